This design comes from an exercise in tuning for small area, a short achievable clock period and few clock cycles per item on the open sky130 flow, not from production work.
In this exercise RTL edits were held to simulation tests only and were not proved equivalent to the original.
Order is by start time. A run may have started before the one above it ended, and the first run may already hold edits.
The series may have gaps, and a smaller design here may also do less where the tests do not look.

File: design/flow/design.v
package ats_pkg;
    localparam int CFG_INDEX_W = 4;
    localparam int CFG_DATA_W  = 32;
    localparam logic [CFG_INDEX_W-1:0] REG_TONE_STEP     = 4'd0;
    localparam logic [CFG_INDEX_W-1:0] REG_VIBRATO_STEP  = 4'd1;
    localparam logic [CFG_INDEX_W-1:0] REG_VIBRATO_DEPTH = 4'd2;
    localparam logic [CFG_INDEX_W-1:0] REG_ATTACK_LEN    = 4'd3;
    localparam logic [CFG_INDEX_W-1:0] REG_DECAY_LEN     = 4'd4;
    localparam logic [CFG_INDEX_W-1:0] REG_NOTE_LEN      = 4'd5;
    localparam logic [CFG_INDEX_W-1:0] REG_RELEASE_LEN   = 4'd6;
    localparam logic [CFG_INDEX_W-1:0] REG_CHANNEL_GAINS = 4'd7;
    localparam logic [15:0] ENV_ONE     = 16'd32768;
    localparam logic [15:0] ENV_SUSTAIN = 16'd22938;
    localparam logic [15:0] ENV_DROP    = 16'd9830;
    localparam int QUOT_W = 15;
    localparam logic [2:0] EM_ZERO = 3'd0;
    localparam logic [2:0] EM_SUST = 3'd1;
    localparam logic [2:0] EM_ONE  = 3'd2;
    localparam logic [2:0] EM_ATT  = 3'd3;
    localparam logic [2:0] EM_DEC  = 3'd4;
    localparam logic [2:0] EM_REL  = 3'd5;
endpackage
module ats_sat
(
    input  logic signed [17:0] p_hi,
    input  logic               rnd,
    output logic signed [15:0] q
);
    logic signed [17:0] t;
    always_comb
    begin
        t = p_hi + 18'(rnd);
        if (t > 18'sd32767)
        begin
            q = 16'sd32767;
        end
        else if (t < -18'sd32768)
        begin
            q = -16'sd32768;
        end
        else
        begin
            q = 16'(t);
        end
    end
endmodule
module ats_mix
(
    input  logic signed [15:0] a,
    input  logic signed [15:0] b,
    output logic signed [15:0] y
);
    logic signed [16:0] s, sm, sp;
    always_comb
    begin
        s  = 17'(a) + 17'(b);
        sm = s - 17'sd1;
        sp = s + 17'sd1;
        if (s > 17'sd16384)
        begin
            y = (s > 17'sd32767) ? 16'sd32767 : 16'(sm);
        end
        else if (s < -17'sd16384)
        begin
            y = (s < -17'sd32767) ? -16'sd32767 : 16'(sp);
        end
        else
        begin
            y = 16'(s);
        end
    end
endmodule
module ats_sine_q
(
    input  logic [7:0]  idx,
    output logic [14:0] val
);
    always_comb
    begin
        case (idx)
            8'd0: val = 15'h0000;
            8'd1: val = 15'h00c9;
            8'd2: val = 15'h0192;
            8'd3: val = 15'h025b;
            8'd4: val = 15'h0324;
            8'd5: val = 15'h03ed;
            8'd6: val = 15'h04b6;
            8'd7: val = 15'h057f;
            8'd8: val = 15'h0648;
            8'd9: val = 15'h0711;
            8'd10: val = 15'h07d9;
            8'd11: val = 15'h08a2;
            8'd12: val = 15'h096a;
            8'd13: val = 15'h0a33;
            8'd14: val = 15'h0afb;
            8'd15: val = 15'h0bc4;
            8'd16: val = 15'h0c8c;
            8'd17: val = 15'h0d54;
            8'd18: val = 15'h0e1c;
            8'd19: val = 15'h0ee3;
            8'd20: val = 15'h0fab;
            8'd21: val = 15'h1072;
            8'd22: val = 15'h113a;
            8'd23: val = 15'h1201;
            8'd24: val = 15'h12c8;
            8'd25: val = 15'h138f;
            8'd26: val = 15'h1455;
            8'd27: val = 15'h151c;
            8'd28: val = 15'h15e2;
            8'd29: val = 15'h16a8;
            8'd30: val = 15'h176e;
            8'd31: val = 15'h1833;
            8'd32: val = 15'h18f9;
            8'd33: val = 15'h19be;
            8'd34: val = 15'h1a82;
            8'd35: val = 15'h1b47;
            8'd36: val = 15'h1c0b;
            8'd37: val = 15'h1ccf;
            8'd38: val = 15'h1d93;
            8'd39: val = 15'h1e57;
            8'd40: val = 15'h1f1a;
            8'd41: val = 15'h1fdd;
            8'd42: val = 15'h209f;
            8'd43: val = 15'h2161;
            8'd44: val = 15'h2223;
            8'd45: val = 15'h22e5;
            8'd46: val = 15'h23a6;
            8'd47: val = 15'h2467;
            8'd48: val = 15'h2528;
            8'd49: val = 15'h25e8;
            8'd50: val = 15'h26a8;
            8'd51: val = 15'h2767;
            8'd52: val = 15'h2826;
            8'd53: val = 15'h28e5;
            8'd54: val = 15'h29a3;
            8'd55: val = 15'h2a61;
            8'd56: val = 15'h2b1f;
            8'd57: val = 15'h2bdc;
            8'd58: val = 15'h2c99;
            8'd59: val = 15'h2d55;
            8'd60: val = 15'h2e11;
            8'd61: val = 15'h2ecc;
            8'd62: val = 15'h2f87;
            8'd63: val = 15'h3041;
            8'd64: val = 15'h30fb;
            8'd65: val = 15'h31b5;
            8'd66: val = 15'h326e;
            8'd67: val = 15'h3326;
            8'd68: val = 15'h33df;
            8'd69: val = 15'h3496;
            8'd70: val = 15'h354d;
            8'd71: val = 15'h3604;
            8'd72: val = 15'h36ba;
            8'd73: val = 15'h376f;
            8'd74: val = 15'h3824;
            8'd75: val = 15'h38d9;
            8'd76: val = 15'h398c;
            8'd77: val = 15'h3a40;
            8'd78: val = 15'h3af2;
            8'd79: val = 15'h3ba5;
            8'd80: val = 15'h3c56;
            8'd81: val = 15'h3d07;
            8'd82: val = 15'h3db8;
            8'd83: val = 15'h3e68;
            8'd84: val = 15'h3f17;
            8'd85: val = 15'h3fc5;
            8'd86: val = 15'h4073;
            8'd87: val = 15'h4121;
            8'd88: val = 15'h41ce;
            8'd89: val = 15'h427a;
            8'd90: val = 15'h4325;
            8'd91: val = 15'h43d0;
            8'd92: val = 15'h447a;
            8'd93: val = 15'h4524;
            8'd94: val = 15'h45cd;
            8'd95: val = 15'h4675;
            8'd96: val = 15'h471c;
            8'd97: val = 15'h47c3;
            8'd98: val = 15'h4869;
            8'd99: val = 15'h490f;
            8'd100: val = 15'h49b4;
            8'd101: val = 15'h4a58;
            8'd102: val = 15'h4afb;
            8'd103: val = 15'h4b9d;
            8'd104: val = 15'h4c3f;
            8'd105: val = 15'h4ce0;
            8'd106: val = 15'h4d81;
            8'd107: val = 15'h4e20;
            8'd108: val = 15'h4ebf;
            8'd109: val = 15'h4f5d;
            8'd110: val = 15'h4ffb;
            8'd111: val = 15'h5097;
            8'd112: val = 15'h5133;
            8'd113: val = 15'h51ce;
            8'd114: val = 15'h5268;
            8'd115: val = 15'h5302;
            8'd116: val = 15'h539b;
            8'd117: val = 15'h5432;
            8'd118: val = 15'h54c9;
            8'd119: val = 15'h5560;
            8'd120: val = 15'h55f5;
            8'd121: val = 15'h568a;
            8'd122: val = 15'h571d;
            8'd123: val = 15'h57b0;
            8'd124: val = 15'h5842;
            8'd125: val = 15'h58d3;
            8'd126: val = 15'h5964;
            8'd127: val = 15'h59f3;
            8'd128: val = 15'h5a82;
            8'd129: val = 15'h5b0f;
            8'd130: val = 15'h5b9c;
            8'd131: val = 15'h5c28;
            8'd132: val = 15'h5cb3;
            8'd133: val = 15'h5d3e;
            8'd134: val = 15'h5dc7;
            8'd135: val = 15'h5e4f;
            8'd136: val = 15'h5ed7;
            8'd137: val = 15'h5f5d;
            8'd138: val = 15'h5fe3;
            8'd139: val = 15'h6068;
            8'd140: val = 15'h60eb;
            8'd141: val = 15'h616e;
            8'd142: val = 15'h61f0;
            8'd143: val = 15'h6271;
            8'd144: val = 15'h62f1;
            8'd145: val = 15'h6370;
            8'd146: val = 15'h63ee;
            8'd147: val = 15'h646c;
            8'd148: val = 15'h64e8;
            8'd149: val = 15'h6563;
            8'd150: val = 15'h65dd;
            8'd151: val = 15'h6656;
            8'd152: val = 15'h66cf;
            8'd153: val = 15'h6746;
            8'd154: val = 15'h67bc;
            8'd155: val = 15'h6832;
            8'd156: val = 15'h68a6;
            8'd157: val = 15'h6919;
            8'd158: val = 15'h698b;
            8'd159: val = 15'h69fd;
            8'd160: val = 15'h6a6d;
            8'd161: val = 15'h6adc;
            8'd162: val = 15'h6b4a;
            8'd163: val = 15'h6bb7;
            8'd164: val = 15'h6c23;
            8'd165: val = 15'h6c8e;
            8'd166: val = 15'h6cf8;
            8'd167: val = 15'h6d61;
            8'd168: val = 15'h6dc9;
            8'd169: val = 15'h6e30;
            8'd170: val = 15'h6e96;
            8'd171: val = 15'h6efb;
            8'd172: val = 15'h6f5e;
            8'd173: val = 15'h6fc1;
            8'd174: val = 15'h7022;
            8'd175: val = 15'h7083;
            8'd176: val = 15'h70e2;
            8'd177: val = 15'h7140;
            8'd178: val = 15'h719d;
            8'd179: val = 15'h71f9;
            8'd180: val = 15'h7254;
            8'd181: val = 15'h72ae;
            8'd182: val = 15'h7307;
            8'd183: val = 15'h735e;
            8'd184: val = 15'h73b5;
            8'd185: val = 15'h740a;
            8'd186: val = 15'h745f;
            8'd187: val = 15'h74b2;
            8'd188: val = 15'h7504;
            8'd189: val = 15'h7555;
            8'd190: val = 15'h75a5;
            8'd191: val = 15'h75f3;
            8'd192: val = 15'h7641;
            8'd193: val = 15'h768d;
            8'd194: val = 15'h76d8;
            8'd195: val = 15'h7722;
            8'd196: val = 15'h776b;
            8'd197: val = 15'h77b3;
            8'd198: val = 15'h77fa;
            8'd199: val = 15'h783f;
            8'd200: val = 15'h7884;
            8'd201: val = 15'h78c7;
            8'd202: val = 15'h7909;
            8'd203: val = 15'h794a;
            8'd204: val = 15'h7989;
            8'd205: val = 15'h79c8;
            8'd206: val = 15'h7a05;
            8'd207: val = 15'h7a41;
            8'd208: val = 15'h7a7c;
            8'd209: val = 15'h7ab6;
            8'd210: val = 15'h7aee;
            8'd211: val = 15'h7b26;
            8'd212: val = 15'h7b5c;
            8'd213: val = 15'h7b91;
            8'd214: val = 15'h7bc5;
            8'd215: val = 15'h7bf8;
            8'd216: val = 15'h7c29;
            8'd217: val = 15'h7c59;
            8'd218: val = 15'h7c88;
            8'd219: val = 15'h7cb6;
            8'd220: val = 15'h7ce3;
            8'd221: val = 15'h7d0e;
            8'd222: val = 15'h7d39;
            8'd223: val = 15'h7d62;
            8'd224: val = 15'h7d89;
            8'd225: val = 15'h7db0;
            8'd226: val = 15'h7dd5;
            8'd227: val = 15'h7dfa;
            8'd228: val = 15'h7e1d;
            8'd229: val = 15'h7e3e;
            8'd230: val = 15'h7e5f;
            8'd231: val = 15'h7e7e;
            8'd232: val = 15'h7e9c;
            8'd233: val = 15'h7eb9;
            8'd234: val = 15'h7ed5;
            8'd235: val = 15'h7eef;
            8'd236: val = 15'h7f09;
            8'd237: val = 15'h7f21;
            8'd238: val = 15'h7f37;
            8'd239: val = 15'h7f4d;
            8'd240: val = 15'h7f61;
            8'd241: val = 15'h7f74;
            8'd242: val = 15'h7f86;
            8'd243: val = 15'h7f97;
            8'd244: val = 15'h7fa6;
            8'd245: val = 15'h7fb4;
            8'd246: val = 15'h7fc1;
            8'd247: val = 15'h7fcd;
            8'd248: val = 15'h7fd8;
            8'd249: val = 15'h7fe1;
            8'd250: val = 15'h7fe9;
            8'd251: val = 15'h7ff0;
            8'd252: val = 15'h7ff5;
            8'd253: val = 15'h7ff9;
            8'd254: val = 15'h7ffd;
            8'd255: val = 15'h7ffe;
            default: val = 15'h0000;
        endcase
    end
endmodule
module ats_sine_rom
(
    input  logic [9:0]  addr,
    output logic [15:0] data
);
    logic [7:0]  i;
    logic [14:0] qv;
    logic [15:0] mag;
    assign i = addr[8] ? (8'd0 - addr[7:0]) : addr[7:0];
    ats_sine_q u_q
    (
        .idx (i),
        .val (qv)
    );
    assign mag  = (addr[8] && addr[7:0] == 8'd0) ? 16'd32767 : {1'b0, qv};
    assign data = addr[9] ? (16'd0 - mag) : mag;
endmodule
module ats_divider
#(
    parameter int STEPS = 4
)
(
    input  logic [23:0]      den,
    input  logic [23:0]      r_in,
    input  logic [STEPS-1:0] bits,
    output logic [23:0]      r_out,
    output logic [STEPS-1:0] q
);
    logic [23:0] r [STEPS+1];
    assign r[0] = r_in;
    for (genvar k = 0; k < STEPS; k++)
    begin : g_step
        logic [24:0] t;
        logic [25:0] d;
        assign t = {r[k], bits[STEPS-1-k]};
        assign d = {1'b0, t} - {2'b0, den};
        assign q[STEPS-1-k] = !d[25];
        assign r[k+1] = d[25] ? t[23:0] : d[23:0];
    end
    assign r_out = r[STEPS];
endmodule
import ats_pkg::*;
module adsr_tone_synth_mixer_top
(
    input  logic                   clk,
    input  logic                   rst_n,
    input  logic                   cfg_we,
    input  logic [CFG_INDEX_W-1:0] cfg_index,
    input  logic [CFG_DATA_W-1:0]  cfg_data,
    input  logic                   in_valid,
    output logic                   in_ready,
    input  logic [31:0]            in_sample_position,
    input  logic                   in_note_start,
    input  logic                   in_square_wave,
    input  logic signed [15:0]     in_prior_left,
    input  logic signed [15:0]     in_prior_right,
    output logic                   out_valid,
    input  logic                   out_ready,
    output logic signed [15:0]     out_mixed_left,
    output logic signed [15:0]     out_mixed_right
);
    localparam int NS = 10;    
    logic [31:0] tone_step_reg, vib_step_reg;
    logic [15:0] vib_depth_reg;
    logic [23:0] attack_reg, decay_reg, note_len_reg, release_reg;
    logic [31:0] gains_reg;
    logic [31:0] origin_reg;
    logic          adv;
    logic [NS-1:0] vld;
    logic          ov, kv;
    logic [31:0]   o_reg, k_reg;
    logic accept;
    assign accept   = adv && in_valid;
    assign in_ready = adv;
    logic [31:0]        pos0;
    logic               sq0;
    logic signed [15:0] pl0, pr0;
    logic [9:0]         vidx1;
    logic [31:0]        tph1;
    logic [31:0]        n1;
    logic               sq1;
    logic signed [15:0] pl1, pr1;
    logic [31:0] vph_c, tph_c, n_c;
    assign vph_c = vib_step_reg * pos0;
    assign tph_c = tone_step_reg * pos0;
    assign n_c   = pos0 - origin_reg;
    logic signed [15:0] vs2;
    logic [31:0]        tph2;
    logic [2:0]         em2;
    logic [23:0]        x2;
    logic               sq2;
    logic signed [15:0] pl2, pr2;
    logic [15:0] vs_c;
    ats_sine_rom u_rom_v
    (
        .addr (vidx1),
        .data (vs_c)
    );
    logic [33:0] n_x, a_x, d_x, l_x, r_x;
    logic [2:0]  em_c;
    logic [23:0] x_c;
    assign n_x = 34'(n1);
    assign a_x = 34'(attack_reg);
    assign d_x = 34'(decay_reg);
    assign l_x = 34'(note_len_reg);
    assign r_x = 34'(release_reg);
    always_comb
    begin
        em_c = EM_ONE;
        x_c  = n1[23:0];
        if (n_x >= l_x + r_x)
        begin
            em_c = EM_ZERO;
        end
        else if (a_x != 0 && n_x < a_x)
        begin
            em_c = EM_ATT;
            x_c  = n1[23:0];
        end
        else if (d_x != 0 && n_x < a_x + d_x)
        begin
            em_c = EM_DEC;
            x_c  = 24'(n_x - a_x);
        end
        else if (d_x != 0 && n_x < l_x)
        begin
            em_c = EM_SUST;
        end
        else if (r_x != 0 && n_x >= l_x)
        begin
            em_c = EM_REL;
            x_c  = 24'(l_x + r_x - n_x);
        end
    end
    logic [9:0]         tidx3;
    logic [2:0]         em3;
    logic [23:0]        r3;
    logic [14:0]        nl3;
    logic               sq3;
    logic signed [15:0] pl3, pr3;
    logic signed [31:0] voff_c;
    logic [31:0]        tsum_c;
    logic [38:0]        nd_c, num_c;
    assign voff_c = $signed({16'd0, vib_depth_reg}) * 32'(vs2);
    assign tsum_c = tph2 + {voff_c[30:0], 1'b0};
    assign nd_c   = 39'(x2) * 39'(ENV_DROP);
    always_comb
    begin
        case (em2)
            EM_DEC:  num_c = nd_c;
            EM_REL:  num_c = {x2, 15'd0} - nd_c;
            default: num_c = {x2, 15'd0};
        endcase
    end
    logic signed [15:0] w4, w5, w6, w7;
    logic [2:0]         em4, em5, em6;
    logic [23:0]        r4, r5, r6;
    logic [10:0]        nl4;
    logic [6:0]         nl5;
    logic [2:0]         nl6;
    logic [3:0]         q4;
    logic [7:0]         q5;
    logic [11:0]        q6;
    logic [15:0]        e7;
    logic signed [15:0] pl4, pr4, pl5, pr5, pl6, pr6, pl7, pr7;
    logic [15:0] tw_c;
    ats_sine_rom u_rom_t
    (
        .addr (tidx3),
        .data (tw_c)
    );
    logic signed [15:0] w_c;
    assign w_c = !sq3 ? $signed(tw_c) : (($signed(tw_c) > 16'sd0) ? 16'sd32767 : -16'sd32767);
    logic [23:0] den3, den4, den5, den6;
    assign den3 = (em3 == EM_ATT) ? attack_reg : ((em3 == EM_DEC) ? decay_reg : release_reg);
    assign den4 = (em4 == EM_ATT) ? attack_reg : ((em4 == EM_DEC) ? decay_reg : release_reg);
    assign den5 = (em5 == EM_ATT) ? attack_reg : ((em5 == EM_DEC) ? decay_reg : release_reg);
    assign den6 = (em6 == EM_ATT) ? attack_reg : ((em6 == EM_DEC) ? decay_reg : release_reg);
    logic [23:0] r4_c, r5_c, r6_c, r7_c;
    logic [3:0]  q4_c, q5_c, q6_c;
    logic [2:0]  q7_c;
    ats_divider #(.STEPS(4)) u_div4 (.den(den3), .r_in(r3), .bits(nl3[14:11]), .r_out(r4_c), .q(q4_c));
    ats_divider #(.STEPS(4)) u_div5 (.den(den4), .r_in(r4), .bits(nl4[10:7]),  .r_out(r5_c), .q(q5_c));
    ats_divider #(.STEPS(4)) u_div6 (.den(den5), .r_in(r5), .bits(nl5[6:3]),   .r_out(r6_c), .q(q6_c));
    ats_divider #(.STEPS(3)) u_div7 (.den(den6), .r_in(r6), .bits(nl6[2:0]),   .r_out(r7_c), .q(q7_c));
    logic [14:0] quot_c;
    logic [15:0] e_c;
    assign quot_c = {q6, q7_c};
    always_comb
    begin
        case (em6)
            EM_ZERO: e_c = 16'd0;
            EM_SUST: e_c = ENV_SUSTAIN;
            EM_ATT:  e_c = {1'b0, quot_c};
            EM_DEC:  e_c = ENV_ONE - {1'b0, quot_c};
            EM_REL:  e_c = {1'b0, quot_c};
            default: e_c = ENV_ONE;
        endcase
    end
    logic signed [31:0] we8;
    logic signed [15:0] pl8, pr8;
    logic signed [32:0] we_c;
    assign we_c = $signed(w7) * $signed({1'b0, e7});
    logic signed [17:0] hl9, hr9;
    logic               rl9, rr9;
    logic signed [15:0] pl9, pr9;
    logic signed [48:0] gl_c, gr_c;
    assign gl_c = $signed(we8) * $signed({1'b0, gains_reg[15:0]});
    assign gr_c = $signed(we8) * $signed({1'b0, gains_reg[31:16]});
    logic signed [15:0] tl_c, tr_c, ml_c, mr_c;
    ats_sat u_sat_l (.p_hi(hl9), .rnd(rl9), .q(tl_c));
    ats_sat u_sat_r (.p_hi(hr9), .rnd(rr9), .q(tr_c));
    ats_mix u_mix_l (.a(tl_c), .b(pl9), .y(ml_c));
    ats_mix u_mix_r (.a(tr_c), .b(pr9), .y(mr_c));
    logic        push, pop;
    logic [31:0] x_res;
    logic        ov_n, kv_n;
    assign push  = adv && vld[NS-1];
    assign pop   = ov && out_ready;
    assign x_res = {ml_c, mr_c};
    always_comb
    begin
        if (ov && !pop)
        begin
            ov_n = 1'b1;
            kv_n = kv || push;
        end
        else
        begin
            ov_n = kv || push;
            kv_n = kv && push;
        end
    end
    always_ff @(posedge clk)
    begin
        if (ov && !pop)
        begin
            if (!kv)
            begin
                k_reg <= x_res;
            end
        end
        else
        begin
            o_reg <= kv ? k_reg : x_res;
            k_reg <= x_res;
        end
    end
    assign out_valid       = ov;
    assign out_mixed_left  = o_reg[31:16];
    assign out_mixed_right = o_reg[15:0];
    always_ff @(posedge clk or negedge rst_n)
    begin
        if (!rst_n)
        begin
            adv           <= 1'b1;
            vld           <= '0;
            ov            <= 1'b0;
            kv            <= 1'b0;
            origin_reg    <= '0;
            tone_step_reg <= '0;
            vib_step_reg  <= '0;
            vib_depth_reg <= '0;
            attack_reg    <= '0;
            decay_reg     <= '0;
            note_len_reg  <= '0;
            release_reg   <= '0;
            gains_reg     <= '0;
        end
        else
        begin
            ov  <= ov_n;
            kv  <= kv_n;
            adv <= !(ov_n && kv_n);
            if (adv)
            begin
                vld <= {vld[NS-2:0], in_valid};
            end
            if (accept && in_note_start)
            begin
                origin_reg <= in_sample_position;
            end
            if (cfg_we)
            begin
                case (cfg_index)
                    REG_TONE_STEP:     tone_step_reg <= cfg_data;
                    REG_VIBRATO_STEP:  vib_step_reg  <= cfg_data;
                    REG_VIBRATO_DEPTH: vib_depth_reg <= cfg_data[15:0];
                    REG_ATTACK_LEN:    attack_reg    <= cfg_data[23:0];
                    REG_DECAY_LEN:     decay_reg     <= cfg_data[23:0];
                    REG_NOTE_LEN:      note_len_reg  <= cfg_data[23:0];
                    REG_RELEASE_LEN:   release_reg   <= cfg_data[23:0];
                    REG_CHANNEL_GAINS: gains_reg     <= cfg_data;
                    default:
                    begin
                    end
                endcase
            end
        end
    end
    always_ff @(posedge clk)
    begin
        if (adv)
        begin
            pos0  <= in_sample_position;
            sq0   <= in_square_wave;
            pl0   <= in_prior_left;
            pr0   <= in_prior_right;
            vidx1 <= vph_c[31:22];
            tph1  <= tph_c;
            n1    <= n_c;
            sq1   <= sq0;
            pl1   <= pl0;
            pr1   <= pr0;
            vs2   <= $signed(vs_c);
            tph2  <= tph1;
            em2   <= em_c;
            x2    <= x_c;
            sq2   <= sq1;
            pl2   <= pl1;
            pr2   <= pr1;
            tidx3 <= tsum_c[31:22];
            em3   <= em2;
            r3    <= num_c[38:15];
            nl3   <= num_c[14:0];
            sq3   <= sq2;
            pl3   <= pl2;
            pr3   <= pr2;
            w4    <= w_c;
            em4   <= em3;
            r4    <= r4_c;
            nl4   <= nl3[10:0];
            q4    <= q4_c;
            pl4   <= pl3;
            pr4   <= pr3;
            w5    <= w4;
            em5   <= em4;
            r5    <= r5_c;
            nl5   <= nl4[6:0];
            q5    <= {q4, q5_c};
            pl5   <= pl4;
            pr5   <= pr4;
            w6    <= w5;
            em6   <= em5;
            r6    <= r6_c;
            nl6   <= nl5[2:0];
            q6    <= {q5, q6_c};
            pl6   <= pl5;
            pr6   <= pr5;
            w7    <= w6;
            e7    <= e_c;
            pl7   <= pl6;
            pr7   <= pr6;
            we8   <= we_c[31:0];
            pl8   <= pl7;
            pr8   <= pr7;
            hl9   <= gl_c[47:30];
            rl9   <= gl_c[47] && (gl_c[29:0] != 30'd0);
            hr9   <= gr_c[47:30];
            rr9   <= gr_c[47] && (gr_c[29:0] != 30'd0);
            pl9   <= pl8;
            pr9   <= pr8;
        end
    end
endmodule
File: design/flow/run.sh
#!/bin/bash
# synth_recipe.tcl (not shown) runs the flow's synth.tcl, then flattens the netlist and writes it again
# the make line also repeats each setting of config.mk as NAME=value (left out here)
make -C /OpenROAD-flow-scripts/flow DESIGN_CONFIG=/design/flow/config.mk WORK_HOME=/design/flow/orfs CLKGATE_MAP_FILE= SYNTH_SCRIPT=/design/flow/synth_recipe.tcl finish
File: design/flow/config.mk
export PLATFORM = sky130hd
export DESIGN_NAME = adsr_tone_synth_mixer_top
export DESIGN_NICKNAME = adsr_tone_synth_mixer_top
export VERILOG_FILES = /design/flow/design.v
export SDC_FILE = /design/flow/constraint.sdc
export NUM_CORES = 4
export LEC_CHECK = 0
export CAP_MARGIN = 20
export CORE_MARGIN = 2
export CORE_UTILIZATION = 30
export SETUP_SLACK_MARGIN = 0.3
export SLEW_MARGIN = 20
export SYNTH_MEMORY_MAX_BITS = 32768
File: design/flow/constraint.sdc
create_clock -name core_clock -period 20.0 [get_ports {clk}]
set_input_delay 4.0000 -clock core_clock [delete_from_list [all_inputs] [get_ports {clk}]]
set_output_delay 4.0000 -clock core_clock [all_outputs]
set_load 0.01 [all_outputs]
==> impl_results.md, run 1 <==
* Vias in the first global route at 134000
* CTS tree: built
* EDFF count, synth at 859
* Status: timing/DRC/antenna clean
* DP HPWL at 386000 um
* Syn nets at 22700
* CTS HTree Levels at 4
* Slowest cell on the critical path: and2_1
* Cell Area, Placed at 180000 um^2
* Simple logic cell fraction of the synthesized area at 14.7%
* Adder-Cell Fraction of Synth Area at 37.9%
* Final WL at 509000 um
* WS Path Type: reg2reg
* DRC errors left at 0
* Syn Inst Count at 18800
* TNS Setup at 0 ns
* Max Cap Violations at 0
* Die width at 756 um
* Final-report hold violation count at 0
* Clock Latency Late Sink at 0.91 ns
* Synthesized flop and latch total at 1144
* Slowest Stage Delay on Critical Path at 0.84 ns
* Final min period at 16.64 ns
* Syn Area/Cell at 9.02 um^2
* CP Data Required Time at 20.67 ns
* Worst Hold Class: reg2reg
* Distinct cells, synth at 110
* DR iter-0 viols at 10400
* IO buf count at 140
* Most used cell, CP: o21ai_0
* Setup violators final at 0
* Slew HR at 23.7%
* Worst-Margin Slew at 1.13 ns
* Chip Height at 756 um
* Core area at 565000 um^2
* Worst Skew at 0.124 ns
* Vias per cell at 5.01
* Unrepaired setup endpoints after global routing: false
* Routability cong. at 0.934
* Placed cells at 25900
* Total track usage at 17.6%
* Grt total ovfl at 0
* Initial antenna violation count at 41
* DR pass1 iterations at 6
* Antenna Violating Nets Remaining at 0
* Area delta synth->final at 8.78%
* Crit-path max FO at 36
* Post-synth ARST share at 22.1%
* Synth top area share at 27.0%
* Synth Flop Type: edfxtp_1
* # IOs at 141
* Largest net degree at the start of global routing at 100
* Finished Layout Cells at 26200
* Final Cycle Share at 83.2%
* Most numerous cell in the Yosys netlist: inv_1
* Vias at 131000
* Arrival time worst endpoint at 17.30 ns
* Cell accounting for the most synthesized area: fa_1
* CP startpoint kind: flip-flop
* Initial Utilization at 30.1%
* Row count at 276
* Layout cell share with drive strength beyond 1 at 5.45%
* Clock buffer depth at 4
* Clock sinks at 1144
* CTS Buf Count at 142
* Max-slew violations at 0
* Post-synthesis cell area at 170000 um^2
* Clock root cell: clkbuf_16
* Post-CTS setup buffers at 0
* Yosys warnings at 8
* Synth top area cells: fa_1 27%, edfxtp_1 15%, ha_1 11%
* Post-synthesis compound-gate area fraction at 11.9%
* Largest family of logic cells by synthesized area: adder cells
* Clock-pin slew on the worst setup and hold paths at 0.07 ns
* Post-CTS Resized at 0
* Die area at 572000 um^2
* Worst setup EP type: flip-flop
* Max frequency at 60.1 MHz
* Post-synthesis sequential area ratio at 19.3%
* Fin nets at 22500
* Post-route cell area at 185000 um^2
* Top post-synthesis cells by count: 3266 x inv_1, 2487 x nand2_1, 2287 x fa_1, 1479 x ha_1, 975 x and2_1
* XOR/XNOR Fraction of Synth Area at 4.24%
* Avg WL per Cell at 19.4 um
* First-pass GRT wire length at 792000 um
* Multiplexer share of the synthesized area at 2.72%
* Hold Buf Count CTS at 0
[stage by stage]
| step | util (%) | worst slack [ns] | hold WS (ns) |
|---|---|---|---|
| floorplan | - | 6.09 | 0.400 |
| global placement | 31.9 | 3.63 | 0.401 |
| detailed placement | 31.9 | 3.65 | 0.405 |
| CTS | 32.7 | 3.57 | 0.394 |
| global route | 32.7 | 1.88 | 0.406 |
| finish | 32.7 | 3.36 | 0.392 |
[area by class of cell]
| class | count | area [um^2] |
|---|---|---|
| diodes | 19 | 47.5 |
| clock buffers | 165 | 3730 |
| clock inverters | 90 | 960 |
| fillers | 58400 | 380000 |
| inverters | 3285 | 12300 |
| multi-input cells | 13600 | 122000 |
| flip-flops and latches | 1144 | 32800 |
| well taps | 7506 | 9390 |
| repair buffers | 448 | 3720 |
[worst paths after layout]
check | from | endpoint | slack, ns | cells after the start
hold / removal | pr6[3] | pr7[3] | 0.39 | 0
setup reg to reg | em3[0] | r4[21] | 3.36 | 58
hold reg to reg | pr6[3] | pr7[3] | 0.39 | 0
max in group asynchronous | rst_n | note_len_reg[22] | 14.33 | 4
setup / recovery | em3[0] | r4[21] | 3.36 | 58
min in group asynchronous | rst_n | ov | 3.02 | 1
[critical path: cells and delay by family, from the launching register on]
family	cells	cell delay, ns
compound gates	26	7.69
simple gates	15	3.25
buf+inv	8	2.24
fa+ha+maj	5	1.75
mux	3	0.67
flops	1	0.66
xor+xnor	1	0.09
[layout by cell type (no fill, tap or decap), drive strengths merged, types with 87 or more instances in the layout]
cell type,instances
and3,87
a21o,279
buf,316
inv,3295
and2,977
nor3,187
o211ai,131
a31oi,114
clkbuf,165
a21oi,882
a211oi,101
xnor2,591
dfrtp,252
o21a,91
ha,1479
clkdlybuf4s50,132
nor2b,128
o21ai,787
fa,2287
nand2b,137
edfxtp,859
mux2,313
nand3,200
xor2,232
o21bai,131
a21boi,92
nand2,2488
nor2,850
[cells by family (layout without fill, tap and decap cells)]
family,Yosys count,count (layout)
AND/OR/NAND/NOR,5377,5377
buffers and inverters,4129,3988
adder cells (fa/ha/maj),3777,3777
AO/OA/AOI/OAI,3180,3180
flip-flops,1144,1144
XOR/XNOR,823,823
multiplexers,407,407
other,0,19
[layer usage]
metal	vias to the layer above	global-route usage [%]	part of all wire, %
met5	-	0	0.041
met3	849	3.86	7.9
li1	60500	-	-
met2	4311	27.6	44
met4	30	5.50	3.4
met1	65600	24.0	45
Testbench counts, summed over its fixed seeds: cycles 4,352, items 3,072.
Power of run 1 is left out: the tool's default activity adds up to more than one toggle a clock period on the data nets, which glitch-free logic cannot reach.
==> run 2, diff against run 1 <==
--- a/design/flow/design.v
+++ b/design/flow/design.v
@@ -54,8 +54,8 @@
     always_comb
     begin
         s  = 17'(a) + 17'(b);
-        sm = s - 17'sd1;
-        sp = s + 17'sd1;
+        sm = 17'(a) + 17'(b) - 17'sd1;
+        sp = 17'(a) + 17'(b) + 17'sd1;
         if (s > 17'sd16384)
         begin
             y = (s > 17'sd32767) ? 16'sd32767 : 16'(sm);
@@ -70,6 +70,79 @@
         end
     end
 endmodule
+module ats_booth
+#(
+    parameter int WA = 16,
+    parameter int SA = 0,
+    parameter int WB = 16,
+    parameter int SB = 0,
+    parameter int WP = 32
+)
+(
+    input  logic [WA-1:0] a,
+    input  logic [WB-1:0] b,
+    input  logic          neg,
+    input  logic [WP-1:0] c,
+    output logic [WP-1:0] p
+);
+    localparam int WR  = WA + (SA ? 1 : 2);                   
+    localparam int NDB = SB ? (WB / 2) : (WB / 2 + 1);        
+    localparam int ND  = (NDB < (WP + 1) / 2) ? NDB : (WP + 1) / 2;
+    localparam int WBX = 2 * NDB + 1;
+    function automatic logic [WP-1:0] k_of();
+        logic [WP-1:0] k;
+        k = '0;
+        for (int i = 0; i < ND; i++)
+        begin
+            if (WR - 1 + 2 * i < WP)
+            begin
+                k = k - (WP'(1) << (WR - 1 + 2 * i));
+            end
+        end
+        k_of = k;
+    endfunction
+    localparam logic [WP-1:0] K = k_of();
+    logic [WR-1:0]  ax;
+    logic [WBX-1:0] bx;
+    assign ax = SA ? WR'($signed(a)) : WR'(a);
+    if (SB)
+    begin : g_bs
+        assign bx = {(WBX-1)'($signed(b)), 1'b0};
+    end
+    else
+    begin : g_bu
+        assign bx = {(WBX-1)'(b), 1'b0};
+    end
+    logic [WP-1:0] acc [ND+1];
+    logic [WP-1:0] negv;
+    assign acc[0] = c + K;
+    for (genvar i = 0; i < ND; i++)
+    begin : g_row
+        logic b0, b1, b2, one, two, ng;
+        logic [WR-1:0] m, u;
+        logic [WP-1:0] row;
+        assign b0  = bx[2 * i];
+        assign b1  = bx[2 * i + 1];
+        assign b2  = bx[2 * i + 2];
+        assign one = b0 ^ b1;
+        assign two = (b2 & ~b1 & ~b0) | (~b2 & b1 & b0);
+        assign ng  = (b2 & ~(b1 & b0)) ^ neg;
+        assign m   = one ? ax : (two ? {ax[WR-2:0], 1'b0} : '0);
+        assign u   = m ^ {WR{ng}};
+        assign row = WP'({~u[WR-1], u[WR-2:0]}) << (2 * i);
+        assign acc[i+1] = acc[i] + row;
+        assign negv[2 * i] = ng;
+        if (2 * i + 1 < WP)
+        begin : g_z
+            assign negv[2 * i + 1] = 1'b0;
+        end
+    end
+    for (genvar j = 2 * ND; j < WP; j++)
+    begin : g_zh
+        assign negv[j] = 1'b0;
+    end
+    assign p = acc[ND] + negv;
+endmodule
 module ats_sine_q
 (
     input  logic [7:0]  idx,
@@ -341,43 +414,74 @@
 module ats_sine_rom
 (
     input  logic [9:0]  addr,
-    output logic [15:0] data
+    output logic        sign,
+    output logic [14:0] mag
 );
     logic [7:0]  i;
     logic [14:0] qv;
-    logic [15:0] mag;
     assign i = addr[8] ? (8'd0 - addr[7:0]) : addr[7:0];
     ats_sine_q u_q
     (
         .idx (i),
         .val (qv)
     );
-    assign mag  = (addr[8] && addr[7:0] == 8'd0) ? 16'd32767 : {1'b0, qv};
-    assign data = addr[9] ? (16'd0 - mag) : mag;
+    assign mag  = (addr[8] && addr[7:0] == 8'd0) ? 15'd32767 : qv;
+    assign sign = addr[9];
 endmodule
-module ats_divider
-#(
-    parameter int STEPS = 4
-)
+module ats_div2
+(
+    input  logic [23:0] den,
+    input  logic [23:0] r_in,
+    input  logic        b,
+    output logic [23:0] r_out,
+    output logic        q
+);
+    logic [24:0] t;
+    logic [25:0] d;
+    assign t     = {r_in, b};
+    assign d     = {1'b0, t} - {2'b0, den};
+    assign q     = !d[25];
+    assign r_out = d[25] ? t[23:0] : d[23:0];
+endmodule
+module ats_div4
 (
-    input  logic [23:0]      den,
-    input  logic [23:0]      r_in,
-    input  logic [STEPS-1:0] bits,
-    output logic [23:0]      r_out,
-    output logic [STEPS-1:0] q
+    input  logic [23:0] den,
+    input  logic [25:0] den3,
+    input  logic [23:0] r_in,
+    input  logic [1:0]  b,
+    output logic [23:0] r_out,
+    output logic [1:0]  q
 );
-    logic [23:0] r [STEPS+1];
-    assign r[0] = r_in;
-    for (genvar k = 0; k < STEPS; k++)
-    begin : g_step
-        logic [24:0] t;
-        logic [25:0] d;
-        assign t = {r[k], bits[STEPS-1-k]};
-        assign d = {1'b0, t} - {2'b0, den};
-        assign q[STEPS-1-k] = !d[25];
-        assign r[k+1] = d[25] ? t[23:0] : d[23:0];
+    logic [25:0] t;
+    logic [26:0] d1, d2, d3;
+    logic        g1, g2, g3;
+    assign t  = {r_in, b};
+    assign d1 = {1'b0, t} - {3'b0, den};
+    assign d2 = {1'b0, t} - {2'b0, den, 1'b0};
+    assign d3 = {1'b0, t} - {1'b0, den3};
+    assign g1 = !d1[26];
+    assign g2 = !d2[26];
+    assign g3 = !d3[26];
+    assign q  = {g2, g3 | (g1 & !g2)};
+    always_comb
+    begin
+        if (g3)
+        begin
+            r_out = d3[23:0];
+        end
+        else if (g2)
+        begin
+            r_out = d2[23:0];
+        end
+        else if (g1)
+        begin
+            r_out = d1[23:0];
+        end
+        else
+        begin
+            r_out = t[23:0];
+        end
     end
-    assign r_out = r[STEPS];
 endmodule
 import ats_pkg::*;
 module adsr_tone_synth_mixer_top
@@ -399,12 +503,14 @@
     output logic signed [15:0]     out_mixed_left,
     output logic signed [15:0]     out_mixed_right
 );
-    localparam int NS = 10;    
+    localparam int NS = 9;    
     logic [31:0] tone_step_reg, vib_step_reg;
     logic [15:0] vib_depth_reg;
     logic [23:0] attack_reg, decay_reg, note_len_reg, release_reg;
     logic [31:0] gains_reg;
     logic [31:0] origin_reg;
+    logic [25:0] attack3_reg, decay3_reg, release3_reg;
+    logic [2:0]  em3, em4, em5;
     logic          adv;
     logic [NS-1:0] vld;
     logic          ov, kv;
@@ -417,29 +523,32 @@
     logic signed [15:0] pl0, pr0;
     logic [9:0]         vidx1;
     logic [31:0]        tph1;
-    logic [31:0]        n1;
+    logic [2:0]         em1;
+    logic [23:0]        x1;
     logic               sq1;
     logic signed [15:0] pl1, pr1;
     logic [31:0] vph_c, tph_c, n_c;
-    assign vph_c = vib_step_reg * pos0;
-    assign tph_c = tone_step_reg * pos0;
-    assign n_c   = pos0 - origin_reg;
-    logic signed [15:0] vs2;
-    logic [31:0]        tph2;
-    logic [2:0]         em2;
-    logic [23:0]        x2;
-    logic               sq2;
-    logic signed [15:0] pl2, pr2;
-    logic [15:0] vs_c;
-    ats_sine_rom u_rom_v
+    ats_booth #(.WA(32), .SA(0), .WB(32), .SB(0), .WP(32)) u_mul_v
     (
-        .addr (vidx1),
-        .data (vs_c)
+        .a   (vib_step_reg),
+        .b   (pos0),
+        .neg (1'b0),
+        .c   (32'd0),
+        .p   (vph_c)
+    );
+    ats_booth #(.WA(32), .SA(0), .WB(32), .SB(0), .WP(32)) u_mul_t
+    (
+        .a   (tone_step_reg),
+        .b   (pos0),
+        .neg (1'b0),
+        .c   (32'd0),
+        .p   (tph_c)
     );
+    assign n_c = pos0 - origin_reg;
     logic [33:0] n_x, a_x, d_x, l_x, r_x;
     logic [2:0]  em_c;
     logic [23:0] x_c;
-    assign n_x = 34'(n1);
+    assign n_x = 34'(n_c);
     assign a_x = 34'(attack_reg);
     assign d_x = 34'(decay_reg);
     assign l_x = 34'(note_len_reg);
@@ -447,7 +556,7 @@
     always_comb
     begin
         em_c = EM_ONE;
-        x_c  = n1[23:0];
+        x_c  = n_c[23:0];
         if (n_x >= l_x + r_x)
         begin
             em_c = EM_ZERO;
@@ -455,7 +564,7 @@
         else if (a_x != 0 && n_x < a_x)
         begin
             em_c = EM_ATT;
-            x_c  = n1[23:0];
+            x_c  = n_c[23:0];
         end
         else if (d_x != 0 && n_x < a_x + d_x)
         begin
@@ -472,86 +581,150 @@
             x_c  = 24'(l_x + r_x - n_x);
         end
     end
-    logic [9:0]         tidx3;
-    logic [2:0]         em3;
-    logic [23:0]        r3;
-    logic [14:0]        nl3;
-    logic               sq3;
-    logic signed [15:0] pl3, pr3;
-    logic signed [31:0] voff_c;
-    logic [31:0]        tsum_c;
-    logic [38:0]        nd_c, num_c;
-    assign voff_c = $signed({16'd0, vib_depth_reg}) * 32'(vs2);
-    assign tsum_c = tph2 + {voff_c[30:0], 1'b0};
-    assign nd_c   = 39'(x2) * 39'(ENV_DROP);
+    logic               vsg2;
+    logic [14:0]        vmag2;
+    logic [31:0]        tph2;
+    logic [2:0]         em2;
+    logic [23:0]        r2;
+    logic [14:0]        nl2;
+    logic               sq2;
+    logic signed [15:0] pl2, pr2;
+    logic        vsg_c;
+    logic [14:0] vmag_c;
+    ats_sine_rom u_rom_v
+    (
+        .addr (vidx1),
+        .sign (vsg_c),
+        .mag  (vmag_c)
+    );
+    logic [38:0] nd_c, num_c;
+    assign nd_c = 39'(x1) * 39'(ENV_DROP);
     always_comb
     begin
-        case (em2)
+        case (em1)
             EM_DEC:  num_c = nd_c;
-            EM_REL:  num_c = {x2, 15'd0} - nd_c;
-            default: num_c = {x2, 15'd0};
+            EM_REL:  num_c = {x1, 15'd0} - nd_c;
+            default: num_c = {x1, 15'd0};
         endcase
     end
-    logic signed [15:0] w4, w5, w6, w7;
-    logic [2:0]         em4, em5, em6;
-    logic [23:0]        r4, r5, r6;
-    logic [10:0]        nl4;
-    logic [6:0]         nl5;
-    logic [2:0]         nl6;
-    logic [3:0]         q4;
-    logic [7:0]         q5;
-    logic [11:0]        q6;
-    logic [15:0]        e7;
-    logic signed [15:0] pl4, pr4, pl5, pr5, pl6, pr6, pl7, pr7;
-    logic [15:0] tw_c;
+    logic [9:0]         tidx3;
+    logic [23:0]        r3;
+    logic [11:0]        nl3;
+    logic [2:0]         q3;
+    logic               sq3;
+    logic signed [15:0] pl3, pr3;
+    logic [30:0] tsum_c;
+    ats_booth #(.WA(15), .SA(0), .WB(16), .SB(0), .WP(31)) u_mul_vd
+    (
+        .a   (vmag2),
+        .b   (vib_depth_reg),
+        .neg (vsg2),
+        .c   (tph2[31:1]),
+        .p   (tsum_c)
+    );
+    logic [23:0] den2, den3, den4, den5;
+    logic [25:0] den3x2, den3x3, den3x4, den3x5;
+    assign den2   = (em2 == EM_ATT) ? attack_reg  : ((em2 == EM_DEC) ? decay_reg  : release_reg);
+    assign den3   = (em3 == EM_ATT) ? attack_reg  : ((em3 == EM_DEC) ? decay_reg  : release_reg);
+    assign den4   = (em4 == EM_ATT) ? attack_reg  : ((em4 == EM_DEC) ? decay_reg  : release_reg);
+    assign den5   = (em5 == EM_ATT) ? attack_reg  : ((em5 == EM_DEC) ? decay_reg  : release_reg);
+    assign den3x2 = (em2 == EM_ATT) ? attack3_reg : ((em2 == EM_DEC) ? decay3_reg : release3_reg);
+    assign den3x3 = (em3 == EM_ATT) ? attack3_reg : ((em3 == EM_DEC) ? decay3_reg : release3_reg);
+    assign den3x4 = (em4 == EM_ATT) ? attack3_reg : ((em4 == EM_DEC) ? decay3_reg : release3_reg);
+    assign den3x5 = (em5 == EM_ATT) ? attack3_reg : ((em5 == EM_DEC) ? decay3_reg : release3_reg);
+    logic [23:0] ra_c, r3_c, r4_c, r4m_c, r5_c, r5m_c, r6_c, r6m_c;
+    logic        qa_c;
+    logic [1:0]  q3_c, q4a_c, q4b_c, q5a_c, q5b_c, q6a_c, q6b_c;
+    ats_div2 u_div_3a (.den(den2), .r_in(r2), .b(nl2[14]), .r_out(ra_c), .q(qa_c));
+    ats_div4 u_div_3b (.den(den2), .den3(den3x2), .r_in(ra_c), .b(nl2[13:12]), .r_out(r3_c), .q(q3_c));
+    logic               wsg4;
+    logic [14:0]        wmag4;
+    logic [23:0]        r4;
+    logic [7:0]         nl4;
+    logic [6:0]         q4;
+    logic signed [15:0] pl4, pr4;
+    logic        tsg_c;
+    logic [14:0] tmag_c;
     ats_sine_rom u_rom_t
     (
         .addr (tidx3),
-        .data (tw_c)
+        .sign (tsg_c),
+        .mag  (tmag_c)
     );
-    logic signed [15:0] w_c;
-    assign w_c = !sq3 ? $signed(tw_c) : (($signed(tw_c) > 16'sd0) ? 16'sd32767 : -16'sd32767);
-    logic [23:0] den3, den4, den5, den6;
-    assign den3 = (em3 == EM_ATT) ? attack_reg : ((em3 == EM_DEC) ? decay_reg : release_reg);
-    assign den4 = (em4 == EM_ATT) ? attack_reg : ((em4 == EM_DEC) ? decay_reg : release_reg);
-    assign den5 = (em5 == EM_ATT) ? attack_reg : ((em5 == EM_DEC) ? decay_reg : release_reg);
-    assign den6 = (em6 == EM_ATT) ? attack_reg : ((em6 == EM_DEC) ? decay_reg : release_reg);
-    logic [23:0] r4_c, r5_c, r6_c, r7_c;
-    logic [3:0]  q4_c, q5_c, q6_c;
-    logic [2:0]  q7_c;
-    ats_divider #(.STEPS(4)) u_div4 (.den(den3), .r_in(r3), .bits(nl3[14:11]), .r_out(r4_c), .q(q4_c));
-    ats_divider #(.STEPS(4)) u_div5 (.den(den4), .r_in(r4), .bits(nl4[10:7]),  .r_out(r5_c), .q(q5_c));
-    ats_divider #(.STEPS(4)) u_div6 (.den(den5), .r_in(r5), .bits(nl5[6:3]),   .r_out(r6_c), .q(q6_c));
-    ats_divider #(.STEPS(3)) u_div7 (.den(den6), .r_in(r6), .bits(nl6[2:0]),   .r_out(r7_c), .q(q7_c));
-    logic [14:0] quot_c;
-    logic [15:0] e_c;
-    assign quot_c = {q6, q7_c};
+    ats_div4 u_div_4a (.den(den3), .den3(den3x3), .r_in(r3),    .b(nl3[11:10]), .r_out(r4m_c), .q(q4a_c));
+    ats_div4 u_div_4b (.den(den3), .den3(den3x3), .r_in(r4m_c), .b(nl3[9:8]),   .r_out(r4_c),  .q(q4b_c));
+    logic               wsg5;
+    logic [14:0]        wmag5;
+    logic [23:0]        r5;
+    logic [3:0]         nl5;
+    logic [10:0]        q5;
+    logic signed [15:0] pl5, pr5;
+    ats_div4 u_div_5a (.den(den4), .den3(den3x4), .r_in(r4),    .b(nl4[7:6]), .r_out(r5m_c), .q(q5a_c));
+    ats_div4 u_div_5b (.den(den4), .den3(den3x4), .r_in(r5m_c), .b(nl4[5:4]), .r_out(r5_c),  .q(q5b_c));
+    logic [14:0]        wmag6;
+    logic               wng6;
+    logic [14:0]        eb6;
+    logic [16:0]        ec6;
+    logic signed [15:0] pl6, pr6;
+    ats_div4 u_div_6a (.den(den5), .den3(den3x5), .r_in(r5),    .b(nl5[3:2]), .r_out(r6m_c), .q(q6a_c));
+    ats_div4 u_div_6b (.den(den5), .den3(den3x5), .r_in(r6m_c), .b(nl5[1:0]), .r_out(r6_c),  .q(q6b_c));
+    logic [14:0] quot_c, eb_c;
+    logic [16:0] ec_c;
+    logic        wng_c;
+    assign quot_c = {q5, q6a_c, q6b_c};
     always_comb
     begin
-        case (em6)
-            EM_ZERO: e_c = 16'd0;
-            EM_SUST: e_c = ENV_SUSTAIN;
-            EM_ATT:  e_c = {1'b0, quot_c};
-            EM_DEC:  e_c = ENV_ONE - {1'b0, quot_c};
-            EM_REL:  e_c = {1'b0, quot_c};
-            default: e_c = ENV_ONE;
+        case (em5)
+            EM_ATT, EM_DEC, EM_REL: eb_c = quot_c;
+            EM_SUST:                eb_c = 15'(ENV_SUSTAIN);
+            default:                eb_c = 15'd0;
         endcase
+        if (em5 == EM_DEC || em5 == EM_ONE)
+        begin
+            ec_c = wsg5 ? (17'd0 - {2'b0, wmag5}) : {2'b0, wmag5};
+        end
+        else
+        begin
+            ec_c = 17'd0;
+        end
+        wng_c = wsg5 ^ (em5 == EM_DEC);
     end
-    logic signed [31:0] we8;
+    logic [31:0]        we7;
+    logic signed [15:0] pl7, pr7;
+    logic [31:0]        we_c;
+    ats_booth #(.WA(15), .SA(0), .WB(15), .SB(0), .WP(32)) u_mul_we
+    (
+        .a   (wmag6),
+        .b   (eb6),
+        .neg (wng6),
+        .c   ({ec6, 15'd0}),
+        .p   (we_c)
+    );
+    logic signed [17:0] hl8, hr8;
+    logic               rl8, rr8;
     logic signed [15:0] pl8, pr8;
-    logic signed [32:0] we_c;
-    assign we_c = $signed(w7) * $signed({1'b0, e7});
-    logic signed [17:0] hl9, hr9;
-    logic               rl9, rr9;
-    logic signed [15:0] pl9, pr9;
-    logic signed [48:0] gl_c, gr_c;
-    assign gl_c = $signed(we8) * $signed({1'b0, gains_reg[15:0]});
-    assign gr_c = $signed(we8) * $signed({1'b0, gains_reg[31:16]});
+    logic [47:0]        gl_c, gr_c;
+    ats_booth #(.WA(32), .SA(1), .WB(16), .SB(0), .WP(48)) u_mul_gl
+    (
+        .a   (we7),
+        .b   (gains_reg[15:0]),
+        .neg (1'b0),
+        .c   (48'd0),
+        .p   (gl_c)
+    );
+    ats_booth #(.WA(32), .SA(1), .WB(16), .SB(0), .WP(48)) u_mul_gr
+    (
+        .a   (we7),
+        .b   (gains_reg[31:16]),
+        .neg (1'b0),
+        .c   (48'd0),
+        .p   (gr_c)
+    );
     logic signed [15:0] tl_c, tr_c, ml_c, mr_c;
-    ats_sat u_sat_l (.p_hi(hl9), .rnd(rl9), .q(tl_c));
-    ats_sat u_sat_r (.p_hi(hr9), .rnd(rr9), .q(tr_c));
-    ats_mix u_mix_l (.a(tl_c), .b(pl9), .y(ml_c));
-    ats_mix u_mix_r (.a(tr_c), .b(pr9), .y(mr_c));
+    ats_sat u_sat_l (.p_hi(hl8), .rnd(rl8), .q(tl_c));
+    ats_sat u_sat_r (.p_hi(hr8), .rnd(rr8), .q(tr_c));
+    ats_mix u_mix_l (.a(tl_c), .b(pl8), .y(ml_c));
+    ats_mix u_mix_r (.a(tr_c), .b(pr8), .y(mr_c));
     logic        push, pop;
     logic [31:0] x_res;
     logic        ov_n, kv_n;
@@ -640,6 +813,12 @@
     end
     always_ff @(posedge clk)
     begin
+        attack3_reg  <= 26'(attack_reg)  + {1'b0, attack_reg, 1'b0};
+        decay3_reg   <= 26'(decay_reg)   + {1'b0, decay_reg, 1'b0};
+        release3_reg <= 26'(release_reg) + {1'b0, release_reg, 1'b0};
+    end
+    always_ff @(posedge clk)
+    begin
         if (adv)
         begin
             pos0  <= in_sample_position;
@@ -648,58 +827,67 @@
             pr0   <= in_prior_right;
             vidx1 <= vph_c[31:22];
             tph1  <= tph_c;
-            n1    <= n_c;
+            em1   <= em_c;
+            x1    <= x_c;
             sq1   <= sq0;
             pl1   <= pl0;
             pr1   <= pr0;
-            vs2   <= $signed(vs_c);
+            vsg2  <= vsg_c;
+            vmag2 <= vmag_c;
             tph2  <= tph1;
-            em2   <= em_c;
-            x2    <= x_c;
+            em2   <= em1;
+            r2    <= num_c[38:15];
+            nl2   <= num_c[14:0];
             sq2   <= sq1;
             pl2   <= pl1;
             pr2   <= pr1;
-            tidx3 <= tsum_c[31:22];
+            tidx3 <= tsum_c[30:21];
             em3   <= em2;
-            r3    <= num_c[38:15];
-            nl3   <= num_c[14:0];
+            r3    <= r3_c;
+            nl3   <= nl2[11:0];
+            q3    <= {qa_c, q3_c};
             sq3   <= sq2;
             pl3   <= pl2;
             pr3   <= pr2;
-            w4    <= w_c;
+            if (sq3)
+            begin
+                wsg4  <= !(!tsg_c && tmag_c != 15'd0);
+                wmag4 <= 15'd32767;
+            end
+            else
+            begin
+                wsg4  <= tsg_c;
+                wmag4 <= tmag_c;
+            end
             em4   <= em3;
             r4    <= r4_c;
-            nl4   <= nl3[10:0];
-            q4    <= q4_c;
+            nl4   <= nl3[7:0];
+            q4    <= {q3, q4a_c, q4b_c};
             pl4   <= pl3;
             pr4   <= pr3;
-            w5    <= w4;
+            wsg5  <= wsg4;
+            wmag5 <= wmag4;
             em5   <= em4;
             r5    <= r5_c;
-            nl5   <= nl4[6:0];
-            q5    <= {q4, q5_c};
+            nl5   <= nl4[3:0];
+            q5    <= {q4, q5a_c, q5b_c};
             pl5   <= pl4;
             pr5   <= pr4;
-            w6    <= w5;
-            em6   <= em5;
-            r6    <= r6_c;
-            nl6   <= nl5[2:0];
-            q6    <= {q5, q6_c};
+            wmag6 <= wmag5;
+            wng6  <= wng_c;
+            eb6   <= eb_c;
+            ec6   <= ec_c;
             pl6   <= pl5;
             pr6   <= pr5;
-            w7    <= w6;
-            e7    <= e_c;
+            we7   <= we_c;
             pl7   <= pl6;
             pr7   <= pr6;
-            we8   <= we_c[31:0];
+            hl8   <= gl_c[47:30];
+            rl8   <= gl_c[47] && (gl_c[29:0] != 30'd0);
+            hr8   <= gr_c[47:30];
+            rr8   <= gr_c[47] && (gr_c[29:0] != 30'd0);
             pl8   <= pl7;
             pr8   <= pr7;
-            hl9   <= gl_c[47:30];
-            rl9   <= gl_c[47] && (gl_c[29:0] != 30'd0);
-            hr9   <= gr_c[47:30];
-            rr9   <= gr_c[47] && (gr_c[29:0] != 30'd0);
-            pl9   <= pl8;
-            pr9   <= pr8;
         end
     end
 endmodule
==> design/flow/flow/run.sh (new file) <==
#!/bin/bash
# The standard layout, with the timing repair aimed at a slack of 13.5 ns at the 20 ns clock
# (a 6.5 ns path), so that it sizes and buffers the critical paths.
set -euo pipefail
bash standard.sh SETUP_SLACK_MARGIN=13.5 finish > run_make.log 2>&1
==> design/flow/standard.sh (new file) <==
#!/bin/bash
# synth_recipe.tcl (not shown) runs the flow's synth.tcl, then flattens the netlist and writes it again
# the make line also repeats each setting of config.mk as NAME=value (left out here)
make -C /OpenROAD-flow-scripts/flow DESIGN_CONFIG=/design/flow/config.mk WORK_HOME=/design/flow/orfs CLKGATE_MAP_FILE= SYNTH_SCRIPT=/design/flow/synth_recipe.tcl "${@:-finish}"
--- a/design/flow/config.mk
+++ b/design/flow/config.mk
@@ -5,9 +5,9 @@
 export SDC_FILE = /design/flow/constraint.sdc
 export NUM_CORES = 4
 export LEC_CHECK = 0
+export ABC_AREA = 1
 export CAP_MARGIN = 20
 export CORE_MARGIN = 2
-export CORE_UTILIZATION = 30
-export SETUP_SLACK_MARGIN = 0.3
+export CORE_UTILIZATION = 40
 export SLEW_MARGIN = 20
 export SYNTH_MEMORY_MAX_BITS = 32768
removed: design/flow/run.sh
==> run 2 against run 1 <==
  * Critical endpoint is now tph1[31]
  * Hold slack lost 0.0032 ns
  * Final cell count is 15% higher
  * Non-clock buffer count rose by 737
  * Fmax grew 150%
  * Worst setup slack better by 9.9 ns
  * Core utilization rose by 14 points
  * Sequential share of layout area down 1.7 points
  * Highest routed layer unchanged
  * Die area shrank 23%
  * Critical path depth is 33 lower
  * Via count increased by 33%
==> impl_results.md, run 2 <==
* Clock buffer depth at 4 (unchanged)
* Simple logic cell fraction of the synthesized area at 21.4% (+6.7 points)
* Avg WL per Cell at 25.4 um (+31%)
* Vias at 174000 (+33%)
* Fill cells at 43700 (-25%)
* Adder-Cell Fraction of Synth Area at 25.6% (-12 points)
* Clock root cell: clkbuf_16
* Slew HR at 21.7% (-2.0 points)
* Top post-synthesis cells by count: 5123 x nand2_1, 3091 x inv_1, 2471 x o21ai_0, 1791 x nand3_1, 1758 x ha_1
* Vias in the first global route at 166000 (+24%)
* DR iter-0 viols at 20200 (+94%)
* Initial antenna violation count at 38 (-7.3%)
* Unrepaired setup endpoints after global routing: true
* Distinct cells, synth at 80 (-27%)
* DRC errors left at 0 (unchanged)
* Syn nets at 26900 (+19%)
* Worst R2R Start: pos0[11]
* Antenna Violating Nets Remaining at 0 (unchanged)
* Initial Utilization at 40.2% (+10 points)
* Total track usage at 32.9% (+15 points)
* CTS HTree Levels at 4 (unchanged)
* Vias per cell at 5.78 (+15%)
* CP Data Required Time at 20.61 ns (-0.06 ns)
* Grt total ovfl at 0 (unchanged)
* R2r endpoint: tph1[31]
* Clock Latency Late Sink at 0.93 ns (+0.02 ns)
* Clock-pin slew on the worst setup and hold paths at 0.06 ns (about the same)
* Worst Setup EP: tph1[31]
* R2R Setup Slk at 13.21 ns (+9.85 ns)
* EDFF count, synth at 794 (-7.6%)
* Area delta synth->final at 15.5%
* Clock sinks at 1156 (+1.0%)
* Syn Inst Count at 23900 (+27%)
* Worst Skew at 0.0878 ns (-0.0361 ns)
* WHS at 0.389 ns (-0.00322 ns)
* CTS tree: built
* Multiplexer share of the synthesized area at 0.0710% (-2.6 points)
* Finished Layout Cells at 30200 (+15%)
* DP HPWL at 552000 um (+43%)
* Max frequency at 147 MHz (+150%)
* Yosys warnings at 13 (+5)
* Status: timing/DRC/antenna clean
* Multi-input gate area at 131000 um^2 (+7.7%)
* Arrival time worst endpoint at 7.40 ns (-9.90 ns)
* WS Path Type: reg2reg
* IO buf count at 140 (unchanged)
* TNS Setup at 0 ns (unchanged)
* # IOs at 141 (unchanged)
* Final Cycle Share at 33.9% (-49 points)
* Crit-path max FO at 16 (-56%)
* Storage cell area at 32400 um^2 (-1.2%)
* Syn Area/Cell at 7.29 um^2 (-19%)
* Synth top area share at 13.7% (-13 points)
* Chip Height at 664 um (-12%)
* Final WL at 766000 um (+51%)
* Largest family of logic cells by synthesized area: adder cells
* Post-synthesis compound-gate area fraction at 15.2% (+3.3 points)
* CP startpoint kind: flip-flop
* Max Cap Violations at 0 (unchanged)
* Synthesized flop and latch total at 1156 (+1.0%)
* Worst-Margin Slew at 1.17 ns (+0.0424 ns)
* Core area at 434000 um^2 (-23%)
* CP Launch Point: pos0[11]
* Hold Buf Count CTS at 0 (unchanged)
* Die width at 664 um (-12%)
* First-pass GRT wire length at 1090000 um (+38%)
* Worst slack, placed at 10.95 ns (+7.30 ns)
* XOR/XNOR Fraction of Synth Area at 9.86% (+5.6 points)
* R2r worst-path depth at 25 (-57%)
* Post-synthesis sequential area ratio at 18.6% (-0.74 points)
* Commonest non-fill, non-tap cell in the layout: nand2_1
* Synth Flop Type: edfxtp_1
* Most frequent cells in the layout: 5030 x nand2_1, 2955 x inv_1, 2264 x o21ai_0, 1754 x nand3_1, 1598 x xor2_1
* Most numerous cell in the Yosys netlist: nand2_1
* Setup violators final at 0 (unchanged)
* Largest net degree at the start of global routing at 187 (+87%)
* Layout cell share with drive strength beyond 1 at 10.4% (+5.0 points)
* Post-synthesis cell area at 174000 um^2 (+2.7%)
* Cell accounting for the most synthesized area: edfxtp_1
* Setup ws final at 13.21 ns (+9.85 ns)
* Final min period at 6.79 ns (-9.85 ns)
* Routability cong. at 1.03 (+10%)
* Die area at 441000 um^2 (-23%)
* Worst Hold Class: reg2reg
* Max-slew violations at 0 (unchanged)
* Placed cells at 29200 (+12%)
* CTS Buf Count at 149 (+4.9%)
* Final-report hold violation count at 0 (unchanged)
* Post-synth ARST share at 21.8% (-0.32 points)
* DR pass1 iterations at 10 (+4)
* Row count at 242 (-12%)
* Fin nets at 27300 (+22%)
* Synth top area cells: edfxtp_1 14%, fa_1 13%, ha_1 13%
* Worst setup EP type: flip-flop
run 2: changes by cell type after synthesis, moves of 192 or more:
cell,delta
xnor2_1,-278
fa_1,-1152
a21o_1,-192
ha_1,+279
nor2_1,+285
o21ai_0,+1707
nand3_1,+1591
nand2_1,+2636
mux2_2,-296
a21oi_1,+562
and2_1,-947
xor2_1,+1407
run 2: layer usage:
layer	global-route usage, %	vias up	wire, um
met1	41.7	82400	298000
met4	19.9	22	57400
met3	7.39	2574	80600
met5	0.293	-	349
li1	-	79900	-
met2	51.1	9609	329000
run 2: cell type report:
class,instances,share of cell area [%]
multi-input cells,18600,65.1
flip-flops and latches,1156,16.1
repair buffers,1185,6.35
inverters,3192,6.26
well taps,5734,3.56
clock buffers,184,2.00
clock inverters,81,0.480
repair inverters,26,0.0994
diodes,24,0.0298
run 2: worst min path at each step:
stage | slack (ns) | depth (start not counted) | to | from
global route | 0.38 | 0 | pr7[14] | pr6[14]
global placement | 0.40 | 0 | pr4[4] | pr3[4]
finish | 0.39 | 0 | pr5[7] | pr4[7]
CTS | 0.37 | 0 | pr7[14] | pr6[14]
floorplan | 0.40 | 0 | nl3[10] | nl2[10]
detailed placement | 0.40 | 0 | nl3[11] | nl2[11]
run 2: critical path, cell delays in order (launching register included):
cell and delay (ns):
edfxtp_1 0.51, buf_6 0.18, ha_4 0.29, inv_8 0.06, buf_12 0.15, nand3_1 0.11
o21ai_2 0.07, xor2_1 0.16, fa_1 0.54, inv_1 0.06, fa_1 0.55, inv_2 0.04
fa_1 0.56, fa_1 0.45, fa_1 0.58, inv_2 0.05, fa_2 0.48, ha_4 0.30
inv_2 0.05, nor3_4 0.22, nor3b_4 0.22, nand2_1 0.07, o211ai_1 0.36, xor2_1 0.22
nand3b_1 0.13, nand2_1 0.06
run 2: kinds of logic after synthesis:
group	Yosys count
mux	11
buf+inv	4216
flops	1156
simple gates	8839
xor+xnor	1958
fa+ha+maj	2893
compound gates	4859
run 2: per-stage QoR:
step | cell area, um^2 | util (%)
after detailed placement | 182000 | 41.9
after global routing | 201000 | 46.4
final | 201000 | 46.4
after global placement | 182000 | 41.9
after CTS | 194000 | 44.8
after floorplan | 174000 | -
run 2: timing repair:
item | in CTS | in global routing
endpoints found under the setup margin | 190 | 227
endpoints found under the hold margin | 0 | 0
pin swaps | 116 | 274
gates resized for setup | 778 | 895
setup buffers | 241 | 325
cloned | 87 | 47
Testbench counts for the RTL of run 2, summed over its fixed seeds: cycles 4,288, items 3,072.
Power of run 2 is left out for the same reason.
--- run 3: outline of the changes from run 2 ---
design/flow/design.v: 893 -> 2354 lines; modules unchanged: 7
  ats_mul32_cs: new, 873 lines, shown in part
  ats_mulvd_cs: new, 567 lines, not shown
  adsr_tone_synth_mixer_top: edited, 407 -> 428 lines
==> module ats_mul32_cs as of run 3, first 36 of 873 lines <==
module ats_mul32_cs
(
    input  logic [31:0] a,
    input  logic [31:0] b,
    output logic [31:0] s,
    output logic [31:0] co
);
    wire one0 = 1'b0 ^ b[0];
    wire two0 = (b[1] & ~b[0] & ~1'b0) | (~b[1] & b[0] & 1'b0);
    wire ng0 = (b[1] & ~(b[0] & 1'b0));
    wire pp0_0 = ((one0 & a[0]) | (two0 & 1'b0)) ^ ng0;
    wire pp0_1 = ((one0 & a[1]) | (two0 & a[0])) ^ ng0;
    wire pp0_2 = ((one0 & a[2]) | (two0 & a[1])) ^ ng0;
    wire pp0_3 = ((one0 & a[3]) | (two0 & a[2])) ^ ng0;
    wire pp0_4 = ((one0 & a[4]) | (two0 & a[3])) ^ ng0;
    wire pp0_5 = ((one0 & a[5]) | (two0 & a[4])) ^ ng0;
    wire pp0_6 = ((one0 & a[6]) | (two0 & a[5])) ^ ng0;
    wire pp0_7 = ((one0 & a[7]) | (two0 & a[6])) ^ ng0;
    wire pp0_8 = ((one0 & a[8]) | (two0 & a[7])) ^ ng0;
    wire pp0_9 = ((one0 & a[9]) | (two0 & a[8])) ^ ng0;
    wire pp0_10 = ((one0 & a[10]) | (two0 & a[9])) ^ ng0;
    wire pp0_11 = ((one0 & a[11]) | (two0 & a[10])) ^ ng0;
    wire pp0_12 = ((one0 & a[12]) | (two0 & a[11])) ^ ng0;
    wire pp0_13 = ((one0 & a[13]) | (two0 & a[12])) ^ ng0;
    wire pp0_14 = ((one0 & a[14]) | (two0 & a[13])) ^ ng0;
    wire pp0_15 = ((one0 & a[15]) | (two0 & a[14])) ^ ng0;
    wire pp0_16 = ((one0 & a[16]) | (two0 & a[15])) ^ ng0;
    wire pp0_17 = ((one0 & a[17]) | (two0 & a[16])) ^ ng0;
    wire pp0_18 = ((one0 & a[18]) | (two0 & a[17])) ^ ng0;
    wire pp0_19 = ((one0 & a[19]) | (two0 & a[18])) ^ ng0;
    wire pp0_20 = ((one0 & a[20]) | (two0 & a[19])) ^ ng0;
    wire pp0_21 = ((one0 & a[21]) | (two0 & a[20])) ^ ng0;
    wire pp0_22 = ((one0 & a[22]) | (two0 & a[21])) ^ ng0;
    wire pp0_23 = ((one0 & a[23]) | (two0 & a[22])) ^ ng0;
    wire pp0_24 = ((one0 & a[24]) | (two0 & a[23])) ^ ng0;
    wire pp0_25 = ((one0 & a[25]) | (two0 & a[24])) ^ ng0;
==> module adsr_tone_synth_mixer_top, changes in run 3 <==
@@ -25,6 +25,7 @@
     logic [31:0] origin_reg;
     logic [25:0] attack3_reg, decay3_reg, release3_reg;
     logic [2:0]  em3, em4, em5;
+    logic        sa2, sa3, sa4, sa5, sd2, sd3, sd4, sd5;    
     logic          adv;
     logic [NS-1:0] vld;
     logic          ov, kv;
@@ -35,28 +36,26 @@
     logic [31:0]        pos0;
     logic               sq0;
     logic signed [15:0] pl0, pr0;
-    logic [9:0]         vidx1;
-    logic [31:0]        tph1;
+    logic [31:0]        vps1, vpc1, tps1, tpc1;
     logic [2:0]         em1;
     logic [23:0]        x1;
     logic               sq1;
     logic signed [15:0] pl1, pr1;
-    logic [31:0] vph_c, tph_c, n_c;
-    ats_booth #(.WA(32), .SA(0), .WB(32), .SB(0), .WP(32)) u_mul_v
+    logic [31:0] n_c;
+    logic [31:0] vps_c, vpc_c, tps_c, tpc_c;
+    ats_mul32_cs u_mul_v
     (
-        .a   (vib_step_reg),
-        .b   (pos0),
-        .neg (1'b0),
-        .c   (32'd0),
-        .p   (vph_c)
+        .a  (vib_step_reg),
+        .b  (pos0),
+        .s  (vps_c),
+        .co (vpc_c)
     );
-    ats_booth #(.WA(32), .SA(0), .WB(32), .SB(0), .WP(32)) u_mul_t
+    ats_mul32_cs u_mul_t
     (
-        .a   (tone_step_reg),
-        .b   (pos0),
-        .neg (1'b0),
-        .c   (32'd0),
-        .p   (tph_c)
+        .a  (tone_step_reg),
+        .b  (pos0),
+        .s  (tps_c),
+        .co (tpc_c)
     );
     assign n_c = pos0 - origin_reg;
     logic [33:0] n_x, a_x, d_x, l_x, r_x;
@@ -105,47 +104,53 @@
     logic signed [15:0] pl2, pr2;
     logic        vsg_c;
     logic [14:0] vmag_c;
+    logic [31:0] vph_c;
+    logic [9:0]  vidx_c;
+    assign vph_c  = vps1 + vpc1;
+    assign vidx_c = vph_c[31:22];
     ats_sine_rom u_rom_v
     (
-        .addr (vidx1),
+        .addr (vidx_c),
         .sign (vsg_c),
         .mag  (vmag_c)
     );
-    logic [38:0] nd_c, num_c;
+    logic [38:0] nd_c, nr_c, num_c;
     assign nd_c = 39'(x1) * 39'(ENV_DROP);
+    assign nr_c = 39'(x1) * 39'(ENV_SUSTAIN);
     always_comb
     begin
         case (em1)
             EM_DEC:  num_c = nd_c;
-            EM_REL:  num_c = {x1, 15'd0} - nd_c;
+            EM_REL:  num_c = nr_c;
             default: num_c = {x1, 15'd0};
         endcase
     end
-    logic [9:0]         tidx3;
+    logic [30:0]        tss3, tsc3;
     logic [23:0]        r3;
     logic [11:0]        nl3;
     logic [2:0]         q3;
     logic               sq3;
     logic signed [15:0] pl3, pr3;
-    logic [30:0] tsum_c;
-    ats_booth #(.WA(15), .SA(0), .WB(16), .SB(0), .WP(31)) u_mul_vd
+    logic [30:0] tss_c, tsc_c;
+    ats_mulvd_cs u_mul_vd
     (
         .a   (vmag2),
         .b   (vib_depth_reg),
         .neg (vsg2),
         .c   (tph2[31:1]),
-        .p   (tsum_c)
+        .s   (tss_c),
+        .co  (tsc_c)
     );
     logic [23:0] den2, den3, den4, den5;
     logic [25:0] den3x2, den3x3, den3x4, den3x5;
-    assign den2   = (em2 == EM_ATT) ? attack_reg  : ((em2 == EM_DEC) ? decay_reg  : release_reg);
-    assign den3   = (em3 == EM_ATT) ? attack_reg  : ((em3 == EM_DEC) ? decay_reg  : release_reg);
-    assign den4   = (em4 == EM_ATT) ? attack_reg  : ((em4 == EM_DEC) ? decay_reg  : release_reg);
-    assign den5   = (em5 == EM_ATT) ? attack_reg  : ((em5 == EM_DEC) ? decay_reg  : release_reg);
-    assign den3x2 = (em2 == EM_ATT) ? attack3_reg : ((em2 == EM_DEC) ? decay3_reg : release3_reg);
-    assign den3x3 = (em3 == EM_ATT) ? attack3_reg : ((em3 == EM_DEC) ? decay3_reg : release3_reg);
-    assign den3x4 = (em4 == EM_ATT) ? attack3_reg : ((em4 == EM_DEC) ? decay3_reg : release3_reg);
-    assign den3x5 = (em5 == EM_ATT) ? attack3_reg : ((em5 == EM_DEC) ? decay3_reg : release3_reg);
+    assign den2   = sa2 ? attack_reg  : (sd2 ? decay_reg  : release_reg);
+    assign den3   = sa3 ? attack_reg  : (sd3 ? decay_reg  : release_reg);
+    assign den4   = sa4 ? attack_reg  : (sd4 ? decay_reg  : release_reg);
+    assign den5   = sa5 ? attack_reg  : (sd5 ? decay_reg  : release_reg);
+    assign den3x2 = sa2 ? attack3_reg : (sd2 ? decay3_reg : release3_reg);
+    assign den3x3 = sa3 ? attack3_reg : (sd3 ? decay3_reg : release3_reg);
+    assign den3x4 = sa4 ? attack3_reg : (sd4 ? decay3_reg : release3_reg);
+    assign den3x5 = sa5 ? attack3_reg : (sd5 ? decay3_reg : release3_reg);
     logic [23:0] ra_c, r3_c, r4_c, r4m_c, r5_c, r5m_c, r6_c, r6m_c;
     logic        qa_c;
     logic [1:0]  q3_c, q4a_c, q4b_c, q5a_c, q5b_c, q6a_c, q6b_c;
@@ -159,9 +164,13 @@
     logic signed [15:0] pl4, pr4;
     logic        tsg_c;
     logic [14:0] tmag_c;
+    logic [30:0] tsum_c;
+    logic [9:0]  tidx_c;
+    assign tsum_c = tss3 + tsc3;
+    assign tidx_c = tsum_c[30:21];
     ats_sine_rom u_rom_t
     (
-        .addr (tidx3),
+        .addr (tidx_c),
         .sign (tsg_c),
         .mag  (tmag_c)
     );
@@ -203,7 +212,7 @@
         end
         wng_c = wsg5 ^ (em5 == EM_DEC);
     end
-    logic [31:0]        we7;
+    logic [31:0]        we7, we7n;    
     logic signed [15:0] pl7, pr7;
     logic [31:0]        we_c;
     ats_booth #(.WA(15), .SA(0), .WB(15), .SB(0), .WP(32)) u_mul_we
@@ -228,7 +237,7 @@
     );
     ats_booth #(.WA(32), .SA(1), .WB(16), .SB(0), .WP(48)) u_mul_gr
     (
-        .a   (we7),
+        .a   (~we7n),
         .b   (gains_reg[31:16]),
         .neg (1'b0),
         .c   (48'd0),
@@ -339,8 +348,10 @@
             sq0   <= in_square_wave;
             pl0   <= in_prior_left;
             pr0   <= in_prior_right;
-            vidx1 <= vph_c[31:22];
-            tph1  <= tph_c;
+            vps1  <= vps_c;
+            vpc1  <= vpc_c;
+            tps1  <= tps_c;
+            tpc1  <= tpc_c;
             em1   <= em_c;
             x1    <= x_c;
             sq1   <= sq0;
@@ -348,15 +359,20 @@
             pr1   <= pr0;
             vsg2  <= vsg_c;
             vmag2 <= vmag_c;
-            tph2  <= tph1;
+            tph2  <= tps1 + tpc1;
             em2   <= em1;
+            sa2   <= (em1 == EM_ATT);
+            sd2   <= (em1 == EM_DEC);
             r2    <= num_c[38:15];
             nl2   <= num_c[14:0];
             sq2   <= sq1;
             pl2   <= pl1;
             pr2   <= pr1;
-            tidx3 <= tsum_c[30:21];
+            tss3  <= tss_c;
+            tsc3  <= tsc_c;
             em3   <= em2;
+            sa3   <= (em2 == EM_ATT);
+            sd3   <= (em2 == EM_DEC);
             r3    <= r3_c;
             nl3   <= nl2[11:0];
             q3    <= {qa_c, q3_c};
@@ -374,6 +390,8 @@
                 wmag4 <= tmag_c;
             end
             em4   <= em3;
+            sa4   <= (em3 == EM_ATT);
+            sd4   <= (em3 == EM_DEC);
             r4    <= r4_c;
             nl4   <= nl3[7:0];
             q4    <= {q3, q4a_c, q4b_c};
@@ -382,6 +400,8 @@
             wsg5  <= wsg4;
             wmag5 <= wmag4;
             em5   <= em4;
+            sa5   <= (em4 == EM_ATT);
+            sd5   <= (em4 == EM_DEC);
             r5    <= r5_c;
             nl5   <= nl4[3:0];
             q5    <= {q4, q5a_c, q5b_c};
@@ -394,6 +414,7 @@
             pl6   <= pl5;
             pr6   <= pr5;
             we7   <= we_c;
+            we7n  <= ~we_c;
             pl7   <= pl6;
             pr7   <= pr6;
             hl8   <= gl_c[47:30];
==> design/flow/flow/run.sh (replaced) <==
#!/bin/bash
# The standard layout, with the timing repair aimed at a slack of 13.8 ns at the 20 ns clock
# (a 6.2 ns path), so that it sizes and buffers the critical paths.
set -euo pipefail
bash standard.sh SETUP_SLACK_MARGIN=13.8 finish > run_make.log 2>&1
--- a/design/flow/config.mk
+++ b/design/flow/config.mk
@@ -8,6 +8,6 @@
 export ABC_AREA = 1
 export CAP_MARGIN = 20
 export CORE_MARGIN = 2
-export CORE_UTILIZATION = 40
+export CORE_UTILIZATION = 35
 export SLEW_MARGIN = 20
 export SYNTH_MEMORY_MAX_BITS = 32768
==> run 3 against run 2 <==
  * Still clean
  * First-iteration DRC count is 9.0% lower
  * Core utilization shrank 4.4 points
  * Cell area grew 2.6%
  * Synthesized area fell by 0.78%
==> impl_results.md, run 3 <==
* Status: timing/DRC/antenna clean
* Final-report hold violation count at 0 (unchanged)
* Slowest Stage Delay on Critical Path at 0.53 ns (-0.05 ns)
* Syn Area/Cell at 7.89 um^2 (+8.4%)
* Met2 wire len at 298000 um (-9.4%)
* DR pass1 iterations at 9 (-1)
* Worst Skew at 0.106 ns (+0.0185 ns)
* Setup violators final at 0 (unchanged)
* TNS Setup at 0 ns (unchanged)
* Vias in the first global route at 156000 (-5.7%)
* Largest net degree at the start of global routing at 153 (-18%)
* Distinct cells, synth at 82 (+2.5%)
* Vias at 163000 (-6.4%)
* Row count at 258 (+6.6%)
* Vias per cell at 5.58 (-3.6%)
* Routed wire length on met3 at 70800 um (-12%)
* Worst slack, placed at 10.51 ns (-0.435 ns)
* Commonest non-fill, non-tap cell in the layout: nand2_1
* Routability cong. at 1.01 (-1.3%)
* Post-synth ARST share at 19.0% (-2.8 points)
* Synth top area cells: edfxtp_1 17%, fa_1 14%, ha_1 13%
* Worst Hold Depth at 0 (unchanged)
* Core area at 493000 um^2 (+14%)
* EDFF count, synth at 961 (+21%)
* DR top layer: met5
* Finished Layout Cells at 29300 (-3.0%)
* R2r worst-path depth at 29 (+16%)
* Clock buffer depth at 4 (unchanged)
* Crit-path max FO at 4 (-12)
* Worst setup EP type: flip-flop
* Most frequent cells in the layout: 4027 x nand2_1, 2863 x inv_1, 1649 x xor2_1, 1514 x ha_1, 1477 x o21ai_0
* # IOs at 141 (unchanged)
* Synth Flop Type: edfxtp_1
* Final Cycle Share at 32.8% (-1.1 points)
* Placed cells at 28000 (-4.1%)
* Slew HR at 16.6% (-5.1 points)
* First-pass GRT wire length at 1000000 um (-8.5%)
* Layout cell share with drive strength beyond 1 at 14.1% (+3.6 points)
* Max frequency at 152 MHz (+3.3%)
* Clock sinks at 1323 (+14%)
* CP startpoint kind: flip-flop
* DP HPWL at 485000 um (-12%)
* Syn Inst Count at 21900 (-8.4%)
* DR iter-0 viols at 18400 (-9.0%)
* Slowest cell on the critical path: fa_1
* Fill cells at 48800 (+12%)
* Total track usage at 26.2% (-6.7 points)
* Grt total ovfl at 0 (unchanged)
* Final WL at 691000 um (-9.8%)
* Top post-synthesis cells by count: 4144 x nand2_1, 2991 x inv_1, 1770 x o21ai_0, 1746 x ha_1, 1740 x xor2_1
* Post-synthesis sequential area ratio at 21.6% (+3.0 points)
* Most used cell, CP: fa_1
* Worst-Margin Slew at 1.24 ns (+0.0646 ns)
* Avg WL per Cell at 23.6 um (-7.0%)
* Clock-pin slew on the worst setup and hold paths at 0.07 ns (about the same)
* Synth top area share at 16.7% (+3.0 points)
* Max Cap Violations at 0 (unchanged)
* IO buf count at 140 (unchanged)
* Chip Height at 707 um (+6.4%)
* Yosys warnings at 9 (-4)
* CTS tree: built
* Max-slew violations at 0 (unchanged)
* Wl on met1 at 278000 um (-6.9%)
* Clock Latency Late Sink at 0.99 ns (+0.06 ns)
* Post-synthesis cell area at 173000 um^2 (-0.78%)
* Cell accounting for the most synthesized area: edfxtp_1
* Fin nets at 25700 (-5.8%)
* Area delta synth->final at 19.5%
* Unrepaired setup endpoints after global routing: true
* Antenna Violating Nets Remaining at 0 (unchanged)
* Synthesized flop and latch total at 1323 (+14%)
* CP Data Required Time at 20.65 ns (+0.04 ns)
* Initial Utilization at 35.1% (-5.1 points)
* Setup ws final at 13.43 ns (+0.220 ns)
* Clock root cell: clkbuf_16
* Die width at 707 um (+6.4%)
* Most numerous cell in the Yosys netlist: nand2_1
* Final min period at 6.57 ns (-0.220 ns)
* WS Path Type: reg2reg
* Die area at 500000 um^2 (+13%)
* CTS HTree Levels at 4 (unchanged)
* Syn nets at 25000 (-7.1%)
* DRC errors left at 0 (unchanged)
* Worst Hold Class: reg2reg
* CTS Buf Count at 169 (+13%)
* Initial antenna violation count at 44 (+16%)
* Arrival time worst endpoint at 7.22 ns (-0.18 ns)
==> run 3: cell count changes after synthesis, moves of 116 or more <==
cell	change
edfxtp_1	+167
fa_1	+116
nand2_1	-979
nand3_1	-747
nor2_1	-299
o21ai_0	-701
o22ai_1	+682
==> run 3: per-layer routing <==
layer	vias to the layer above	GRT usage, %
met1	77900	34.1
met4	42	13.0
li1	74300	-
met3	2279	6.39
met2	8751	40.7
met5	-	0
==> run 3: final timing paths <==
check                      slack, ns              to           from
max                            13.43             rr8  gains_reg[17]
min reg2reg                     0.37         pr6[15]        pr5[15]
min                             0.37         pr6[15]        pr5[15]
max reg2reg                    13.43             rr8  gains_reg[17]
min in group asynchronous       3.07              ov          rst_n
max in group asynchronous      14.25  origin_reg[20]          rst_n
==> run 3: per-stage QoR <==
step / utilization, % / area [um^2] / hold slack, ns
2_1_floorplan: - / 173000 / 0.400
3_3_place_gp: 36.9 / 182000 / 0.401
3_5_place_dp: 36.9 / 182000 / 0.405
4_1_cts: 39.9 / 197000 / 0.388
5_1_grt: 41.9 / 207000 / 0.392
6_report: 42.0 / 207000 / 0.370
==> run 3: cell families after synthesis <==
family	synth area share (%)
AO/OA/AOI/OAI	15.7
XOR/XNOR	10.7
adder cells (fa/ha/maj)	27.1
buffers and inverters	8.90
flip-flops	21.6
multiplexers	0.132
AND/OR/NAND/NOR	15.9
==> run 3: what timing repair did <==
item | CTS | global route
resized for setup | 1034 | 1262
pin swaps | 227 | 520
hold buffers | 0 | 0
setup endpoints to repair | 324 | 325
setup buffers | 358 | 480
gates cloned | 73 | 30
==> run 3: critical path: cells and delay by family (launching register included) <==
family	cells	cell delay [ns]
flops	1	0.43
compound gates	5	0.91
simple gates	5	0.83
fa+ha+maj	7	2.69
buf+inv	10	1.10
xor+xnor	2	0.32
==> run 3: final cells by class <==
type                    count  area (um^2)  share of cell area, %
diodes                     30         75.1                 0.0363
clock buffers             215         4580                   2.21
clock inverters            96         1150                  0.555
inverters                3096        12100                   5.83
multi-input cells       16600       129000                   62.4
flip-flops and latches   1323        37400                   18.1
well taps                6500         8130                   3.93
repair buffers           1401        14300                   6.92
repair inverters           12         92.6                 0.0448
Testbench counts for the RTL of run 3, summed over its fixed seeds: cycles 4,288, items 3,072.
Power of run 3 is left out for the same reason.
==> run 4, diff against run 3 <==
--- a/design/flow/design.v
+++ b/design/flow/design.v
@@ -1583,6 +1583,946 @@
     assign s[30] = t315;
     assign co[30] = t314;
 endmodule
+module ats_mulg_cs
+(
+    input  logic [31:0] a,
+    input  logic [15:0] b,
+    output logic [47:0] s,
+    output logic [47:0] co
+);
+    wire one0 = 1'b0 ^ b[0];
+    wire two0 = (b[1] & ~b[0] & ~1'b0) | (~b[1] & b[0] & 1'b0);
+    wire ng0 = (b[1] & ~(b[0] & 1'b0));
+    wire pp0_0 = ((one0 & a[0]) | (two0 & 1'b0)) ^ ng0;
+    wire pp0_1 = ((one0 & a[1]) | (two0 & a[0])) ^ ng0;
+    wire pp0_2 = ((one0 & a[2]) | (two0 & a[1])) ^ ng0;
+    wire pp0_3 = ((one0 & a[3]) | (two0 & a[2])) ^ ng0;
+    wire pp0_4 = ((one0 & a[4]) | (two0 & a[3])) ^ ng0;
+    wire pp0_5 = ((one0 & a[5]) | (two0 & a[4])) ^ ng0;
+    wire pp0_6 = ((one0 & a[6]) | (two0 & a[5])) ^ ng0;
+    wire pp0_7 = ((one0 & a[7]) | (two0 & a[6])) ^ ng0;
+    wire pp0_8 = ((one0 & a[8]) | (two0 & a[7])) ^ ng0;
+    wire pp0_9 = ((one0 & a[9]) | (two0 & a[8])) ^ ng0;
+    wire pp0_10 = ((one0 & a[10]) | (two0 & a[9])) ^ ng0;
+    wire pp0_11 = ((one0 & a[11]) | (two0 & a[10])) ^ ng0;
+    wire pp0_12 = ((one0 & a[12]) | (two0 & a[11])) ^ ng0;
+    wire pp0_13 = ((one0 & a[13]) | (two0 & a[12])) ^ ng0;
+    wire pp0_14 = ((one0 & a[14]) | (two0 & a[13])) ^ ng0;
+    wire pp0_15 = ((one0 & a[15]) | (two0 & a[14])) ^ ng0;
+    wire pp0_16 = ((one0 & a[16]) | (two0 & a[15])) ^ ng0;
+    wire pp0_17 = ((one0 & a[17]) | (two0 & a[16])) ^ ng0;
+    wire pp0_18 = ((one0 & a[18]) | (two0 & a[17])) ^ ng0;
+    wire pp0_19 = ((one0 & a[19]) | (two0 & a[18])) ^ ng0;
+    wire pp0_20 = ((one0 & a[20]) | (two0 & a[19])) ^ ng0;
+    wire pp0_21 = ((one0 & a[21]) | (two0 & a[20])) ^ ng0;
+    wire pp0_22 = ((one0 & a[22]) | (two0 & a[21])) ^ ng0;
+    wire pp0_23 = ((one0 & a[23]) | (two0 & a[22])) ^ ng0;
+    wire pp0_24 = ((one0 & a[24]) | (two0 & a[23])) ^ ng0;
+    wire pp0_25 = ((one0 & a[25]) | (two0 & a[24])) ^ ng0;
+    wire pp0_26 = ((one0 & a[26]) | (two0 & a[25])) ^ ng0;
+    wire pp0_27 = ((one0 & a[27]) | (two0 & a[26])) ^ ng0;
+    wire pp0_28 = ((one0 & a[28]) | (two0 & a[27])) ^ ng0;
+    wire pp0_29 = ((one0 & a[29]) | (two0 & a[28])) ^ ng0;
+    wire pp0_30 = ((one0 & a[30]) | (two0 & a[29])) ^ ng0;
+    wire pp0_31 = ((one0 & a[31]) | (two0 & a[30])) ^ ng0;
+    wire pp0_32 = ~(((one0 & a[31]) | (two0 & a[31])) ^ ng0);
+    wire one1 = b[1] ^ b[2];
+    wire two1 = (b[3] & ~b[2] & ~b[1]) | (~b[3] & b[2] & b[1]);
+    wire ng1 = (b[3] & ~(b[2] & b[1]));
+    wire pp1_0 = ((one1 & a[0]) | (two1 & 1'b0)) ^ ng1;
+    wire pp1_1 = ((one1 & a[1]) | (two1 & a[0])) ^ ng1;
+    wire pp1_2 = ((one1 & a[2]) | (two1 & a[1])) ^ ng1;
+    wire pp1_3 = ((one1 & a[3]) | (two1 & a[2])) ^ ng1;
+    wire pp1_4 = ((one1 & a[4]) | (two1 & a[3])) ^ ng1;
+    wire pp1_5 = ((one1 & a[5]) | (two1 & a[4])) ^ ng1;
+    wire pp1_6 = ((one1 & a[6]) | (two1 & a[5])) ^ ng1;
+    wire pp1_7 = ((one1 & a[7]) | (two1 & a[6])) ^ ng1;
+    wire pp1_8 = ((one1 & a[8]) | (two1 & a[7])) ^ ng1;
+    wire pp1_9 = ((one1 & a[9]) | (two1 & a[8])) ^ ng1;
+    wire pp1_10 = ((one1 & a[10]) | (two1 & a[9])) ^ ng1;
+    wire pp1_11 = ((one1 & a[11]) | (two1 & a[10])) ^ ng1;
+    wire pp1_12 = ((one1 & a[12]) | (two1 & a[11])) ^ ng1;
+    wire pp1_13 = ((one1 & a[13]) | (two1 & a[12])) ^ ng1;
+    wire pp1_14 = ((one1 & a[14]) | (two1 & a[13])) ^ ng1;
+    wire pp1_15 = ((one1 & a[15]) | (two1 & a[14])) ^ ng1;
+    wire pp1_16 = ((one1 & a[16]) | (two1 & a[15])) ^ ng1;
+    wire pp1_17 = ((one1 & a[17]) | (two1 & a[16])) ^ ng1;
+    wire pp1_18 = ((one1 & a[18]) | (two1 & a[17])) ^ ng1;
+    wire pp1_19 = ((one1 & a[19]) | (two1 & a[18])) ^ ng1;
+    wire pp1_20 = ((one1 & a[20]) | (two1 & a[19])) ^ ng1;
+    wire pp1_21 = ((one1 & a[21]) | (two1 & a[20])) ^ ng1;
+    wire pp1_22 = ((one1 & a[22]) | (two1 & a[21])) ^ ng1;
+    wire pp1_23 = ((one1 & a[23]) | (two1 & a[22])) ^ ng1;
+    wire pp1_24 = ((one1 & a[24]) | (two1 & a[23])) ^ ng1;
+    wire pp1_25 = ((one1 & a[25]) | (two1 & a[24])) ^ ng1;
+    wire pp1_26 = ((one1 & a[26]) | (two1 & a[25])) ^ ng1;
+    wire pp1_27 = ((one1 & a[27]) | (two1 & a[26])) ^ ng1;
+    wire pp1_28 = ((one1 & a[28]) | (two1 & a[27])) ^ ng1;
+    wire pp1_29 = ((one1 & a[29]) | (two1 & a[28])) ^ ng1;
+    wire pp1_30 = ((one1 & a[30]) | (two1 & a[29])) ^ ng1;
+    wire pp1_31 = ((one1 & a[31]) | (two1 & a[30])) ^ ng1;
+    wire pp1_32 = ~(((one1 & a[31]) | (two1 & a[31])) ^ ng1);
+    wire one2 = b[3] ^ b[4];
+    wire two2 = (b[5] & ~b[4] & ~b[3]) | (~b[5] & b[4] & b[3]);
+    wire ng2 = (b[5] & ~(b[4] & b[3]));
+    wire pp2_0 = ((one2 & a[0]) | (two2 & 1'b0)) ^ ng2;
+    wire pp2_1 = ((one2 & a[1]) | (two2 & a[0])) ^ ng2;
+    wire pp2_2 = ((one2 & a[2]) | (two2 & a[1])) ^ ng2;
+    wire pp2_3 = ((one2 & a[3]) | (two2 & a[2])) ^ ng2;
+    wire pp2_4 = ((one2 & a[4]) | (two2 & a[3])) ^ ng2;
+    wire pp2_5 = ((one2 & a[5]) | (two2 & a[4])) ^ ng2;
+    wire pp2_6 = ((one2 & a[6]) | (two2 & a[5])) ^ ng2;
+    wire pp2_7 = ((one2 & a[7]) | (two2 & a[6])) ^ ng2;
+    wire pp2_8 = ((one2 & a[8]) | (two2 & a[7])) ^ ng2;
+    wire pp2_9 = ((one2 & a[9]) | (two2 & a[8])) ^ ng2;
+    wire pp2_10 = ((one2 & a[10]) | (two2 & a[9])) ^ ng2;
+    wire pp2_11 = ((one2 & a[11]) | (two2 & a[10])) ^ ng2;
+    wire pp2_12 = ((one2 & a[12]) | (two2 & a[11])) ^ ng2;
+    wire pp2_13 = ((one2 & a[13]) | (two2 & a[12])) ^ ng2;
+    wire pp2_14 = ((one2 & a[14]) | (two2 & a[13])) ^ ng2;
+    wire pp2_15 = ((one2 & a[15]) | (two2 & a[14])) ^ ng2;
+    wire pp2_16 = ((one2 & a[16]) | (two2 & a[15])) ^ ng2;
+    wire pp2_17 = ((one2 & a[17]) | (two2 & a[16])) ^ ng2;
+    wire pp2_18 = ((one2 & a[18]) | (two2 & a[17])) ^ ng2;
+    wire pp2_19 = ((one2 & a[19]) | (two2 & a[18])) ^ ng2;
+    wire pp2_20 = ((one2 & a[20]) | (two2 & a[19])) ^ ng2;
+    wire pp2_21 = ((one2 & a[21]) | (two2 & a[20])) ^ ng2;
+    wire pp2_22 = ((one2 & a[22]) | (two2 & a[21])) ^ ng2;
+    wire pp2_23 = ((one2 & a[23]) | (two2 & a[22])) ^ ng2;
+    wire pp2_24 = ((one2 & a[24]) | (two2 & a[23])) ^ ng2;
+    wire pp2_25 = ((one2 & a[25]) | (two2 & a[24])) ^ ng2;
+    wire pp2_26 = ((one2 & a[26]) | (two2 & a[25])) ^ ng2;
+    wire pp2_27 = ((one2 & a[27]) | (two2 & a[26])) ^ ng2;
+    wire pp2_28 = ((one2 & a[28]) | (two2 & a[27])) ^ ng2;
+    wire pp2_29 = ((one2 & a[29]) | (two2 & a[28])) ^ ng2;
+    wire pp2_30 = ((one2 & a[30]) | (two2 & a[29])) ^ ng2;
+    wire pp2_31 = ((one2 & a[31]) | (two2 & a[30])) ^ ng2;
+    wire pp2_32 = ~(((one2 & a[31]) | (two2 & a[31])) ^ ng2);
+    wire one3 = b[5] ^ b[6];
+    wire two3 = (b[7] & ~b[6] & ~b[5]) | (~b[7] & b[6] & b[5]);
+    wire ng3 = (b[7] & ~(b[6] & b[5]));
+    wire pp3_0 = ((one3 & a[0]) | (two3 & 1'b0)) ^ ng3;
+    wire pp3_1 = ((one3 & a[1]) | (two3 & a[0])) ^ ng3;
+    wire pp3_2 = ((one3 & a[2]) | (two3 & a[1])) ^ ng3;
+    wire pp3_3 = ((one3 & a[3]) | (two3 & a[2])) ^ ng3;
+    wire pp3_4 = ((one3 & a[4]) | (two3 & a[3])) ^ ng3;
+    wire pp3_5 = ((one3 & a[5]) | (two3 & a[4])) ^ ng3;
+    wire pp3_6 = ((one3 & a[6]) | (two3 & a[5])) ^ ng3;
+    wire pp3_7 = ((one3 & a[7]) | (two3 & a[6])) ^ ng3;
+    wire pp3_8 = ((one3 & a[8]) | (two3 & a[7])) ^ ng3;
+    wire pp3_9 = ((one3 & a[9]) | (two3 & a[8])) ^ ng3;
+    wire pp3_10 = ((one3 & a[10]) | (two3 & a[9])) ^ ng3;
+    wire pp3_11 = ((one3 & a[11]) | (two3 & a[10])) ^ ng3;
+    wire pp3_12 = ((one3 & a[12]) | (two3 & a[11])) ^ ng3;
+    wire pp3_13 = ((one3 & a[13]) | (two3 & a[12])) ^ ng3;
+    wire pp3_14 = ((one3 & a[14]) | (two3 & a[13])) ^ ng3;
+    wire pp3_15 = ((one3 & a[15]) | (two3 & a[14])) ^ ng3;
+    wire pp3_16 = ((one3 & a[16]) | (two3 & a[15])) ^ ng3;
+    wire pp3_17 = ((one3 & a[17]) | (two3 & a[16])) ^ ng3;
+    wire pp3_18 = ((one3 & a[18]) | (two3 & a[17])) ^ ng3;
+    wire pp3_19 = ((one3 & a[19]) | (two3 & a[18])) ^ ng3;
+    wire pp3_20 = ((one3 & a[20]) | (two3 & a[19])) ^ ng3;
+    wire pp3_21 = ((one3 & a[21]) | (two3 & a[20])) ^ ng3;
+    wire pp3_22 = ((one3 & a[22]) | (two3 & a[21])) ^ ng3;
+    wire pp3_23 = ((one3 & a[23]) | (two3 & a[22])) ^ ng3;
+    wire pp3_24 = ((one3 & a[24]) | (two3 & a[23])) ^ ng3;
+    wire pp3_25 = ((one3 & a[25]) | (two3 & a[24])) ^ ng3;
+    wire pp3_26 = ((one3 & a[26]) | (two3 & a[25])) ^ ng3;
+    wire pp3_27 = ((one3 & a[27]) | (two3 & a[26])) ^ ng3;
+    wire pp3_28 = ((one3 & a[28]) | (two3 & a[27])) ^ ng3;
+    wire pp3_29 = ((one3 & a[29]) | (two3 & a[28])) ^ ng3;
+    wire pp3_30 = ((one3 & a[30]) | (two3 & a[29])) ^ ng3;
+    wire pp3_31 = ((one3 & a[31]) | (two3 & a[30])) ^ ng3;
+    wire pp3_32 = ~(((one3 & a[31]) | (two3 & a[31])) ^ ng3);
+    wire one4 = b[7] ^ b[8];
+    wire two4 = (b[9] & ~b[8] & ~b[7]) | (~b[9] & b[8] & b[7]);
+    wire ng4 = (b[9] & ~(b[8] & b[7]));
+    wire pp4_0 = ((one4 & a[0]) | (two4 & 1'b0)) ^ ng4;
+    wire pp4_1 = ((one4 & a[1]) | (two4 & a[0])) ^ ng4;
+    wire pp4_2 = ((one4 & a[2]) | (two4 & a[1])) ^ ng4;
+    wire pp4_3 = ((one4 & a[3]) | (two4 & a[2])) ^ ng4;
+    wire pp4_4 = ((one4 & a[4]) | (two4 & a[3])) ^ ng4;
+    wire pp4_5 = ((one4 & a[5]) | (two4 & a[4])) ^ ng4;
+    wire pp4_6 = ((one4 & a[6]) | (two4 & a[5])) ^ ng4;
+    wire pp4_7 = ((one4 & a[7]) | (two4 & a[6])) ^ ng4;
+    wire pp4_8 = ((one4 & a[8]) | (two4 & a[7])) ^ ng4;
+    wire pp4_9 = ((one4 & a[9]) | (two4 & a[8])) ^ ng4;
+    wire pp4_10 = ((one4 & a[10]) | (two4 & a[9])) ^ ng4;
+    wire pp4_11 = ((one4 & a[11]) | (two4 & a[10])) ^ ng4;
+    wire pp4_12 = ((one4 & a[12]) | (two4 & a[11])) ^ ng4;
+    wire pp4_13 = ((one4 & a[13]) | (two4 & a[12])) ^ ng4;
+    wire pp4_14 = ((one4 & a[14]) | (two4 & a[13])) ^ ng4;
+    wire pp4_15 = ((one4 & a[15]) | (two4 & a[14])) ^ ng4;
+    wire pp4_16 = ((one4 & a[16]) | (two4 & a[15])) ^ ng4;
+    wire pp4_17 = ((one4 & a[17]) | (two4 & a[16])) ^ ng4;
+    wire pp4_18 = ((one4 & a[18]) | (two4 & a[17])) ^ ng4;
+    wire pp4_19 = ((one4 & a[19]) | (two4 & a[18])) ^ ng4;
+    wire pp4_20 = ((one4 & a[20]) | (two4 & a[19])) ^ ng4;
+    wire pp4_21 = ((one4 & a[21]) | (two4 & a[20])) ^ ng4;
+    wire pp4_22 = ((one4 & a[22]) | (two4 & a[21])) ^ ng4;
+    wire pp4_23 = ((one4 & a[23]) | (two4 & a[22])) ^ ng4;
+    wire pp4_24 = ((one4 & a[24]) | (two4 & a[23])) ^ ng4;
+    wire pp4_25 = ((one4 & a[25]) | (two4 & a[24])) ^ ng4;
+    wire pp4_26 = ((one4 & a[26]) | (two4 & a[25])) ^ ng4;
+    wire pp4_27 = ((one4 & a[27]) | (two4 & a[26])) ^ ng4;
+    wire pp4_28 = ((one4 & a[28]) | (two4 & a[27])) ^ ng4;
+    wire pp4_29 = ((one4 & a[29]) | (two4 & a[28])) ^ ng4;
+    wire pp4_30 = ((one4 & a[30]) | (two4 & a[29])) ^ ng4;
+    wire pp4_31 = ((one4 & a[31]) | (two4 & a[30])) ^ ng4;
+    wire pp4_32 = ~(((one4 & a[31]) | (two4 & a[31])) ^ ng4);
+    wire one5 = b[9] ^ b[10];
+    wire two5 = (b[11] & ~b[10] & ~b[9]) | (~b[11] & b[10] & b[9]);
+    wire ng5 = (b[11] & ~(b[10] & b[9]));
+    wire pp5_0 = ((one5 & a[0]) | (two5 & 1'b0)) ^ ng5;
+    wire pp5_1 = ((one5 & a[1]) | (two5 & a[0])) ^ ng5;
+    wire pp5_2 = ((one5 & a[2]) | (two5 & a[1])) ^ ng5;
+    wire pp5_3 = ((one5 & a[3]) | (two5 & a[2])) ^ ng5;
+    wire pp5_4 = ((one5 & a[4]) | (two5 & a[3])) ^ ng5;
+    wire pp5_5 = ((one5 & a[5]) | (two5 & a[4])) ^ ng5;
+    wire pp5_6 = ((one5 & a[6]) | (two5 & a[5])) ^ ng5;
+    wire pp5_7 = ((one5 & a[7]) | (two5 & a[6])) ^ ng5;
+    wire pp5_8 = ((one5 & a[8]) | (two5 & a[7])) ^ ng5;
+    wire pp5_9 = ((one5 & a[9]) | (two5 & a[8])) ^ ng5;
+    wire pp5_10 = ((one5 & a[10]) | (two5 & a[9])) ^ ng5;
+    wire pp5_11 = ((one5 & a[11]) | (two5 & a[10])) ^ ng5;
+    wire pp5_12 = ((one5 & a[12]) | (two5 & a[11])) ^ ng5;
+    wire pp5_13 = ((one5 & a[13]) | (two5 & a[12])) ^ ng5;
+    wire pp5_14 = ((one5 & a[14]) | (two5 & a[13])) ^ ng5;
+    wire pp5_15 = ((one5 & a[15]) | (two5 & a[14])) ^ ng5;
+    wire pp5_16 = ((one5 & a[16]) | (two5 & a[15])) ^ ng5;
+    wire pp5_17 = ((one5 & a[17]) | (two5 & a[16])) ^ ng5;
+    wire pp5_18 = ((one5 & a[18]) | (two5 & a[17])) ^ ng5;
+    wire pp5_19 = ((one5 & a[19]) | (two5 & a[18])) ^ ng5;
+    wire pp5_20 = ((one5 & a[20]) | (two5 & a[19])) ^ ng5;
+    wire pp5_21 = ((one5 & a[21]) | (two5 & a[20])) ^ ng5;
+    wire pp5_22 = ((one5 & a[22]) | (two5 & a[21])) ^ ng5;
+    wire pp5_23 = ((one5 & a[23]) | (two5 & a[22])) ^ ng5;
+    wire pp5_24 = ((one5 & a[24]) | (two5 & a[23])) ^ ng5;
+    wire pp5_25 = ((one5 & a[25]) | (two5 & a[24])) ^ ng5;
+    wire pp5_26 = ((one5 & a[26]) | (two5 & a[25])) ^ ng5;
+    wire pp5_27 = ((one5 & a[27]) | (two5 & a[26])) ^ ng5;
+    wire pp5_28 = ((one5 & a[28]) | (two5 & a[27])) ^ ng5;
+    wire pp5_29 = ((one5 & a[29]) | (two5 & a[28])) ^ ng5;
+    wire pp5_30 = ((one5 & a[30]) | (two5 & a[29])) ^ ng5;
+    wire pp5_31 = ((one5 & a[31]) | (two5 & a[30])) ^ ng5;
+    wire pp5_32 = ~(((one5 & a[31]) | (two5 & a[31])) ^ ng5);
+    wire one6 = b[11] ^ b[12];
+    wire two6 = (b[13] & ~b[12] & ~b[11]) | (~b[13] & b[12] & b[11]);
+    wire ng6 = (b[13] & ~(b[12] & b[11]));
+    wire pp6_0 = ((one6 & a[0]) | (two6 & 1'b0)) ^ ng6;
+    wire pp6_1 = ((one6 & a[1]) | (two6 & a[0])) ^ ng6;
+    wire pp6_2 = ((one6 & a[2]) | (two6 & a[1])) ^ ng6;
+    wire pp6_3 = ((one6 & a[3]) | (two6 & a[2])) ^ ng6;
+    wire pp6_4 = ((one6 & a[4]) | (two6 & a[3])) ^ ng6;
+    wire pp6_5 = ((one6 & a[5]) | (two6 & a[4])) ^ ng6;
+    wire pp6_6 = ((one6 & a[6]) | (two6 & a[5])) ^ ng6;
+    wire pp6_7 = ((one6 & a[7]) | (two6 & a[6])) ^ ng6;
+    wire pp6_8 = ((one6 & a[8]) | (two6 & a[7])) ^ ng6;
+    wire pp6_9 = ((one6 & a[9]) | (two6 & a[8])) ^ ng6;
+    wire pp6_10 = ((one6 & a[10]) | (two6 & a[9])) ^ ng6;
+    wire pp6_11 = ((one6 & a[11]) | (two6 & a[10])) ^ ng6;
+    wire pp6_12 = ((one6 & a[12]) | (two6 & a[11])) ^ ng6;
+    wire pp6_13 = ((one6 & a[13]) | (two6 & a[12])) ^ ng6;
+    wire pp6_14 = ((one6 & a[14]) | (two6 & a[13])) ^ ng6;
+    wire pp6_15 = ((one6 & a[15]) | (two6 & a[14])) ^ ng6;
+    wire pp6_16 = ((one6 & a[16]) | (two6 & a[15])) ^ ng6;
+    wire pp6_17 = ((one6 & a[17]) | (two6 & a[16])) ^ ng6;
+    wire pp6_18 = ((one6 & a[18]) | (two6 & a[17])) ^ ng6;
+    wire pp6_19 = ((one6 & a[19]) | (two6 & a[18])) ^ ng6;
+    wire pp6_20 = ((one6 & a[20]) | (two6 & a[19])) ^ ng6;
+    wire pp6_21 = ((one6 & a[21]) | (two6 & a[20])) ^ ng6;
+    wire pp6_22 = ((one6 & a[22]) | (two6 & a[21])) ^ ng6;
+    wire pp6_23 = ((one6 & a[23]) | (two6 & a[22])) ^ ng6;
+    wire pp6_24 = ((one6 & a[24]) | (two6 & a[23])) ^ ng6;
+    wire pp6_25 = ((one6 & a[25]) | (two6 & a[24])) ^ ng6;
+    wire pp6_26 = ((one6 & a[26]) | (two6 & a[25])) ^ ng6;
+    wire pp6_27 = ((one6 & a[27]) | (two6 & a[26])) ^ ng6;
+    wire pp6_28 = ((one6 & a[28]) | (two6 & a[27])) ^ ng6;
+    wire pp6_29 = ((one6 & a[29]) | (two6 & a[28])) ^ ng6;
+    wire pp6_30 = ((one6 & a[30]) | (two6 & a[29])) ^ ng6;
+    wire pp6_31 = ((one6 & a[31]) | (two6 & a[30])) ^ ng6;
+    wire pp6_32 = ~(((one6 & a[31]) | (two6 & a[31])) ^ ng6);
+    wire one7 = b[13] ^ b[14];
+    wire two7 = (b[15] & ~b[14] & ~b[13]) | (~b[15] & b[14] & b[13]);
+    wire ng7 = (b[15] & ~(b[14] & b[13]));
+    wire pp7_0 = ((one7 & a[0]) | (two7 & 1'b0)) ^ ng7;
+    wire pp7_1 = ((one7 & a[1]) | (two7 & a[0])) ^ ng7;
+    wire pp7_2 = ((one7 & a[2]) | (two7 & a[1])) ^ ng7;
+    wire pp7_3 = ((one7 & a[3]) | (two7 & a[2])) ^ ng7;
+    wire pp7_4 = ((one7 & a[4]) | (two7 & a[3])) ^ ng7;
+    wire pp7_5 = ((one7 & a[5]) | (two7 & a[4])) ^ ng7;
+    wire pp7_6 = ((one7 & a[6]) | (two7 & a[5])) ^ ng7;
+    wire pp7_7 = ((one7 & a[7]) | (two7 & a[6])) ^ ng7;
+    wire pp7_8 = ((one7 & a[8]) | (two7 & a[7])) ^ ng7;
+    wire pp7_9 = ((one7 & a[9]) | (two7 & a[8])) ^ ng7;
+    wire pp7_10 = ((one7 & a[10]) | (two7 & a[9])) ^ ng7;
+    wire pp7_11 = ((one7 & a[11]) | (two7 & a[10])) ^ ng7;
+    wire pp7_12 = ((one7 & a[12]) | (two7 & a[11])) ^ ng7;
+    wire pp7_13 = ((one7 & a[13]) | (two7 & a[12])) ^ ng7;
+    wire pp7_14 = ((one7 & a[14]) | (two7 & a[13])) ^ ng7;
+    wire pp7_15 = ((one7 & a[15]) | (two7 & a[14])) ^ ng7;
+    wire pp7_16 = ((one7 & a[16]) | (two7 & a[15])) ^ ng7;
+    wire pp7_17 = ((one7 & a[17]) | (two7 & a[16])) ^ ng7;
+    wire pp7_18 = ((one7 & a[18]) | (two7 & a[17])) ^ ng7;
+    wire pp7_19 = ((one7 & a[19]) | (two7 & a[18])) ^ ng7;
+    wire pp7_20 = ((one7 & a[20]) | (two7 & a[19])) ^ ng7;
+    wire pp7_21 = ((one7 & a[21]) | (two7 & a[20])) ^ ng7;
+    wire pp7_22 = ((one7 & a[22]) | (two7 & a[21])) ^ ng7;
+    wire pp7_23 = ((one7 & a[23]) | (two7 & a[22])) ^ ng7;
+    wire pp7_24 = ((one7 & a[24]) | (two7 & a[23])) ^ ng7;
+    wire pp7_25 = ((one7 & a[25]) | (two7 & a[24])) ^ ng7;
+    wire pp7_26 = ((one7 & a[26]) | (two7 & a[25])) ^ ng7;
+    wire pp7_27 = ((one7 & a[27]) | (two7 & a[26])) ^ ng7;
+    wire pp7_28 = ((one7 & a[28]) | (two7 & a[27])) ^ ng7;
+    wire pp7_29 = ((one7 & a[29]) | (two7 & a[28])) ^ ng7;
+    wire pp7_30 = ((one7 & a[30]) | (two7 & a[29])) ^ ng7;
+    wire pp7_31 = ((one7 & a[31]) | (two7 & a[30])) ^ ng7;
+    wire pp7_32 = ~(((one7 & a[31]) | (two7 & a[31])) ^ ng7);
+    wire one8 = b[15] ^ 1'b0;
+    wire two8 = (1'b0 & ~1'b0 & ~b[15]) | (~1'b0 & 1'b0 & b[15]);
+    wire ng8 = (1'b0 & ~(1'b0 & b[15]));
+    wire pp8_0 = ((one8 & a[0]) | (two8 & 1'b0)) ^ ng8;
+    wire pp8_1 = ((one8 & a[1]) | (two8 & a[0])) ^ ng8;
+    wire pp8_2 = ((one8 & a[2]) | (two8 & a[1])) ^ ng8;
+    wire pp8_3 = ((one8 & a[3]) | (two8 & a[2])) ^ ng8;
+    wire pp8_4 = ((one8 & a[4]) | (two8 & a[3])) ^ ng8;
+    wire pp8_5 = ((one8 & a[5]) | (two8 & a[4])) ^ ng8;
+    wire pp8_6 = ((one8 & a[6]) | (two8 & a[5])) ^ ng8;
+    wire pp8_7 = ((one8 & a[7]) | (two8 & a[6])) ^ ng8;
+    wire pp8_8 = ((one8 & a[8]) | (two8 & a[7])) ^ ng8;
+    wire pp8_9 = ((one8 & a[9]) | (two8 & a[8])) ^ ng8;
+    wire pp8_10 = ((one8 & a[10]) | (two8 & a[9])) ^ ng8;
+    wire pp8_11 = ((one8 & a[11]) | (two8 & a[10])) ^ ng8;
+    wire pp8_12 = ((one8 & a[12]) | (two8 & a[11])) ^ ng8;
+    wire pp8_13 = ((one8 & a[13]) | (two8 & a[12])) ^ ng8;
+    wire pp8_14 = ((one8 & a[14]) | (two8 & a[13])) ^ ng8;
+    wire pp8_15 = ((one8 & a[15]) | (two8 & a[14])) ^ ng8;
+    wire pp8_16 = ((one8 & a[16]) | (two8 & a[15])) ^ ng8;
+    wire pp8_17 = ((one8 & a[17]) | (two8 & a[16])) ^ ng8;
+    wire pp8_18 = ((one8 & a[18]) | (two8 & a[17])) ^ ng8;
+    wire pp8_19 = ((one8 & a[19]) | (two8 & a[18])) ^ ng8;
+    wire pp8_20 = ((one8 & a[20]) | (two8 & a[19])) ^ ng8;
+    wire pp8_21 = ((one8 & a[21]) | (two8 & a[20])) ^ ng8;
+    wire pp8_22 = ((one8 & a[22]) | (two8 & a[21])) ^ ng8;
+    wire pp8_23 = ((one8 & a[23]) | (two8 & a[22])) ^ ng8;
+    wire pp8_24 = ((one8 & a[24]) | (two8 & a[23])) ^ ng8;
+    wire pp8_25 = ((one8 & a[25]) | (two8 & a[24])) ^ ng8;
+    wire pp8_26 = ((one8 & a[26]) | (two8 & a[25])) ^ ng8;
+    wire pp8_27 = ((one8 & a[27]) | (two8 & a[26])) ^ ng8;
+    wire pp8_28 = ((one8 & a[28]) | (two8 & a[27])) ^ ng8;
+    wire pp8_29 = ((one8 & a[29]) | (two8 & a[28])) ^ ng8;
+    wire pp8_30 = ((one8 & a[30]) | (two8 & a[29])) ^ ng8;
+    wire pp8_31 = ((one8 & a[31]) | (two8 & a[30])) ^ ng8;
+    wire t1, t2, t3, t4, t5, t6, t7, t8, t9, t10, t11, t12, t13, t14, t15, t16, t17, t18, t19, t20, t21, t22, t23, t24, t25, t26, t27, t28, t29, t30, t31, t32, t33, t34, t35, t36, t37, t38, t39, t40, t41, t42, t43, t44, t45, t46, t47, t48, t49, t50, t51, t52, t53, t54, t55, t56, t57, t58, t59, t60, t61, t62, t63, t64, t65, t66, t67, t68, t69, t70, t71, t72, t73, t74, t75, t76, t77, t78, t79, t80, t81, t82, t83, t84, t85, t86, t87, t88, t89, t90, t91, t92, t93, t94, t95, t96, t97, t98, t99, t100, t101, t102, t103, t104, t105, t106, t107, t108, t109, t110, t111, t112, t113, t114, t115, t116, t117, t118, t119, t120, t121, t122, t123, t124, t125, t126, t127, t128, t129, t130, t131, t132, t133, t134, t135, t136, t137, t138, t139, t140, t141, t142, t143, t144, t145, t146, t147, t148, t149, t150, t151, t152, t153, t154, t155, t156, t157, t158, t159, t160, t161, t162, t163, t164, t165, t166, t167, t168, t169, t170, t171, t172, t173, t174, t175, t176, t177, t178, t179, t180, t181, t182, t183, t184, t185, t186, t187, t188, t189, t190, t191, t192, t193, t194, t195, t196, t197, t198, t199, t200, t201, t202, t203, t204, t205, t206, t207, t208, t209, t210, t211, t212, t213, t214, t215, t216, t217, t218, t219, t220, t221, t222, t223, t224, t225, t226, t227, t228, t229, t230, t231, t232, t233, t234, t235, t236, t237, t238, t239, t240, t241, t242, t243, t244, t245, t246, t247, t248, t249, t250, t251, t252, t253, t254, t255, t256, t257, t258, t259, t260, t261, t262, t263, t264, t265, t266, t267, t268, t269, t270, t271, t272, t273, t274, t275, t276, t277, t278, t279, t280, t281, t282, t283, t284, t285, t286, t287, t288, t289, t290, t291, t292, t293, t294, t295, t296, t297, t298, t299, t300, t301, t302, t303, t304, t305, t306, t307, t308, t309, t310, t311, t312, t313, t314, t315, t316, t317, t318, t319, t320, t321, t322, t323, t324, t325, t326, t327, t328, t329, t330, t331, t332, t333, t334, t335, t336, t337, t338, t339, t340, t341, t342, t343, t344, t345, t346, t347, t348, t349, t350, t351, t352, t353, t354, t355, t356, t357, t358, t359, t360, t361, t362, t363, t364, t365, t366, t367, t368, t369, t370, t371, t372, t373, t374, t375, t376, t377, t378, t379, t380, t381, t382, t383, t384, t385, t386, t387, t388, t389, t390, t391, t392, t393, t394, t395, t396, t397, t398, t399, t400, t401, t402, t403, t404, t405, t406, t407, t408, t409, t410, t411, t412, t413, t414, t415, t416, t417, t418, t419, t420, t421, t422, t423, t424, t425, t426, t427, t428, t429, t430, t431, t432, t433, t434, t435, t436, t437, t438, t439, t440, t441, t442, t443, t444, t445, t446, t447, t448, t449, t450, t451, t452, t453, t454, t455, t456, t457, t458, t459, t460, t461, t462, t463, t464, t465, t466, t467, t468, t469, t470, t471, t472, t473, t474, t475, t476, t477, t478, t479, t480, t481, t482, t483, t484, t485, t486, t487, t488, t489, t490, t491, t492, t493, t494, t495, t496, t497, t498, t499, t500, t501, t502, t503, t504, t505, t506, t507, t508, t509, t510, t511, t512;
+    assign t1 = pp0_16 ^ pp1_14;
+    assign t2 = pp0_16 & pp1_14;
+    assign t3 = pp0_17 ^ pp1_15;
+    assign t4 = pp0_17 & pp1_15;
+    assign t5 = pp0_18 ^ pp1_16;
+    assign t6 = pp0_18 & pp1_16;
+    assign t7 = pp0_19 ^ pp1_17;
+    assign t8 = pp0_19 & pp1_17;
+    assign t9 = pp0_20 ^ pp1_18;
+    assign t10 = pp0_20 & pp1_18;
+    assign t11 = pp0_21 ^ pp1_19;
+    assign t12 = pp0_21 & pp1_19;
+    assign t13 = pp0_22 ^ pp1_20;
+    assign t14 = pp0_22 & pp1_20;
+    assign t15 = pp0_23 ^ pp1_21;
+    assign t16 = pp0_23 & pp1_21;
+    assign t17 = pp0_24 ^ pp1_22;
+    assign t18 = pp0_24 & pp1_22;
+    assign t19 = pp0_25 ^ pp1_23;
+    assign t20 = pp0_25 & pp1_23;
+    assign t21 = pp0_26 ^ pp1_24;
+    assign t22 = pp0_26 & pp1_24;
+    assign t23 = pp0_27 ^ pp1_25;
+    assign t24 = pp0_27 & pp1_25;
+    assign t25 = pp0_28 ^ pp1_26;
+    assign t26 = pp0_28 & pp1_26;
+    assign t27 = pp0_29 ^ pp1_27;
+    assign t28 = pp0_29 & pp1_27;
+    assign t29 = pp0_30 ^ pp1_28;
+    assign t30 = pp0_30 & pp1_28;
+    assign t31 = pp0_31 ^ pp1_29;
+    assign t32 = pp0_31 & pp1_29;
+    assign t33 = pp0_32 ^ pp1_30 ^ pp2_28;
+    assign t34 = (pp0_32 & pp1_30) | (pp0_32 & pp2_28) | (pp1_30 & pp2_28);
+    assign t35 = pp1_31 ^ pp2_29;
+    assign t36 = pp1_31 & pp2_29;
+    assign t37 = pp0_10 ^ pp1_8;
+    assign t38 = pp0_10 & pp1_8;
+    assign t39 = pp0_11 ^ pp1_9;
+    assign t40 = pp0_11 & pp1_9;
+    assign t41 = pp0_12 ^ pp1_10 ^ pp2_8;
+    assign t42 = (pp0_12 & pp1_10) | (pp0_12 & pp2_8) | (pp1_10 & pp2_8);
+    assign t43 = pp3_6 ^ pp4_4;
+    assign t44 = pp3_6 & pp4_4;
+    assign t45 = pp0_13 ^ pp1_11 ^ pp2_9;
+    assign t46 = (pp0_13 & pp1_11) | (pp0_13 & pp2_9) | (pp1_11 & pp2_9);
+    assign t47 = pp3_7 ^ pp4_5;
+    assign t48 = pp3_7 & pp4_5;
+    assign t49 = pp0_14 ^ pp1_12 ^ pp2_10;
+    assign t50 = (pp0_14 & pp1_12) | (pp0_14 & pp2_10) | (pp1_12 & pp2_10);
+    assign t51 = pp3_8 ^ pp4_6 ^ pp5_4;
+    assign t52 = (pp3_8 & pp4_6) | (pp3_8 & pp5_4) | (pp4_6 & pp5_4);
+    assign t53 = pp6_2 ^ pp7_0;
+    assign t54 = pp6_2 & pp7_0;
+    assign t55 = pp0_15 ^ pp1_13 ^ pp2_11;
+    assign t56 = (pp0_15 & pp1_13) | (pp0_15 & pp2_11) | (pp1_13 & pp2_11);
+    assign t57 = pp3_9 ^ pp4_7 ^ pp5_5;
+    assign t58 = (pp3_9 & pp4_7) | (pp3_9 & pp5_5) | (pp4_7 & pp5_5);
+    assign t59 = pp6_3 ^ pp7_1;
+    assign t60 = pp6_3 & pp7_1;
+    assign t61 = t1 ^ pp2_12 ^ pp3_10;
+    assign t62 = (t1 & pp2_12) | (t1 & pp3_10) | (pp2_12 & pp3_10);
+    assign t63 = pp4_8 ^ pp5_6 ^ pp6_4;
+    assign t64 = (pp4_8 & pp5_6) | (pp4_8 & pp6_4) | (pp5_6 & pp6_4);
+    assign t65 = pp7_2 ^ pp8_0 ^ ng8;
+    assign t66 = (pp7_2 & pp8_0) | (pp7_2 & ng8) | (pp8_0 & ng8);
+    assign t67 = t3 ^ pp2_13 ^ pp3_11;
+    assign t68 = (t3 & pp2_13) | (t3 & pp3_11) | (pp2_13 & pp3_11);
+    assign t69 = pp4_9 ^ pp5_7 ^ pp6_5;
+    assign t70 = (pp4_9 & pp5_7) | (pp4_9 & pp6_5) | (pp5_7 & pp6_5);
+    assign t71 = pp7_3 ^ pp8_1 ^ t2;
+    assign t72 = (pp7_3 & pp8_1) | (pp7_3 & t2) | (pp8_1 & t2);
+    assign t73 = t5 ^ pp2_14 ^ pp3_12;
+    assign t74 = (t5 & pp2_14) | (t5 & pp3_12) | (pp2_14 & pp3_12);
+    assign t75 = pp4_10 ^ pp5_8 ^ pp6_6;
+    assign t76 = (pp4_10 & pp5_8) | (pp4_10 & pp6_6) | (pp5_8 & pp6_6);
+    assign t77 = pp7_4 ^ pp8_2 ^ t4;
+    assign t78 = (pp7_4 & pp8_2) | (pp7_4 & t4) | (pp8_2 & t4);
+    assign t79 = t7 ^ pp2_15 ^ pp3_13;
+    assign t80 = (t7 & pp2_15) | (t7 & pp3_13) | (pp2_15 & pp3_13);
+    assign t81 = pp4_11 ^ pp5_9 ^ pp6_7;
+    assign t82 = (pp4_11 & pp5_9) | (pp4_11 & pp6_7) | (pp5_9 & pp6_7);
+    assign t83 = pp7_5 ^ pp8_3 ^ t6;
+    assign t84 = (pp7_5 & pp8_3) | (pp7_5 & t6) | (pp8_3 & t6);
+    assign t85 = t9 ^ pp2_16 ^ pp3_14;
+    assign t86 = (t9 & pp2_16) | (t9 & pp3_14) | (pp2_16 & pp3_14);
+    assign t87 = pp4_12 ^ pp5_10 ^ pp6_8;
+    assign t88 = (pp4_12 & pp5_10) | (pp4_12 & pp6_8) | (pp5_10 & pp6_8);
+    assign t89 = pp7_6 ^ pp8_4 ^ t8;
+    assign t90 = (pp7_6 & pp8_4) | (pp7_6 & t8) | (pp8_4 & t8);
+    assign t91 = t11 ^ pp2_17 ^ pp3_15;
+    assign t92 = (t11 & pp2_17) | (t11 & pp3_15) | (pp2_17 & pp3_15);
+    assign t93 = pp4_13 ^ pp5_11 ^ pp6_9;
+    assign t94 = (pp4_13 & pp5_11) | (pp4_13 & pp6_9) | (pp5_11 & pp6_9);
+    assign t95 = pp7_7 ^ pp8_5 ^ t10;
+    assign t96 = (pp7_7 & pp8_5) | (pp7_7 & t10) | (pp8_5 & t10);
+    assign t97 = t13 ^ pp2_18 ^ pp3_16;
+    assign t98 = (t13 & pp2_18) | (t13 & pp3_16) | (pp2_18 & pp3_16);
+    assign t99 = pp4_14 ^ pp5_12 ^ pp6_10;
+    assign t100 = (pp4_14 & pp5_12) | (pp4_14 & pp6_10) | (pp5_12 & pp6_10);
+    assign t101 = pp7_8 ^ pp8_6 ^ t12;
+    assign t102 = (pp7_8 & pp8_6) | (pp7_8 & t12) | (pp8_6 & t12);
+    assign t103 = t15 ^ pp2_19 ^ pp3_17;
+    assign t104 = (t15 & pp2_19) | (t15 & pp3_17) | (pp2_19 & pp3_17);
+    assign t105 = pp4_15 ^ pp5_13 ^ pp6_11;
+    assign t106 = (pp4_15 & pp5_13) | (pp4_15 & pp6_11) | (pp5_13 & pp6_11);
+    assign t107 = pp7_9 ^ pp8_7 ^ t14;
+    assign t108 = (pp7_9 & pp8_7) | (pp7_9 & t14) | (pp8_7 & t14);
+    assign t109 = t17 ^ pp2_20 ^ pp3_18;
+    assign t110 = (t17 & pp2_20) | (t17 & pp3_18) | (pp2_20 & pp3_18);
+    assign t111 = pp4_16 ^ pp5_14 ^ pp6_12;
+    assign t112 = (pp4_16 & pp5_14) | (pp4_16 & pp6_12) | (pp5_14 & pp6_12);
+    assign t113 = pp7_10 ^ pp8_8 ^ t16;
+    assign t114 = (pp7_10 & pp8_8) | (pp7_10 & t16) | (pp8_8 & t16);
+    assign t115 = t19 ^ pp2_21 ^ pp3_19;
+    assign t116 = (t19 & pp2_21) | (t19 & pp3_19) | (pp2_21 & pp3_19);
+    assign t117 = pp4_17 ^ pp5_15 ^ pp6_13;
+    assign t118 = (pp4_17 & pp5_15) | (pp4_17 & pp6_13) | (pp5_15 & pp6_13);
+    assign t119 = pp7_11 ^ pp8_9 ^ t18;
+    assign t120 = (pp7_11 & pp8_9) | (pp7_11 & t18) | (pp8_9 & t18);
+    assign t121 = t21 ^ pp2_22 ^ pp3_20;
+    assign t122 = (t21 & pp2_22) | (t21 & pp3_20) | (pp2_22 & pp3_20);
+    assign t123 = pp4_18 ^ pp5_16 ^ pp6_14;
+    assign t124 = (pp4_18 & pp5_16) | (pp4_18 & pp6_14) | (pp5_16 & pp6_14);
+    assign t125 = pp7_12 ^ pp8_10 ^ t20;
+    assign t126 = (pp7_12 & pp8_10) | (pp7_12 & t20) | (pp8_10 & t20);
+    assign t127 = t23 ^ pp2_23 ^ pp3_21;
+    assign t128 = (t23 & pp2_23) | (t23 & pp3_21) | (pp2_23 & pp3_21);
+    assign t129 = pp4_19 ^ pp5_17 ^ pp6_15;
+    assign t130 = (pp4_19 & pp5_17) | (pp4_19 & pp6_15) | (pp5_17 & pp6_15);
+    assign t131 = pp7_13 ^ pp8_11 ^ t22;
+    assign t132 = (pp7_13 & pp8_11) | (pp7_13 & t22) | (pp8_11 & t22);
+    assign t133 = t25 ^ pp2_24 ^ pp3_22;
+    assign t134 = (t25 & pp2_24) | (t25 & pp3_22) | (pp2_24 & pp3_22);
+    assign t135 = pp4_20 ^ pp5_18 ^ pp6_16;
+    assign t136 = (pp4_20 & pp5_18) | (pp4_20 & pp6_16) | (pp5_18 & pp6_16);
+    assign t137 = pp7_14 ^ pp8_12 ^ t24;
+    assign t138 = (pp7_14 & pp8_12) | (pp7_14 & t24) | (pp8_12 & t24);
+    assign t139 = t27 ^ pp2_25 ^ pp3_23;
+    assign t140 = (t27 & pp2_25) | (t27 & pp3_23) | (pp2_25 & pp3_23);
+    assign t141 = pp4_21 ^ pp5_19 ^ pp6_17;
+    assign t142 = (pp4_21 & pp5_19) | (pp4_21 & pp6_17) | (pp5_19 & pp6_17);
+    assign t143 = pp7_15 ^ pp8_13 ^ t26;
+    assign t144 = (pp7_15 & pp8_13) | (pp7_15 & t26) | (pp8_13 & t26);
+    assign t145 = t29 ^ pp2_26 ^ pp3_24;
+    assign t146 = (t29 & pp2_26) | (t29 & pp3_24) | (pp2_26 & pp3_24);
+    assign t147 = pp4_22 ^ pp5_20 ^ pp6_18;
+    assign t148 = (pp4_22 & pp5_20) | (pp4_22 & pp6_18) | (pp5_20 & pp6_18);
+    assign t149 = pp7_16 ^ pp8_14 ^ t28;
+    assign t150 = (pp7_16 & pp8_14) | (pp7_16 & t28) | (pp8_14 & t28);
+    assign t151 = t31 ^ pp2_27 ^ pp3_25;
+    assign t152 = (t31 & pp2_27) | (t31 & pp3_25) | (pp2_27 & pp3_25);
+    assign t153 = pp4_23 ^ pp5_21 ^ pp6_19;
+    assign t154 = (pp4_23 & pp5_21) | (pp4_23 & pp6_19) | (pp5_21 & pp6_19);
+    assign t155 = pp7_17 ^ pp8_15 ^ t30;
+    assign t156 = (pp7_17 & pp8_15) | (pp7_17 & t30) | (pp8_15 & t30);
+    assign t157 = t33 ^ pp3_26 ^ pp4_24;
+    assign t158 = (t33 & pp3_26) | (t33 & pp4_24) | (pp3_26 & pp4_24);
+    assign t159 = pp5_22 ^ pp6_20 ^ pp7_18;
+    assign t160 = (pp5_22 & pp6_20) | (pp5_22 & pp7_18) | (pp6_20 & pp7_18);
+    assign t161 = pp8_16 ^ t32 ^ t152;
+    assign t162 = (pp8_16 & t32) | (pp8_16 & t152) | (t32 & t152);
+    assign t163 = t35 ^ pp3_27 ^ pp4_25;
+    assign t164 = (t35 & pp3_27) | (t35 & pp4_25) | (pp3_27 & pp4_25);
+    assign t165 = pp5_23 ^ pp6_21 ^ pp7_19;
+    assign t166 = (pp5_23 & pp6_21) | (pp5_23 & pp7_19) | (pp6_21 & pp7_19);
+    assign t167 = pp8_17 ^ t34 ^ t158;
+    assign t168 = (pp8_17 & t34) | (pp8_17 & t158) | (t34 & t158);
+    assign t169 = pp1_32 ^ pp2_30 ^ pp3_28;
+    assign t170 = (pp1_32 & pp2_30) | (pp1_32 & pp3_28) | (pp2_30 & pp3_28);
+    assign t171 = pp4_26 ^ pp5_24 ^ pp6_22;
+    assign t172 = (pp4_26 & pp5_24) | (pp4_26 & pp6_22) | (pp5_24 & pp6_22);
+    assign t173 = pp7_20 ^ pp8_18 ^ t36;
+    assign t174 = (pp7_20 & pp8_18) | (pp7_20 & t36) | (pp8_18 & t36);
+    assign t175 = pp2_31 ^ pp3_29 ^ pp4_27;
+    assign t176 = (pp2_31 & pp3_29) | (pp2_31 & pp4_27) | (pp3_29 & pp4_27);
+    assign t177 = pp5_25 ^ pp6_23 ^ pp7_21;
+    assign t178 = (pp5_25 & pp6_23) | (pp5_25 & pp7_21) | (pp6_23 & pp7_21);
+    assign t179 = pp8_19 ^ t170;
+    assign t180 = pp8_19 & t170;
+    assign t181 = pp2_32 ^ pp3_30 ^ pp4_28;
+    assign t182 = (pp2_32 & pp3_30) | (pp2_32 & pp4_28) | (pp3_30 & pp4_28);
+    assign t183 = pp5_26 ^ pp6_24 ^ pp7_22;
+    assign t184 = (pp5_26 & pp6_24) | (pp5_26 & pp7_22) | (pp6_24 & pp7_22);
+    assign t185 = pp3_31 ^ pp4_29 ^ pp5_27;
+    assign t186 = (pp3_31 & pp4_29) | (pp3_31 & pp5_27) | (pp4_29 & pp5_27);
+    assign t187 = pp6_25 ^ pp7_23;
+    assign t188 = pp6_25 & pp7_23;
+    assign t189 = pp3_32 ^ pp4_30 ^ pp5_28;
+    assign t190 = (pp3_32 & pp4_30) | (pp3_32 & pp5_28) | (pp4_30 & pp5_28);
+    assign t191 = pp4_31 ^ pp5_29;
+    assign t192 = pp4_31 & pp5_29;
+    assign t193 = pp0_6 ^ pp1_4;
+    assign t194 = pp0_6 & pp1_4;
+    assign t195 = pp0_7 ^ pp1_5;
+    assign t196 = pp0_7 & pp1_5;
+    assign t197 = pp0_8 ^ pp1_6 ^ pp2_4;
+    assign t198 = (pp0_8 & pp1_6) | (pp0_8 & pp2_4) | (pp1_6 & pp2_4);
+    assign t199 = pp3_2 ^ pp4_0;
+    assign t200 = pp3_2 & pp4_0;
+    assign t201 = pp0_9 ^ pp1_7 ^ pp2_5;
+    assign t202 = (pp0_9 & pp1_7) | (pp0_9 & pp2_5) | (pp1_7 & pp2_5);
+    assign t203 = pp3_3 ^ pp4_1;
+    assign t204 = pp3_3 & pp4_1;
+    assign t205 = t37 ^ pp2_6 ^ pp3_4;
+    assign t206 = (t37 & pp2_6) | (t37 & pp3_4) | (pp2_6 & pp3_4);
+    assign t207 = pp4_2 ^ pp5_0 ^ ng5;
+    assign t208 = (pp4_2 & pp5_0) | (pp4_2 & ng5) | (pp5_0 & ng5);
+    assign t209 = t39 ^ pp2_7 ^ pp3_5;
+    assign t210 = (t39 & pp2_7) | (t39 & pp3_5) | (pp2_7 & pp3_5);
+    assign t211 = pp4_3 ^ pp5_1 ^ t38;
+    assign t212 = (pp4_3 & pp5_1) | (pp4_3 & t38) | (pp5_1 & t38);
+    assign t213 = t41 ^ t43 ^ pp5_2;
+    assign t214 = (t41 & t43) | (t41 & pp5_2) | (t43 & pp5_2);
+    assign t215 = pp6_0 ^ ng6 ^ t40;
+    assign t216 = (pp6_0 & ng6) | (pp6_0 & t40) | (ng6 & t40);
+    assign t217 = t45 ^ t47 ^ pp5_3;
+    assign t218 = (t45 & t47) | (t45 & pp5_3) | (t47 & pp5_3);
+    assign t219 = pp6_1 ^ t42 ^ t44;
+    assign t220 = (pp6_1 & t42) | (pp6_1 & t44) | (t42 & t44);
+    assign t221 = t49 ^ t51 ^ t53;
+    assign t222 = (t49 & t51) | (t49 & t53) | (t51 & t53);
+    assign t223 = ng7 ^ t46 ^ t48;
+    assign t224 = (ng7 & t46) | (ng7 & t48) | (t46 & t48);
+    assign t225 = t55 ^ t57 ^ t59;
+    assign t226 = (t55 & t57) | (t55 & t59) | (t57 & t59);
+    assign t227 = t50 ^ t52 ^ t54;
+    assign t228 = (t50 & t52) | (t50 & t54) | (t52 & t54);
+    assign t229 = t61 ^ t63 ^ t65;
+    assign t230 = (t61 & t63) | (t61 & t65) | (t63 & t65);
+    assign t231 = t56 ^ t58 ^ t60;
+    assign t232 = (t56 & t58) | (t56 & t60) | (t58 & t60);
+    assign t233 = t67 ^ t69 ^ t71;
+    assign t234 = (t67 & t69) | (t67 & t71) | (t69 & t71);
+    assign t235 = t62 ^ t64 ^ t66;
+    assign t236 = (t62 & t64) | (t62 & t66) | (t64 & t66);
+    assign t237 = t73 ^ t75 ^ t77;
+    assign t238 = (t73 & t75) | (t73 & t77) | (t75 & t77);
+    assign t239 = t68 ^ t70 ^ t72;
+    assign t240 = (t68 & t70) | (t68 & t72) | (t70 & t72);
+    assign t241 = t79 ^ t81 ^ t83;
+    assign t242 = (t79 & t81) | (t79 & t83) | (t81 & t83);
+    assign t243 = t74 ^ t76 ^ t78;
+    assign t244 = (t74 & t76) | (t74 & t78) | (t76 & t78);
+    assign t245 = t85 ^ t87 ^ t89;
+    assign t246 = (t85 & t87) | (t85 & t89) | (t87 & t89);
+    assign t247 = t80 ^ t82 ^ t84;
+    assign t248 = (t80 & t82) | (t80 & t84) | (t82 & t84);
+    assign t249 = t91 ^ t93 ^ t95;
+    assign t250 = (t91 & t93) | (t91 & t95) | (t93 & t95);
+    assign t251 = t86 ^ t88 ^ t90;
+    assign t252 = (t86 & t88) | (t86 & t90) | (t88 & t90);
+    assign t253 = t97 ^ t99 ^ t101;
+    assign t254 = (t97 & t99) | (t97 & t101) | (t99 & t101);
+    assign t255 = t92 ^ t94 ^ t96;
+    assign t256 = (t92 & t94) | (t92 & t96) | (t94 & t96);
+    assign t257 = t103 ^ t105 ^ t107;
+    assign t258 = (t103 & t105) | (t103 & t107) | (t105 & t107);
+    assign t259 = t98 ^ t100 ^ t102;
+    assign t260 = (t98 & t100) | (t98 & t102) | (t100 & t102);
+    assign t261 = t109 ^ t111 ^ t113;
+    assign t262 = (t109 & t111) | (t109 & t113) | (t111 & t113);
+    assign t263 = t104 ^ t106 ^ t108;
+    assign t264 = (t104 & t106) | (t104 & t108) | (t106 & t108);
+    assign t265 = t115 ^ t117 ^ t119;
+    assign t266 = (t115 & t117) | (t115 & t119) | (t117 & t119);
+    assign t267 = t110 ^ t112 ^ t114;
+    assign t268 = (t110 & t112) | (t110 & t114) | (t112 & t114);
+    assign t269 = t121 ^ t123 ^ t125;
+    assign t270 = (t121 & t123) | (t121 & t125) | (t123 & t125);
+    assign t271 = t116 ^ t118 ^ t120;
+    assign t272 = (t116 & t118) | (t116 & t120) | (t118 & t120);
+    assign t273 = t127 ^ t129 ^ t131;
+    assign t274 = (t127 & t129) | (t127 & t131) | (t129 & t131);
+    assign t275 = t122 ^ t124 ^ t126;
+    assign t276 = (t122 & t124) | (t122 & t126) | (t124 & t126);
+    assign t277 = t133 ^ t135 ^ t137;
+    assign t278 = (t133 & t135) | (t133 & t137) | (t135 & t137);
+    assign t279 = t128 ^ t130 ^ t132;
+    assign t280 = (t128 & t130) | (t128 & t132) | (t130 & t132);
+    assign t281 = t139 ^ t141 ^ t143;
+    assign t282 = (t139 & t141) | (t139 & t143) | (t141 & t143);
+    assign t283 = t134 ^ t136 ^ t138;
+    assign t284 = (t134 & t136) | (t134 & t138) | (t136 & t138);
+    assign t285 = t145 ^ t147 ^ t149;
+    assign t286 = (t145 & t147) | (t145 & t149) | (t147 & t149);
+    assign t287 = t140 ^ t142 ^ t144;
+    assign t288 = (t140 & t142) | (t140 & t144) | (t142 & t144);
+    assign t289 = t151 ^ t153 ^ t155;
+    assign t290 = (t151 & t153) | (t151 & t155) | (t153 & t155);
+    assign t291 = t146 ^ t148 ^ t150;
+    assign t292 = (t146 & t148) | (t146 & t150) | (t148 & t150);
+    assign t293 = t157 ^ t159 ^ t161;
+    assign t294 = (t157 & t159) | (t157 & t161) | (t159 & t161);
+    assign t295 = t154 ^ t156 ^ t290;
+    assign t296 = (t154 & t156) | (t154 & t290) | (t156 & t290);
+    assign t297 = t163 ^ t165 ^ t167;
+    assign t298 = (t163 & t165) | (t163 & t167) | (t165 & t167);
+    assign t299 = t160 ^ t162 ^ t294;
+    assign t300 = (t160 & t162) | (t160 & t294) | (t162 & t294);
+    assign t301 = t169 ^ t171 ^ t173;
+    assign t302 = (t169 & t171) | (t169 & t173) | (t171 & t173);
+    assign t303 = t164 ^ t166 ^ t168;
+    assign t304 = (t164 & t166) | (t164 & t168) | (t166 & t168);
+    assign t305 = t175 ^ t177 ^ t179;
+    assign t306 = (t175 & t177) | (t175 & t179) | (t177 & t179);
+    assign t307 = t172 ^ t174 ^ t302;
+    assign t308 = (t172 & t174) | (t172 & t302) | (t174 & t302);
+    assign t309 = t181 ^ t183 ^ pp8_20;
+    assign t310 = (t181 & t183) | (t181 & pp8_20) | (t183 & pp8_20);
+    assign t311 = t176 ^ t178 ^ t180;
+    assign t312 = (t176 & t178) | (t176 & t180) | (t178 & t180);
+    assign t313 = t185 ^ t187 ^ pp8_21;
+    assign t314 = (t185 & t187) | (t185 & pp8_21) | (t187 & pp8_21);
+    assign t315 = t182 ^ t184 ^ t310;
+    assign t316 = (t182 & t184) | (t182 & t310) | (t184 & t310);
+    assign t317 = t189 ^ pp6_26 ^ pp7_24;
+    assign t318 = (t189 & pp6_26) | (t189 & pp7_24) | (pp6_26 & pp7_24);
+    assign t319 = pp8_22 ^ t186 ^ t188;
+    assign t320 = (pp8_22 & t186) | (pp8_22 & t188) | (t186 & t188);
+    assign t321 = t191 ^ pp6_27 ^ pp7_25;
+    assign t322 = (t191 & pp6_27) | (t191 & pp7_25) | (pp6_27 & pp7_25);
+    assign t323 = pp8_23 ^ t190 ^ t318;
+    assign t324 = (pp8_23 & t190) | (pp8_23 & t318) | (t190 & t318);
+    assign t325 = pp4_32 ^ pp5_30 ^ pp6_28;
+    assign t326 = (pp4_32 & pp5_30) | (pp4_32 & pp6_28) | (pp5_30 & pp6_28);
+    assign t327 = pp7_26 ^ pp8_24 ^ t192;
+    assign t328 = (pp7_26 & pp8_24) | (pp7_26 & t192) | (pp8_24 & t192);
+    assign t329 = pp5_31 ^ pp6_29 ^ pp7_27;
+    assign t330 = (pp5_31 & pp6_29) | (pp5_31 & pp7_27) | (pp6_29 & pp7_27);
+    assign t331 = pp8_25 ^ t326;
+    assign t332 = pp8_25 & t326;
+    assign t333 = pp5_32 ^ pp6_30 ^ pp7_28;
+    assign t334 = (pp5_32 & pp6_30) | (pp5_32 & pp7_28) | (pp6_30 & pp7_28);
+    assign t335 = pp6_31 ^ pp7_29;
+    assign t336 = pp6_31 & pp7_29;
+    assign t337 = pp0_4 ^ pp1_2;
+    assign t338 = pp0_4 & pp1_2;
+    assign t339 = pp0_5 ^ pp1_3;
+    assign t340 = pp0_5 & pp1_3;
+    assign t341 = t193 ^ pp2_2 ^ pp3_0;
+    assign t342 = (t193 & pp2_2) | (t193 & pp3_0) | (pp2_2 & pp3_0);
+    assign t343 = t195 ^ pp2_3 ^ pp3_1;
+    assign t344 = (t195 & pp2_3) | (t195 & pp3_1) | (pp2_3 & pp3_1);
+    assign t345 = t197 ^ t199 ^ ng4;
+    assign t346 = (t197 & t199) | (t197 & ng4) | (t199 & ng4);
+    assign t347 = t201 ^ t203 ^ t198;
+    assign t348 = (t201 & t203) | (t201 & t198) | (t203 & t198);
+    assign t349 = t205 ^ t207 ^ t202;
+    assign t350 = (t205 & t207) | (t205 & t202) | (t207 & t202);
+    assign t351 = t209 ^ t211 ^ t206;
+    assign t352 = (t209 & t211) | (t209 & t206) | (t211 & t206);
+    assign t353 = t213 ^ t215 ^ t210;
+    assign t354 = (t213 & t215) | (t213 & t210) | (t215 & t210);
+    assign t355 = t217 ^ t219 ^ t214;
+    assign t356 = (t217 & t219) | (t217 & t214) | (t219 & t214);
+    assign t357 = t221 ^ t223 ^ t218;
+    assign t358 = (t221 & t223) | (t221 & t218) | (t223 & t218);
+    assign t359 = t225 ^ t227 ^ t222;
+    assign t360 = (t225 & t227) | (t225 & t222) | (t227 & t222);
+    assign t361 = t229 ^ t231 ^ t226;
+    assign t362 = (t229 & t231) | (t229 & t226) | (t231 & t226);
+    assign t363 = t233 ^ t235 ^ t230;
+    assign t364 = (t233 & t235) | (t233 & t230) | (t235 & t230);
+    assign t365 = t237 ^ t239 ^ t234;
+    assign t366 = (t237 & t239) | (t237 & t234) | (t239 & t234);
+    assign t367 = t241 ^ t243 ^ t238;
+    assign t368 = (t241 & t243) | (t241 & t238) | (t243 & t238);
+    assign t369 = t245 ^ t247 ^ t242;
+    assign t370 = (t245 & t247) | (t245 & t242) | (t247 & t242);
+    assign t371 = t249 ^ t251 ^ t246;
+    assign t372 = (t249 & t251) | (t249 & t246) | (t251 & t246);
+    assign t373 = t253 ^ t255 ^ t250;
+    assign t374 = (t253 & t255) | (t253 & t250) | (t255 & t250);
+    assign t375 = t257 ^ t259 ^ t254;
+    assign t376 = (t257 & t259) | (t257 & t254) | (t259 & t254);
+    assign t377 = t261 ^ t263 ^ t258;
+    assign t378 = (t261 & t263) | (t261 & t258) | (t263 & t258);
+    assign t379 = t265 ^ t267 ^ t262;
+    assign t380 = (t265 & t267) | (t265 & t262) | (t267 & t262);
+    assign t381 = t269 ^ t271 ^ t266;
+    assign t382 = (t269 & t271) | (t269 & t266) | (t271 & t266);
+    assign t383 = t273 ^ t275 ^ t270;
+    assign t384 = (t273 & t275) | (t273 & t270) | (t275 & t270);
+    assign t385 = t277 ^ t279 ^ t274;
+    assign t386 = (t277 & t279) | (t277 & t274) | (t279 & t274);
+    assign t387 = t281 ^ t283 ^ t278;
+    assign t388 = (t281 & t283) | (t281 & t278) | (t283 & t278);
+    assign t389 = t285 ^ t287 ^ t282;
+    assign t390 = (t285 & t287) | (t285 & t282) | (t287 & t282);
+    assign t391 = t289 ^ t291 ^ t286;
+    assign t392 = (t289 & t291) | (t289 & t286) | (t291 & t286);
+    assign t393 = t293 ^ t295 ^ t292;
+    assign t394 = (t293 & t295) | (t293 & t292) | (t295 & t292);
+    assign t395 = t297 ^ t299 ^ t296;
+    assign t396 = (t297 & t299) | (t297 & t296) | (t299 & t296);
+    assign t397 = t301 ^ t303 ^ t298;
+    assign t398 = (t301 & t303) | (t301 & t298) | (t303 & t298);
+    assign t399 = t305 ^ t307 ^ t304;
+    assign t400 = (t305 & t307) | (t305 & t304) | (t307 & t304);
+    assign t401 = t309 ^ t311 ^ t306;
+    assign t402 = (t309 & t311) | (t309 & t306) | (t311 & t306);
+    assign t403 = t313 ^ t315 ^ t312;
+    assign t404 = (t313 & t315) | (t313 & t312) | (t315 & t312);
+    assign t405 = t317 ^ t319 ^ t314;
+    assign t406 = (t317 & t319) | (t317 & t314) | (t319 & t314);
+    assign t407 = t321 ^ t323 ^ t320;
+    assign t408 = (t321 & t323) | (t321 & t320) | (t323 & t320);
+    assign t409 = t325 ^ t327 ^ t322;
+    assign t410 = (t325 & t327) | (t325 & t322) | (t327 & t322);
+    assign t411 = t329 ^ t331 ^ t328;
+    assign t412 = (t329 & t331) | (t329 & t328) | (t331 & t328);
+    assign t413 = t333 ^ pp8_26 ^ t330;
+    assign t414 = (t333 & pp8_26) | (t333 & t330) | (pp8_26 & t330);
+    assign t415 = t335 ^ pp8_27 ^ t334;
+    assign t416 = (t335 & pp8_27) | (t335 & t334) | (pp8_27 & t334);
+    assign t417 = pp6_32 ^ pp7_30 ^ pp8_28;
+    assign t418 = (pp6_32 & pp7_30) | (pp6_32 & pp8_28) | (pp7_30 & pp8_28);
+    assign t419 = pp7_31 ^ pp8_29;
+    assign t420 = pp7_31 & pp8_29;
+    assign t421 = pp0_2 ^ pp1_0;
+    assign t422 = pp0_2 & pp1_0;
+    assign t423 = pp0_3 ^ pp1_1;
+    assign t424 = pp0_3 & pp1_1;
+    assign t425 = t337 ^ pp2_0 ^ ng2;
+    assign t426 = (t337 & pp2_0) | (t337 & ng2) | (pp2_0 & ng2);
+    assign t427 = t339 ^ pp2_1 ^ t338;
+    assign t428 = (t339 & pp2_1) | (t339 & t338) | (pp2_1 & t338);
+    assign t429 = t341 ^ ng3 ^ t340;
+    assign t430 = (t341 & ng3) | (t341 & t340) | (ng3 & t340);
+    assign t431 = t343 ^ t194 ^ t342;
+    assign t432 = (t343 & t194) | (t343 & t342) | (t194 & t342);
+    assign t433 = t345 ^ t196 ^ t344;
+    assign t434 = (t345 & t196) | (t345 & t344) | (t196 & t344);
+    assign t435 = t347 ^ t200 ^ t346;
+    assign t436 = (t347 & t200) | (t347 & t346) | (t200 & t346);
+    assign t437 = t349 ^ t204 ^ t348;
+    assign t438 = (t349 & t204) | (t349 & t348) | (t204 & t348);
+    assign t439 = t351 ^ t208 ^ t350;
+    assign t440 = (t351 & t208) | (t351 & t350) | (t208 & t350);
+    assign t441 = t353 ^ t212 ^ t352;
+    assign t442 = (t353 & t212) | (t353 & t352) | (t212 & t352);
+    assign t443 = t355 ^ t216 ^ t354;
+    assign t444 = (t355 & t216) | (t355 & t354) | (t216 & t354);
+    assign t445 = t357 ^ t220 ^ t356;
+    assign t446 = (t357 & t220) | (t357 & t356) | (t220 & t356);
+    assign t447 = t359 ^ t224 ^ t358;
+    assign t448 = (t359 & t224) | (t359 & t358) | (t224 & t358);
+    assign t449 = t361 ^ t228 ^ t360;
+    assign t450 = (t361 & t228) | (t361 & t360) | (t228 & t360);
+    assign t451 = t363 ^ t232 ^ t362;
+    assign t452 = (t363 & t232) | (t363 & t362) | (t232 & t362);
+    assign t453 = t365 ^ t236 ^ t364;
+    assign t454 = (t365 & t236) | (t365 & t364) | (t236 & t364);
+    assign t455 = t367 ^ t240 ^ t366;
+    assign t456 = (t367 & t240) | (t367 & t366) | (t240 & t366);
+    assign t457 = t369 ^ t244 ^ t368;
+    assign t458 = (t369 & t244) | (t369 & t368) | (t244 & t368);
+    assign t459 = t371 ^ t248 ^ t370;
+    assign t460 = (t371 & t248) | (t371 & t370) | (t248 & t370);
+    assign t461 = t373 ^ t252 ^ t372;
+    assign t462 = (t373 & t252) | (t373 & t372) | (t252 & t372);
+    assign t463 = t375 ^ t256 ^ t374;
+    assign t464 = (t375 & t256) | (t375 & t374) | (t256 & t374);
+    assign t465 = t377 ^ t260 ^ t376;
+    assign t466 = (t377 & t260) | (t377 & t376) | (t260 & t376);
+    assign t467 = t379 ^ t264 ^ t378;
+    assign t468 = (t379 & t264) | (t379 & t378) | (t264 & t378);
+    assign t469 = t381 ^ t268 ^ t380;
+    assign t470 = (t381 & t268) | (t381 & t380) | (t268 & t380);
+    assign t471 = t383 ^ t272 ^ t382;
+    assign t472 = (t383 & t272) | (t383 & t382) | (t272 & t382);
+    assign t473 = t385 ^ t276 ^ t384;
+    assign t474 = (t385 & t276) | (t385 & t384) | (t276 & t384);
+    assign t475 = t387 ^ t280 ^ t386;
+    assign t476 = (t387 & t280) | (t387 & t386) | (t280 & t386);
+    assign t477 = t389 ^ t284 ^ t388;
+    assign t478 = (t389 & t284) | (t389 & t388) | (t284 & t388);
+    assign t479 = t391 ^ t288 ^ t390;
+    assign t480 = (t391 & t288) | (t391 & t390) | (t288 & t390);
+    assign t481 = t393 ^ t392 ^ t480;
+    assign t482 = (t393 & t392) | (t393 & t480) | (t392 & t480);
+    assign t483 = t395 ^ t394 ^ t482;
+    assign t484 = (t395 & t394) | (t395 & t482) | (t394 & t482);
+    assign t485 = t397 ^ t300 ^ t396;
+    assign t486 = (t397 & t300) | (t397 & t396) | (t300 & t396);
+    assign t487 = t399 ^ t398 ^ t486;
+    assign t488 = (t399 & t398) | (t399 & t486) | (t398 & t486);
+    assign t489 = t401 ^ t308 ^ t400;
+    assign t490 = (t401 & t308) | (t401 & t400) | (t308 & t400);
+    assign t491 = t403 ^ t402 ^ t490;
+    assign t492 = (t403 & t402) | (t403 & t490) | (t402 & t490);
+    assign t493 = t405 ^ t316 ^ t404;
+    assign t494 = (t405 & t316) | (t405 & t404) | (t316 & t404);
+    assign t495 = t407 ^ t406 ^ t494;
+    assign t496 = (t407 & t406) | (t407 & t494) | (t406 & t494);
+    assign t497 = t409 ^ t324 ^ t408;
+    assign t498 = (t409 & t324) | (t409 & t408) | (t324 & t408);
+    assign t499 = t411 ^ t410 ^ t498;
+    assign t500 = (t411 & t410) | (t411 & t498) | (t410 & t498);
+    assign t501 = t413 ^ t332 ^ t412;
+    assign t502 = (t413 & t332) | (t413 & t412) | (t332 & t412);
+    assign t503 = t415 ^ t414 ^ t502;
+    assign t504 = (t415 & t414) | (t415 & t502) | (t414 & t502);
+    assign t505 = t417 ^ t336 ^ t416;
+    assign t506 = (t417 & t336) | (t417 & t416) | (t336 & t416);
+    assign t507 = t419 ^ t418 ^ t506;
+    assign t508 = (t419 & t418) | (t419 & t506) | (t418 & t506);
+    assign t509 = pp7_32 ^ pp8_30 ^ t420;
+    assign t510 = (pp7_32 & pp8_30) | (pp7_32 & t420) | (pp8_30 & t420);
+    assign t511 = pp8_31 ^ t510;
+    assign t512 = pp8_31 & t510;
+    assign s[0] = pp0_0;
+    assign co[0] = ng0;
+    assign s[1] = pp0_1;
+    assign co[1] = 1'b0;
+    assign s[2] = t421;
+    assign co[2] = ng1;
+    assign s[3] = t423;
+    assign co[3] = t422;
+    assign s[4] = t425;
+    assign co[4] = t424;
+    assign s[5] = t427;
+    assign co[5] = t426;
+    assign s[6] = t429;
+    assign co[6] = t428;
+    assign s[7] = t431;
+    assign co[7] = t430;
+    assign s[8] = t433;
+    assign co[8] = t432;
+    assign s[9] = t435;
+    assign co[9] = t434;
+    assign s[10] = t437;
+    assign co[10] = t436;
+    assign s[11] = t439;
+    assign co[11] = t438;
+    assign s[12] = t441;
+    assign co[12] = t440;
+    assign s[13] = t443;
+    assign co[13] = t442;
+    assign s[14] = t445;
+    assign co[14] = t444;
+    assign s[15] = t447;
+    assign co[15] = t446;
+    assign s[16] = t449;
+    assign co[16] = t448;
+    assign s[17] = t451;
+    assign co[17] = t450;
+    assign s[18] = t453;
+    assign co[18] = t452;
+    assign s[19] = t455;
+    assign co[19] = t454;
+    assign s[20] = t457;
+    assign co[20] = t456;
+    assign s[21] = t459;
+    assign co[21] = t458;
+    assign s[22] = t461;
+    assign co[22] = t460;
+    assign s[23] = t463;
+    assign co[23] = t462;
+    assign s[24] = t465;
+    assign co[24] = t464;
+    assign s[25] = t467;
+    assign co[25] = t466;
+    assign s[26] = t469;
+    assign co[26] = t468;
+    assign s[27] = t471;
+    assign co[27] = t470;
+    assign s[28] = t473;
+    assign co[28] = t472;
+    assign s[29] = t475;
+    assign co[29] = t474;
+    assign s[30] = t477;
+    assign co[30] = t476;
+    assign s[31] = t479;
+    assign co[31] = t478;
+    assign s[32] = t481;
+    assign co[32] = 1'b1;
+    assign s[33] = t483;
+    assign co[33] = 1'b1;
+    assign s[34] = t485;
+    assign co[34] = t484;
+    assign s[35] = t487;
+    assign co[35] = 1'b1;
+    assign s[36] = t489;
+    assign co[36] = t488;
+    assign s[37] = t491;
+    assign co[37] = 1'b1;
+    assign s[38] = t493;
+    assign co[38] = t492;
+    assign s[39] = t495;
+    assign co[39] = 1'b1;
+    assign s[40] = t497;
+    assign co[40] = t496;
+    assign s[41] = t499;
+    assign co[41] = 1'b1;
+    assign s[42] = t501;
+    assign co[42] = t500;
+    assign s[43] = t503;
+    assign co[43] = 1'b1;
+    assign s[44] = t505;
+    assign co[44] = t504;
+    assign s[45] = t507;
+    assign co[45] = 1'b1;
+    assign s[46] = t509;
+    assign co[46] = t508;
+    assign s[47] = t511;
+    assign co[47] = 1'b1;
+endmodule
 module ats_sine_q
 (
     input  logic [7:0]  idx,
@@ -1943,7 +2883,7 @@
     output logic signed [15:0]     out_mixed_left,
     output logic signed [15:0]     out_mixed_right
 );
-    localparam int NS = 9;    
+    localparam int NS = 10;   
     logic [31:0] tone_step_reg, vib_step_reg;
     logic [15:0] vib_depth_reg;
     logic [23:0] attack_reg, decay_reg, note_len_reg, release_reg;
@@ -1951,7 +2891,8 @@
     logic [31:0] origin_reg;
     logic [25:0] attack3_reg, decay3_reg, release3_reg;
     logic [2:0]  em3, em4, em5;
-    logic        sa2, sa3, sa4, sa5, sd2, sd3, sd4, sd5;    
+    logic [23:0] den2, den3, den4, den5;
+    logic [25:0] den3x2, den3x3, den3x4, den3x5;
     logic          adv;
     logic [NS-1:0] vld;
     logic          ov, kv;
@@ -2067,16 +3008,6 @@
         .s   (tss_c),
         .co  (tsc_c)
     );
-    logic [23:0] den2, den3, den4, den5;
-    logic [25:0] den3x2, den3x3, den3x4, den3x5;
-    assign den2   = sa2 ? attack_reg  : (sd2 ? decay_reg  : release_reg);
-    assign den3   = sa3 ? attack_reg  : (sd3 ? decay_reg  : release_reg);
-    assign den4   = sa4 ? attack_reg  : (sd4 ? decay_reg  : release_reg);
-    assign den5   = sa5 ? attack_reg  : (sd5 ? decay_reg  : release_reg);
-    assign den3x2 = sa2 ? attack3_reg : (sd2 ? decay3_reg : release3_reg);
-    assign den3x3 = sa3 ? attack3_reg : (sd3 ? decay3_reg : release3_reg);
-    assign den3x4 = sa4 ? attack3_reg : (sd4 ? decay3_reg : release3_reg);
-    assign den3x5 = sa5 ? attack3_reg : (sd5 ? decay3_reg : release3_reg);
     logic [23:0] ra_c, r3_c, r4_c, r4m_c, r5_c, r5m_c, r6_c, r6m_c;
     logic        qa_c;
     logic [1:0]  q3_c, q4a_c, q4b_c, q5a_c, q5b_c, q6a_c, q6b_c;
@@ -2149,31 +3080,34 @@
         .c   ({ec6, 15'd0}),
         .p   (we_c)
     );
-    logic signed [17:0] hl8, hr8;
-    logic               rl8, rr8;
+    logic [47:0]        gsl8, gcl8, gsr8, gcr8;
     logic signed [15:0] pl8, pr8;
-    logic [47:0]        gl_c, gr_c;
-    ats_booth #(.WA(32), .SA(1), .WB(16), .SB(0), .WP(48)) u_mul_gl
+    logic [47:0]        gsl_c, gcl_c, gsr_c, gcr_c;
+    ats_mulg_cs u_mul_gl
     (
-        .a   (we7),
-        .b   (gains_reg[15:0]),
-        .neg (1'b0),
-        .c   (48'd0),
-        .p   (gl_c)
+        .a  (we7),
+        .b  (gains_reg[15:0]),
+        .s  (gsl_c),
+        .co (gcl_c)
     );
-    ats_booth #(.WA(32), .SA(1), .WB(16), .SB(0), .WP(48)) u_mul_gr
+    ats_mulg_cs u_mul_gr
     (
-        .a   (~we7n),
-        .b   (gains_reg[31:16]),
-        .neg (1'b0),
-        .c   (48'd0),
-        .p   (gr_c)
+        .a  (~we7n),
+        .b  (gains_reg[31:16]),
+        .s  (gsr_c),
+        .co (gcr_c)
     );
+    logic signed [17:0] hl9, hr9;
+    logic               rl9, rr9;
+    logic signed [15:0] pl9, pr9;
+    logic [47:0]        gl_c, gr_c;
+    assign gl_c = gsl8 + gcl8;
+    assign gr_c = gsr8 + gcr8;
     logic signed [15:0] tl_c, tr_c, ml_c, mr_c;
-    ats_sat u_sat_l (.p_hi(hl8), .rnd(rl8), .q(tl_c));
-    ats_sat u_sat_r (.p_hi(hr8), .rnd(rr8), .q(tr_c));
-    ats_mix u_mix_l (.a(tl_c), .b(pl8), .y(ml_c));
-    ats_mix u_mix_r (.a(tr_c), .b(pr8), .y(mr_c));
+    ats_sat u_sat_l (.p_hi(hl9), .rnd(rl9), .q(tl_c));
+    ats_sat u_sat_r (.p_hi(hr9), .rnd(rr9), .q(tr_c));
+    ats_mix u_mix_l (.a(tl_c), .b(pl9), .y(ml_c));
+    ats_mix u_mix_r (.a(tr_c), .b(pr9), .y(mr_c));
     logic        push, pop;
     logic [31:0] x_res;
     logic        ov_n, kv_n;
@@ -2287,8 +3221,8 @@
             vmag2 <= vmag_c;
             tph2  <= tps1 + tpc1;
             em2   <= em1;
-            sa2   <= (em1 == EM_ATT);
-            sd2   <= (em1 == EM_DEC);
+            den2   <= (em1 == EM_ATT) ? attack_reg  : ((em1 == EM_DEC) ? decay_reg  : release_reg);
+            den3x2 <= (em1 == EM_ATT) ? attack3_reg : ((em1 == EM_DEC) ? decay3_reg : release3_reg);
             r2    <= num_c[38:15];
             nl2   <= num_c[14:0];
             sq2   <= sq1;
@@ -2297,8 +3231,8 @@
             tss3  <= tss_c;
             tsc3  <= tsc_c;
             em3   <= em2;
-            sa3   <= (em2 == EM_ATT);
-            sd3   <= (em2 == EM_DEC);
+            den3   <= (em2 == EM_ATT) ? attack_reg  : ((em2 == EM_DEC) ? decay_reg  : release_reg);
+            den3x3 <= (em2 == EM_ATT) ? attack3_reg : ((em2 == EM_DEC) ? decay3_reg : release3_reg);
             r3    <= r3_c;
             nl3   <= nl2[11:0];
             q3    <= {qa_c, q3_c};
@@ -2316,8 +3250,8 @@
                 wmag4 <= tmag_c;
             end
             em4   <= em3;
-            sa4   <= (em3 == EM_ATT);
-            sd4   <= (em3 == EM_DEC);
+            den4   <= (em3 == EM_ATT) ? attack_reg  : ((em3 == EM_DEC) ? decay_reg  : release_reg);
+            den3x4 <= (em3 == EM_ATT) ? attack3_reg : ((em3 == EM_DEC) ? decay3_reg : release3_reg);
             r4    <= r4_c;
             nl4   <= nl3[7:0];
             q4    <= {q3, q4a_c, q4b_c};
@@ -2326,8 +3260,8 @@
             wsg5  <= wsg4;
             wmag5 <= wmag4;
             em5   <= em4;
-            sa5   <= (em4 == EM_ATT);
-            sd5   <= (em4 == EM_DEC);
+            den5   <= (em4 == EM_ATT) ? attack_reg  : ((em4 == EM_DEC) ? decay_reg  : release_reg);
+            den3x5 <= (em4 == EM_ATT) ? attack3_reg : ((em4 == EM_DEC) ? decay3_reg : release3_reg);
             r5    <= r5_c;
             nl5   <= nl4[3:0];
             q5    <= {q4, q5a_c, q5b_c};
@@ -2343,12 +3277,18 @@
             we7n  <= ~we_c;
             pl7   <= pl6;
             pr7   <= pr6;
-            hl8   <= gl_c[47:30];
-            rl8   <= gl_c[47] && (gl_c[29:0] != 30'd0);
-            hr8   <= gr_c[47:30];
-            rr8   <= gr_c[47] && (gr_c[29:0] != 30'd0);
+            gsl8  <= gsl_c;
+            gcl8  <= gcl_c;
+            gsr8  <= gsr_c;
+            gcr8  <= gcr_c;
             pl8   <= pl7;
             pr8   <= pr7;
+            hl9   <= gl_c[47:30];
+            rl9   <= gl_c[47] && (gl_c[29:0] != 30'd0);
+            hr9   <= gr_c[47:30];
+            rr9   <= gr_c[47] && (gr_c[29:0] != 30'd0);
+            pl9   <= pl8;
+            pr9   <= pr8;
         end
     end
 endmodule
==> design/flow/flow/run.sh (replaced) <==
#!/bin/bash
# The standard layout, with the timing repair aimed at a slack of 13.9 ns at the 20 ns clock
# (a 6.1 ns path), so that it sizes and buffers the critical paths.
set -euo pipefail
bash standard.sh SETUP_SLACK_MARGIN=13.9 finish > run_make.log 2>&1
==> run 4 against run 3 <==
  * Hold slack got worse by 0.011 ns
  * Largest cell class unchanged
  * Sequential cell count increased by 397
  * First-iteration DRC count decreased by 15%
  * Non-clock buffer count decreased by 710
  * Critical endpoint is now vps1[31]
==> impl_results.md, run 4 <==
* Status: timing/DRC/antenna clean
* Post-synthesis sequential area ratio at 27.0% (+5.4 points)
* Grt total ovfl at 0 (unchanged)
* Vias per cell at 5.46 (-2.1%)
* CP startpoint kind: flip-flop
* Most numerous cell in the Yosys netlist: nand2_1
* Syn nets at 24800 (-1.0%)
* Syn Inst Count at 21800 (-0.74%)
* Final-report hold violation count at 0 (unchanged)
* Die width at 727 um (+2.8%)
* Yosys warnings at 7 (-2)
* Largest regs: gsl8 (48), gsr8 (48)
* Vias in the first global route at 153000 (-2.2%)
* R2r worst-path depth at 16 (-45%)
* Worst Skew at 0.124 ns (+0.0179 ns)
* Initial Utilization at 35.1% (about the same)
* Most frequent cells in the layout: 3459 x nand2_1, 3227 x inv_1, 1793 x xor2_1, 1571 x ha_1, 1357 x edfxtp_1
* Die area at 528000 um^2 (+5.6%)
* Setup violators final at 0 (unchanged)
* EDFF count, synth at 1357 (+41%)
* Hold Buf Count CTS at 0 (unchanged)
* Area delta synth->final at 11.6%
* Max frequency at 165 MHz (+8.1%)
* Antenna Violating Nets Remaining at 0 (unchanged)
* Slew HR at 7.79% (-8.8 points)
* Worst setup EP type: flip-flop
* CP Cell Sequence: ha_1 -> inv_1 -> o22ai_1 -> xor2_1 -> ha_1 -> inv_1 -> fa_1 -> fa_1 -> fa_1 -> inv_1 -> fa_1 -> xnor2_1 -> xnor2_1 -> xor2_1 -> xor2_1 -> xnor2_1
* DRC errors left at 0 (unchanged)
* Largest net degree at the start of global routing at 212 (+39%)
* IO buf count at 140 (unchanged)
* Vias at 158000 (-3.3%)
* Slowest cell on the critical path: inv_1
* CTS Buf Count at 210 (+24%)
* Cell accounting for the most synthesized area: edfxtp_1
* Clock buffer depth at 4 (unchanged)
* Worst-Margin Slew at 1.37 ns (+0.129 ns)
* CP Data Required Time at 20.69 ns (+0.04 ns)
* Synth Flop Type: edfxtp_1
* Unrepaired setup endpoints after global routing: true
* Fin nets at 24800 (-3.6%)
* Chip Height at 727 um (+2.8%)
* DR pass1 iterations at 7 (-2)
* Synth top area cells: edfxtp_1 22%, fa_1 14%, ha_1 11%
* Routability cong. at 0.958 (-5.6%)
* Worst Hold Class: reg2reg
* Arrival time worst endpoint at 6.76 ns (-0.46 ns)
* Final WL at 650000 um (-5.9%)
* Most used cell, CP: fa_1
* Final min period at 6.07 ns (-0.494 ns)
* Clock-pin slew on the worst setup and hold paths at 0.07 ns (about the same)
* Top post-synthesis cells by count: 3489 x nand2_1, 3276 x inv_1, 1826 x xor2_1, 1627 x ha_1, 1357 x edfxtp_1
* Synthesized flop and latch total at 1720 (+30%)
* Final Cycle Share at 30.4% (-2.5 points)
* Worst Hold Depth at 0 (unchanged)
* Clock Latency Late Sink at 0.97 ns (-0.02 ns)
* Clock sinks at 1720 (+30%)
* Layout cell share with drive strength beyond 1 at 7.32% (-6.7 points)
* Slowest Stage Delay on Critical Path at 0.89 ns (+0.36 ns)
* TNS Setup at 0 ns (unchanged)
* Clock root cell: clkbuf_16
* Syn Area/Cell at 8.40 um^2 (+6.4%)
* Max Cap Violations at 0 (unchanged)
* Initial antenna violation count at 35 (-20%)
* Commonest non-fill, non-tap cell in the layout: nand2_1
* Crit-path max FO at 22 (+18)
* Core area at 521000 um^2 (+5.6%)
* CTS HTree Levels at 4 (unchanged)
* Avg WL per Cell at 22.5 um (-4.8%)
* Post-synthesis cell area at 183000 um^2 (+5.6%)
* WS Path Type: reg2reg
* DR iter-0 viols at 15600 (-15%)
* Total track usage at 23.6% (-2.7 points)
* CTS tree: built
* Distinct cells, synth at 78 (-4.9%)
* Post-synth ARST share at 14.7% (-4.3 points)
* DP HPWL at 478000 um (-1.5%)
* First-pass GRT wire length at 960000 um (-4.1%)
* Synth top area share at 22.3% (+5.6 points)
* Row count at 265 (+2.7%)
* # IOs at 141 (unchanged)
* Max-slew violations at 0 (unchanged)
## run 4: cell types whose count changed after synthesis, sizes merged, moves of 20 or more
cell | before | now
edfxtp | 961 | 1357
nor2 | 852 | 889
o211ai | 193 | 294
o21ai | 1888 | 1406
ha | 1746 | 1627
inv | 3054 | 3329
fa | 1251 | 1273
nand2 | 4182 | 3510
nand4 | 155 | 175
o22ai | 744 | 1149
nand3 | 1058 | 1104
xor2 | 1748 | 1829
clkbuf | 714 | 687
a21oi | 1550 | 1265
## run 4: final cells by class
| type | instances | area (um^2) |
|---|---|---|
| fillers | 52800 | 317000 |
| multi-input cells | 15800 | 120000 |
| flip-flops and latches | 1720 | 49300 |
| inverters | 3376 | 12900 |
| well taps | 6942 | 8690 |
| repair buffers | 691 | 6050 |
| clock buffers | 275 | 5780 |
| clock inverters | 119 | 1390 |
| repair inverters | 18 | 143 |
| diodes | 17 | 42.5 |
## run 4: worst max-delay path, delay by kind of cell, from the launching register on
kind,cells,cell delay [ns]
adders and majority gates,6,2.88
xor gates and xnor gates,6,1.12
buffers and inverters,3,1.04
DFF,1,0.51
AOI/OAI and AO/OA,1,0.24
## run 4: path summary, 6_finish.rpt
path,startpoint,endpoint,slack [ns]
setup / recovery,pos0[19],vps1[31],13.93
hold / removal,pr3[5],pr4[5],0.36
setup reg to reg,pos0[19],vps1[31],13.93
hold reg to reg,pr3[5],pr4[5],0.36
max in group asynchronous,rst_n,attack_reg[0],14.65
min in group asynchronous,rst_n,kv,2.98
## run 4: metal layers
layer / track usage (%) / part of all wire [%]
met4: 9.90 / 4.9
met1: 31.9 / 42
met3: 4.28 / 8.9
met2: 37.0 / 44
met5: 0.0635 / 0.018
## run 4: cell families (layout without fill, tap and decap cells)
| group | count (synthesis) | in the layout | share of synthesized area (%) |
|---|---|---|---|
| multiplexers | 22 | 22 | 0.128 |
| AND/OR/NAND/NOR | 6072 | 6080 | 14.0 |
| buffers and inverters | 4275 | 4479 | 8.90 |
| adder cells (fa/ha/maj) | 2900 | 2900 | 25.1 |
| XOR/XNOR | 2179 | 2179 | 10.5 |
| AO/OA/AOI/OAI | 4582 | 4584 | 14.4 |
| flip-flops | 1720 | 1720 | 27.0 |
| other | 0 | 17 | 0 |
## run 4: what timing repair did
item,4_1_cts,5_1_grt
resized for setup,265,467
setup endpoints to repair,249,226
setup buffers,97,200
gates cloned,21,16
pin swaps,21,120
## run 4: metrics by stage
stage | util [%] | hold WS (ns) | instances | worst slack [ns] | area, um^2
after global routing | 39.2 | 0.361 | 28900 | 13.72 | 204000
after CTS | 38.5 | 0.351 | 28700 | 13.89 | 200000
final | 39.2 | 0.359 | 28900 | 13.93 | 204000
after global placement | 36.8 | 0.401 | 28200 | 12.27 | 191000
after floorplan | - | 0.400 | 21800 | 7.86 | 183000
after detailed placement | 36.8 | 0.405 | 28200 | 12.23 | 191000
Testbench counts for the RTL of run 4, summed over its fixed seeds: cycles 4,352, items 3,072.
Power of run 4 is left out for the same reason.
==> run 5, diff against run 4 <==
==> design/flow/design.v: back to that of run 3 <==
==> design/flow/flow/run.sh (replaced) <==
#!/bin/bash
# The standard layout, with the timing repair aimed at a slack of 13.5 ns at the 20 ns clock
# (a 6.5 ns path), so that it sizes and buffers the critical paths.
set -euo pipefail
bash standard.sh SETUP_SLACK_MARGIN=13.5 finish > run_make.log 2>&1
==> run 5 against run 4 <==
  * Cell area is 2.4% lower
  * Sequential share of layout area is 5.4 points lower
  * Synthesized cell count is 0.75% higher
  * Highest routed layer unchanged
  * Fmax is 5.2% lower
  * First-iteration DRC count is 18% higher
  * Critical endpoint is now vmag2[6]
  * Largest cell class unchanged
  * Synthesized area is 5.3% lower
  * Critical path depth is 6 higher
==> impl_results.md, run 5 <==
* Worst slack, placed at 10.28 ns (-1.95 ns)
* Synth top area cells: edfxtp_1 17%, fa_1 14%, ha_1 13%
* Max Cap Violations at 0 (unchanged)
* Unrepaired setup endpoints after global routing: true
* Cell accounting for the most synthesized area: edfxtp_1
* WS Path Type: reg2reg
* Final-report hold violation count at 0 (unchanged)
* CTS tree: built
* Final min period at 6.41 ns (+0.334 ns)
* Vias in the first global route at 153000 (+0.32%)
* Worst Hold Class: reg2reg
* Total track usage at 25.8% (+2.2 points)
* Initial antenna violation count at 41 (+17%)
* Setup violators final at 0 (unchanged)
* Worst setup EP type: flip-flop
* Yosys warnings at 9 (+2)
* DR pass1 iterations at 12 (+5)
* Clock sinks at 1323 (-23%)
* Largest net degree at the start of global routing at 166 (-22%)
* Top post-synthesis cells by count: 4144 x nand2_1, 2991 x inv_1, 1770 x o21ai_0, 1746 x ha_1, 1740 x xor2_1
* Vias at 160000 (+1.3%)
* Cell Area, Placed at 182000 um^2 (-5.0%)
* Syn nets at 25000 (+1.1%)
* Final Cycle Share at 32.0% (+1.7 points)
* CP startpoint kind: flip-flop
* Die area at 500000 um^2 (-5.3%)
* Post-synthesis sequential area ratio at 21.6% (-5.4 points)
* Chip Height at 707 um (-2.7%)
* Worst-Margin Slew at 1.23 ns (-0.142 ns)
* Routability cong. at 1.00 (+4.4%)
* Clock buffer depth at 4 (unchanged)
* CTS HTree Levels at 4 (unchanged)
* Synth Flop Type: edfxtp_1
* Layout cell share with drive strength beyond 1 at 10.2% (+2.9 points)
* Distinct cells, synth at 82 (+5.1%)
* Final Core Density at 40.4% (+1.2 points)
* Commonest non-fill, non-tap cell in the layout: nand2_1
* Setup ws final at 13.59 ns (-0.334 ns)
* Area delta synth->final at 15.0%
* Core area at 493000 um^2 (-5.3%)
* DRC errors left at 0 (unchanged)
* Row count at 258 (-2.6%)
* Post-synthesis cell area at 173000 um^2 (-5.3%)
* # IOs at 141 (unchanged)
* Clock-pin slew on the worst setup and hold paths at 0.06 ns (about the same)
* Arrival time worst endpoint at 7.06 ns (+0.30 ns)
* Crit-path max FO at 32 (+45%)
* Max frequency at 156 MHz (-5.2%)
* Slew HR at 17.3% (+9.5 points)
* Syn Inst Count at 21900 (+0.75%)
* Vias per cell at 5.55 (+1.6%)
* Status: timing/DRC/antenna clean
* Synthesized flop and latch total at 1323 (-23%)
* Avg WL per Cell at 23.5 um (+4.5%)
* DP HPWL at 488000 um (+2.1%)
* Max-slew violations at 0 (unchanged)
* Final WL at 677000 um (+4.2%)
* Worst Skew at 0.124 ns (-0.000438 ns)
* Synth top area share at 16.7% (-5.6 points)
* Antenna Violating Nets Remaining at 0 (unchanged)
* CTS Buf Count at 167 (-20%)
* Initial Utilization at 35.1% (about the same)
* Post-synth ARST share at 19.0% (+4.3 points)
* Post-route cell area at 199000 um^2 (-2.4%)
* IO buf count at 140 (unchanged)
* TNS Setup at 0 ns (unchanged)
* Grt total ovfl at 0 (unchanged)
* Die width at 707 um (-2.7%)
* CP Data Required Time at 20.65 ns (-0.04 ns)
* EDFF count, synth at 961 (-29%)
* Clock Latency Late Sink at 0.98 ns (about the same)
* DR iter-0 viols at 18400 (+18%)
* First-pass GRT wire length at 986000 um (+2.7%)
* Clock root cell: clkbuf_16
* Syn Area/Cell at 7.89 um^2 (-6.0%)
* Most numerous cell in the Yosys netlist: nand2_1
* Fin nets at 25300 (+2.0%)
* Most frequent cells in the layout: 4094 x nand2_1, 2923 x inv_1, 1683 x xor2_1, 1608 x ha_1, 1586 x o21ai_0
## run 5: final cells by class
type | instances | area (um^2)
well taps | 6500 | 8130
multi-input cells | 16600 | 126000
diodes | 16 | 40.0
flip-flops and latches | 1323 | 37400
repair buffers | 990 | 10300
repair inverters | 13 | 100
fillers | 49700 | 294000
clock buffers | 203 | 4500
inverters | 3096 | 11900
clock inverters | 100 | 1000
## run 5: what timing repair did
action / 4_1_cts / 5_1_grt
pin swaps: 58 / 243
setup buffers: 136 / 307
setup endpoints to repair: 291 / 323
cloned: 43 / 40
gates resized for setup: 625 / 822
hold buffers: 0 / 0
## run 5: logic make-up after synthesis
group / after synthesis / synth area share, %
AO/OA/AOI/OAI: 4862 / 15.7
XOR/XNOR: 2094 / 10.7
adder cells (fa/ha/maj): 2997 / 27.1
buffers and inverters: 4012 / 8.90
flip-flops: 1323 / 21.6
multiplexers: 21 / 0.132
AND/OR/NAND/NOR: 6604 / 15.9
## run 5: stage by stage
| stage | hold slack (ns) | cells |
|---|---|---|
| 3_5_place_dp | 0.405 | 28000 |
| 3_3_place_gp | 0.402 | 28000 |
| 2_1_floorplan | 0.400 | 21900 |
| 5_1_grt | 0.408 | 28800 |
| 4_1_cts | 0.402 | 28500 |
| 6_report | 0.397 | 28800 |
## run 5: layer usage
metal | global-route usage [%] | vias up | wire [um]
li1 | - | 73500 | -
met1 | 34.3 | 76500 | 278000
met2 | 40.3 | 8009 | 294000
met3 | 4.88 | 1967 | 64300
met4 | 12.4 | 14 | 39900
met5 | 0 | - | 93
## run 5: path summary, 6_finish.rpt
path | slack, ns | cells after the start | startpoint | end
setup / recovery | 13.59 | 22 | vps1[4] | vmag2[6]
hold / removal | 0.40 | 0 | nl2[7] | nl3[7]
setup reg to reg | 13.59 | 22 | vps1[4] | vmag2[6]
hold reg to reg | 0.40 | 0 | nl2[7] | nl3[7]
max in group asynchronous | 13.85 | 5 | rst_n | origin_reg[13]
min in group asynchronous | 2.99 | 1 | rst_n | kv
## run 5: worst max-delay path, cell delays in order (launching register included)
cell	delay (ns)
edfxtp_1	0.37
ha_1	0.32
a21oi_1	0.17
o21a_1	0.24
nand2_1	0.15
nand2_1	0.08
nand2_1	0.11
nand3_1	0.11
nand3_2	0.22
nand2_1	0.17
nand4_1	0.08
nand2_1	0.60
inv_2	0.16
o21ai_4	0.55
nand2_4	0.46
inv_1	0.70
nand2_1	0.52
nand2_1	0.35
a21oi_1	0.12
o21ai_0	0.23
nand3_1	0.17
nand2_1	0.16
inv_1	0.05
Testbench counts for the RTL of run 5, summed over its fixed seeds: cycles 4,288, items 3,072.
Power of run 5 is left out for the same reason.
==> run 6, diff against run 5 <==
==> design/flow/design.v: back to that of run 4 <==
==> design/flow/flow/run.sh (replaced) <==
#!/bin/bash
# The standard layout, with the timing repair aimed at a slack of 14.1 ns at the 20 ns clock
# (a 5.9 ns path), so that it sizes and buffers the critical paths.
set -euo pipefail
bash standard.sh SETUP_SLACK_MARGIN=14.1 finish > run_make.log 2>&1
==> run 6 against run 5 <==
  * Hold slack worse by 0.037 ns
  * Still clean on timing, DRC and antenna
  * Via count is 0.56% lower
  * Core utilization is 0.59 points lower
  * Critical endpoint is now in_ready
  * Sequential share of layout area is 5.0 points higher
  * Sequential cell count is 397 higher
  * Clock skew is 0.0072 ns lower
==> impl_results.md, run 6 <==
* Die area at 528000 um^2 (+5.6%)
* Initial Utilization at 35.1% (about the same)
* Area delta synth->final at 13.3%
* Post-synthesis cell area at 183000 um^2 (+5.6%)
* Final WL at 656000 um (-3.1%)
* Cell accounting for the most synthesized area: edfxtp_1
* Distinct cells, synth at 78 (-4.9%)
* DR pass1 iterations at 9 (-3)
* WS Path Type: reg2out
* Commonest non-fill, non-tap cell in the layout: nand2_1
* CP Data Required Time at 16.00 ns (-4.65 ns)
* CP Cell Sequence: buf_16 -> buf_6
* Slowest Stage Delay on Critical Path at 0.63 ns (-0.07 ns)
* Clock-pin slew on the worst setup and hold paths at 0.07 ns (about the same)
* CP startpoint kind: flip-flop
* Syn Area/Cell at 8.40 um^2 (+6.4%)
* Final Core Density at 39.8% (-0.59 points)
* Clock root cell: clkbuf_16
* Max-slew violations at 0 (unchanged)
* Most numerous cell in the Yosys netlist: nand2_1
* Fill cells at 52400 (+5.6%)
* Crit-path max FO at 3 (-91%)
* DRC errors left at 0 (unchanged)
* IO buf count at 140 (unchanged)
* Slowest cell on the critical path: dfstp_4
* CTS HTree Levels at 4 (unchanged)
* Worst setup EP type: output port
* TNS Setup at 0 ns (unchanged)
* Post-synthesis sequential area ratio at 27.0% (+5.4 points)
* Post-route cell area at 207000 um^2 (+4.1%)
* Hold Buf Count CTS at 0 (unchanged)
* Synthesized flop and latch total at 1720 (+30%)
* Syn Inst Count at 21800 (-0.74%)
* Syn nets at 24800 (-1.0%)
* DP HPWL at 478000 um (-2.1%)
* Most frequent cells in the layout: 3421 x nand2_1, 3193 x inv_1, 1772 x xor2_1, 1523 x ha_1, 1357 x edfxtp_1
* Initial antenna violation count at 31 (-24%)
* Vias per cell at 5.47 (-1.4%)
* Vias at 159000 (-0.56%)
* Antenna Violating Nets Remaining at 0 (unchanged)
* Yosys warnings at 7 (-2)
* Top post-synthesis cells by count: 3489 x nand2_1, 3276 x inv_1, 1826 x xor2_1, 1627 x ha_1, 1357 x edfxtp_1
* Fin nets at 25000 (-1.3%)
* Row count at 265 (+2.7%)
* HP Start: tph2[1]
* Hold endpoint: tsc3[0]
* Unrepaired setup endpoints after global routing: true
* # IOs at 141 (unchanged)
* Status: timing/DRC/antenna clean
* Worst R2R Start: wmag6[12]
* First-pass GRT wire length at 965000 um (-2.2%)
* Layout cell share with drive strength beyond 1 at 9.22% (-1.0 points)
* Post-synth ARST share at 14.7% (-4.3 points)
* Chip Height at 727 um (+2.8%)
* Final-report hold violation count at 0 (unchanged)
* Clock buffer depth at 4 (unchanged)
* CTS Buf Count at 210 (+26%)
* Worst Hold Class: reg2reg
* Clock sinks at 1720 (+30%)
* Vias in the first global route at 154000 (+0.18%)
* Max Cap Violations at 0 (unchanged)
* Setup violators final at 0 (unchanged)
* Total track usage at 23.7% (-2.1 points)
* R2r endpoint: we7n[23]
* Slew HR at 11.9% (-5.5 points)
* Synth top area cells: edfxtp_1 22%, fa_1 14%, ha_1 11%
* Worst Skew at 0.117 ns (-0.00722 ns)
* Grt total ovfl at 0 (unchanged)
* DR iter-0 viols at 16300 (-12%)
* Worst-Margin Slew at 1.31 ns (+0.0811 ns)
* Final min period at 5.94 ns (-0.464 ns)
* Core area at 521000 um^2 (+5.6%)
* Worst Hold Depth at 0 (unchanged)
* Avg WL per Cell at 22.5 um (-4.0%)
* EDFF count, synth at 1357 (+41%)
* R2R Setup Slk at 14.08 ns (+0.49 ns)
* Synth Flop Type: edfxtp_1
* Clock Latency Late Sink at 0.97 ns (about the same)
* CTS tree: built
* Largest net degree at the start of global routing at 212 (+28%)
* Arrival time worst endpoint at 1.94 ns (-5.12 ns)
* Synth top area share at 22.3% (+5.6 points)
* Max frequency at 168 MHz (+7.8%)
* Largest regs: gsl8 (48), gsr8 (48)
* Critical path's top delay family: flip-flops
* Sum of buffers and inverters on the critical path at 2 (-1)
* R2r worst-path depth at 19 (-14%)
* Routability cong. at 0.958 (-4.2%)
* Final Cycle Share at 29.7% (-2.3 points)
* Cell Area, Placed at 191000 um^2 (+5.3%)
* Die width at 727 um (+2.8%)
run 6: cell types whose count changed after synthesis, sizes merged, moves of 22 or more:
cell / before / now
ha: 1746 / 1627
a21oi: 1550 / 1265
o211ai: 193 / 294
nand3: 1058 / 1104
xor2: 1748 / 1829
edfxtp: 961 / 1357
inv: 3054 / 3329
nand2: 4182 / 3510
clkbuf: 714 / 687
o21ai: 1888 / 1406
o22ai: 744 / 1149
nor2: 852 / 889
fa: 1251 / 1273
run 6: cell type report:
cell class                 instances  area, um^2  share of cell area (%)
sequential                      1720       49300                    23.8
multi-input combinational      15800      121000                    58.6
tap                             6942        8690                    4.19
timing repair buffer             838        7370                    3.56
timing repair inverter            27         198                  0.0955
clock buffer                     275        5780                    2.79
antenna                           19        47.5                  0.0230
clock inverter                   119        1390                   0.672
inverter                        3376       12900                    6.24
run 6: cells by family (layout without fill, tap and decap cells):
group                    Yosys count  after routing  share of synthesized area, %
AND/OR/NAND/NOR                 6072           6083                          14.0
buffers and inverters           4275           4635                          8.90
other                              0             19                             0
flip-flops                      1720           1720                          27.0
multiplexers                      22             22                         0.128
adder cells (fa/ha/maj)         2900           2900                          25.1
AO/OA/AOI/OAI                   4582           4586                          14.4
XOR/XNOR                        2179           2179                          10.5
run 6: metal layers:
layer | GRT usage (%) | share of wire, %
met5 | 0.0635 | 0.026
met4 | 10.2 | 5.0
met3 | 4.47 | 8.9
met2 | 37.2 | 44
met1 | 31.9 | 42
run 6: how the worst max path moves through the flow:
stage / startpoint / endpoint / slack (ns) / depth (start not counted)
after floorplan: adv / in_ready / 7.86 / 0
after global placement: den3[1] / r4[0] / 12.27 / 39
after detailed placement: den3[1] / r4[0] / 12.23 / 39
after CTS: adv / in_ready / 13.90 / 2
after global routing: eb6[1] / we7[31] / 13.87 / 24
final: adv / in_ready / 14.06 / 2
run 6: repair_timing:
item	in CTS	in global routing
gates cloned	28	24
resized for setup	429	780
pin swaps	60	225
setup endpoints to repair	288	257
setup buffers	166	276
run 6: per-stage QoR:
step	setup WS [ns]	std cells	hold WS (ns)
6_report	14.06	29100	0.361
5_1_grt	13.87	29100	0.361
4_1_cts	13.90	28800	0.351
3_5_place_dp	12.23	28200	0.405
3_3_place_gp	12.27	28200	0.401
2_1_floorplan	7.86	21800	0.400
Testbench counts for the RTL of run 6, summed over its fixed seeds: cycles 4,352, items 3,072.
Power of run 6 is left out for the same reason.
==> run 7, diff against run 6 <==
==> design/flow/flow/run.sh (replaced) <==
#!/bin/bash
# The standard layout, with the timing repair aimed at a slack of 13.9 ns at the 20 ns clock
# (a 6.1 ns path), so that it sizes and buffers the critical paths.
set -euo pipefail
bash standard.sh SETUP_SLACK_MARGIN=13.9 finish > run_make.log 2>&1
--- a/design/flow/config.mk
+++ b/design/flow/config.mk
@@ -8,6 +8,6 @@
 export ABC_AREA = 1
 export CAP_MARGIN = 20
 export CORE_MARGIN = 2
-export CORE_UTILIZATION = 35
+export CORE_UTILIZATION = 42
 export SLEW_MARGIN = 20
 export SYNTH_MEMORY_MAX_BITS = 32768
==> run 7 against run 6 <==
  * First-iteration DRC count grew 3.7%
  * Largest cell class unchanged
  * Routed wire length grew 0.30%
  * Still clean
  * Cell area shrank 1.8%
  * Critical path depth grew 25
==> impl_results.md, run 7 <==
* Max-slew violations at 0 (unchanged)
* CP Data Required Time at 20.67 ns (+4.67 ns)
* R2R Setup Slk at 13.99 ns (-0.09 ns)
* Largest net degree at the start of global routing at 181 (-15%)
* CTS Buf Count at 212 (+0.95%)
* Die area at 440000 um^2 (-17%)
* Syn nets at 24800 (unchanged)
* Antenna Violating Nets Remaining at 0 (unchanged)
* DP HPWL at 490000 um (+2.5%)
* Synth Flop Type: edfxtp_1
* Vias in the first global route at 152000 (-0.82%)
* Worst setup EP type: flip-flop
* Final WL at 658000 um (+0.30%)
* Initial antenna violation count at 60 (+94%)
* Status: timing/DRC/antenna clean
* Clock buffer depth at 4 (unchanged)
* Syn Area/Cell at 8.40 um^2 (unchanged)
* CP startpoint kind: flip-flop
* Post-synthesis cell area at 183000 um^2 (unchanged)
* Final-report hold violation count at 0 (unchanged)
* # IOs at 141 (unchanged)
* Commonest non-fill, non-tap cell in the layout: nand2_1
* Area delta synth->final at 11.4%
* Slowest Stage Delay on Critical Path at 0.57 ns (-0.06 ns)
* Arrival time worst endpoint at 6.69 ns (+4.75 ns)
* Worst Hold Depth at 0 (unchanged)
* Worst-Margin Slew at 1.33 ns (+0.0220 ns)
* Chip Height at 664 um (-8.7%)
* Clock-pin slew on the worst setup and hold paths at 0.07 ns (about the same)
* Cell accounting for the most synthesized area: edfxtp_1
* Worst R2R Start: eb6[7]
* Core area at 434000 um^2 (-17%)
* First-pass GRT wire length at 970000 um (+0.47%)
* Vias at 158000 (-0.57%)
* Die width at 664 um (-8.7%)
* Largest regs: gsl8 (48), gsr8 (48)
* Setup violators final at 0 (unchanged)
* Synthesized flop and latch total at 1720 (unchanged)
* Fin nets at 24800 (-0.50%)
* Hold endpoint: pr6[11]
* Synth top area cells: edfxtp_1 22%, fa_1 14%, ha_1 11%
* Yosys warnings at 7 (unchanged)
* Total track usage at 28.8% (+5.1 points)
* Max frequency at 166 MHz (-1.2%)
* Grt total ovfl at 0 (unchanged)
* CTS HTree Levels at 4 (unchanged)
* Avg WL per Cell at 23.7 um (+5.1%)
* Syn Inst Count at 21800 (unchanged)
* Crit-path max FO at 4 (+1)
* Worst Skew at 0.0803 ns (-0.0362 ns)
* DR pass1 iterations at 7 (-2)
* WS Path Type: reg2reg
* TNS Setup at 0 ns (unchanged)
* Most used cell, CP: ha_4
* Initial Utilization at 42.1% (+7.0 points)
* Distinct cells, synth at 78 (unchanged)
* Row count at 242 (-8.7%)
* Final min period at 6.01 ns (+0.0700 ns)
* Slew HR at 10.4% (-1.5 points)
* Clock Latency Late Sink at 0.96 ns (about the same)
* EDFF count, synth at 1357 (unchanged)
* CTS tree: built
* R2r worst-path depth at 27 (+8)
* IO buf count at 140 (unchanged)
* DR iter-0 viols at 16800 (+3.7%)
* Routability cong. at 0.985 (+2.8%)
* DRC errors left at 0 (unchanged)
* Slowest cell on the critical path: fa_1
* Post-synth ARST share at 14.7% (unchanged)
* Unrepaired setup endpoints after global routing: true
* CP Launch Point: eb6[7]
* Worst Hold Class: reg2reg
* Clock sinks at 1720 (unchanged)
* Vias per cell at 5.70 (+4.2%)
* Top post-synthesis cells by count: 3489 x nand2_1, 3276 x inv_1, 1826 x xor2_1, 1627 x ha_1, 1357 x edfxtp_1
* R2r endpoint: we7n[26]
* Synth top area share at 22.3% (unchanged)
* Most frequent cells in the layout: 3440 x nand2_1, 3212 x inv_1, 1794 x xor2_1, 1562 x ha_1, 1357 x edfxtp_1
* Final Cycle Share at 30.1% (+0.35 points)
* Most numerous cell in the Yosys netlist: nand2_1
* Max Cap Violations at 0 (unchanged)
* Clock root cell: clkbuf_16
* HP Start: pr5[11]
* Post-synthesis sequential area ratio at 27.0% (unchanged)
* Layout cell share with drive strength beyond 1 at 7.93% (-1.3 points)
## run 7: changes by cell type in the layout (fill, tap and decap cells not counted), moves of 21 or more
cell | previous run | this run
xor2_1 | 1772 | 1794
buf_6 | 56 | 26
ha_1 | 1523 | 1562
inv_2 | 97 | 76
nand3_2 | 46 | 18
buf_4 | 589 | 502
o21ai_0 | 1160 | 1196
ha_4 | 70 | 36
nand3_1 | 1046 | 1075
## run 7: kinds of logic after synthesis
logic type / count (synthesis) / synth area share (%)
multiplexers: 22 / 0.128
AO/OA/AOI/OAI: 4582 / 14.4
XOR/XNOR: 2179 / 10.5
AND/OR/NAND/NOR: 6072 / 14.0
flip-flops: 1720 / 27.0
buffers and inverters: 4275 / 8.90
adder cells (fa/ha/maj): 2900 / 25.1
## run 7: worst max-delay path, delay by kind of cell (launching register included)
kind                     cells  cell delay [ns]
adder cells (fa/ha/maj)      7             2.53
buffers and inverters        4             0.39
XOR/XNOR                     3             0.49
AO/OA/AOI/OAI                9             1.41
flip-flops                   1             0.46
AND/OR/NAND/NOR              4             0.47
## run 7: cell type report
class,count,area (um^2)
Fill cell,42200,230000
Multi-Input combinational cell,15800,120000
Inverter,3376,12900
Clock inverter,123,1440
Timing Repair inverter,20,143
Clock buffer,274,5810
Antenna cell,30,75.1
Tap cell,5734,7170
Timing Repair Buffer,725,6510
Sequential cell,1720,49300
## run 7: stage by stage
step           cells  instance area (um^2)  util [%]  setup WS [ns]  hold slack [ns]
6_report       27800                203000      46.9          13.99            0.370
4_1_cts        27500                200000      46.0          13.87            0.357
3_5_place_dp   27000                190000      43.8          11.66            0.405
2_1_floorplan  21800                183000         -           7.86            0.400
5_1_grt        27700                203000      46.9          13.68            0.371
3_3_place_gp   27000                190000      43.8          11.59            0.402
## run 7: how the worst max path moves through the flow
stage	to	slack, ns
2_1_floorplan	in_ready	7.86
3_3_place_gp	r5[16]	11.59
3_5_place_dp	r5[19]	11.66
4_1_cts	we7n[24]	13.87
5_1_grt	we7n[26]	13.68
6_report	we7n[26]	13.99
## run 7: per-layer routing
layer	vias up	GRT usage [%]	part of all wire (%)
met1	76300	38.6	41
met5	-	0	0.037
met4	36	14.3	5.8
met2	7365	44.4	44
li1	72900	-	-
met3	1579	5.54	9.2
## run 7: what timing repair did
| item | CTS | global route |
|---|---|---|
| hold buffers | 0 | 0 |
| gates resized for setup | 319 | 545 |
| setup endpoints to repair | 267 | 223 |
| pin swaps | 26 | 158 |
| setup buffers | 111 | 199 |
| cloned | 21 | 16 |
Power of run 7 is left out for the same reason.

-- port drivers added, routing unchanged --
How much do the figures lean on ideal ports? The routed layouts below were timed once more, with nothing changed but the port constraints. Step 1 sets driving cells, clkbuf_16 on the clock port and buf_2 on the other inputs (assumed; they add their load-dependent delay and slew). Step 2 times the ports against the registers' clock, not the clock port: input delays grow and output delays shrink by t, the midpoint of the rising clock arrivals with the driver on. a / b / c = ideal ports / drivers / drivers and shift; a / b = the first two.
run | t, ns | setup WS [ns] | worst setup path at the end | slew at the worst register clock pin (ns) | pins driven straight from the clock port
run 1 | 0.968 | 3.363 / 3.363 / 3.363 | register to register | 0.08 / 0.08 | 1
run 2 | 1.002 | 13.214 / 13.214 / 12.940 | input to register | 0.08 / 0.08 | 1
run 3 | 1.064 | 13.433 / 13.433 / 13.262 | input, reset recovery | 0.08 / 0.08 | 1
run 4 | 1.040 | 13.927 / 13.871 / 13.102 | input to register | 0.08 / 0.08 | 1
run 5 | 1.033 | 13.593 / 13.593 / 12.855 | input, reset recovery | 0.08 / 0.08 | 1
run 6 | 1.040 | 14.057 / 13.933 / 13.346 | input to register | 0.08 / 0.08 | 1
run 7 | 1.052 | 13.987 / 13.919 / 13.100 | input to register | 0.07 / 0.07 | 1
After both steps setup and hold are still met in every run listed. For run 7, which loses most, drivers alone change the setup slack by -0.068 ns; drivers and shift together by -0.887 ns. The worst setup slack also covers recovery checks on asynchronous resets.
